From an optimization exercise on the open Yosys and OpenROAD flow, aimed at small area and a short achievable clock period; shortcuts taken in it are not production practice.
In this exercise RTL edits were held to simulation tests only and were not proved equivalent to the original.
The runs stand in the order in which they began. Some may have run side by side, so a run need not build on the results above it, and the first need not be the original design.
The series may have gaps, and a smaller design here may also do less where the tests do not look.
Power figures rest on the tool's default switching activity, not on a simulated workload.

==> flow/design.v <==
module calc_op_master #(
  parameter int WIDTH   = 32,
  parameter int TIMEOUT = 64,
  parameter int CNT_W   = 16
) (
  input  logic             clk,
  input  logic             rst,
  input  logic             cmd_valid,
  output logic             cmd_ready,
  input  logic [1:0]       cmd_op,
  input  logic [WIDTH-1:0] cmd_a,
  input  logic [WIDTH-1:0] cmd_b,
  output logic [1:0]       calc_ctrl,
  output logic [WIDTH-1:0] calc_a,
  output logic [WIDTH-1:0] calc_b,
  output logic             calc_din_valid,
  input  logic             calc_stall_out,
  output logic             calc_stall_in,
  input  logic [WIDTH-1:0] calc_out,
  input  logic             calc_dout_valid,
  output logic             res_valid,
  input  logic             res_ready,
  output logic [WIDTH-1:0] res_data,
  output logic [1:0]       res_op,
  output logic             res_err,
  output logic             res_dz,
  output logic             res_timeout,
  output logic [CNT_W-1:0] op_cnt,
  output logic [CNT_W-1:0] err_cnt
);
  typedef enum logic [1:0] {IDLE, ISSUE, WAIT_RES, REPORT} state_t;
  localparam int            TW         = $clog2(TIMEOUT + 1);
  localparam logic [TW-1:0] TIMER_LAST = TW'(TIMEOUT - 1);
  localparam logic [CNT_W-1:0] CNT_MAX = '1;
  state_t           state_reg;
  logic [TW-1:0]    timer_reg;
  logic [WIDTH-1:0] expected_reg;
  logic [WIDTH-1:0] expected_next;
  logic             dz_reg;
  logic             dz_next;
  assign cmd_ready     = (state_reg == IDLE);
  assign calc_stall_in = (state_reg == WAIT_RES);
  always_comb begin
    expected_next = '0;
    dz_next       = 1'b0;
    case (cmd_op)
      2'd0: expected_next = cmd_a + cmd_b;
      2'd1: expected_next = cmd_a - cmd_b;
      2'd2: expected_next = cmd_a * cmd_b;
      default: begin
        if (cmd_b == '0) begin
          dz_next = 1'b1;
        end else begin
          expected_next = cmd_a / cmd_b;
        end
      end
    endcase
  end
  always_ff @(posedge clk) begin
    if (rst) begin
      state_reg      <= IDLE;
      timer_reg      <= '0;
      expected_reg   <= '0;
      dz_reg         <= 1'b0;
      calc_ctrl      <= '0;
      calc_a         <= '0;
      calc_b         <= '0;
      calc_din_valid <= 1'b0;
      res_valid      <= 1'b0;
      res_data       <= '0;
      res_op         <= '0;
      res_err        <= 1'b0;
      res_dz         <= 1'b0;
      res_timeout    <= 1'b0;
      op_cnt         <= '0;
      err_cnt        <= '0;
    end else begin
      case (state_reg)
        IDLE: begin
          if (cmd_valid) begin
            calc_ctrl      <= cmd_op;
            calc_a         <= cmd_a;
            calc_b         <= cmd_b;
            expected_reg   <= expected_next;
            dz_reg         <= dz_next;
            timer_reg      <= '0;
            calc_din_valid <= 1'b1;
            state_reg      <= ISSUE;
          end
        end
        ISSUE: begin
          if (calc_stall_out) begin
            calc_din_valid <= 1'b0;
            if (op_cnt != CNT_MAX) op_cnt <= op_cnt + 1'b1;
            timer_reg      <= '0;
            state_reg      <= WAIT_RES;
          end else if (timer_reg == TIMER_LAST) begin
            calc_din_valid <= 1'b0;
            res_data       <= '0;
            res_op         <= calc_ctrl;
            res_err        <= 1'b0;
            res_dz         <= dz_reg;
            res_timeout    <= 1'b1;
            res_valid      <= 1'b1;
            state_reg      <= REPORT;
          end else begin
            timer_reg <= timer_reg + 1'b1;
          end
        end
        WAIT_RES: begin
          if (calc_dout_valid) begin
            res_data    <= calc_out;
            res_op      <= calc_ctrl;
            res_err     <= (calc_out != expected_reg) && !dz_reg;
            res_dz      <= dz_reg;
            res_timeout <= 1'b0;
            res_valid   <= 1'b1;
            state_reg   <= REPORT;
          end else if (timer_reg == TIMER_LAST) begin
            res_data    <= '0;
            res_op      <= calc_ctrl;
            res_err     <= 1'b0;
            res_dz      <= dz_reg;
            res_timeout <= 1'b1;
            res_valid   <= 1'b1;
            state_reg   <= REPORT;
          end else begin
            timer_reg <= timer_reg + 1'b1;
          end
        end
        default: begin
          if (res_ready) begin
            res_valid <= 1'b0;
            if ((res_err || res_timeout) && (err_cnt != CNT_MAX)) err_cnt <= err_cnt + 1'b1;
            state_reg <= IDLE;
          end
        end
      endcase
    end
  end
endmodule
==> flow/run.sh <==
#!/bin/bash
# synth_recipe.tcl (not shown) runs the flow's synth.tcl, then flattens the netlist and writes it again
# the make line also repeats each setting of config.mk as NAME=value (left out here)
make -C /OpenROAD-flow-scripts/flow DESIGN_CONFIG=/design/flow/config.mk WORK_HOME=/design/flow/orfs CLKGATE_MAP_FILE= SYNTH_SCRIPT=/design/flow/synth_recipe.tcl finish
==> flow/config.mk <==
export PLATFORM = sky130hd
export DESIGN_NAME = calc_op_master
export DESIGN_NICKNAME = calc_op_master
export VERILOG_FILES = /design/flow/design.v
export SDC_FILE = /design/flow/constraint.sdc
export NUM_CORES = 4
export LEC_CHECK = 0
export CAP_MARGIN = 20
export CORE_MARGIN = 2
export CORE_UTILIZATION = 40
export SLEW_MARGIN = 20
==> flow/constraint.sdc <==
create_clock -name core_clock -period 100.0 [get_ports {clk}]
set_input_delay 20.0000 -clock core_clock [delete_from_list [all_inputs] [get_ports {clk}]]
set_output_delay 20.0000 -clock core_clock [all_outputs]
set_load 0.01 [all_outputs]
==> flow_summary.yaml, run 1 <==
yosys:
  synth_edf_count: 0
  top_cells_by_area_in_the_synthesized_netlist: "sky130_fd_sc_hd__ha_1 16%, sky130_fd_sc_hd__fa_1 15%, sky130_fd_sc_hd__nand2_1 7.2%"
  yosys_register_bits: 179
  synth_area_um2: 54000
  ys_types: 110
  netlist_top_cells_count: "1041 x sky130_fd_sc_hd__nand2_1, 695 x sky130_fd_sc_hd__ha_1, 662 x sky130_fd_sc_hd__inv_1"
  synthesis.yosys.warnings: 1
  yosysTopAreaCell: "sky130_fd_sc_hd__ha_1"
  post_synth.cell_area_avg_um2: 7.37
  seq_area_frac_synth: 0.0664
  synthArstFlopShare: 0
  syn_inst: 7324
  synth.top_cell.area_share: 0.161
  most_common_flop_cell_mapped_by_yosys: "sky130_fd_sc_hd__dfxtp_1"
  yosysMostFrequentCell: "sky130_fd_sc_hd__nand2_1"
min_path:
  hp-start: "timer_reg[6]"
  hold_path_end: "timer_reg[6]"
  min_delay_path_depth: 2
  worstHoldPathType: "flip-flop to flip-flop"
timing:
  timing.max_slew.rel_slack: 0.174
  final_critical_period_ns: 96.93
  fin_crit_sh: 0.969
  setup_viol: 0
  maxSlewViolCount: 0
  final_hold_vio_count: 0
  worst_pin_slew_ns: 1.24
  clock.fmax_mhz: 10.3
  final.setup_skew_ns: 0.0145
setup_path:
  rr_startpoint: "state_reg[1]"
  criticalPathCategory: "primary input to flip-flop"
  regToRegSetupSlack_ns: 96.47
  critPathMaxFanout: 36
  regToRegEndpoint: "expected_reg[6]"
  worst_setup_end_kind: "flip-flop"
  timing.critical_path.required_ns: 100.32
  crit_path_arrival_time_ns: 97.24
  timing.critical_path.from: "cmd_b[20]"
  cell_repeated_most_along_the_worst_path: "sky130_fd_sc_hd__ha_1"
  critical_path.slowest_cell: "sky130_fd_sc_hd__o211ai_1"
  setup.worst_path.start_class: "primary input"
  worstRegToRegCells: 7
  max_stage_delay_ns: 0.72
place:
  placed_cells: 9274
  port_buffers: 242
  hpwl_um: 215000
  place.gp.congestion: 1.09
route:
  vias_per_cell: 6.24
  final_antenna_net_count: 0
  dr.first_iter.drc_count: 6982
  detail_route.wirelength_um: 272000
  post_drt_wl_per_cell_um: 29.2
  drt_first_pass_iters: 8
  drc: 0
  detailroute.via_count: 58100
finish:
  finish.net_count: 8745
  post_route_cells_drive_above_1_share: 0.0829
  instances_no_fill: 9321
  layout-area-overhead-vs-synth_pct: 12.2
run:
  max_cap_viol_count: 0
global_route:
  grt_util_all_layers: 0.384
  grt_start_max_net_pins: 99
  grt_first_pass_wirelength_um: 387000
  global_route.overflow_total: 0
  first_global_vias: 55000
  grt_antenna_before_repair: 13
status:
  run_status: "timing/DRC/antenna clean"
cts:
  cts_root_buffer: "sky130_fd_sc_hd__clkbuf_16"
  htree_levels: 4
  clk_path_buf_depth: 2
  cts_tree: "built"
  postCtsHoldBufs: 0
  tritoncts.num_buffers: 17
  tritoncts_num_sinks: 179
  clock_latency_ns: 0.46
  clock_transition_at_the_registers_of_the_reported_paths_ns: 0.08
floorplan:
  vertical_extent_of_the_die_um: 371
  initial_core_util: 0.404
  fp-row-count: 134
  die_area_um2: 138000
  die_w_um: 371
  floorplan.core_area_um2: 134000
  boundaryPins: 243
-- layout make-up --
class | instances | area [um^2]
clock buffer | 19 | 453
antenna | 3 | 7.51
tap | 1768 | 2210
inverter | 664 | 2490
fill | 13600 | 73100
timing repair buffer | 513 | 4430
multi-input combinational | 6162 | 47200
clock inverter | 13 | 169
sequential | 179 | 3580
-- critical path, delay by kind of cell --
kind	cells	cell delay [ns]
compound gates	151	39.90
fa+ha+maj	31	10.11
buf+inv	23	5.12
mux	8	3.22
simple gates	79	18.56
-- kinds of logic after synthesis --
kind of cell,Yosys count,share of synthesized area
compound gates,1772,0.217
simple gates,2636,0.224
flops,179,0.0664
mux,104,0.0212
fa+ha+maj,1104,0.313
buf+inv,983,0.0691
xor+xnor,546,0.0886
-- placed cells by master, fill, tap and decap left out, types with 71 or more instances in the layout --
master,instances
sky130_fd_sc_hd__xor2_1,210
sky130_fd_sc_hd__fa_1,409
sky130_fd_sc_hd__buf_4,267
sky130_fd_sc_hd__a21o_1,166
sky130_fd_sc_hd__o21a_1,127
sky130_fd_sc_hd__ha_1,695
sky130_fd_sc_hd__clkdlybuf4s50_1,228
sky130_fd_sc_hd__nand2_1,1032
sky130_fd_sc_hd__and2_1,101
sky130_fd_sc_hd__o21ai_0,276
sky130_fd_sc_hd__nor3_1,203
sky130_fd_sc_hd__a21oi_1,536
sky130_fd_sc_hd__dfxtp_1,179
sky130_fd_sc_hd__nand4_1,71
sky130_fd_sc_hd__nor2_1,628
sky130_fd_sc_hd__inv_1,651
sky130_fd_sc_hd__nand3_1,147
sky130_fd_sc_hd__xnor2_1,336
-- per-stage QoR --
stage          hold slack [ns]  worst slack [ns]   util  setup TNS [ns]  cell area (um^2)
3_3_place_gp             0.418             -2.13  0.444           -2.80             59400
6_report                 0.431              3.07  0.453               0             60500
2_1_floorplan            0.410              9.09      -               0             54000
4_1_cts                  0.432             0.170  0.450               0             60100
5_1_grt                  0.454            -0.269  0.453          -0.269             60500
3_5_place_dp             0.421             -2.39  0.444           -3.24             59400
-- per-layer routing --
metal  vias to the layer above  routed length (um)  track usage
met5                         -                  92            0
met2                      3355              111000        0.562
met3                       673               32200       0.0971
li1                      25800                   -            -
met1                     28300              114000        0.525
met4                        14               14900        0.176
-- how the worst max path moves through the flow --
stage	cells past startpoint	endpoint	slack, ns
4_1_cts	294	expected_reg[0]	0.17
6_report	292	expected_reg[0]	3.07
3_5_place_dp	288	expected_reg[0]	-2.39
2_1_floorplan	316	expected_reg[0]	9.09
3_3_place_gp	291	expected_reg[0]	-2.13
5_1_grt	304	expected_reg[0]	-0.27
-- repair_timing --
action | in CTS | in global routing
setup buffers | 5 | 7
gates resized for setup | 18 | 76
hold endpoints to repair | 0 | 0
endpoints found under the setup margin | 2 | 3
pin swaps | 3 | 7
Power of run 1 is not shown: the default activity estimate is doubtful for this run.
==> run 2: too many edits to list; what changed since run 1 <==
flow/design.v: 141 -> 1656 lines; modules unchanged: 0
  calc_op_master: edited, 141 -> 1656 lines, shown in part
==> module calc_op_master, changes in run 2, first 44 of 1609 lines <==
@@ -29,30 +29,1549 @@
   output logic [CNT_W-1:0] err_cnt
 );
-  typedef enum logic [1:0] {IDLE, ISSUE, WAIT_RES, REPORT} state_t;
-  localparam int            TW         = $clog2(TIMEOUT + 1);
-  localparam logic [TW-1:0] TIMER_LAST = TW'(TIMEOUT - 1);
+  localparam logic [1:0] IDLE = 2'd0, ISSUE = 2'd1, WAIT_RES = 2'd2, REPORT = 2'd3;
+  localparam logic [5:0] TIMER_LAST = 6'(TIMEOUT - 1);
   localparam logic [CNT_W-1:0] CNT_MAX = '1;
-  state_t           state_reg;
-  logic [TW-1:0]    timer_reg;
-  logic [WIDTH-1:0] expected_reg;
-  logic [WIDTH-1:0] expected_next;
-  logic             dz_reg;
-  logic             dz_next;
+  logic [1:0] state_reg;
+  logic [5:0] timer_reg;
   assign cmd_ready     = (state_reg == IDLE);
   assign calc_stall_in = (state_reg == WAIT_RES);
+  wire        is_div = (calc_ctrl == 2'd3);
+  wire        dz     = is_div && (calc_b == '0);
+  wire [31:0] mx     = is_div ? calc_out : calc_a;
+  wire [32:0] addsub = {1'b0, calc_a} + ({1'b0, calc_b} ^ {33{calc_ctrl[0]}})
+                       + {32'd0, calc_ctrl[0]};
+  wire [40-1:0] ts, tc;
+  wire pp0_0 = mx[0] & calc_b[0];
+  wire pp0_1 = mx[0] & calc_b[1];
+  wire pp0_2 = mx[0] & calc_b[2];
+  wire pp0_3 = mx[0] & calc_b[3];
+  wire pp0_4 = mx[0] & calc_b[4];
+  wire pp0_5 = mx[0] & calc_b[5];
+  wire pp0_6 = mx[0] & calc_b[6];
+  wire pp0_7 = mx[0] & calc_b[7];
+  wire pp0_8 = mx[0] & calc_b[8];
+  wire pp0_9 = mx[0] & calc_b[9];
+  wire pp0_10 = mx[0] & calc_b[10];
+  wire pp0_11 = mx[0] & calc_b[11];
+  wire pp0_12 = mx[0] & calc_b[12];
+  wire pp0_13 = mx[0] & calc_b[13];
+  wire pp0_14 = mx[0] & calc_b[14];
+  wire pp0_15 = mx[0] & calc_b[15];
+  wire pp0_16 = mx[0] & calc_b[16];
+  wire pp0_17 = mx[0] & calc_b[17];
+  wire pp0_18 = mx[0] & calc_b[18];
==> run 2 against run 1 <==
  * Setup slack better by 68 ns
  * Clock skew grew 0.0020 ns
  * Still clean on timing, DRC and antenna
  * Worst hold slack better by 0.033 ns
  * Maximum frequency grew to 3.3 times the previous value
  * Wire length is 62% lower
  * Die area decreased by 47%
==> flow_summary.yaml, run 2 <==
route:
  post_drt_wl_per_cell_um: 23.6
  detail_route.wirelength.met1_um: 43000
  dr.first_iter.drc_count: 2059
  detailroute.via_count: 23400
  wl_met2_um: 47100
  drc: 0
  drt_first_pass_iters: 7
  final_antenna_net_count: 0
  detail_route.wirelength_um: 103000
  topRoutingLayerUsed: "met5"
  met3RoutedLength_um: 9210
  vias_per_cell: 5.35
finish:
  post-route-util: 0.460
  final.fill_count: 7046
  most_frequent_cells_in_the_layout: "609 x sky130_fd_sc_hd__inv_1, 538 x sky130_fd_sc_hd__fa_1, 391 x sky130_fd_sc_hd__nand2_1"
  final_common_cell: "sky130_fd_sc_hd__inv_1"
  layout-area-overhead-vs-synth_pct: 14.1
  instances_no_fill: 4362
  biggestRegsByFlops: "calc_a (32), calc_b (32), res_data (32)"
  finish.net_count: 4196
  post_route_cells_drive_above_1_share: 0.0401
yosys:
  netlist_top_cells_count: "609 x sky130_fd_sc_hd__inv_1, 538 x sky130_fd_sc_hd__fa_1, 392 x sky130_fd_sc_hd__nand2_1"
  yosys_register_bits: 145
  most_common_flop_cell_mapped_by_yosys: "sky130_fd_sc_hd__dfxtp_1"
  top_cells_by_area_in_the_synthesized_netlist: "sky130_fd_sc_hd__fa_1 38%, sky130_fd_sc_hd__dfxtp_1 10%, sky130_fd_sc_hd__inv_1 8.1%"
  synthesis.yosys.warnings: 1
  ys_types: 86
  syn_inst: 3249
  yosysMostFrequentCell: "sky130_fd_sc_hd__inv_1"
  seq_area_frac_synth: 0.103
  yosysTopAreaCell: "sky130_fd_sc_hd__fa_1"
  synth_edf_count: 0
  post_synth.cell_area_avg_um2: 8.68
  synthArstFlopShare: 0
  synth.top_cell.area_share: 0.382
  synth_area_um2: 28200
power_and_ir_drop:
  finalPower_uw: 640
  peak_vdd_ir_uv: 14.5
  power_per_cell_area_nw_per_um2: 19.9
  power_leakage_nw: 13.9
floorplan:
  initial_core_util: 0.403
  floorplan.core_area_um2: 69900
  die_w_um: 270
  fp-row-count: 97
  vertical_extent_of_the_die_um: 270
  boundaryPins: 243
  die_area_um2: 72600
place:
  port_buffers: 242
  placed_cells: 4328
  place.gp.congestion: 0.987
  hpwl_um: 79100
cts:
  cts_root_buffer: "sky130_fd_sc_hd__clkbuf_16"
  tritoncts.num_buffers: 17
  clk_path_buf_depth: 2
  post-cts-setup-buffer-count: 0
  htree_levels: 4
  postCtsHoldBufs: 0
  cts_resized: 0
  clock_latency_ns: 0.46
  tritoncts_num_sinks: 145
  clock_transition_at_the_registers_of_the_reported_paths_ns: 0.08
  cts_tree: "built"
global_route:
  grt_util_all_layers: 0.285
  grt_start_max_net_pins: 82
  grt_antenna_before_repair: 6
  grt_first_pass_wirelength_um: 154000
  first_global_vias: 23600
  global_route.overflow_total: 0
timing:
  grt_setup_unrepaired: "no"
  setup_viol: 0
  clock.fmax_mhz: 34.5
  timing.max_slew.rel_slack: 0.144
  maxSlewViolCount: 0
  final_hold_vio_count: 0
  tns_ns: 0
  final_critical_period_ns: 29.02
  final.setup_skew_ns: 0.0165
  fin_crit_sh: 0.290
  worst_pin_slew_ns: 1.27
setup_path:
  crit_path_arrival_time_ns: 29.41
  worst_setup_end_kind: "flip-flop"
  critPathMaxFanout: 22
  timing.critical_path.required_ns: 100.38
  criticalPathCategory: "primary input to flip-flop"
  setup.worst_path.start_class: "primary input"
run:
  max_cap_viol_count: 0
status:
  run_status: "timing/DRC/antenna clean"
min_path:
  worstHoldPathType: "flip-flop to flip-flop"
==> run 2: worst max-delay path: stages <==
cell and delay, ns:
sky130_fd_sc_hd__clkdlybuf4s50_1 0.69, sky130_fd_sc_hd__mux2_2 0.67, sky130_fd_sc_hd__nand2_1 0.16, sky130_fd_sc_hd__fa_1 0.53
sky130_fd_sc_hd__inv_1 0.06, sky130_fd_sc_hd__fa_1 0.54, sky130_fd_sc_hd__inv_1 0.07, sky130_fd_sc_hd__fa_1 0.51
sky130_fd_sc_hd__inv_1 0.05, sky130_fd_sc_hd__fa_1 0.46, sky130_fd_sc_hd__fa_1 0.52, sky130_fd_sc_hd__inv_1 0.06
sky130_fd_sc_hd__fa_1 0.45, sky130_fd_sc_hd__fa_1 0.49, sky130_fd_sc_hd__fa_1 0.54, sky130_fd_sc_hd__inv_1 0.07
sky130_fd_sc_hd__ha_1 0.27, sky130_fd_sc_hd__inv_1 0.04, sky130_fd_sc_hd__ha_1 0.28, sky130_fd_sc_hd__nand3_1 0.06
sky130_fd_sc_hd__nor2_1 0.33, sky130_fd_sc_hd__nand2_1 0.23, sky130_fd_sc_hd__a211oi_1 0.93, sky130_fd_sc_hd__o211ai_1 0.57
sky130_fd_sc_hd__o2111a_1 0.33, sky130_fd_sc_hd__a211oi_1 0.25, sky130_fd_sc_hd__o21ai_2 0.07, sky130_fd_sc_hd__a31oi_1 0.13
==> run 2: power breakdown <==
group          leakage (nW)  switching [mW]  total, mW  internal (mW)
clock network         0.282          0.0323     0.0679         0.0356
logic                  12.4           0.306      0.495          0.190
registers              1.18          0.0125     0.0766         0.0641
==> run 2: metal layers <==
layer  global-route usage  vias up
li1                     -    10300
met1                0.388    11800
met2                0.453     1045
met3               0.0590      200
met4               0.0953        2
met5                    0        -
==> run 2: logic make-up after synthesis <==
family | synth area share
flip-flops | 0.103
multiplexers | 0.0164
AO/OA/AOI/OAI | 0.0799
XOR/XNOR | 0.0564
AND/OR/NAND/NOR | 0.186
adder cells (fa/ha/maj) | 0.450
buffers and inverters | 0.108
==> run 2: per-stage QoR <==
| step | instance area [um^2] | hold WS [ns] | worst slack (ns) |
|---|---|---|---|
| 2_1_floorplan | 28200 | 0.475 | 72.85 |
| 5_1_grt | 32200 | 0.482 | 70.91 |
| 3_3_place_gp | 31600 | 0.450 | 71.06 |
| 6_report | 32200 | 0.463 | 70.98 |
| 3_5_place_dp | 31600 | 0.452 | 70.85 |
| 4_1_cts | 32200 | 0.463 | 71.29 |
==> run 2: area by class of cell <==
cell class	instances	area, um^2	area share
clock inverters	14	170	0.00529
repair buffers	306	2900	0.0901
diodes	2	5.00	0.000156
clock buffers	18	429	0.0133
multi-input cells	2327	22300	0.693
well taps	940	1180	0.0366
inverters	610	2290	0.0712
flip-flops and latches	145	2910	0.0903
==> run 2: worst paths after layout <==
path,from,to,depth (start not counted),slack (ns)
hold reg to reg,calc_b[8],calc_b[8],2,0.46
hold / removal,calc_b[8],calc_b[8],2,0.46
setup reg to reg,calc_ctrl[0],res_err,30,89.32
setup / recovery,calc_out[7],res_err,28,70.98
==> inputs of run 3 (changes only) <==
==> flow/design.v (replaced) <==
module calc_op_master #(
  parameter int WIDTH   = 32,
  parameter int TIMEOUT = 64,
  parameter int CNT_W   = 16
) (
  input  logic             clk,
  input  logic             rst,
  input  logic             cmd_valid,
  output logic             cmd_ready,
  input  logic [1:0]       cmd_op,
  input  logic [WIDTH-1:0] cmd_a,
  input  logic [WIDTH-1:0] cmd_b,
  output logic [1:0]       calc_ctrl,
  output logic [WIDTH-1:0] calc_a,
  output logic [WIDTH-1:0] calc_b,
  output logic             calc_din_valid,
  input  logic             calc_stall_out,
  output logic             calc_stall_in,
  input  logic [WIDTH-1:0] calc_out,
  input  logic             calc_dout_valid,
  output logic             res_valid,
  input  logic             res_ready,
  output logic [WIDTH-1:0] res_data,
  output logic [1:0]       res_op,
  output logic             res_err,
  output logic             res_dz,
  output logic             res_timeout,
  output logic [CNT_W-1:0] op_cnt,
  output logic [CNT_W-1:0] err_cnt
);
  localparam logic [1:0] IDLE = 2'd0, ISSUE = 2'd1, WAIT_RES = 2'd2, REPORT = 2'd3;
  localparam logic [5:0] TIMER_LAST = 6'(TIMEOUT - 1);
  localparam logic [CNT_W-1:0] CNT_MAX = '1;
  logic [1:0] state_reg;
  logic [5:0] timer_reg;
  assign cmd_ready     = (state_reg == IDLE);
  assign calc_stall_in = (state_reg == WAIT_RES);
  wire        is_div = (calc_ctrl == 2'd3);
  wire        dz     = is_div && (calc_b == '0);
  wire [31:0] mx     = is_div ? calc_out : calc_a;
  wire [32:0] addsub = {1'b0, calc_a} + ({1'b0, calc_b} ^ {33{calc_ctrl[0]}})
                       + {32'd0, calc_ctrl[0]};
  wire [32:0] b3 = {1'b0, calc_b} + {calc_b, 1'b0};
  wire [40-1:0] ts, tc;
  wire r0_1 = mx[0] & ~mx[1];
  wire r0_2 = ~mx[0] & mx[1];
  wire r0_3 = mx[0] & mx[1];
  wire pp0_0 = (r0_1 & calc_b[0]) | (r0_2 & 1'b0) | (r0_3 & b3[0]);
  wire pp0_1 = (r0_1 & calc_b[1]) | (r0_2 & calc_b[0]) | (r0_3 & b3[1]);
  wire pp0_2 = (r0_1 & calc_b[2]) | (r0_2 & calc_b[1]) | (r0_3 & b3[2]);
  wire pp0_3 = (r0_1 & calc_b[3]) | (r0_2 & calc_b[2]) | (r0_3 & b3[3]);
  wire pp0_4 = (r0_1 & calc_b[4]) | (r0_2 & calc_b[3]) | (r0_3 & b3[4]);
  wire pp0_5 = (r0_1 & calc_b[5]) | (r0_2 & calc_b[4]) | (r0_3 & b3[5]);
  wire pp0_6 = (r0_1 & calc_b[6]) | (r0_2 & calc_b[5]) | (r0_3 & b3[6]);
  wire pp0_7 = (r0_1 & calc_b[7]) | (r0_2 & calc_b[6]) | (r0_3 & b3[7]);
  wire pp0_8 = (r0_1 & calc_b[8]) | (r0_2 & calc_b[7]) | (r0_3 & b3[8]);
  wire pp0_9 = (r0_1 & calc_b[9]) | (r0_2 & calc_b[8]) | (r0_3 & b3[9]);
  wire pp0_10 = (r0_1 & calc_b[10]) | (r0_2 & calc_b[9]) | (r0_3 & b3[10]);
  wire pp0_11 = (r0_1 & calc_b[11]) | (r0_2 & calc_b[10]) | (r0_3 & b3[11]);
  wire pp0_12 = (r0_1 & calc_b[12]) | (r0_2 & calc_b[11]) | (r0_3 & b3[12]);
  wire pp0_13 = (r0_1 & calc_b[13]) | (r0_2 & calc_b[12]) | (r0_3 & b3[13]);
  wire pp0_14 = (r0_1 & calc_b[14]) | (r0_2 & calc_b[13]) | (r0_3 & b3[14]);
  wire pp0_15 = (r0_1 & calc_b[15]) | (r0_2 & calc_b[14]) | (r0_3 & b3[15]);
  wire pp0_16 = (r0_1 & calc_b[16]) | (r0_2 & calc_b[15]) | (r0_3 & b3[16]);
  wire pp0_17 = (r0_1 & calc_b[17]) | (r0_2 & calc_b[16]) | (r0_3 & b3[17]);
  wire pp0_18 = (r0_1 & calc_b[18]) | (r0_2 & calc_b[17]) | (r0_3 & b3[18]);
  wire pp0_19 = (r0_1 & calc_b[19]) | (r0_2 & calc_b[18]) | (r0_3 & b3[19]);
  wire pp0_20 = (r0_1 & calc_b[20]) | (r0_2 & calc_b[19]) | (r0_3 & b3[20]);
  wire pp0_21 = (r0_1 & calc_b[21]) | (r0_2 & calc_b[20]) | (r0_3 & b3[21]);
  wire pp0_22 = (r0_1 & calc_b[22]) | (r0_2 & calc_b[21]) | (r0_3 & b3[22]);
  wire pp0_23 = (r0_1 & calc_b[23]) | (r0_2 & calc_b[22]) | (r0_3 & b3[23]);
  wire pp0_24 = (r0_1 & calc_b[24]) | (r0_2 & calc_b[23]) | (r0_3 & b3[24]);
  wire pp0_25 = (r0_1 & calc_b[25]) | (r0_2 & calc_b[24]) | (r0_3 & b3[25]);
  wire pp0_26 = (r0_1 & calc_b[26]) | (r0_2 & calc_b[25]) | (r0_3 & b3[26]);
  wire pp0_27 = (r0_1 & calc_b[27]) | (r0_2 & calc_b[26]) | (r0_3 & b3[27]);
  wire pp0_28 = (r0_1 & calc_b[28]) | (r0_2 & calc_b[27]) | (r0_3 & b3[28]);
  wire pp0_29 = (r0_1 & calc_b[29]) | (r0_2 & calc_b[28]) | (r0_3 & b3[29]);
  wire pp0_30 = (r0_1 & calc_b[30]) | (r0_2 & calc_b[29]) | (r0_3 & b3[30]);
  wire pp0_31 = (r0_1 & calc_b[31]) | (r0_2 & calc_b[30]) | (r0_3 & b3[31]);
  wire pp0_32 = (r0_1 & 1'b0) | (r0_2 & calc_b[31]) | (r0_3 & b3[32]);
  wire r1_1 = mx[2] & ~mx[3];
  wire r1_2 = ~mx[2] & mx[3];
  wire r1_3 = mx[2] & mx[3];
  wire pp1_0 = (r1_1 & calc_b[0]) | (r1_2 & 1'b0) | (r1_3 & b3[0]);
  wire pp1_1 = (r1_1 & calc_b[1]) | (r1_2 & calc_b[0]) | (r1_3 & b3[1]);
  wire pp1_2 = (r1_1 & calc_b[2]) | (r1_2 & calc_b[1]) | (r1_3 & b3[2]);
  wire pp1_3 = (r1_1 & calc_b[3]) | (r1_2 & calc_b[2]) | (r1_3 & b3[3]);
  wire pp1_4 = (r1_1 & calc_b[4]) | (r1_2 & calc_b[3]) | (r1_3 & b3[4]);
  wire pp1_5 = (r1_1 & calc_b[5]) | (r1_2 & calc_b[4]) | (r1_3 & b3[5]);
  wire pp1_6 = (r1_1 & calc_b[6]) | (r1_2 & calc_b[5]) | (r1_3 & b3[6]);
  wire pp1_7 = (r1_1 & calc_b[7]) | (r1_2 & calc_b[6]) | (r1_3 & b3[7]);
  wire pp1_8 = (r1_1 & calc_b[8]) | (r1_2 & calc_b[7]) | (r1_3 & b3[8]);
  wire pp1_9 = (r1_1 & calc_b[9]) | (r1_2 & calc_b[8]) | (r1_3 & b3[9]);
  wire pp1_10 = (r1_1 & calc_b[10]) | (r1_2 & calc_b[9]) | (r1_3 & b3[10]);
  wire pp1_11 = (r1_1 & calc_b[11]) | (r1_2 & calc_b[10]) | (r1_3 & b3[11]);
  wire pp1_12 = (r1_1 & calc_b[12]) | (r1_2 & calc_b[11]) | (r1_3 & b3[12]);
  wire pp1_13 = (r1_1 & calc_b[13]) | (r1_2 & calc_b[12]) | (r1_3 & b3[13]);
  wire pp1_14 = (r1_1 & calc_b[14]) | (r1_2 & calc_b[13]) | (r1_3 & b3[14]);
  wire pp1_15 = (r1_1 & calc_b[15]) | (r1_2 & calc_b[14]) | (r1_3 & b3[15]);
  wire pp1_16 = (r1_1 & calc_b[16]) | (r1_2 & calc_b[15]) | (r1_3 & b3[16]);
  wire pp1_17 = (r1_1 & calc_b[17]) | (r1_2 & calc_b[16]) | (r1_3 & b3[17]);
  wire pp1_18 = (r1_1 & calc_b[18]) | (r1_2 & calc_b[17]) | (r1_3 & b3[18]);
  wire pp1_19 = (r1_1 & calc_b[19]) | (r1_2 & calc_b[18]) | (r1_3 & b3[19]);
  wire pp1_20 = (r1_1 & calc_b[20]) | (r1_2 & calc_b[19]) | (r1_3 & b3[20]);
  wire pp1_21 = (r1_1 & calc_b[21]) | (r1_2 & calc_b[20]) | (r1_3 & b3[21]);
  wire pp1_22 = (r1_1 & calc_b[22]) | (r1_2 & calc_b[21]) | (r1_3 & b3[22]);
  wire pp1_23 = (r1_1 & calc_b[23]) | (r1_2 & calc_b[22]) | (r1_3 & b3[23]);
  wire pp1_24 = (r1_1 & calc_b[24]) | (r1_2 & calc_b[23]) | (r1_3 & b3[24]);
  wire pp1_25 = (r1_1 & calc_b[25]) | (r1_2 & calc_b[24]) | (r1_3 & b3[25]);
  wire pp1_26 = (r1_1 & calc_b[26]) | (r1_2 & calc_b[25]) | (r1_3 & b3[26]);
  wire pp1_27 = (r1_1 & calc_b[27]) | (r1_2 & calc_b[26]) | (r1_3 & b3[27]);
  wire pp1_28 = (r1_1 & calc_b[28]) | (r1_2 & calc_b[27]) | (r1_3 & b3[28]);
  wire pp1_29 = (r1_1 & calc_b[29]) | (r1_2 & calc_b[28]) | (r1_3 & b3[29]);
  wire pp1_30 = (r1_1 & calc_b[30]) | (r1_2 & calc_b[29]) | (r1_3 & b3[30]);
  wire r2_1 = mx[4] & ~mx[5];
  wire r2_2 = ~mx[4] & mx[5];
  wire r2_3 = mx[4] & mx[5];
  wire pp2_0 = (r2_1 & calc_b[0]) | (r2_2 & 1'b0) | (r2_3 & b3[0]);
  wire pp2_1 = (r2_1 & calc_b[1]) | (r2_2 & calc_b[0]) | (r2_3 & b3[1]);
  wire pp2_2 = (r2_1 & calc_b[2]) | (r2_2 & calc_b[1]) | (r2_3 & b3[2]);
  wire pp2_3 = (r2_1 & calc_b[3]) | (r2_2 & calc_b[2]) | (r2_3 & b3[3]);
  wire pp2_4 = (r2_1 & calc_b[4]) | (r2_2 & calc_b[3]) | (r2_3 & b3[4]);
  wire pp2_5 = (r2_1 & calc_b[5]) | (r2_2 & calc_b[4]) | (r2_3 & b3[5]);
  wire pp2_6 = (r2_1 & calc_b[6]) | (r2_2 & calc_b[5]) | (r2_3 & b3[6]);
  wire pp2_7 = (r2_1 & calc_b[7]) | (r2_2 & calc_b[6]) | (r2_3 & b3[7]);
  wire pp2_8 = (r2_1 & calc_b[8]) | (r2_2 & calc_b[7]) | (r2_3 & b3[8]);
  wire pp2_9 = (r2_1 & calc_b[9]) | (r2_2 & calc_b[8]) | (r2_3 & b3[9]);
  wire pp2_10 = (r2_1 & calc_b[10]) | (r2_2 & calc_b[9]) | (r2_3 & b3[10]);
  wire pp2_11 = (r2_1 & calc_b[11]) | (r2_2 & calc_b[10]) | (r2_3 & b3[11]);
  wire pp2_12 = (r2_1 & calc_b[12]) | (r2_2 & calc_b[11]) | (r2_3 & b3[12]);
  wire pp2_13 = (r2_1 & calc_b[13]) | (r2_2 & calc_b[12]) | (r2_3 & b3[13]);
  wire pp2_14 = (r2_1 & calc_b[14]) | (r2_2 & calc_b[13]) | (r2_3 & b3[14]);
  wire pp2_15 = (r2_1 & calc_b[15]) | (r2_2 & calc_b[14]) | (r2_3 & b3[15]);
  wire pp2_16 = (r2_1 & calc_b[16]) | (r2_2 & calc_b[15]) | (r2_3 & b3[16]);
  wire pp2_17 = (r2_1 & calc_b[17]) | (r2_2 & calc_b[16]) | (r2_3 & b3[17]);
  wire pp2_18 = (r2_1 & calc_b[18]) | (r2_2 & calc_b[17]) | (r2_3 & b3[18]);
  wire pp2_19 = (r2_1 & calc_b[19]) | (r2_2 & calc_b[18]) | (r2_3 & b3[19]);
  wire pp2_20 = (r2_1 & calc_b[20]) | (r2_2 & calc_b[19]) | (r2_3 & b3[20]);
  wire pp2_21 = (r2_1 & calc_b[21]) | (r2_2 & calc_b[20]) | (r2_3 & b3[21]);
  wire pp2_22 = (r2_1 & calc_b[22]) | (r2_2 & calc_b[21]) | (r2_3 & b3[22]);
  wire pp2_23 = (r2_1 & calc_b[23]) | (r2_2 & calc_b[22]) | (r2_3 & b3[23]);
  wire pp2_24 = (r2_1 & calc_b[24]) | (r2_2 & calc_b[23]) | (r2_3 & b3[24]);
  wire pp2_25 = (r2_1 & calc_b[25]) | (r2_2 & calc_b[24]) | (r2_3 & b3[25]);
  wire pp2_26 = (r2_1 & calc_b[26]) | (r2_2 & calc_b[25]) | (r2_3 & b3[26]);
  wire pp2_27 = (r2_1 & calc_b[27]) | (r2_2 & calc_b[26]) | (r2_3 & b3[27]);
  wire pp2_28 = (r2_1 & calc_b[28]) | (r2_2 & calc_b[27]) | (r2_3 & b3[28]);
  wire r3_1 = mx[6] & ~mx[7];
  wire r3_2 = ~mx[6] & mx[7];
  wire r3_3 = mx[6] & mx[7];
  wire pp3_0 = (r3_1 & calc_b[0]) | (r3_2 & 1'b0) | (r3_3 & b3[0]);
  wire pp3_1 = (r3_1 & calc_b[1]) | (r3_2 & calc_b[0]) | (r3_3 & b3[1]);
  wire pp3_2 = (r3_1 & calc_b[2]) | (r3_2 & calc_b[1]) | (r3_3 & b3[2]);
  wire pp3_3 = (r3_1 & calc_b[3]) | (r3_2 & calc_b[2]) | (r3_3 & b3[3]);
  wire pp3_4 = (r3_1 & calc_b[4]) | (r3_2 & calc_b[3]) | (r3_3 & b3[4]);
  wire pp3_5 = (r3_1 & calc_b[5]) | (r3_2 & calc_b[4]) | (r3_3 & b3[5]);
  wire pp3_6 = (r3_1 & calc_b[6]) | (r3_2 & calc_b[5]) | (r3_3 & b3[6]);
  wire pp3_7 = (r3_1 & calc_b[7]) | (r3_2 & calc_b[6]) | (r3_3 & b3[7]);
  wire pp3_8 = (r3_1 & calc_b[8]) | (r3_2 & calc_b[7]) | (r3_3 & b3[8]);
  wire pp3_9 = (r3_1 & calc_b[9]) | (r3_2 & calc_b[8]) | (r3_3 & b3[9]);
  wire pp3_10 = (r3_1 & calc_b[10]) | (r3_2 & calc_b[9]) | (r3_3 & b3[10]);
  wire pp3_11 = (r3_1 & calc_b[11]) | (r3_2 & calc_b[10]) | (r3_3 & b3[11]);
  wire pp3_12 = (r3_1 & calc_b[12]) | (r3_2 & calc_b[11]) | (r3_3 & b3[12]);
  wire pp3_13 = (r3_1 & calc_b[13]) | (r3_2 & calc_b[12]) | (r3_3 & b3[13]);
  wire pp3_14 = (r3_1 & calc_b[14]) | (r3_2 & calc_b[13]) | (r3_3 & b3[14]);
  wire pp3_15 = (r3_1 & calc_b[15]) | (r3_2 & calc_b[14]) | (r3_3 & b3[15]);
  wire pp3_16 = (r3_1 & calc_b[16]) | (r3_2 & calc_b[15]) | (r3_3 & b3[16]);
  wire pp3_17 = (r3_1 & calc_b[17]) | (r3_2 & calc_b[16]) | (r3_3 & b3[17]);
  wire pp3_18 = (r3_1 & calc_b[18]) | (r3_2 & calc_b[17]) | (r3_3 & b3[18]);
  wire pp3_19 = (r3_1 & calc_b[19]) | (r3_2 & calc_b[18]) | (r3_3 & b3[19]);
  wire pp3_20 = (r3_1 & calc_b[20]) | (r3_2 & calc_b[19]) | (r3_3 & b3[20]);
  wire pp3_21 = (r3_1 & calc_b[21]) | (r3_2 & calc_b[20]) | (r3_3 & b3[21]);
  wire pp3_22 = (r3_1 & calc_b[22]) | (r3_2 & calc_b[21]) | (r3_3 & b3[22]);
  wire pp3_23 = (r3_1 & calc_b[23]) | (r3_2 & calc_b[22]) | (r3_3 & b3[23]);
  wire pp3_24 = (r3_1 & calc_b[24]) | (r3_2 & calc_b[23]) | (r3_3 & b3[24]);
  wire pp3_25 = (r3_1 & calc_b[25]) | (r3_2 & calc_b[24]) | (r3_3 & b3[25]);
  wire pp3_26 = (r3_1 & calc_b[26]) | (r3_2 & calc_b[25]) | (r3_3 & b3[26]);
  wire r4_1 = mx[8] & ~mx[9];
  wire r4_2 = ~mx[8] & mx[9];
  wire r4_3 = mx[8] & mx[9];
  wire pp4_0 = (r4_1 & calc_b[0]) | (r4_2 & 1'b0) | (r4_3 & b3[0]);
  wire pp4_1 = (r4_1 & calc_b[1]) | (r4_2 & calc_b[0]) | (r4_3 & b3[1]);
  wire pp4_2 = (r4_1 & calc_b[2]) | (r4_2 & calc_b[1]) | (r4_3 & b3[2]);
  wire pp4_3 = (r4_1 & calc_b[3]) | (r4_2 & calc_b[2]) | (r4_3 & b3[3]);
  wire pp4_4 = (r4_1 & calc_b[4]) | (r4_2 & calc_b[3]) | (r4_3 & b3[4]);
  wire pp4_5 = (r4_1 & calc_b[5]) | (r4_2 & calc_b[4]) | (r4_3 & b3[5]);
  wire pp4_6 = (r4_1 & calc_b[6]) | (r4_2 & calc_b[5]) | (r4_3 & b3[6]);
  wire pp4_7 = (r4_1 & calc_b[7]) | (r4_2 & calc_b[6]) | (r4_3 & b3[7]);
  wire pp4_8 = (r4_1 & calc_b[8]) | (r4_2 & calc_b[7]) | (r4_3 & b3[8]);
  wire pp4_9 = (r4_1 & calc_b[9]) | (r4_2 & calc_b[8]) | (r4_3 & b3[9]);
  wire pp4_10 = (r4_1 & calc_b[10]) | (r4_2 & calc_b[9]) | (r4_3 & b3[10]);
  wire pp4_11 = (r4_1 & calc_b[11]) | (r4_2 & calc_b[10]) | (r4_3 & b3[11]);
  wire pp4_12 = (r4_1 & calc_b[12]) | (r4_2 & calc_b[11]) | (r4_3 & b3[12]);
  wire pp4_13 = (r4_1 & calc_b[13]) | (r4_2 & calc_b[12]) | (r4_3 & b3[13]);
  wire pp4_14 = (r4_1 & calc_b[14]) | (r4_2 & calc_b[13]) | (r4_3 & b3[14]);
  wire pp4_15 = (r4_1 & calc_b[15]) | (r4_2 & calc_b[14]) | (r4_3 & b3[15]);
  wire pp4_16 = (r4_1 & calc_b[16]) | (r4_2 & calc_b[15]) | (r4_3 & b3[16]);
  wire pp4_17 = (r4_1 & calc_b[17]) | (r4_2 & calc_b[16]) | (r4_3 & b3[17]);
  wire pp4_18 = (r4_1 & calc_b[18]) | (r4_2 & calc_b[17]) | (r4_3 & b3[18]);
  wire pp4_19 = (r4_1 & calc_b[19]) | (r4_2 & calc_b[18]) | (r4_3 & b3[19]);
  wire pp4_20 = (r4_1 & calc_b[20]) | (r4_2 & calc_b[19]) | (r4_3 & b3[20]);
  wire pp4_21 = (r4_1 & calc_b[21]) | (r4_2 & calc_b[20]) | (r4_3 & b3[21]);
  wire pp4_22 = (r4_1 & calc_b[22]) | (r4_2 & calc_b[21]) | (r4_3 & b3[22]);
  wire pp4_23 = (r4_1 & calc_b[23]) | (r4_2 & calc_b[22]) | (r4_3 & b3[23]);
  wire pp4_24 = (r4_1 & calc_b[24]) | (r4_2 & calc_b[23]) | (r4_3 & b3[24]);
  wire r5_1 = mx[10] & ~mx[11];
  wire r5_2 = ~mx[10] & mx[11];
  wire r5_3 = mx[10] & mx[11];
  wire pp5_0 = (r5_1 & calc_b[0]) | (r5_2 & 1'b0) | (r5_3 & b3[0]);
  wire pp5_1 = (r5_1 & calc_b[1]) | (r5_2 & calc_b[0]) | (r5_3 & b3[1]);
  wire pp5_2 = (r5_1 & calc_b[2]) | (r5_2 & calc_b[1]) | (r5_3 & b3[2]);
  wire pp5_3 = (r5_1 & calc_b[3]) | (r5_2 & calc_b[2]) | (r5_3 & b3[3]);
  wire pp5_4 = (r5_1 & calc_b[4]) | (r5_2 & calc_b[3]) | (r5_3 & b3[4]);
  wire pp5_5 = (r5_1 & calc_b[5]) | (r5_2 & calc_b[4]) | (r5_3 & b3[5]);
  wire pp5_6 = (r5_1 & calc_b[6]) | (r5_2 & calc_b[5]) | (r5_3 & b3[6]);
  wire pp5_7 = (r5_1 & calc_b[7]) | (r5_2 & calc_b[6]) | (r5_3 & b3[7]);
  wire pp5_8 = (r5_1 & calc_b[8]) | (r5_2 & calc_b[7]) | (r5_3 & b3[8]);
  wire pp5_9 = (r5_1 & calc_b[9]) | (r5_2 & calc_b[8]) | (r5_3 & b3[9]);
  wire pp5_10 = (r5_1 & calc_b[10]) | (r5_2 & calc_b[9]) | (r5_3 & b3[10]);
  wire pp5_11 = (r5_1 & calc_b[11]) | (r5_2 & calc_b[10]) | (r5_3 & b3[11]);
  wire pp5_12 = (r5_1 & calc_b[12]) | (r5_2 & calc_b[11]) | (r5_3 & b3[12]);
  wire pp5_13 = (r5_1 & calc_b[13]) | (r5_2 & calc_b[12]) | (r5_3 & b3[13]);
  wire pp5_14 = (r5_1 & calc_b[14]) | (r5_2 & calc_b[13]) | (r5_3 & b3[14]);
  wire pp5_15 = (r5_1 & calc_b[15]) | (r5_2 & calc_b[14]) | (r5_3 & b3[15]);
  wire pp5_16 = (r5_1 & calc_b[16]) | (r5_2 & calc_b[15]) | (r5_3 & b3[16]);
  wire pp5_17 = (r5_1 & calc_b[17]) | (r5_2 & calc_b[16]) | (r5_3 & b3[17]);
  wire pp5_18 = (r5_1 & calc_b[18]) | (r5_2 & calc_b[17]) | (r5_3 & b3[18]);
  wire pp5_19 = (r5_1 & calc_b[19]) | (r5_2 & calc_b[18]) | (r5_3 & b3[19]);
  wire pp5_20 = (r5_1 & calc_b[20]) | (r5_2 & calc_b[19]) | (r5_3 & b3[20]);
  wire pp5_21 = (r5_1 & calc_b[21]) | (r5_2 & calc_b[20]) | (r5_3 & b3[21]);
  wire pp5_22 = (r5_1 & calc_b[22]) | (r5_2 & calc_b[21]) | (r5_3 & b3[22]);
  wire r6_1 = mx[12] & ~mx[13];
  wire r6_2 = ~mx[12] & mx[13];
  wire r6_3 = mx[12] & mx[13];
  wire pp6_0 = (r6_1 & calc_b[0]) | (r6_2 & 1'b0) | (r6_3 & b3[0]);
  wire pp6_1 = (r6_1 & calc_b[1]) | (r6_2 & calc_b[0]) | (r6_3 & b3[1]);
  wire pp6_2 = (r6_1 & calc_b[2]) | (r6_2 & calc_b[1]) | (r6_3 & b3[2]);
  wire pp6_3 = (r6_1 & calc_b[3]) | (r6_2 & calc_b[2]) | (r6_3 & b3[3]);
  wire pp6_4 = (r6_1 & calc_b[4]) | (r6_2 & calc_b[3]) | (r6_3 & b3[4]);
  wire pp6_5 = (r6_1 & calc_b[5]) | (r6_2 & calc_b[4]) | (r6_3 & b3[5]);
  wire pp6_6 = (r6_1 & calc_b[6]) | (r6_2 & calc_b[5]) | (r6_3 & b3[6]);
  wire pp6_7 = (r6_1 & calc_b[7]) | (r6_2 & calc_b[6]) | (r6_3 & b3[7]);
  wire pp6_8 = (r6_1 & calc_b[8]) | (r6_2 & calc_b[7]) | (r6_3 & b3[8]);
  wire pp6_9 = (r6_1 & calc_b[9]) | (r6_2 & calc_b[8]) | (r6_3 & b3[9]);
  wire pp6_10 = (r6_1 & calc_b[10]) | (r6_2 & calc_b[9]) | (r6_3 & b3[10]);
  wire pp6_11 = (r6_1 & calc_b[11]) | (r6_2 & calc_b[10]) | (r6_3 & b3[11]);
  wire pp6_12 = (r6_1 & calc_b[12]) | (r6_2 & calc_b[11]) | (r6_3 & b3[12]);
  wire pp6_13 = (r6_1 & calc_b[13]) | (r6_2 & calc_b[12]) | (r6_3 & b3[13]);
  wire pp6_14 = (r6_1 & calc_b[14]) | (r6_2 & calc_b[13]) | (r6_3 & b3[14]);
  wire pp6_15 = (r6_1 & calc_b[15]) | (r6_2 & calc_b[14]) | (r6_3 & b3[15]);
  wire pp6_16 = (r6_1 & calc_b[16]) | (r6_2 & calc_b[15]) | (r6_3 & b3[16]);
  wire pp6_17 = (r6_1 & calc_b[17]) | (r6_2 & calc_b[16]) | (r6_3 & b3[17]);
  wire pp6_18 = (r6_1 & calc_b[18]) | (r6_2 & calc_b[17]) | (r6_3 & b3[18]);
  wire pp6_19 = (r6_1 & calc_b[19]) | (r6_2 & calc_b[18]) | (r6_3 & b3[19]);
  wire pp6_20 = (r6_1 & calc_b[20]) | (r6_2 & calc_b[19]) | (r6_3 & b3[20]);
  wire r7_1 = mx[14] & ~mx[15];
  wire r7_2 = ~mx[14] & mx[15];
  wire r7_3 = mx[14] & mx[15];
  wire pp7_0 = (r7_1 & calc_b[0]) | (r7_2 & 1'b0) | (r7_3 & b3[0]);
  wire pp7_1 = (r7_1 & calc_b[1]) | (r7_2 & calc_b[0]) | (r7_3 & b3[1]);
  wire pp7_2 = (r7_1 & calc_b[2]) | (r7_2 & calc_b[1]) | (r7_3 & b3[2]);
  wire pp7_3 = (r7_1 & calc_b[3]) | (r7_2 & calc_b[2]) | (r7_3 & b3[3]);
  wire pp7_4 = (r7_1 & calc_b[4]) | (r7_2 & calc_b[3]) | (r7_3 & b3[4]);
  wire pp7_5 = (r7_1 & calc_b[5]) | (r7_2 & calc_b[4]) | (r7_3 & b3[5]);
  wire pp7_6 = (r7_1 & calc_b[6]) | (r7_2 & calc_b[5]) | (r7_3 & b3[6]);
  wire pp7_7 = (r7_1 & calc_b[7]) | (r7_2 & calc_b[6]) | (r7_3 & b3[7]);
  wire pp7_8 = (r7_1 & calc_b[8]) | (r7_2 & calc_b[7]) | (r7_3 & b3[8]);
  wire pp7_9 = (r7_1 & calc_b[9]) | (r7_2 & calc_b[8]) | (r7_3 & b3[9]);
  wire pp7_10 = (r7_1 & calc_b[10]) | (r7_2 & calc_b[9]) | (r7_3 & b3[10]);
  wire pp7_11 = (r7_1 & calc_b[11]) | (r7_2 & calc_b[10]) | (r7_3 & b3[11]);
  wire pp7_12 = (r7_1 & calc_b[12]) | (r7_2 & calc_b[11]) | (r7_3 & b3[12]);
  wire pp7_13 = (r7_1 & calc_b[13]) | (r7_2 & calc_b[12]) | (r7_3 & b3[13]);
  wire pp7_14 = (r7_1 & calc_b[14]) | (r7_2 & calc_b[13]) | (r7_3 & b3[14]);
  wire pp7_15 = (r7_1 & calc_b[15]) | (r7_2 & calc_b[14]) | (r7_3 & b3[15]);
  wire pp7_16 = (r7_1 & calc_b[16]) | (r7_2 & calc_b[15]) | (r7_3 & b3[16]);
  wire pp7_17 = (r7_1 & calc_b[17]) | (r7_2 & calc_b[16]) | (r7_3 & b3[17]);
  wire pp7_18 = (r7_1 & calc_b[18]) | (r7_2 & calc_b[17]) | (r7_3 & b3[18]);
  wire r8_1 = mx[16] & ~mx[17];
  wire r8_2 = ~mx[16] & mx[17];
  wire r8_3 = mx[16] & mx[17];
  wire pp8_0 = (r8_1 & calc_b[0]) | (r8_2 & 1'b0) | (r8_3 & b3[0]);
  wire pp8_1 = (r8_1 & calc_b[1]) | (r8_2 & calc_b[0]) | (r8_3 & b3[1]);
  wire pp8_2 = (r8_1 & calc_b[2]) | (r8_2 & calc_b[1]) | (r8_3 & b3[2]);
  wire pp8_3 = (r8_1 & calc_b[3]) | (r8_2 & calc_b[2]) | (r8_3 & b3[3]);
  wire pp8_4 = (r8_1 & calc_b[4]) | (r8_2 & calc_b[3]) | (r8_3 & b3[4]);
  wire pp8_5 = (r8_1 & calc_b[5]) | (r8_2 & calc_b[4]) | (r8_3 & b3[5]);
  wire pp8_6 = (r8_1 & calc_b[6]) | (r8_2 & calc_b[5]) | (r8_3 & b3[6]);
  wire pp8_7 = (r8_1 & calc_b[7]) | (r8_2 & calc_b[6]) | (r8_3 & b3[7]);
  wire pp8_8 = (r8_1 & calc_b[8]) | (r8_2 & calc_b[7]) | (r8_3 & b3[8]);
  wire pp8_9 = (r8_1 & calc_b[9]) | (r8_2 & calc_b[8]) | (r8_3 & b3[9]);
  wire pp8_10 = (r8_1 & calc_b[10]) | (r8_2 & calc_b[9]) | (r8_3 & b3[10]);
  wire pp8_11 = (r8_1 & calc_b[11]) | (r8_2 & calc_b[10]) | (r8_3 & b3[11]);
  wire pp8_12 = (r8_1 & calc_b[12]) | (r8_2 & calc_b[11]) | (r8_3 & b3[12]);
  wire pp8_13 = (r8_1 & calc_b[13]) | (r8_2 & calc_b[12]) | (r8_3 & b3[13]);
  wire pp8_14 = (r8_1 & calc_b[14]) | (r8_2 & calc_b[13]) | (r8_3 & b3[14]);
  wire pp8_15 = (r8_1 & calc_b[15]) | (r8_2 & calc_b[14]) | (r8_3 & b3[15]);
  wire pp8_16 = (r8_1 & calc_b[16]) | (r8_2 & calc_b[15]) | (r8_3 & b3[16]);
  wire r9_1 = mx[18] & ~mx[19];
  wire r9_2 = ~mx[18] & mx[19];
  wire r9_3 = mx[18] & mx[19];
  wire pp9_0 = (r9_1 & calc_b[0]) | (r9_2 & 1'b0) | (r9_3 & b3[0]);
  wire pp9_1 = (r9_1 & calc_b[1]) | (r9_2 & calc_b[0]) | (r9_3 & b3[1]);
  wire pp9_2 = (r9_1 & calc_b[2]) | (r9_2 & calc_b[1]) | (r9_3 & b3[2]);
  wire pp9_3 = (r9_1 & calc_b[3]) | (r9_2 & calc_b[2]) | (r9_3 & b3[3]);
  wire pp9_4 = (r9_1 & calc_b[4]) | (r9_2 & calc_b[3]) | (r9_3 & b3[4]);
  wire pp9_5 = (r9_1 & calc_b[5]) | (r9_2 & calc_b[4]) | (r9_3 & b3[5]);
  wire pp9_6 = (r9_1 & calc_b[6]) | (r9_2 & calc_b[5]) | (r9_3 & b3[6]);
  wire pp9_7 = (r9_1 & calc_b[7]) | (r9_2 & calc_b[6]) | (r9_3 & b3[7]);
  wire pp9_8 = (r9_1 & calc_b[8]) | (r9_2 & calc_b[7]) | (r9_3 & b3[8]);
  wire pp9_9 = (r9_1 & calc_b[9]) | (r9_2 & calc_b[8]) | (r9_3 & b3[9]);
  wire pp9_10 = (r9_1 & calc_b[10]) | (r9_2 & calc_b[9]) | (r9_3 & b3[10]);
  wire pp9_11 = (r9_1 & calc_b[11]) | (r9_2 & calc_b[10]) | (r9_3 & b3[11]);
  wire pp9_12 = (r9_1 & calc_b[12]) | (r9_2 & calc_b[11]) | (r9_3 & b3[12]);
  wire pp9_13 = (r9_1 & calc_b[13]) | (r9_2 & calc_b[12]) | (r9_3 & b3[13]);
  wire pp9_14 = (r9_1 & calc_b[14]) | (r9_2 & calc_b[13]) | (r9_3 & b3[14]);
  wire r10_1 = mx[20] & ~mx[21];
  wire r10_2 = ~mx[20] & mx[21];
  wire r10_3 = mx[20] & mx[21];
  wire pp10_0 = (r10_1 & calc_b[0]) | (r10_2 & 1'b0) | (r10_3 & b3[0]);
  wire pp10_1 = (r10_1 & calc_b[1]) | (r10_2 & calc_b[0]) | (r10_3 & b3[1]);
  wire pp10_2 = (r10_1 & calc_b[2]) | (r10_2 & calc_b[1]) | (r10_3 & b3[2]);
  wire pp10_3 = (r10_1 & calc_b[3]) | (r10_2 & calc_b[2]) | (r10_3 & b3[3]);
  wire pp10_4 = (r10_1 & calc_b[4]) | (r10_2 & calc_b[3]) | (r10_3 & b3[4]);
  wire pp10_5 = (r10_1 & calc_b[5]) | (r10_2 & calc_b[4]) | (r10_3 & b3[5]);
  wire pp10_6 = (r10_1 & calc_b[6]) | (r10_2 & calc_b[5]) | (r10_3 & b3[6]);
  wire pp10_7 = (r10_1 & calc_b[7]) | (r10_2 & calc_b[6]) | (r10_3 & b3[7]);
  wire pp10_8 = (r10_1 & calc_b[8]) | (r10_2 & calc_b[7]) | (r10_3 & b3[8]);
  wire pp10_9 = (r10_1 & calc_b[9]) | (r10_2 & calc_b[8]) | (r10_3 & b3[9]);
  wire pp10_10 = (r10_1 & calc_b[10]) | (r10_2 & calc_b[9]) | (r10_3 & b3[10]);
  wire pp10_11 = (r10_1 & calc_b[11]) | (r10_2 & calc_b[10]) | (r10_3 & b3[11]);
  wire pp10_12 = (r10_1 & calc_b[12]) | (r10_2 & calc_b[11]) | (r10_3 & b3[12]);
  wire r11_1 = mx[22] & ~mx[23];
  wire r11_2 = ~mx[22] & mx[23];
  wire r11_3 = mx[22] & mx[23];
  wire pp11_0 = (r11_1 & calc_b[0]) | (r11_2 & 1'b0) | (r11_3 & b3[0]);
  wire pp11_1 = (r11_1 & calc_b[1]) | (r11_2 & calc_b[0]) | (r11_3 & b3[1]);
  wire pp11_2 = (r11_1 & calc_b[2]) | (r11_2 & calc_b[1]) | (r11_3 & b3[2]);
  wire pp11_3 = (r11_1 & calc_b[3]) | (r11_2 & calc_b[2]) | (r11_3 & b3[3]);
  wire pp11_4 = (r11_1 & calc_b[4]) | (r11_2 & calc_b[3]) | (r11_3 & b3[4]);
  wire pp11_5 = (r11_1 & calc_b[5]) | (r11_2 & calc_b[4]) | (r11_3 & b3[5]);
  wire pp11_6 = (r11_1 & calc_b[6]) | (r11_2 & calc_b[5]) | (r11_3 & b3[6]);
  wire pp11_7 = (r11_1 & calc_b[7]) | (r11_2 & calc_b[6]) | (r11_3 & b3[7]);
  wire pp11_8 = (r11_1 & calc_b[8]) | (r11_2 & calc_b[7]) | (r11_3 & b3[8]);
  wire pp11_9 = (r11_1 & calc_b[9]) | (r11_2 & calc_b[8]) | (r11_3 & b3[9]);
  wire pp11_10 = (r11_1 & calc_b[10]) | (r11_2 & calc_b[9]) | (r11_3 & b3[10]);
  wire r12_1 = mx[24] & ~mx[25];
  wire r12_2 = ~mx[24] & mx[25];
  wire r12_3 = mx[24] & mx[25];
  wire pp12_0 = (r12_1 & calc_b[0]) | (r12_2 & 1'b0) | (r12_3 & b3[0]);
  wire pp12_1 = (r12_1 & calc_b[1]) | (r12_2 & calc_b[0]) | (r12_3 & b3[1]);
  wire pp12_2 = (r12_1 & calc_b[2]) | (r12_2 & calc_b[1]) | (r12_3 & b3[2]);
  wire pp12_3 = (r12_1 & calc_b[3]) | (r12_2 & calc_b[2]) | (r12_3 & b3[3]);
  wire pp12_4 = (r12_1 & calc_b[4]) | (r12_2 & calc_b[3]) | (r12_3 & b3[4]);
  wire pp12_5 = (r12_1 & calc_b[5]) | (r12_2 & calc_b[4]) | (r12_3 & b3[5]);
  wire pp12_6 = (r12_1 & calc_b[6]) | (r12_2 & calc_b[5]) | (r12_3 & b3[6]);
  wire pp12_7 = (r12_1 & calc_b[7]) | (r12_2 & calc_b[6]) | (r12_3 & b3[7]);
  wire pp12_8 = (r12_1 & calc_b[8]) | (r12_2 & calc_b[7]) | (r12_3 & b3[8]);
  wire r13_1 = mx[26] & ~mx[27];
  wire r13_2 = ~mx[26] & mx[27];
  wire r13_3 = mx[26] & mx[27];
  wire pp13_0 = (r13_1 & calc_b[0]) | (r13_2 & 1'b0) | (r13_3 & b3[0]);
  wire pp13_1 = (r13_1 & calc_b[1]) | (r13_2 & calc_b[0]) | (r13_3 & b3[1]);
  wire pp13_2 = (r13_1 & calc_b[2]) | (r13_2 & calc_b[1]) | (r13_3 & b3[2]);
  wire pp13_3 = (r13_1 & calc_b[3]) | (r13_2 & calc_b[2]) | (r13_3 & b3[3]);
  wire pp13_4 = (r13_1 & calc_b[4]) | (r13_2 & calc_b[3]) | (r13_3 & b3[4]);
  wire pp13_5 = (r13_1 & calc_b[5]) | (r13_2 & calc_b[4]) | (r13_3 & b3[5]);
  wire pp13_6 = (r13_1 & calc_b[6]) | (r13_2 & calc_b[5]) | (r13_3 & b3[6]);
  wire r14_1 = mx[28] & ~mx[29];
  wire r14_2 = ~mx[28] & mx[29];
  wire r14_3 = mx[28] & mx[29];
  wire pp14_0 = (r14_1 & calc_b[0]) | (r14_2 & 1'b0) | (r14_3 & b3[0]);
  wire pp14_1 = (r14_1 & calc_b[1]) | (r14_2 & calc_b[0]) | (r14_3 & b3[1]);
  wire pp14_2 = (r14_1 & calc_b[2]) | (r14_2 & calc_b[1]) | (r14_3 & b3[2]);
  wire pp14_3 = (r14_1 & calc_b[3]) | (r14_2 & calc_b[2]) | (r14_3 & b3[3]);
  wire pp14_4 = (r14_1 & calc_b[4]) | (r14_2 & calc_b[3]) | (r14_3 & b3[4]);
  wire r15_1 = mx[30] & ~mx[31];
  wire r15_2 = ~mx[30] & mx[31];
  wire r15_3 = mx[30] & mx[31];
  wire pp15_0 = (r15_1 & calc_b[0]) | (r15_2 & 1'b0) | (r15_3 & b3[0]);
  wire pp15_1 = (r15_1 & calc_b[1]) | (r15_2 & calc_b[0]) | (r15_3 & b3[1]);
  wire pp15_2 = (r15_1 & calc_b[2]) | (r15_2 & calc_b[1]) | (r15_3 & b3[2]);
  wire hs1 = pp0_26 ^ pp1_24;
  wire hc2 = pp0_26 & pp1_24;
  wire fs3 = pp0_27 ^ pp1_25 ^ pp2_23;
  wire fc4 = (pp0_27 & pp1_25) | (pp0_27 & pp2_23) | (pp1_25 & pp2_23);
  wire fs5 = pp0_28 ^ pp1_26 ^ pp2_24;
  wire fc6 = (pp0_28 & pp1_26) | (pp0_28 & pp2_24) | (pp1_26 & pp2_24);
  wire hs7 = pp3_22 ^ pp4_20;
  wire hc8 = pp3_22 & pp4_20;
  wire fs9 = pp0_29 ^ pp1_27 ^ pp2_25;
  wire fc10 = (pp0_29 & pp1_27) | (pp0_29 & pp2_25) | (pp1_27 & pp2_25);
  wire fs11 = pp3_23 ^ pp4_21 ^ pp5_19;
  wire fc12 = (pp3_23 & pp4_21) | (pp3_23 & pp5_19) | (pp4_21 & pp5_19);
  wire fs13 = pp0_30 ^ pp1_28 ^ pp2_26;
  wire fc14 = (pp0_30 & pp1_28) | (pp0_30 & pp2_26) | (pp1_28 & pp2_26);
  wire fs15 = pp3_24 ^ pp4_22 ^ pp5_20;
  wire fc16 = (pp3_24 & pp4_22) | (pp3_24 & pp5_20) | (pp4_22 & pp5_20);
  wire hs17 = pp6_18 ^ pp7_16;
  wire hc18 = pp6_18 & pp7_16;
  wire fs19 = pp0_31 ^ pp1_29 ^ pp2_27;
  wire fc20 = (pp0_31 & pp1_29) | (pp0_31 & pp2_27) | (pp1_29 & pp2_27);
  wire fs21 = pp3_25 ^ pp4_23 ^ pp5_21;
  wire fc22 = (pp3_25 & pp4_23) | (pp3_25 & pp5_21) | (pp4_23 & pp5_21);
  wire fs23 = pp6_19 ^ pp7_17 ^ pp8_15;
  wire fc24 = (pp6_19 & pp7_17) | (pp6_19 & pp8_15) | (pp7_17 & pp8_15);
  wire fs25 = pp0_32 ^ pp1_30 ^ pp2_28;
  wire fc26 = (pp0_32 & pp1_30) | (pp0_32 & pp2_28) | (pp1_30 & pp2_28);
  wire fs27 = pp3_26 ^ pp4_24 ^ pp5_22;
  wire fc28 = (pp3_26 & pp4_24) | (pp3_26 & pp5_22) | (pp4_24 & pp5_22);
  wire fs29 = pp6_20 ^ pp7_18 ^ pp8_16;
  wire fc30 = (pp6_20 & pp7_18) | (pp6_20 & pp8_16) | (pp7_18 & pp8_16);
  wire hs31 = pp0_18 ^ pp1_16;
  wire hc32 = pp0_18 & pp1_16;
  wire fs33 = pp0_19 ^ pp1_17 ^ pp2_15;
  wire fc34 = (pp0_19 & pp1_17) | (pp0_19 & pp2_15) | (pp1_17 & pp2_15);
  wire fs35 = pp0_20 ^ pp1_18 ^ pp2_16;
  wire fc36 = (pp0_20 & pp1_18) | (pp0_20 & pp2_16) | (pp1_18 & pp2_16);
  wire hs37 = pp3_14 ^ pp4_12;
  wire hc38 = pp3_14 & pp4_12;
  wire fs39 = pp0_21 ^ pp1_19 ^ pp2_17;
  wire fc40 = (pp0_21 & pp1_19) | (pp0_21 & pp2_17) | (pp1_19 & pp2_17);
  wire fs41 = pp3_15 ^ pp4_13 ^ pp5_11;
  wire fc42 = (pp3_15 & pp4_13) | (pp3_15 & pp5_11) | (pp4_13 & pp5_11);
  wire fs43 = pp0_22 ^ pp1_20 ^ pp2_18;
  wire fc44 = (pp0_22 & pp1_20) | (pp0_22 & pp2_18) | (pp1_20 & pp2_18);
  wire fs45 = pp3_16 ^ pp4_14 ^ pp5_12;
  wire fc46 = (pp3_16 & pp4_14) | (pp3_16 & pp5_12) | (pp4_14 & pp5_12);
  wire hs47 = pp6_10 ^ pp7_8;
  wire hc48 = pp6_10 & pp7_8;
  wire fs49 = pp0_23 ^ pp1_21 ^ pp2_19;
  wire fc50 = (pp0_23 & pp1_21) | (pp0_23 & pp2_19) | (pp1_21 & pp2_19);
  wire fs51 = pp3_17 ^ pp4_15 ^ pp5_13;
  wire fc52 = (pp3_17 & pp4_15) | (pp3_17 & pp5_13) | (pp4_15 & pp5_13);
  wire fs53 = pp6_11 ^ pp7_9 ^ pp8_7;
  wire fc54 = (pp6_11 & pp7_9) | (pp6_11 & pp8_7) | (pp7_9 & pp8_7);
  wire fs55 = pp0_24 ^ pp1_22 ^ pp2_20;
  wire fc56 = (pp0_24 & pp1_22) | (pp0_24 & pp2_20) | (pp1_22 & pp2_20);
  wire fs57 = pp3_18 ^ pp4_16 ^ pp5_14;
  wire fc58 = (pp3_18 & pp4_16) | (pp3_18 & pp5_14) | (pp4_16 & pp5_14);
  wire fs59 = pp6_12 ^ pp7_10 ^ pp8_8;
  wire fc60 = (pp6_12 & pp7_10) | (pp6_12 & pp8_8) | (pp7_10 & pp8_8);
  wire hs61 = pp9_6 ^ pp10_4;
  wire hc62 = pp9_6 & pp10_4;
  wire fs63 = pp0_25 ^ pp1_23 ^ pp2_21;
  wire fc64 = (pp0_25 & pp1_23) | (pp0_25 & pp2_21) | (pp1_23 & pp2_21);
  wire fs65 = pp3_19 ^ pp4_17 ^ pp5_15;
  wire fc66 = (pp3_19 & pp4_17) | (pp3_19 & pp5_15) | (pp4_17 & pp5_15);
  wire fs67 = pp6_13 ^ pp7_11 ^ pp8_9;
  wire fc68 = (pp6_13 & pp7_11) | (pp6_13 & pp8_9) | (pp7_11 & pp8_9);
  wire fs69 = pp9_7 ^ pp10_5 ^ pp11_3;
  wire fc70 = (pp9_7 & pp10_5) | (pp9_7 & pp11_3) | (pp10_5 & pp11_3);
  wire fs71 = hs1 ^ pp2_22 ^ pp3_20;
  wire fc72 = (hs1 & pp2_22) | (hs1 & pp3_20) | (pp2_22 & pp3_20);
  wire fs73 = pp4_18 ^ pp5_16 ^ pp6_14;
  wire fc74 = (pp4_18 & pp5_16) | (pp4_18 & pp6_14) | (pp5_16 & pp6_14);
  wire fs75 = pp7_12 ^ pp8_10 ^ pp9_8;
  wire fc76 = (pp7_12 & pp8_10) | (pp7_12 & pp9_8) | (pp8_10 & pp9_8);
  wire fs77 = pp10_6 ^ pp11_4 ^ pp12_2;
  wire fc78 = (pp10_6 & pp11_4) | (pp10_6 & pp12_2) | (pp11_4 & pp12_2);
  wire fs79 = hc2 ^ fs3 ^ pp3_21;
  wire fc80 = (hc2 & fs3) | (hc2 & pp3_21) | (fs3 & pp3_21);
  wire fs81 = pp4_19 ^ pp5_17 ^ pp6_15;
  wire fc82 = (pp4_19 & pp5_17) | (pp4_19 & pp6_15) | (pp5_17 & pp6_15);
  wire fs83 = pp7_13 ^ pp8_11 ^ pp9_9;
  wire fc84 = (pp7_13 & pp8_11) | (pp7_13 & pp9_9) | (pp8_11 & pp9_9);
  wire fs85 = pp10_7 ^ pp11_5 ^ pp12_3;
  wire fc86 = (pp10_7 & pp11_5) | (pp10_7 & pp12_3) | (pp11_5 & pp12_3);
  wire fs87 = fc4 ^ fs5 ^ hs7;
  wire fc88 = (fc4 & fs5) | (fc4 & hs7) | (fs5 & hs7);
  wire fs89 = pp5_18 ^ pp6_16 ^ pp7_14;
  wire fc90 = (pp5_18 & pp6_16) | (pp5_18 & pp7_14) | (pp6_16 & pp7_14);
  wire fs91 = pp8_12 ^ pp9_10 ^ pp10_8;
  wire fc92 = (pp8_12 & pp9_10) | (pp8_12 & pp10_8) | (pp9_10 & pp10_8);
  wire fs93 = pp11_6 ^ pp12_4 ^ pp13_2;
  wire fc94 = (pp11_6 & pp12_4) | (pp11_6 & pp13_2) | (pp12_4 & pp13_2);
  wire fs95 = fc6 ^ hc8 ^ fs9;
  wire fc96 = (fc6 & hc8) | (fc6 & fs9) | (hc8 & fs9);
  wire fs97 = fs11 ^ pp6_17 ^ pp7_15;
  wire fc98 = (fs11 & pp6_17) | (fs11 & pp7_15) | (pp6_17 & pp7_15);
  wire fs99 = pp8_13 ^ pp9_11 ^ pp10_9;
  wire fc100 = (pp8_13 & pp9_11) | (pp8_13 & pp10_9) | (pp9_11 & pp10_9);
  wire fs101 = pp11_7 ^ pp12_5 ^ pp13_3;
  wire fc102 = (pp11_7 & pp12_5) | (pp11_7 & pp13_3) | (pp12_5 & pp13_3);
  wire fs103 = fc10 ^ fc12 ^ fs13;
  wire fc104 = (fc10 & fc12) | (fc10 & fs13) | (fc12 & fs13);
  wire fs105 = fs15 ^ hs17 ^ pp8_14;
  wire fc106 = (fs15 & hs17) | (fs15 & pp8_14) | (hs17 & pp8_14);
  wire fs107 = pp9_12 ^ pp10_10 ^ pp11_8;
  wire fc108 = (pp9_12 & pp10_10) | (pp9_12 & pp11_8) | (pp10_10 & pp11_8);
  wire fs109 = pp12_6 ^ pp13_4 ^ pp14_2;
  wire fc110 = (pp12_6 & pp13_4) | (pp12_6 & pp14_2) | (pp13_4 & pp14_2);
  wire fs111 = fc14 ^ fc16 ^ hc18;
  wire fc112 = (fc14 & fc16) | (fc14 & hc18) | (fc16 & hc18);
  wire fs113 = fs19 ^ fs21 ^ fs23;
  wire fc114 = (fs19 & fs21) | (fs19 & fs23) | (fs21 & fs23);
  wire fs115 = pp9_13 ^ pp10_11 ^ pp11_9;
  wire fc116 = (pp9_13 & pp10_11) | (pp9_13 & pp11_9) | (pp10_11 & pp11_9);
  wire fs117 = pp12_7 ^ pp13_5 ^ pp14_3;
  wire fc118 = (pp12_7 & pp13_5) | (pp12_7 & pp14_3) | (pp13_5 & pp14_3);
  wire fs119 = fc20 ^ fc22 ^ fc24;
  wire fc120 = (fc20 & fc22) | (fc20 & fc24) | (fc22 & fc24);
  wire fs121 = fs25 ^ fs27 ^ fs29;
  wire fc122 = (fs25 & fs27) | (fs25 & fs29) | (fs27 & fs29);
  wire fs123 = pp9_14 ^ pp10_12 ^ pp11_10;
  wire fc124 = (pp9_14 & pp10_12) | (pp9_14 & pp11_10) | (pp10_12 & pp11_10);
  wire fs125 = pp12_8 ^ pp13_6 ^ pp14_4;
  wire fc126 = (pp12_8 & pp13_6) | (pp12_8 & pp14_4) | (pp13_6 & pp14_4);
  wire hs127 = pp0_12 ^ pp1_10;
  wire hc128 = pp0_12 & pp1_10;
  wire fs129 = pp0_13 ^ pp1_11 ^ pp2_9;
  wire fc130 = (pp0_13 & pp1_11) | (pp0_13 & pp2_9) | (pp1_11 & pp2_9);
  wire fs131 = pp0_14 ^ pp1_12 ^ pp2_10;
  wire fc132 = (pp0_14 & pp1_12) | (pp0_14 & pp2_10) | (pp1_12 & pp2_10);
  wire hs133 = pp3_8 ^ pp4_6;
  wire hc134 = pp3_8 & pp4_6;
  wire fs135 = pp0_15 ^ pp1_13 ^ pp2_11;
  wire fc136 = (pp0_15 & pp1_13) | (pp0_15 & pp2_11) | (pp1_13 & pp2_11);
  wire fs137 = pp3_9 ^ pp4_7 ^ pp5_5;
  wire fc138 = (pp3_9 & pp4_7) | (pp3_9 & pp5_5) | (pp4_7 & pp5_5);
  wire fs139 = pp0_16 ^ pp1_14 ^ pp2_12;
  wire fc140 = (pp0_16 & pp1_14) | (pp0_16 & pp2_12) | (pp1_14 & pp2_12);
  wire fs141 = pp3_10 ^ pp4_8 ^ pp5_6;
  wire fc142 = (pp3_10 & pp4_8) | (pp3_10 & pp5_6) | (pp4_8 & pp5_6);
  wire hs143 = pp6_4 ^ pp7_2;
  wire hc144 = pp6_4 & pp7_2;
  wire fs145 = pp0_17 ^ pp1_15 ^ pp2_13;
  wire fc146 = (pp0_17 & pp1_15) | (pp0_17 & pp2_13) | (pp1_15 & pp2_13);
  wire fs147 = pp3_11 ^ pp4_9 ^ pp5_7;
  wire fc148 = (pp3_11 & pp4_9) | (pp3_11 & pp5_7) | (pp4_9 & pp5_7);
  wire fs149 = pp6_5 ^ pp7_3 ^ pp8_1;
  wire fc150 = (pp6_5 & pp7_3) | (pp6_5 & pp8_1) | (pp7_3 & pp8_1);
  wire fs151 = hs31 ^ pp2_14 ^ pp3_12;
  wire fc152 = (hs31 & pp2_14) | (hs31 & pp3_12) | (pp2_14 & pp3_12);
  wire fs153 = pp4_10 ^ pp5_8 ^ pp6_6;
  wire fc154 = (pp4_10 & pp5_8) | (pp4_10 & pp6_6) | (pp5_8 & pp6_6);
  wire fs155 = pp7_4 ^ pp8_2 ^ pp9_0;
  wire fc156 = (pp7_4 & pp8_2) | (pp7_4 & pp9_0) | (pp8_2 & pp9_0);
  wire fs157 = hc32 ^ fs33 ^ pp3_13;
  wire fc158 = (hc32 & fs33) | (hc32 & pp3_13) | (fs33 & pp3_13);
  wire fs159 = pp4_11 ^ pp5_9 ^ pp6_7;
  wire fc160 = (pp4_11 & pp5_9) | (pp4_11 & pp6_7) | (pp5_9 & pp6_7);
  wire fs161 = pp7_5 ^ pp8_3 ^ pp9_1;
  wire fc162 = (pp7_5 & pp8_3) | (pp7_5 & pp9_1) | (pp8_3 & pp9_1);
  wire fs163 = fc34 ^ fs35 ^ hs37;
  wire fc164 = (fc34 & fs35) | (fc34 & hs37) | (fs35 & hs37);
  wire fs165 = pp5_10 ^ pp6_8 ^ pp7_6;
  wire fc166 = (pp5_10 & pp6_8) | (pp5_10 & pp7_6) | (pp6_8 & pp7_6);
  wire fs167 = pp8_4 ^ pp9_2 ^ pp10_0;
  wire fc168 = (pp8_4 & pp9_2) | (pp8_4 & pp10_0) | (pp9_2 & pp10_0);
  wire fs169 = fc36 ^ hc38 ^ fs39;
  wire fc170 = (fc36 & hc38) | (fc36 & fs39) | (hc38 & fs39);
  wire fs171 = fs41 ^ pp6_9 ^ pp7_7;
  wire fc172 = (fs41 & pp6_9) | (fs41 & pp7_7) | (pp6_9 & pp7_7);
  wire fs173 = pp8_5 ^ pp9_3 ^ pp10_1;
  wire fc174 = (pp8_5 & pp9_3) | (pp8_5 & pp10_1) | (pp9_3 & pp10_1);
  wire fs175 = fc40 ^ fc42 ^ fs43;
  wire fc176 = (fc40 & fc42) | (fc40 & fs43) | (fc42 & fs43);
  wire fs177 = fs45 ^ hs47 ^ pp8_6;
  wire fc178 = (fs45 & hs47) | (fs45 & pp8_6) | (hs47 & pp8_6);
  wire fs179 = pp9_4 ^ pp10_2 ^ pp11_0;
  wire fc180 = (pp9_4 & pp10_2) | (pp9_4 & pp11_0) | (pp10_2 & pp11_0);
  wire fs181 = fc44 ^ fc46 ^ hc48;
  wire fc182 = (fc44 & fc46) | (fc44 & hc48) | (fc46 & hc48);
  wire fs183 = fs49 ^ fs51 ^ fs53;
  wire fc184 = (fs49 & fs51) | (fs49 & fs53) | (fs51 & fs53);
  wire fs185 = pp9_5 ^ pp10_3 ^ pp11_1;
  wire fc186 = (pp9_5 & pp10_3) | (pp9_5 & pp11_1) | (pp10_3 & pp11_1);
  wire fs187 = fc50 ^ fc52 ^ fc54;
  wire fc188 = (fc50 & fc52) | (fc50 & fc54) | (fc52 & fc54);
  wire fs189 = fs55 ^ fs57 ^ fs59;
  wire fc190 = (fs55 & fs57) | (fs55 & fs59) | (fs57 & fs59);
  wire fs191 = hs61 ^ pp11_2 ^ pp12_0;
  wire fc192 = (hs61 & pp11_2) | (hs61 & pp12_0) | (pp11_2 & pp12_0);
  wire fs193 = fc56 ^ fc58 ^ fc60;
  wire fc194 = (fc56 & fc58) | (fc56 & fc60) | (fc58 & fc60);
  wire fs195 = hc62 ^ fs63 ^ fs65;
  wire fc196 = (hc62 & fs63) | (hc62 & fs65) | (fs63 & fs65);
  wire fs197 = fs67 ^ fs69 ^ pp12_1;
  wire fc198 = (fs67 & fs69) | (fs67 & pp12_1) | (fs69 & pp12_1);
  wire fs199 = fc64 ^ fc66 ^ fc68;
  wire fc200 = (fc64 & fc66) | (fc64 & fc68) | (fc66 & fc68);
  wire fs201 = fc70 ^ fs71 ^ fs73;
  wire fc202 = (fc70 & fs71) | (fc70 & fs73) | (fs71 & fs73);
  wire fs203 = fs75 ^ fs77 ^ pp13_0;
  wire fc204 = (fs75 & fs77) | (fs75 & pp13_0) | (fs77 & pp13_0);
  wire fs205 = fc72 ^ fc74 ^ fc76;
  wire fc206 = (fc72 & fc74) | (fc72 & fc76) | (fc74 & fc76);
  wire fs207 = fc78 ^ fs79 ^ fs81;
  wire fc208 = (fc78 & fs79) | (fc78 & fs81) | (fs79 & fs81);
  wire fs209 = fs83 ^ fs85 ^ pp13_1;
  wire fc210 = (fs83 & fs85) | (fs83 & pp13_1) | (fs85 & pp13_1);
  wire fs211 = fc80 ^ fc82 ^ fc84;
  wire fc212 = (fc80 & fc82) | (fc80 & fc84) | (fc82 & fc84);
  wire fs213 = fc86 ^ fs87 ^ fs89;
  wire fc214 = (fc86 & fs87) | (fc86 & fs89) | (fs87 & fs89);
  wire fs215 = fs91 ^ fs93 ^ pp14_0;
  wire fc216 = (fs91 & fs93) | (fs91 & pp14_0) | (fs93 & pp14_0);
  wire fs217 = fc88 ^ fc90 ^ fc92;
  wire fc218 = (fc88 & fc90) | (fc88 & fc92) | (fc90 & fc92);
  wire fs219 = fc94 ^ fs95 ^ fs97;
  wire fc220 = (fc94 & fs95) | (fc94 & fs97) | (fs95 & fs97);
  wire fs221 = fs99 ^ fs101 ^ pp14_1;
  wire fc222 = (fs99 & fs101) | (fs99 & pp14_1) | (fs101 & pp14_1);
  wire fs223 = fc96 ^ fc98 ^ fc100;
  wire fc224 = (fc96 & fc98) | (fc96 & fc100) | (fc98 & fc100);
  wire fs225 = fc102 ^ fs103 ^ fs105;
  wire fc226 = (fc102 & fs103) | (fc102 & fs105) | (fs103 & fs105);
  wire fs227 = fs107 ^ fs109 ^ pp15_0;
  wire fc228 = (fs107 & fs109) | (fs107 & pp15_0) | (fs109 & pp15_0);
  wire fs229 = fc104 ^ fc106 ^ fc108;
  wire fc230 = (fc104 & fc106) | (fc104 & fc108) | (fc106 & fc108);
  wire fs231 = fc110 ^ fs111 ^ fs113;
  wire fc232 = (fc110 & fs111) | (fc110 & fs113) | (fs111 & fs113);
  wire fs233 = fs115 ^ fs117 ^ pp15_1;
  wire fc234 = (fs115 & fs117) | (fs115 & pp15_1) | (fs117 & pp15_1);
  wire fs235 = fc112 ^ fc114 ^ fc116;
  wire fc236 = (fc112 & fc114) | (fc112 & fc116) | (fc114 & fc116);
  wire fs237 = fc118 ^ fs119 ^ fs121;
  wire fc238 = (fc118 & fs119) | (fc118 & fs121) | (fs119 & fs121);
  wire fs239 = fs123 ^ fs125 ^ pp15_2;
  wire fc240 = (fs123 & fs125) | (fs123 & pp15_2) | (fs125 & pp15_2);
  wire fs241 = fc120 ^ fc122 ^ fc124;
  wire fc242 = (fc120 & fc122) | (fc120 & fc124) | (fc122 & fc124);
  wire fs243 = fc126 ^ fc26 ^ fc28;
  wire fc244 = (fc126 & fc26) | (fc126 & fc28) | (fc26 & fc28);
  wire hs245 = pp0_8 ^ pp1_6;
  wire hc246 = pp0_8 & pp1_6;
  wire fs247 = pp0_9 ^ pp1_7 ^ pp2_5;
  wire fc248 = (pp0_9 & pp1_7) | (pp0_9 & pp2_5) | (pp1_7 & pp2_5);
  wire fs249 = pp0_10 ^ pp1_8 ^ pp2_6;
  wire fc250 = (pp0_10 & pp1_8) | (pp0_10 & pp2_6) | (pp1_8 & pp2_6);
  wire hs251 = pp3_4 ^ pp4_2;
  wire hc252 = pp3_4 & pp4_2;
  wire fs253 = pp0_11 ^ pp1_9 ^ pp2_7;
  wire fc254 = (pp0_11 & pp1_9) | (pp0_11 & pp2_7) | (pp1_9 & pp2_7);
  wire fs255 = pp3_5 ^ pp4_3 ^ pp5_1;
  wire fc256 = (pp3_5 & pp4_3) | (pp3_5 & pp5_1) | (pp4_3 & pp5_1);
  wire fs257 = hs127 ^ pp2_8 ^ pp3_6;
  wire fc258 = (hs127 & pp2_8) | (hs127 & pp3_6) | (pp2_8 & pp3_6);
  wire fs259 = pp4_4 ^ pp5_2 ^ pp6_0;
  wire fc260 = (pp4_4 & pp5_2) | (pp4_4 & pp6_0) | (pp5_2 & pp6_0);
  wire fs261 = hc128 ^ fs129 ^ pp3_7;
  wire fc262 = (hc128 & fs129) | (hc128 & pp3_7) | (fs129 & pp3_7);
  wire fs263 = pp4_5 ^ pp5_3 ^ pp6_1;
  wire fc264 = (pp4_5 & pp5_3) | (pp4_5 & pp6_1) | (pp5_3 & pp6_1);
  wire fs265 = fc130 ^ fs131 ^ hs133;
  wire fc266 = (fc130 & fs131) | (fc130 & hs133) | (fs131 & hs133);
  wire fs267 = pp5_4 ^ pp6_2 ^ pp7_0;
  wire fc268 = (pp5_4 & pp6_2) | (pp5_4 & pp7_0) | (pp6_2 & pp7_0);
  wire fs269 = fc132 ^ hc134 ^ fs135;
  wire fc270 = (fc132 & hc134) | (fc132 & fs135) | (hc134 & fs135);
  wire fs271 = fs137 ^ pp6_3 ^ pp7_1;
  wire fc272 = (fs137 & pp6_3) | (fs137 & pp7_1) | (pp6_3 & pp7_1);
  wire fs273 = fc136 ^ fc138 ^ fs139;
  wire fc274 = (fc136 & fc138) | (fc136 & fs139) | (fc138 & fs139);
  wire fs275 = fs141 ^ hs143 ^ pp8_0;
  wire fc276 = (fs141 & hs143) | (fs141 & pp8_0) | (hs143 & pp8_0);
  wire fs277 = fc140 ^ fc142 ^ hc144;
  wire fc278 = (fc140 & fc142) | (fc140 & hc144) | (fc142 & hc144);
  wire fs279 = fs145 ^ fs147 ^ fs149;
  wire fc280 = (fs145 & fs147) | (fs145 & fs149) | (fs147 & fs149);
  wire fs281 = fc146 ^ fc148 ^ fc150;
  wire fc282 = (fc146 & fc148) | (fc146 & fc150) | (fc148 & fc150);
  wire fs283 = fs151 ^ fs153 ^ fs155;
  wire fc284 = (fs151 & fs153) | (fs151 & fs155) | (fs153 & fs155);
  wire fs285 = fc152 ^ fc154 ^ fc156;
  wire fc286 = (fc152 & fc154) | (fc152 & fc156) | (fc154 & fc156);
  wire fs287 = fs157 ^ fs159 ^ fs161;
  wire fc288 = (fs157 & fs159) | (fs157 & fs161) | (fs159 & fs161);
  wire fs289 = fc158 ^ fc160 ^ fc162;
  wire fc290 = (fc158 & fc160) | (fc158 & fc162) | (fc160 & fc162);
  wire fs291 = fs163 ^ fs165 ^ fs167;
  wire fc292 = (fs163 & fs165) | (fs163 & fs167) | (fs165 & fs167);
  wire fs293 = fc164 ^ fc166 ^ fc168;
  wire fc294 = (fc164 & fc166) | (fc164 & fc168) | (fc166 & fc168);
  wire fs295 = fs169 ^ fs171 ^ fs173;
  wire fc296 = (fs169 & fs171) | (fs169 & fs173) | (fs171 & fs173);
  wire fs297 = fc170 ^ fc172 ^ fc174;
  wire fc298 = (fc170 & fc172) | (fc170 & fc174) | (fc172 & fc174);
  wire fs299 = fs175 ^ fs177 ^ fs179;
  wire fc300 = (fs175 & fs177) | (fs175 & fs179) | (fs177 & fs179);
  wire fs301 = fc176 ^ fc178 ^ fc180;
  wire fc302 = (fc176 & fc178) | (fc176 & fc180) | (fc178 & fc180);
  wire fs303 = fs181 ^ fs183 ^ fs185;
  wire fc304 = (fs181 & fs183) | (fs181 & fs185) | (fs183 & fs185);
  wire fs305 = fc182 ^ fc184 ^ fc186;
  wire fc306 = (fc182 & fc184) | (fc182 & fc186) | (fc184 & fc186);
  wire fs307 = fs187 ^ fs189 ^ fs191;
  wire fc308 = (fs187 & fs189) | (fs187 & fs191) | (fs189 & fs191);
  wire fs309 = fc188 ^ fc190 ^ fc192;
  wire fc310 = (fc188 & fc190) | (fc188 & fc192) | (fc190 & fc192);
  wire fs311 = fs193 ^ fs195 ^ fs197;
  wire fc312 = (fs193 & fs195) | (fs193 & fs197) | (fs195 & fs197);
  wire fs313 = fc194 ^ fc196 ^ fc198;
  wire fc314 = (fc194 & fc196) | (fc194 & fc198) | (fc196 & fc198);
  wire fs315 = fs199 ^ fs201 ^ fs203;
  wire fc316 = (fs199 & fs201) | (fs199 & fs203) | (fs201 & fs203);
  wire fs317 = fc200 ^ fc202 ^ fc204;
  wire fc318 = (fc200 & fc202) | (fc200 & fc204) | (fc202 & fc204);
  wire fs319 = fs205 ^ fs207 ^ fs209;
  wire fc320 = (fs205 & fs207) | (fs205 & fs209) | (fs207 & fs209);
  wire fs321 = fc206 ^ fc208 ^ fc210;
  wire fc322 = (fc206 & fc208) | (fc206 & fc210) | (fc208 & fc210);
  wire fs323 = fs211 ^ fs213 ^ fs215;
  wire fc324 = (fs211 & fs213) | (fs211 & fs215) | (fs213 & fs215);
  wire fs325 = fc212 ^ fc214 ^ fc216;
  wire fc326 = (fc212 & fc214) | (fc212 & fc216) | (fc214 & fc216);
  wire fs327 = fs217 ^ fs219 ^ fs221;
  wire fc328 = (fs217 & fs219) | (fs217 & fs221) | (fs219 & fs221);
  wire fs329 = fc218 ^ fc220 ^ fc222;
  wire fc330 = (fc218 & fc220) | (fc218 & fc222) | (fc220 & fc222);
  wire fs331 = fs223 ^ fs225 ^ fs227;
  wire fc332 = (fs223 & fs225) | (fs223 & fs227) | (fs225 & fs227);
  wire fs333 = fc224 ^ fc226 ^ fc228;
  wire fc334 = (fc224 & fc226) | (fc224 & fc228) | (fc226 & fc228);
  wire fs335 = fs229 ^ fs231 ^ fs233;
  wire fc336 = (fs229 & fs231) | (fs229 & fs233) | (fs231 & fs233);
  wire fs337 = fc230 ^ fc232 ^ fc234;
  wire fc338 = (fc230 & fc232) | (fc230 & fc234) | (fc232 & fc234);
  wire fs339 = fs235 ^ fs237 ^ fs239;
  wire fc340 = (fs235 & fs237) | (fs235 & fs239) | (fs237 & fs239);
  wire fs341 = fc236 ^ fc238 ^ fc240;
  wire fc342 = (fc236 & fc238) | (fc236 & fc240) | (fc238 & fc240);
  wire fs343 = fs241 ^ fs243 ^ fc30;
  wire fc344 = (fs241 & fs243) | (fs241 & fc30) | (fs243 & fc30);
  wire hs345 = pp0_6 ^ pp1_4;
  wire hc346 = pp0_6 & pp1_4;
  wire fs347 = pp0_7 ^ pp1_5 ^ pp2_3;
  wire fc348 = (pp0_7 & pp1_5) | (pp0_7 & pp2_3) | (pp1_5 & pp2_3);
  wire fs349 = hs245 ^ pp2_4 ^ pp3_2;
  wire fc350 = (hs245 & pp2_4) | (hs245 & pp3_2) | (pp2_4 & pp3_2);
  wire fs351 = hc246 ^ fs247 ^ pp3_3;
  wire fc352 = (hc246 & fs247) | (hc246 & pp3_3) | (fs247 & pp3_3);
  wire fs353 = fc248 ^ fs249 ^ hs251;
  wire fc354 = (fc248 & fs249) | (fc248 & hs251) | (fs249 & hs251);
  wire fs355 = fc250 ^ hc252 ^ fs253;
  wire fc356 = (fc250 & hc252) | (fc250 & fs253) | (hc252 & fs253);
  wire fs357 = fc254 ^ fc256 ^ fs257;
  wire fc358 = (fc254 & fc256) | (fc254 & fs257) | (fc256 & fs257);
  wire fs359 = fc258 ^ fc260 ^ fs261;
  wire fc360 = (fc258 & fc260) | (fc258 & fs261) | (fc260 & fs261);
  wire fs361 = fc262 ^ fc264 ^ fs265;
  wire fc362 = (fc262 & fc264) | (fc262 & fs265) | (fc264 & fs265);
  wire fs363 = fc266 ^ fc268 ^ fs269;
  wire fc364 = (fc266 & fc268) | (fc266 & fs269) | (fc268 & fs269);
  wire fs365 = fc270 ^ fc272 ^ fs273;
  wire fc366 = (fc270 & fc272) | (fc270 & fs273) | (fc272 & fs273);
  wire fs367 = fc274 ^ fc276 ^ fs277;
  wire fc368 = (fc274 & fc276) | (fc274 & fs277) | (fc276 & fs277);
  wire fs369 = fc278 ^ fc280 ^ fs281;
  wire fc370 = (fc278 & fc280) | (fc278 & fs281) | (fc280 & fs281);
  wire fs371 = fc282 ^ fc284 ^ fs285;
  wire fc372 = (fc282 & fc284) | (fc282 & fs285) | (fc284 & fs285);
  wire fs373 = fc286 ^ fc288 ^ fs289;
  wire fc374 = (fc286 & fc288) | (fc286 & fs289) | (fc288 & fs289);
  wire fs375 = fc290 ^ fc292 ^ fs293;
  wire fc376 = (fc290 & fc292) | (fc290 & fs293) | (fc292 & fs293);
  wire fs377 = fc294 ^ fc296 ^ fs297;
  wire fc378 = (fc294 & fc296) | (fc294 & fs297) | (fc296 & fs297);
  wire fs379 = fc298 ^ fc300 ^ fs301;
  wire fc380 = (fc298 & fc300) | (fc298 & fs301) | (fc300 & fs301);
  wire fs381 = fc302 ^ fc304 ^ fs305;
  wire fc382 = (fc302 & fc304) | (fc302 & fs305) | (fc304 & fs305);
  wire fs383 = fc306 ^ fc308 ^ fs309;
  wire fc384 = (fc306 & fc308) | (fc306 & fs309) | (fc308 & fs309);
  wire fs385 = fc310 ^ fc312 ^ fs313;
  wire fc386 = (fc310 & fc312) | (fc310 & fs313) | (fc312 & fs313);
  wire fs387 = fc314 ^ fc316 ^ fs317;
  wire fc388 = (fc314 & fc316) | (fc314 & fs317) | (fc316 & fs317);
  wire fs389 = fc318 ^ fc320 ^ fs321;
  wire fc390 = (fc318 & fc320) | (fc318 & fs321) | (fc320 & fs321);
  wire fs391 = fc322 ^ fc324 ^ fs325;
  wire fc392 = (fc322 & fc324) | (fc322 & fs325) | (fc324 & fs325);
  wire fs393 = fc326 ^ fc328 ^ fs329;
  wire fc394 = (fc326 & fc328) | (fc326 & fs329) | (fc328 & fs329);
  wire fs395 = fc330 ^ fc332 ^ fs333;
  wire fc396 = (fc330 & fc332) | (fc330 & fs333) | (fc332 & fs333);
  wire fs397 = fc334 ^ fc336 ^ fs337;
  wire fc398 = (fc334 & fc336) | (fc334 & fs337) | (fc336 & fs337);
  wire fs399 = fc338 ^ fc340 ^ fs341;
  wire fc400 = (fc338 & fc340) | (fc338 & fs341) | (fc340 & fs341);
  wire fs401 = fc342 ^ fc344 ^ fc242;
  wire fc402 = (fc342 & fc344) | (fc342 & fc242) | (fc344 & fc242);
  wire hs403 = pp0_4 ^ pp1_2;
  wire hc404 = pp0_4 & pp1_2;
  wire fs405 = pp0_5 ^ pp1_3 ^ pp2_1;
  wire fc406 = (pp0_5 & pp1_3) | (pp0_5 & pp2_1) | (pp1_3 & pp2_1);
  wire fs407 = hs345 ^ pp2_2 ^ pp3_0;
  wire fc408 = (hs345 & pp2_2) | (hs345 & pp3_0) | (pp2_2 & pp3_0);
  wire fs409 = hc346 ^ fs347 ^ pp3_1;
  wire fc410 = (hc346 & fs347) | (hc346 & pp3_1) | (fs347 & pp3_1);
  wire fs411 = fc348 ^ fs349 ^ pp4_0;
  wire fc412 = (fc348 & fs349) | (fc348 & pp4_0) | (fs349 & pp4_0);
  wire fs413 = fc350 ^ fs351 ^ pp4_1;
  wire fc414 = (fc350 & fs351) | (fc350 & pp4_1) | (fs351 & pp4_1);
  wire fs415 = fc352 ^ fs353 ^ pp5_0;
  wire fc416 = (fc352 & fs353) | (fc352 & pp5_0) | (fs353 & pp5_0);
  wire fs417 = fc354 ^ fs355 ^ fs255;
  wire fc418 = (fc354 & fs355) | (fc354 & fs255) | (fs355 & fs255);
  wire fs419 = fc356 ^ fs357 ^ fs259;
  wire fc420 = (fc356 & fs357) | (fc356 & fs259) | (fs357 & fs259);
  wire fs421 = fc358 ^ fs359 ^ fs263;
  wire fc422 = (fc358 & fs359) | (fc358 & fs263) | (fs359 & fs263);
  wire fs423 = fc360 ^ fs361 ^ fs267;
  wire fc424 = (fc360 & fs361) | (fc360 & fs267) | (fs361 & fs267);
  wire fs425 = fc362 ^ fs363 ^ fs271;
  wire fc426 = (fc362 & fs363) | (fc362 & fs271) | (fs363 & fs271);
  wire fs427 = fc364 ^ fs365 ^ fs275;
  wire fc428 = (fc364 & fs365) | (fc364 & fs275) | (fs365 & fs275);
  wire fs429 = fc366 ^ fs367 ^ fs279;
  wire fc430 = (fc366 & fs367) | (fc366 & fs279) | (fs367 & fs279);
  wire fs431 = fc368 ^ fs369 ^ fs283;
  wire fc432 = (fc368 & fs369) | (fc368 & fs283) | (fs369 & fs283);
  wire fs433 = fc370 ^ fs371 ^ fs287;
  wire fc434 = (fc370 & fs371) | (fc370 & fs287) | (fs371 & fs287);
  wire fs435 = fc372 ^ fs373 ^ fs291;
  wire fc436 = (fc372 & fs373) | (fc372 & fs291) | (fs373 & fs291);
  wire fs437 = fc374 ^ fs375 ^ fs295;
  wire fc438 = (fc374 & fs375) | (fc374 & fs295) | (fs375 & fs295);
  wire fs439 = fc376 ^ fs377 ^ fs299;
  wire fc440 = (fc376 & fs377) | (fc376 & fs299) | (fs377 & fs299);
  wire fs441 = fc378 ^ fs379 ^ fs303;
  wire fc442 = (fc378 & fs379) | (fc378 & fs303) | (fs379 & fs303);
  wire fs443 = fc380 ^ fs381 ^ fs307;
  wire fc444 = (fc380 & fs381) | (fc380 & fs307) | (fs381 & fs307);
  wire fs445 = fc382 ^ fs383 ^ fs311;
  wire fc446 = (fc382 & fs383) | (fc382 & fs311) | (fs383 & fs311);
  wire fs447 = fc384 ^ fs385 ^ fs315;
  wire fc448 = (fc384 & fs385) | (fc384 & fs315) | (fs385 & fs315);
  wire fs449 = fc386 ^ fs387 ^ fs319;
  wire fc450 = (fc386 & fs387) | (fc386 & fs319) | (fs387 & fs319);
  wire fs451 = fc388 ^ fs389 ^ fs323;
  wire fc452 = (fc388 & fs389) | (fc388 & fs323) | (fs389 & fs323);
  wire fs453 = fc390 ^ fs391 ^ fs327;
  wire fc454 = (fc390 & fs391) | (fc390 & fs327) | (fs391 & fs327);
  wire fs455 = fc392 ^ fs393 ^ fs331;
  wire fc456 = (fc392 & fs393) | (fc392 & fs331) | (fs393 & fs331);
  wire fs457 = fc394 ^ fs395 ^ fs335;
  wire fc458 = (fc394 & fs395) | (fc394 & fs335) | (fs395 & fs335);
  wire fs459 = fc396 ^ fs397 ^ fs339;
  wire fc460 = (fc396 & fs397) | (fc396 & fs339) | (fs397 & fs339);
  wire fs461 = fc398 ^ fs399 ^ fs343;
  wire fc462 = (fc398 & fs399) | (fc398 & fs343) | (fs399 & fs343);
  wire fs463 = fc400 ^ fs401 ^ fc244;
  wire fc464 = (fc400 & fs401) | (fc400 & fc244) | (fs401 & fc244);
  assign ts = {1'b0, 1'b0, 1'b0, 1'b0, fc464, fc462, fc460, fc458, fc456, fc454, fc452, fc450, fc448, fc446, fc444, fc442, fc440, fc438, fc436, fc434, fc432, fc430, fc428, fc426, fc424, fc422, fc420, fc418, fc416, fc414, fc412, fc410, fc408, fc406, hc404, hs403, pp0_3, pp0_2, pp0_1, pp0_0};
  assign tc = {1'b0, 1'b0, 1'b0, 1'b0, fc402, fs463, fs461, fs459, fs457, fs455, fs453, fs451, fs449, fs447, fs445, fs443, fs441, fs439, fs437, fs435, fs433, fs431, fs429, fs427, fs425, fs423, fs421, fs419, fs417, fs415, fs413, fs411, fs409, fs407, fs405, pp2_0, pp1_1, pp1_0, 1'b0, 1'b0};
  wire ne01 = (calc_out != addsub[31:0]);
  wire [31:0] z2   = ~calc_out;
  wire [31:0] e_s  = ts[31:0] ^ tc[31:0] ^ z2;
  wire [31:0] e_c  = (ts[31:0] & tc[31:0]) | (ts[31:0] & z2) | (tc[31:0] & z2);
  wire        eq2  = &(e_s ^ {e_c[30:0], 1'b0});
  logic [31:0] bsuf;
  always_comb begin
    bsuf[0] = 1'b0;
    for (int i = 1; i < 32; i++) bsuf[i] = bsuf[i-1] | calc_b[32-i];
  end
  wire ovf = |(mx & bsuf);
  wire [40-1:0] na  = ~{{(40-32){1'b0}}, calc_a};
  wire [40-1:0] nk  = ~{{(40-33){addsub[32]}}, addsub};
  wire [40-1:0] s1  = ts ^ tc ^ na;
  wire [40-1:0] c1  = {(ts[40-2:0] & tc[40-2:0]) | (ts[40-2:0] & na[40-2:0]) |
                        (tc[40-2:0] & na[40-2:0]), 1'b0};
  wire [40-1:0] t1  = s1 + c1;
  wire [40-1:0] s2  = ts ^ tc ^ nk;
  wire [40-1:0] c2  = {(ts[40-2:0] & tc[40-2:0]) | (ts[40-2:0] & nk[40-2:0]) |
                        (tc[40-2:0] & nk[40-2:0]), 1'b0};
  wire [40-1:0] t2  = s2 + c2;
  wire        ok3 = !ovf && t1[40-1] && !t2[40-1];
  logic wrong;
  always_comb begin
    case (calc_ctrl)
      2'd0, 2'd1: wrong = ne01;
      2'd2:       wrong = !eq2;
      default:    wrong = !dz && !ok3;
    endcase
  end
  always_ff @(posedge clk) begin
    if (rst) begin
      state_reg      <= IDLE;
      timer_reg      <= '0;
      calc_ctrl      <= '0;
      calc_a         <= '0;
      calc_b         <= '0;
      calc_din_valid <= 1'b0;
      res_valid      <= 1'b0;
      res_data       <= '0;
      res_op         <= '0;
      res_err        <= 1'b0;
      res_dz         <= 1'b0;
      res_timeout    <= 1'b0;
      op_cnt         <= '0;
      err_cnt        <= '0;
    end else begin
      case (state_reg)
        IDLE: begin
          if (cmd_valid) begin
            calc_ctrl      <= cmd_op;
            calc_a         <= cmd_a;
            calc_b         <= cmd_b;
            timer_reg      <= '0;
            calc_din_valid <= 1'b1;
            state_reg      <= ISSUE;
          end
        end
        ISSUE: begin
          if (calc_stall_out) begin
            calc_din_valid <= 1'b0;
            if (op_cnt != CNT_MAX) op_cnt <= op_cnt + 1'b1;
            timer_reg      <= '0;
            state_reg      <= WAIT_RES;
          end else if (timer_reg == TIMER_LAST) begin
            calc_din_valid <= 1'b0;
            res_data       <= '0;
            res_op         <= calc_ctrl;
            res_err        <= 1'b0;
            res_dz         <= dz;
            res_timeout    <= 1'b1;
            res_valid      <= 1'b1;
            state_reg      <= REPORT;
          end else begin
            timer_reg <= timer_reg + 1'b1;
          end
        end
        WAIT_RES: begin
          if (calc_dout_valid) begin
            res_data    <= calc_out;
            res_op      <= calc_ctrl;
            res_err     <= wrong;
            res_dz      <= dz;
            res_timeout <= 1'b0;
            res_valid   <= 1'b1;
            state_reg   <= REPORT;
          end else if (timer_reg == TIMER_LAST) begin
            res_data    <= '0;
            res_op      <= calc_ctrl;
            res_err     <= 1'b0;
            res_dz      <= dz;
            res_timeout <= 1'b1;
            res_valid   <= 1'b1;
            state_reg   <= REPORT;
          end else begin
            timer_reg <= timer_reg + 1'b1;
          end
        end
        default: begin
          if (res_ready) begin
            res_valid <= 1'b0;
            if ((res_err || res_timeout) && (err_cnt != CNT_MAX)) err_cnt <= err_cnt + 1'b1;
            state_reg <= IDLE;
          end
        end
      endcase
    end
  end
endmodule
==> run 3 against run 2 <==
  * Sequential cell count did not move
  * Via count rose by 13%
  * Clock skew rose by 0.0015 ns
  * Wire length rose by 9.3%
  * Worst hold slack improved by 0.0032 ns
  * Clock power rose by 4.1%
  * Setup slack improved by 1.9 ns
  * Die area fell by 6.6%
  * Design area fell by 5.5%
  * Synthesized cell count rose by 7.3%
  * Non-clock buffer count rose by 34
  * Global-route usage rose by 4.7 points
  * Highest routed layer is now met4
==> flow_summary.yaml, run 3 <==
status:
  run_status: "timing/DRC/antenna clean"
floorplan:
  die_w_um: 261
  die_area_um2: 67900
  initial_core_util: 0.402
  fp-row-count: 94
  boundaryPins: 243
  vertical_extent_of_the_die_um: 261
  floorplan.core_area_um2: 65500
route:
  detailroute.via_count: 26300
  final_antenna_net_count: 0
  post_drt_wl_per_cell_um: 25.1
  vias_per_cell: 5.86
  drc: 0
  detail_route.wirelength_um: 113000
  drt_first_pass_iters: 9
  dr.first_iter.drc_count: 3216
timing:
  final_critical_period_ns: 27.16
  fin_crit_sh: 0.272
  worst_pin_slew_ns: 1.29
  timing.max_slew.rel_slack: 0.139
  final.setup_skew_ns: 0.0181
  setup_viol: 0
  clock.fmax_mhz: 36.8
  final_hold_vio_count: 0
  tns_ns: 0
  grt_setup_unrepaired: "no"
  maxSlewViolCount: 0
yosys:
  synthesis.yosys.warnings: 1
  synth-compound-area-share: 0.197
  synth_area_um2: 26300
  synth.top_cell.area_share: 0.237
  synthMuxAreaShare: 0.0448
  seq_area_frac_synth: 0.110
  yosys_register_bits: 145
  adder_cell_fraction_of_synth_area: 0.322
  synthArstFlopShare: 0
  ys_types: 86
  xor_and_xnor_area_share_after_synthesis: 0.0611
  largest_family_of_logic_cells_by_synthesized_area: "adder cells"
  yosysMostFrequentCell: "sky130_fd_sc_hd__nand2_1"
  netlist_top_cells_count: "493 x sky130_fd_sc_hd__nand2_1, 413 x sky130_fd_sc_hd__inv_1, 364 x sky130_fd_sc_hd__a21oi_1"
  post_synth.cell_area_avg_um2: 7.55
  synth_edf_count: 0
  most_common_flop_cell_mapped_by_yosys: "sky130_fd_sc_hd__dfxtp_1"
  top_cells_by_area_in_the_synthesized_netlist: "sky130_fd_sc_hd__fa_1 24%, sky130_fd_sc_hd__dfxtp_1 11%, sky130_fd_sc_hd__ha_1 8.5%"
  yosysTopAreaCell: "sky130_fd_sc_hd__fa_1"
  syn_inst: 3486
  synth_simple_gate_area_share: 0.170
run:
  max_cap_viol_count: 0
power_and_ir_drop:
  finalPower_uw: 716
  power_leakage_nw: 12.5
  power_per_cell_area_nw_per_um2: 23.6
  peak_vdd_ir_uv: 15.5
setup_path:
  ordered_cell_list_for_the_critical_path: "clkdlybuf4s50_1, nand2_1, o21ai_0, nor2_4, a22oi_1, fa_1, fa_1, fa_1, fa_1, fa_1, inv_1, fa_1, inv_1, fa_1, inv_1, ha_1, a21o_1, a221oi_1, o2111ai_1, a2111oi_2, nand4_1, o21ai_1, nand3_1, o2bb2ai_1"
  timing.critical_path.from: "calc_out[1]"
  buffering_stage_count_on_the_worst_path_with_inverters_included: 4
  regToRegSetupSlack_ns: 90.20
  timing.critical_path.max_delay_family: "adder cells"
  rr_startpoint: "calc_b[3]"
  criticalPathCategory: "primary input to flip-flop"
  critPathMaxFanout: 29
  worst_setup_end_kind: "flip-flop"
  setup.worst_path.start_class: "primary input"
  critical_path.slowest_cell: "sky130_fd_sc_hd__nor2_4"
  cell_repeated_most_along_the_worst_path: "sky130_fd_sc_hd__fa_1"
  crit_path_arrival_time_ns: 27.55
  max_stage_delay_ns: 0.69
  regToRegEndpoint: "res_err"
  timing.critical_path.required_ns: 100.38
  worstRegToRegCells: 32
finish:
  final_common_cell: "sky130_fd_sc_hd__nand2_1"
  biggestRegsByFlops: "calc_a (32), calc_b (32), res_data (32)"
  finish.net_count: 4202
  post_route_cells_drive_above_1_share: 0.0539
  final.fill_count: 6598
  layout-area-overhead-vs-synth_pct: 15.5
  most_frequent_cells_in_the_layout: "492 x sky130_fd_sc_hd__nand2_1, 413 x sky130_fd_sc_hd__inv_1, 363 x sky130_fd_sc_hd__a21oi_1"
global_route:
  grt_start_max_net_pins: 82
  global_route.overflow_total: 0
  grt_util_all_layers: 0.332
  grt_antenna_before_repair: 3
  first_global_vias: 25000
  grt_first_pass_wirelength_um: 167000
cts:
  cts_resized: 0
  clock_transition_at_the_registers_of_the_reported_paths_ns: 0.08
  post-cts-setup-buffer-count: 0
  cts_root_buffer: "sky130_fd_sc_hd__clkbuf_16"
  tritoncts.num_buffers: 17
  tritoncts_num_sinks: 145
  clk_path_buf_depth: 2
  postCtsHoldBufs: 0
  cts_tree: "built"
  clock_latency_ns: 0.49
  htree_levels: 4
place:
  port_buffers: 242
  hpwl_um: 87000
  place.gp.congestion: 1.01
min_path:
  hold_path_end: "res_data[12]"
  min_delay_path_depth: 2
  worstHoldPathType: "flip-flop to flip-flop"
  hp-start: "res_data[12]"
run 3: metal layers:
metal,share of wire,up-vias,GRT usage
met4,0.048,0,0.142
li1,-,11800,-
met3,0.11,265,0.0802
met1,0.41,12600,0.450
met5,0,-,0
met2,0.43,1579,0.504
run 3: area by class of cell:
type	instances	area, um^2	area share
Inverter	413	1550	0.0510
Clock buffer	18	429	0.0141
Antenna cell	1	2.50	0.0000823
Clock inverter	14	186	0.00613
Sequential cell	145	2900	0.0955
Timing Repair Buffer	340	3160	0.104
Multi-Input combinational cell	2691	21100	0.694
Tap cell	864	1080	0.0355
run 3: worst max-delay path by stage:
stage,end,cells after the start
2_1_floorplan,res_err,29
6_report,res_err,24
5_1_grt,res_err,27
3_5_place_dp,res_err,24
4_1_cts,res_err,24
3_3_place_gp,res_err,24
run 3: stage by stage:
step | instances | hold slack (ns) | utilization | setup slack, ns | cell area [um^2]
final | 4486 | 0.467 | 0.464 | 72.84 | 30400
after global routing | 4485 | 0.481 | 0.464 | 72.44 | 30400
after CTS | 4485 | 0.469 | 0.464 | 72.57 | 30400
after detailed placement | 4453 | 0.459 | 0.455 | 72.05 | 29800
after global placement | 4453 | 0.450 | 0.455 | 72.19 | 29800
after floorplan | 3486 | 0.490 | - | 73.47 | 26300
run 3: cells by family (layout without fill, tap and decap cells):
| kind of cell | after synthesis | after routing |
|---|---|---|
| and+or+nand+nor | 1034 | 1034 |
| other | 0 | 1 |
| DFF | 145 | 145 |
| xor gates and xnor gates | 178 | 178 |
| AOI/OAI and AO/OA | 875 | 875 |
| muxes | 114 | 114 |
| adders and majority gates | 490 | 490 |
| buffers and inverters | 650 | 785 |
run 3: power by group:
group	switching, mW	total (mW)	internal (mW)
clock network	0.0326	0.0707	0.0381
registers	0.0128	0.0771	0.0643
logic	0.356	0.568	0.212
run 3: worst reg2reg max path, delay by kind of cell, from the launching register on:
family,cells,cell delay (ns)
flops,1,0.56
simple gates,4,0.60
compound gates,14,3.59
fa+ha+maj,9,4.09
buf+inv,5,0.89
--- run 4: outline of the changes from run 3 ---
flow/design.v: 955 -> 1609 lines; modules unchanged: 0
  calc_op_master: edited, 955 -> 1609 lines, shown in part
==> module calc_op_master, changes in run 4, first 30 of 2259 lines <==
@@ -39,815 +39,1479 @@
   wire        dz     = is_div && (calc_b == '0);
   wire [31:0] mx     = is_div ? calc_out : calc_a;
-  wire [32:0] addsub = {1'b0, calc_a} + ({1'b0, calc_b} ^ {33{calc_ctrl[0]}})
-                       + {32'd0, calc_ctrl[0]};
-  wire [32:0] b3 = {1'b0, calc_b} + {calc_b, 1'b0};
-  wire [40-1:0] ts, tc;
+  wire rs1 = calc_b[0] ^ 1'b0 ^ 1'b0;
+  wire rc2 = (calc_b[0] & 1'b0) | (calc_b[0] & 1'b0) | (1'b0 & 1'b0);
+  wire rs3 = calc_b[1] ^ calc_b[0] ^ rc2;
+  wire rc4 = (calc_b[1] & calc_b[0]) | (calc_b[1] & rc2) | (calc_b[0] & rc2);
+  wire rs5 = calc_b[2] ^ calc_b[1] ^ rc4;
+  wire rc6 = (calc_b[2] & calc_b[1]) | (calc_b[2] & rc4) | (calc_b[1] & rc4);
+  wire rs7 = calc_b[3] ^ calc_b[2] ^ rc6;
+  wire rc8 = (calc_b[3] & calc_b[2]) | (calc_b[3] & rc6) | (calc_b[2] & rc6);
+  wire rs9 = calc_b[4] ^ calc_b[3] ^ rc8;
+  wire rc10 = (calc_b[4] & calc_b[3]) | (calc_b[4] & rc8) | (calc_b[3] & rc8);
+  wire rs11 = calc_b[5] ^ calc_b[4] ^ rc10;
+  wire rc12 = (calc_b[5] & calc_b[4]) | (calc_b[5] & rc10) | (calc_b[4] & rc10);
+  wire rs13 = calc_b[6] ^ calc_b[5] ^ rc12;
+  wire rc14 = (calc_b[6] & calc_b[5]) | (calc_b[6] & rc12) | (calc_b[5] & rc12);
+  wire rs15 = calc_b[7] ^ calc_b[6] ^ rc14;
+  wire rc16 = (calc_b[7] & calc_b[6]) | (calc_b[7] & rc14) | (calc_b[6] & rc14);
+  wire rs17 = calc_b[8] ^ calc_b[7] ^ rc16;
+  wire rc18 = (calc_b[8] & calc_b[7]) | (calc_b[8] & rc16) | (calc_b[7] & rc16);
+  wire rs19 = calc_b[9] ^ calc_b[8] ^ rc18;
+  wire rc20 = (calc_b[9] & calc_b[8]) | (calc_b[9] & rc18) | (calc_b[8] & rc18);
+  wire rs21 = calc_b[10] ^ calc_b[9] ^ rc20;
+  wire rc22 = (calc_b[10] & calc_b[9]) | (calc_b[10] & rc20) | (calc_b[9] & rc20);
+  wire rs23 = calc_b[11] ^ calc_b[10] ^ rc22;
==> run 4 against run 3 <==
  * Via count is 13% lower
  * Clock power is 8.9% lower
  * Sequential share of layout area is 1.2 points higher
  * Clock skew is 0.0066 ns higher
  * Cell count is 13% lower
  * Non-clock buffer count is 12 lower
  * Global-route usage is 0.92 points higher
  * Setup slack worse by 0.87 ns
  * Highest routed layer is now met5
  * Maximum frequency is 3.1% lower
==> flow_summary.yaml, run 4 <==
yosys:
  yosysMostFrequentCell: "sky130_fd_sc_hd__nand2_1"
  synth-compound-area-share: 0.203
  yosys_register_bits: 145
  synth_area_um2: 23100
  post_synth.cell_area_avg_um2: 7.77
  ys_types: 67
  synthArstFlopShare: 0
  most_common_flop_cell_mapped_by_yosys: "sky130_fd_sc_hd__dfxtp_1"
  synth_edf_count: 0
  synthesis.yosys.warnings: 1
  synthMuxAreaShare: 0.0249
  yosysTopAreaCell: "sky130_fd_sc_hd__fa_1"
  xor_and_xnor_area_share_after_synthesis: 0.0465
  adder_cell_fraction_of_synth_area: 0.353
  synth_simple_gate_area_share: 0.149
  seq_area_frac_synth: 0.125
  netlist_top_cells_count: "453 x sky130_fd_sc_hd__nand2_1, 373 x sky130_fd_sc_hd__inv_1, 371 x sky130_fd_sc_hd__fa_1"
  syn_inst: 2981
  top_cells_by_area_in_the_synthesized_netlist: "sky130_fd_sc_hd__fa_1 32%, sky130_fd_sc_hd__dfxtp_1 13%, sky130_fd_sc_hd__nand2_1 7.3%"
  largest_family_of_logic_cells_by_synthesized_area: "adder cells"
  synth.top_cell.area_share: 0.321
route:
  vias_per_cell: 5.88
  drt_first_pass_iters: 6
  detailroute.via_count: 22800
  drc: 0
  dr.first_iter.drc_count: 2796
  final_antenna_net_count: 0
  detail_route.wirelength_um: 102000
  post_drt_wl_per_cell_um: 26.2
setup_path:
  criticalPathCategory: "primary input to flip-flop"
  cell_repeated_most_along_the_worst_path: "sky130_fd_sc_hd__fa_1"
  setup.worst_path.start_class: "primary input"
  max_stage_delay_ns: 0.67
  rr_startpoint: "calc_b[0]"
  critical_path.slowest_cell: "sky130_fd_sc_hd__clkdlybuf4s50_1"
  timing.critical_path.from: "calc_out[2]"
  crit_path_arrival_time_ns: 28.45
  timing.critical_path.required_ns: 100.41
  critPathMaxFanout: 62
  worst_setup_end_kind: "flip-flop"
global_route:
  grt_antenna_before_repair: 1
  grt_start_max_net_pins: 91
  grt_util_all_layers: 0.341
  first_global_vias: 22600
  global_route.overflow_total: 0
  grt_first_pass_wirelength_um: 150000
power_and_ir_drop:
  power_leakage_nw: 11.0
  power_per_cell_area_nw_per_um2: 25.0
  power_frac_clock: 0.095
  cell_internal_pwr_uw: 288
  combPwrFrac: 0.798
  power.switching_uw: 388
  peak_vdd_ir_uv: 16.2
  power.sequential.fraction: 0.107
  sw_frac_of_total: 0.574
run:
  max_cap_viol_count: 0
timing:
  tns_ns: 0
  setup_viol: 0
  final_critical_period_ns: 28.03
  final.setup_skew_ns: 0.0246
  finalWorstSetupSlack_ns: 71.97
  fin_crit_sh: 0.280
  worst_pin_slew_ns: 1.17
  final_hold_vio_count: 0
  timing.max_slew.rel_slack: 0.218
  maxSlewViolCount: 0
  clock.fmax_mhz: 35.7
  grt_setup_unrepaired: "no"
floorplan:
  fp-row-count: 88
  boundaryPins: 243
  vertical_extent_of_the_die_um: 245
  die_area_um2: 59800
  floorplan.core_area_um2: 57500
  die_w_um: 245
  initial_core_util: 0.403
cts:
  postCtsHoldBufs: 0
  post-cts-setup-buffer-count: 0
  tritoncts_num_sinks: 145
  cts_tree: "built"
  clock_transition_at_the_registers_of_the_reported_paths_ns: 0.08
  htree_levels: 4
  tritoncts.num_buffers: 17
  clock_latency_ns: 0.49
  cts_root_buffer: "sky130_fd_sc_hd__clkbuf_16"
  clk_path_buf_depth: 2
  cts_resized: 0
finish:
  instances_no_fill: 3881
  biggestRegsByFlops: "calc_a (32), calc_b (32), res_data (32)"
  finish.net_count: 3627
  most_frequent_cells_in_the_layout: "451 x sky130_fd_sc_hd__nand2_1, 373 x sky130_fd_sc_hd__inv_1, 371 x sky130_fd_sc_hd__fa_1"
  final.fill_count: 5734
  antenna_cells_inserted: 0
  final_common_cell: "sky130_fd_sc_hd__nand2_1"
  layout-area-overhead-vs-synth_pct: 16.8
  post_route_cells_drive_above_1_share: 0.0507
place:
  place.gp.congestion: 1.01
  preCtsSetupSlack_ns: 71.74
  placed_cells: 3849
  hpwl_um: 78200
  port_buffers: 242
min_path:
  worstHoldPathType: "flip-flop to flip-flop"
  hp-start: "res_dz"
status:
  run_status: "timing/DRC/antenna clean"
[run 4: cell type report]
cell class	count	area (um^2)	area share
clock buffers	19	443	0.0164
inverters	374	1400	0.0519
repair buffers	328	3070	0.113
multi-input cells	2237	18100	0.671
well taps	765	957	0.0354
flip-flops and latches	145	2900	0.107
clock inverters	13	120	0.00444
[run 4: kinds of logic (layout without fill, tap and decap cells)]
family                     count (synthesis)  in the layout
AOI/OAI and AO/OA                        798            798
xor gates and xnor gates                 123            123
adders and majority gates                432            432
buffers and inverters                    599            734
DFF                                      145            145
muxes                                     57             57
and+or+nand+nor                          827            827
[run 4: final timing paths]
kind,endpoint,depth (start not counted),slack [ns]
worst max-delay path,res_err,25,71.97
worst min-delay path,res_dz,2,0.50
worst max register to register,res_err,52,80.81
worst min register to register,res_dz,2,0.50
[run 4: power by group through the flow]
stage	logic, mW	registers (mW)	clock network, mW
finish	0.539	0.0723	0.0644
global route	0.579	0.0731	0.0681
CTS	0.522	0.0723	0.0662
detailed placement	0.519	0.0736	0
global placement	0.517	0.0734	0
floorplan	0.325	0.0727	0
[run 4: metal layers]
layer  track usage  up-vias  part of all wire
met5             0        -           0.00012
met4         0.132        2             0.039
met3        0.0863      224              0.11
met2         0.536     1373              0.46
met1         0.451    11200              0.40
li1              -     9981                 -
[run 4: worst max-delay path: cells and delay by family]
kind | cells | cell delay (ns)
compound gates | 5 | 0.81
mux | 1 | 0.10
buf+inv | 7 | 1.62
fa+ha+maj | 10 | 4.63
simple gates | 2 | 1.20
[run 4: stage by stage]
step	hold slack [ns]	power, mW	cell area (um^2)	util
global placement	0.475	0.591	26500	0.461
finish	0.501	0.676	27000	0.471
CTS	0.501	0.661	27000	0.471
floorplan	0.508	0.398	23100	-
global route	0.523	0.721	27000	0.471
detailed placement	0.484	0.592	26500	0.461
## Run 5: large edit since run 4, in outline
flow/design.v: 1609 -> 1480 lines; modules unchanged: 0
  calc_op_master: edited, 1609 -> 1470 lines, shown in part
  calc_op_master_fa: new, 10 lines
==> module calc_op_master as of run 5, first 46 of 1470 lines <==
module calc_op_master #(
  parameter int WIDTH   = 32,
  parameter int TIMEOUT = 64,
  parameter int CNT_W   = 16
) (
  input  logic             clk,
  input  logic             rst,
  input  logic             cmd_valid,
  output logic             cmd_ready,
  input  logic [1:0]       cmd_op,
  input  logic [WIDTH-1:0] cmd_a,
  input  logic [WIDTH-1:0] cmd_b,
  output logic [1:0]       calc_ctrl,
  output logic [WIDTH-1:0] calc_a,
  output logic [WIDTH-1:0] calc_b,
  output logic             calc_din_valid,
  input  logic             calc_stall_out,
  output logic             calc_stall_in,
  input  logic [WIDTH-1:0] calc_out,
  input  logic             calc_dout_valid,
  output logic             res_valid,
  input  logic             res_ready,
  output logic [WIDTH-1:0] res_data,
  output logic [1:0]       res_op,
  output logic             res_err,
  output logic             res_dz,
  output logic             res_timeout,
  output logic [CNT_W-1:0] op_cnt,
  output logic [CNT_W-1:0] err_cnt
);
  localparam logic [1:0] IDLE = 2'd0, ISSUE = 2'd1, WAIT_RES = 2'd2, REPORT = 2'd3;
  localparam logic [5:0] TIMER_LAST = 6'(TIMEOUT - 1);
  localparam logic [CNT_W-1:0] CNT_MAX = '1;
  logic [1:0] state_reg;
  logic [5:0] timer_reg;
  assign cmd_ready     = (state_reg == IDLE);
  assign calc_stall_in = (state_reg == WAIT_RES);
  wire        is_div = (calc_ctrl == 2'd3);
  wire        dz     = is_div && (calc_b == '0);
  wire [31:0] mx     = is_div ? calc_out : calc_a;
  wire rs1 = calc_b[0] ^ 1'b0 ^ 1'b0;
  wire rc2 = (calc_b[0] & 1'b0) | (calc_b[0] & 1'b0) | (1'b0 & 1'b0);
  wire rs3, rc4;
  calc_op_master_fa u_rs3 (.a(calc_b[1]), .b(calc_b[0]), .c(rc2), .s(rs3), .co(rc4));
  wire rs5, rc6;
  calc_op_master_fa u_rs5 (.a(calc_b[2]), .b(calc_b[1]), .c(rc4), .s(rs5), .co(rc6));
==> module calc_op_master_fa as of run 5 <==
module calc_op_master_fa (
  input  logic a,
  input  logic b,
  input  logic c,
  output logic s,
  output logic co
);
  assign s  = a ^ b ^ c;
  assign co = (a & b) | (a & c) | (b & c);
endmodule
--- a/flow/config.mk
+++ b/flow/config.mk
@@ -6,6 +6,9 @@
 export NUM_CORES = 4
 export LEC_CHECK = 0
+export ABC_AREA = 1
 export CAP_MARGIN = 20
 export CORE_MARGIN = 2
 export CORE_UTILIZATION = 40
 export SLEW_MARGIN = 20
+export SYNTH_HIERARCHICAL = 1
+export SYNTH_MINIMUM_KEEP_SIZE = 0
==> run 5 against run 4 <==
  * Clock-buffer cell count down 1
  * Sequential cell count unchanged
  * Setup slack better by 0.42 ns
  * Synthesized cell count down 12%
  * Highest routed layer is now met4
  * Synthesized area down 9.6%
  * Cell count down 11%
  * Wire length down 3.8%
  * Sequential share of layout area up 1.1 points
  * Register-to-register slack better by 0.52 ns
  * Critical path depth up 3
==> flow_summary.yaml, run 5 <==
cts:
  clk_path_buf_depth: 2
  cts_tree: "built"
  cts_root_buffer: "sky130_fd_sc_hd__clkbuf_16"
  clock_latency_ns: 0.51
  post-cts-setup-buffer-count: 0
  postCtsHoldBufs: 0
  tritoncts_num_sinks: 145
  cts_resized: 0
  tritoncts.num_buffers: 17
  htree_levels: 4
  clock_transition_at_the_registers_of_the_reported_paths_ns: 0.10
place:
  hpwl_um: 76100
  place.gp.congestion: 0.995
  port_buffers: 242
route:
  drc: 0
  detail_route.wirelength_um: 97900
  post_drt_wl_per_cell_um: 28.2
  dr.first_iter.drc_count: 2237
  final_antenna_net_count: 0
  drt_first_pass_iters: 6
  vias_per_cell: 6.15
  detailroute.via_count: 21300
setup_path:
  cell_repeated_most_along_the_worst_path: "sky130_fd_sc_hd__fa_1"
  max_stage_delay_ns: 0.71
  buffering_stage_count_on_the_worst_path_with_inverters_included: 5
  timing.critical_path.max_delay_family: "adder cells"
  worst_setup_end_kind: "flip-flop"
  criticalPathCategory: "primary input to flip-flop"
  timing.critical_path.required_ns: 100.40
  critical_path.slowest_cell: "sky130_fd_sc_hd__o311ai_0"
  setup.worst_path.start_class: "primary input"
  crit_path_arrival_time_ns: 28.01
  critPathMaxFanout: 17
finish:
  finish.net_count: 3309
  biggestRegsByFlops: "calc_a (32), calc_b (32), res_data (32)"
  final_common_cell: "sky130_fd_sc_hd__a21oi_1"
  seqCellArea_um2: 2900
  final.fill_count: 5108
  multiInputGateArea_um2: 16000
  most_frequent_cells_in_the_layout: "386 x sky130_fd_sc_hd__a21oi_1, 345 x sky130_fd_sc_hd__fa_1, 325 x sky130_fd_sc_hd__inv_1"
  layout-area-overhead-vs-synth_pct: 17.2
  post_route_cells_drive_above_1_share: 0.0484
global_route:
  grt_antenna_before_repair: 2
  grt_first_pass_wirelength_um: 143000
  grt_util_all_layers: 0.363
  global_route.overflow_total: 0
  grt_start_max_net_pins: 92
  first_global_vias: 21700
yosys:
  post_synth.cell_area_avg_um2: 7.98
  ys_types: 52
  yosysMostFrequentCell: "sky130_fd_sc_hd__a21oi_1"
  synth_area_um2: 20900
  synthArstFlopShare: 0
  synth_edf_count: 0
  most_common_flop_cell_mapped_by_yosys: "sky130_fd_sc_hd__dfxtp_1"
  syn_inst: 2622
  netlist_top_cells_count: "386 x sky130_fd_sc_hd__a21oi_1, 345 x sky130_fd_sc_hd__fa_1, 326 x sky130_fd_sc_hd__inv_1"
  yosysTopAreaCell: "sky130_fd_sc_hd__fa_1"
  synthesis.yosys.warnings: 7
  seq_area_frac_synth: 0.139
  yosys_register_bits: 145
  synth.top_cell.area_share: 0.330
  top_cells_by_area_in_the_synthesized_netlist: "sky130_fd_sc_hd__fa_1 33%, sky130_fd_sc_hd__dfxtp_1 14%, sky130_fd_sc_hd__a21oi_1 9.2%"
timing:
  tns_ns: 0
  setup_viol: 0
  maxSlewViolCount: 0
  timing.max_slew.rel_slack: 0.134
  worst_hold_margin_ns: 0.462
  fin_crit_sh: 0.276
  grt_setup_unrepaired: "no"
  final.setup_skew_ns: 0.0295
  worst_pin_slew_ns: 1.29
  clock.fmax_mhz: 36.2
  final_critical_period_ns: 27.61
  final_hold_vio_count: 0
status:
  run_status: "timing/DRC/antenna clean"
floorplan:
  floorplan.core_area_um2: 51500
  fp-row-count: 83
  die_w_um: 233
  die_area_um2: 54200
  initial_core_util: 0.406
  vertical_extent_of_the_die_um: 233
  boundaryPins: 243
min_path:
  worstHoldPathType: "flip-flop to flip-flop"
run:
  max_cap_viol_count: 0
## run 5: layout make-up
| class | count | share of cell area |
|---|---|---|
| tap | 680 | 0.0347 |
| timing repair buffer | 301 | 0.117 |
| antenna | 2 | 0.000204 |
| multi-input combinational | 1956 | 0.652 |
| sequential | 145 | 0.118 |
| clock buffer | 18 | 0.0175 |
| clock inverter | 14 | 0.00571 |
| inverter | 356 | 0.0545 |
## run 5: final timing paths
check / startpoint / to / slack, ns / depth (start not counted)
min: res_data[1] / res_data[1] / 0.46 / 2
max: calc_out[1] / res_err / 72.39 / 28
max reg2reg: calc_b[1] / res_err / 81.33 / 54
min reg2reg: res_data[1] / res_data[1] / 0.46 / 2
## run 5: kinds of logic after synthesis
kind of cell,count (synthesis),share of synthesized area
other,2,0.000359
adders and majority gates,428,0.380
and+or+nand+nor,566,0.119
DFF,145,0.139
AOI/OAI and AO/OA,891,0.237
xor gates and xnor gates,66,0.0276
buffers and inverters,524,0.0979
## run 5: per-module statistics from Yosys (local to each module, per instance)
| module | flip-flops and latches | cells inside | area, um^2 | times used |
|---|---|---|---|---|
| calc_op_master | 145 | 2277 | 14000 | 1 |
| calc_op_master_fa | 0 | 1 | 20.0 | 345 |
## run 5: worst reg2reg max path: cells and delay by family (launching register included)
kind / cells / cell delay, ns
adder cells (fa/ha/maj): 38 / 16.21
buffers and inverters: 2 / 0.33
AND/OR/NAND/NOR: 10 / 0.98
flip-flops: 1 / 0.32
AO/OA/AOI/OAI: 4 / 0.74
## run 5: through the flow
step | area (um^2) | util | std cells | setup WS (ns)
CTS | 24500 | 0.476 | 3470 | 72.50
detailed placement | 24000 | 0.465 | 3438 | 71.98
global route | 24500 | 0.476 | 3470 | 72.08
finish | 24500 | 0.476 | 3472 | 72.39
global placement | 24000 | 0.465 | 3438 | 72.04
floorplan | 20900 | - | 2625 | 74.27
## run 5: per-layer routing
layer,vias up,track usage,routed length (um)
met5,-,0,0
met4,0,0.213,5860
met3,338,0.100,10000
met2,1331,0.565,44000
met1,10500,0.450,38000
li1,9172,-,-
Power of run 5 is not shown: the default activity estimate is doubtful for this run.
==> inputs of run 6 (changes only) <==
==> flow/flow/run.sh (new file) <==
#!/bin/bash
# The standard layout (standard.sh), with the ports buffered by the smallest plain buffer
# (buf_1) instead of the delay buffer buffer_ports picks by default.
set -euo pipefail
bash standard.sh 'BUFFER_PORTS_ARGS=-buffer_cell sky130_fd_sc_hd__buf_1' finish > standard_flow.log 2>&1
==> flow/standard.sh (new file) <==
#!/bin/bash
# synth_recipe.tcl (not shown) runs the flow's synth.tcl, then flattens the netlist and writes it again
# the make line also repeats each setting of config.mk as NAME=value (left out here)
make -C /OpenROAD-flow-scripts/flow DESIGN_CONFIG=/design/flow/config.mk WORK_HOME=/design/flow/orfs CLKGATE_MAP_FILE= SYNTH_SCRIPT=/design/flow/synth_recipe.tcl "${@:-finish}"
removed: flow/run.sh
==> run 6 against run 5 <==
  * Still clean on timing, DRC and antenna
  * Non-clock buffer count decreased by 2
  * Cell count decreased by 0.12%
  * Synthesized cell count unchanged
  * Via count increased by 0.60%
  * Clock-buffer cell count unchanged
  * Clock skew decreased by 0.016 ns
  * Synthesized area unchanged
  * Setup slack improved by 0.33 ns
  * First-iteration DRC count increased by 15%
  * Utilization decreased by 3.0 points
  * Design area decreased by 6.2%
  * Critical endpoint unchanged
  * Highest routed layer is now met5
==> flow_summary.yaml, run 6 <==
finish:
  most_frequent_cells_in_the_layout: "386 x sky130_fd_sc_hd__a21oi_1, 345 x sky130_fd_sc_hd__fa_1, 325 x sky130_fd_sc_hd__inv_1"
  multiInputGateArea_um2: 16000
  finish.net_count: 3307
  antenna_cells_inserted: 0
  post_route_cells_drive_above_1_share: 0.0481
  final_common_cell: "sky130_fd_sc_hd__a21oi_1"
  layout-area-overhead-vs-synth_pct: 9.90
  biggestRegsByFlops: "calc_a (32), calc_b (32), res_data (32)"
  final.fill_count: 5297
  seqCellArea_um2: 2900
timing:
  timing.max_slew.rel_slack: 0.186
  clock.fmax_mhz: 36.7
  tns_ns: 0
  fin_crit_sh: 0.273
  grt_setup_unrepaired: "no"
  final_critical_period_ns: 27.28
  setup_viol: 0
  maxSlewViolCount: 0
  final.setup_skew_ns: 0.0130
  final_hold_vio_count: 0
  worst_pin_slew_ns: 1.21
route:
  final_antenna_net_count: 0
  dr.first_iter.drc_count: 2567
  post_drt_wl_per_cell_um: 27.3
  drc: 0
  vias_per_cell: 6.19
  detailroute.via_count: 21500
  detail_route.wirelength_um: 94500
  drt_first_pass_iters: 8
cts:
  tritoncts.num_buffers: 17
  postCtsHoldBufs: 0
  clk_path_buf_depth: 2
  clock_latency_ns: 0.49
  tritoncts_num_sinks: 145
  cts_tree: "built"
  cts_root_buffer: "sky130_fd_sc_hd__clkbuf_16"
  htree_levels: 4
  post-cts-setup-buffer-count: 0
  cts_resized: 0
  clock_transition_at_the_registers_of_the_reported_paths_ns: 0.07
global_route:
  grt_use_met3: 0.112
  grt_util_all_layers: 0.350
  gr-max-usage-layer: "met2"
  global_route.overflow_total: 0
  grt_start_max_net_pins: 102
  grt_first_pass_wirelength_um: 138000
  grt_antenna_before_repair: 1
  first_global_vias: 21300
  globalRouteMet1Util: 0.430
  grtUsageMet2: 0.542
place:
  hpwl_um: 74000
  place.gp.congestion: 1.10
  port_buffers: 242
yosys:
  yosys_register_bits: 145
  top_cells_by_area_in_the_synthesized_netlist: "sky130_fd_sc_hd__fa_1 33%, sky130_fd_sc_hd__dfxtp_1 14%, sky130_fd_sc_hd__a21oi_1 9.2%"
  yosysTopAreaCell: "sky130_fd_sc_hd__fa_1"
  synth_area_um2: 20900
  most_common_flop_cell_mapped_by_yosys: "sky130_fd_sc_hd__dfxtp_1"
  seq_area_frac_synth: 0.139
  post_synth.cell_area_avg_um2: 7.98
  synthesis.yosys.warnings: 7
  synth.top_cell.area_share: 0.330
  netlist_top_cells_count: "386 x sky130_fd_sc_hd__a21oi_1, 345 x sky130_fd_sc_hd__fa_1, 326 x sky130_fd_sc_hd__inv_1"
  ys_types: 52
  synthArstFlopShare: 0
  yosysMostFrequentCell: "sky130_fd_sc_hd__a21oi_1"
  syn_inst: 2622
  synth_edf_count: 0
floorplan:
  fp-row-count: 83
  die_w_um: 233
  die_area_um2: 54200
  initial_core_util: 0.406
  vertical_extent_of_the_die_um: 233
  boundaryPins: 243
  floorplan.core_area_um2: 51500
min_path:
  hp-start: "res_data[1]"
  min_delay_path_depth: 2
  worstHoldPathType: "flip-flop to flip-flop"
  hold_path_end: "res_data[1]"
setup_path:
  worst_setup_end_kind: "flip-flop"
  crit_path_arrival_time_ns: 27.66
  regToRegEndpoint: "res_err"
  critPathMaxFanout: 13
  regToRegSetupSlack_ns: 81.56
  setup.worst_path.start_class: "primary input"
  criticalPathCategory: "primary input to flip-flop"
  rr_startpoint: "calc_b[1]"
  worstRegToRegCells: 50
  timing.critical_path.required_ns: 100.38
run:
  max_cap_viol_count: 0
status:
  run_status: "timing/DRC/antenna clean"
==> run 6: cell types whose count changed in the layout (fill, tap and decap cells not counted), sizes merged <==
cell / previous run / this run
bufinv: 0 / 1
inv: 343 / 342
clkbuf: 18 / 19
diode: 2 / 0
buf: 60 / 298
clkinvlp: 0 / 1
clkdlybuf4s50: 241 / 0
clkinv: 27 / 26
==> run 6: worst max-delay path by stage <==
stage                     slack (ns)  endpoint        start  cells past startpoint
after floorplan                74.27   res_err  calc_out[0]                     29
after detailed placement       72.38   res_err  calc_out[8]                     23
after global routing           72.55   res_err  calc_out[8]                     28
after CTS                      72.90   res_err  calc_out[8]                     23
after global placement         72.47   res_err  calc_out[8]                     28
final                          72.72   res_err  calc_out[8]                     23
==> run 6: metal layers <==
metal	part of all wire	vias to the layer above	wire length, um
met1	0.37	10500	35400
met3	0.12	396	10900
li1	-	9179	-
met4	0.067	2	6340
met2	0.44	1425	41800
met5	0.00014	-	13
==> run 6: logic make-up after synthesis <==
kind of cell / synth area share
compound gates: 0.237
xor+xnor: 0.0276
fa+ha+maj: 0.380
buf+inv: 0.0979
flops: 0.139
other cells: 0.000359
simple gates: 0.119
==> run 6: per-stage QoR <==
stage,worst slack [ns],hold slack [ns],instances,util,area (um^2)
floorplan,74.27,0.437,2625,-,20900
global placement,72.47,0.447,3436,0.435,22400
detailed placement,72.38,0.456,3436,0.435,22400
CTS,72.90,0.465,3468,0.447,23000
global route,72.55,0.483,3468,0.447,23000
finish,72.72,0.464,3468,0.447,23000
==> run 6: cell type report <==
type,instances,area share
well taps,680,0.0370
multi-input cells,1956,0.696
flip-flops and latches,145,0.126
repair buffers,299,0.0581
inverters,356,0.0581
clock buffers,18,0.0187
clock inverters,14,0.00620
==> run 6: worst max-delay path, cell delays in order <==
cell and delay, ns:
sky130_fd_sc_hd__buf_1 0.16, sky130_fd_sc_hd__o21ai_0 0.34, sky130_fd_sc_hd__inv_1 0.12, sky130_fd_sc_hd__nor2_1 0.78, sky130_fd_sc_hd__inv_1 0.63, sky130_fd_sc_hd__o22ai_1 0.29, sky130_fd_sc_hd__a21oi_1 0.09, sky130_fd_sc_hd__fa_1 0.52
sky130_fd_sc_hd__fa_1 0.61, sky130_fd_sc_hd__fa_1 0.45, sky130_fd_sc_hd__fa_1 0.43, sky130_fd_sc_hd__fa_1 0.50, sky130_fd_sc_hd__fa_1 0.53, sky130_fd_sc_hd__fa_1 0.55, sky130_fd_sc_hd__inv_1 0.05, sky130_fd_sc_hd__ha_1 0.26
sky130_fd_sc_hd__nand4_1 0.18, sky130_fd_sc_hd__nor4_1 0.59, sky130_fd_sc_hd__nand2_1 0.12, sky130_fd_sc_hd__a31oi_1 0.24, sky130_fd_sc_hd__nand2_1 0.08, sky130_fd_sc_hd__nand2_1 0.06, sky130_fd_sc_hd__a21oi_1 0.06
==> run 6: per-module statistics from Yosys, one instance, submodules excluded <==
module | cells inside | times used
calc_op_master | 2277 | 1
calc_op_master_fa | 1 | 345
Power of run 6 is not shown: the default activity estimate is doubtful for this run.
==> inputs of run 7 (changes only) <==
==> flow/flow/run.sh (replaced) <==
#!/bin/bash
# The standard layout (standard.sh) with two changes in effort, none in constraints:
# - the ports are buffered by the smallest plain buffer (buf_1) instead of the delay buffer
#   buffer_ports picks by default;
# - the timing repair steps aim for extra setup slack (SETUP_SLACK_MARGIN), so that they
#   shorten the calc_out-to-res_err paths, which otherwise meet the 100 ns clock untouched.
set -euo pipefail
bash standard.sh 'BUFFER_PORTS_ARGS=-buffer_cell sky130_fd_sc_hd__buf_1' \
  SETUP_SLACK_MARGIN=75 finish > standard_flow.log 2>&1
==> run 7 against run 6 <==
  * Sequential share of layout area is 0.74 points lower
  * Sequential cell count did not move
  * Via count grew 1.6%
  * Still clean on timing, DRC and antenna
  * Highest routed layer unchanged
  * Synthesized cell count is the same
  * Maximum frequency rose by 6.1%
  * Critical endpoint unchanged
  * Die area stayed put
  * Non-clock buffer count grew 82
==> flow_summary.yaml, run 7 <==
yosys:
  yosys_register_bits: 145
  synthArstFlopShare: 0
  post_synth.cell_area_avg_um2: 7.98
  seq_area_frac_synth: 0.139
  syn_inst: 2622
  synth_area_um2: 20900
  yosysMostFrequentCell: "sky130_fd_sc_hd__a21oi_1"
  ys_types: 52
  synth.top_cell.area_share: 0.330
  synth_edf_count: 0
  most_common_flop_cell_mapped_by_yosys: "sky130_fd_sc_hd__dfxtp_1"
  netlist_top_cells_count: "386 x sky130_fd_sc_hd__a21oi_1, 345 x sky130_fd_sc_hd__fa_1, 326 x sky130_fd_sc_hd__inv_1"
  yosysTopAreaCell: "sky130_fd_sc_hd__fa_1"
  synthesis.yosys.warnings: 7
  top_cells_by_area_in_the_synthesized_netlist: "sky130_fd_sc_hd__fa_1 33%, sky130_fd_sc_hd__dfxtp_1 14%, sky130_fd_sc_hd__a21oi_1 9.2%"
setup_path:
  criticalPathCategory: "primary input to flip-flop"
  regToRegEndpoint: "res_err"
  critPathMaxFanout: 5
  rr_startpoint: "calc_b[1]"
  setup.worst_path.start_class: "primary input"
  worst_setup_end_kind: "flip-flop"
  worstRegToRegCells: 56
  crit_path_arrival_time_ns: 26.10
  timing.critical_path.required_ns: 100.39
  regToRegSetupSlack_ns: 81.62
floorplan:
  die_w_um: 233
  initial_core_util: 0.406
  boundaryPins: 243
  floorplan.core_area_um2: 51500
  vertical_extent_of_the_die_um: 233
  fp-row-count: 83
  die_area_um2: 54200
timing:
  final_critical_period_ns: 25.71
  fin_crit_sh: 0.257
  setup_viol: 0
  timing.max_slew.rel_slack: 0.279
  maxSlewViolCount: 0
  grt_setup_unrepaired: "yes"
  clock.fmax_mhz: 38.9
  tns_ns: 0
  final_hold_vio_count: 0
  final.setup_skew_ns: 0.0264
  worst_pin_slew_ns: 1.08
cts:
  cts_tree: "built"
  cts_root_buffer: "sky130_fd_sc_hd__clkbuf_16"
  tritoncts_num_sinks: 145
  clock_transition_at_the_registers_of_the_reported_paths_ns: 0.07
  tritoncts.num_buffers: 17
  clk_path_buf_depth: 2
  clock_latency_ns: 0.50
  htree_levels: 4
min_path:
  worstHoldPathType: "flip-flop to flip-flop"
  hp-start: "res_data[7]"
  hold_path_end: "res_data[7]"
  min_delay_path_depth: 2
finish:
  antenna_cells_inserted: 0
  post_route_cells_drive_above_1_share: 0.128
  seqCellArea_um2: 2900
  most_frequent_cells_in_the_layout: "374 x sky130_fd_sc_hd__a21oi_1, 310 x sky130_fd_sc_hd__fa_1, 307 x sky130_fd_sc_hd__nand2_1"
  layout-area-overhead-vs-synth_pct: 16.8
  final_common_cell: "sky130_fd_sc_hd__a21oi_1"
  final.fill_count: 5208
  multiInputGateArea_um2: 16600
  biggestRegsByFlops: "calc_a (32), calc_b (32), res_data (32)"
  finish.net_count: 3394
route:
  drt_first_pass_iters: 8
  drc: 0
  vias_per_cell: 6.14
  dr.first_iter.drc_count: 2412
  detailroute.via_count: 21800
  post_drt_wl_per_cell_um: 27.4
  detail_route.wirelength_um: 97200
  final_antenna_net_count: 0
place:
  port_buffers: 242
  place.gp.congestion: 1.03
  hpwl_um: 73100
global_route:
  grt_first_pass_wirelength_um: 141000
  global_route.overflow_total: 0
  grt_antenna_before_repair: 3
  grt_start_max_net_pins: 98
  grt_util_all_layers: 0.357
  first_global_vias: 21800
run:
  max_cap_viol_count: 0
status:
  run_status: "timing/DRC/antenna clean"
-- run 7: cell families after synthesis --
family / Yosys count / synth area share
other cells: 2 / 0.000359
compound gates: 891 / 0.237
xor+xnor: 66 / 0.0276
fa+ha+maj: 428 / 0.380
flops: 145 / 0.139
simple gates: 566 / 0.119
buf+inv: 524 / 0.0979
-- run 7: metal layers --
metal / GRT usage / up-vias / wire [um]
met2: 0.547 / 1407 / 42500
met1: 0.439 / 10700 / 37000
met3: 0.109 / 401 / 10600
met5: 0 / - / 37
li1: - / 9336 / -
met4: 0.220 / 6 / 7000
-- run 7: worst max path at each step --
stage | startpoint | end | slack [ns] | cells after the start
finish | calc_out[3] | res_err | 74.29 | 24
global route | calc_out[1] | res_err | 74.15 | 29
CTS | calc_out[2] | res_err | 74.42 | 23
detailed placement | calc_out[4] | res_err | 72.78 | 26
global placement | calc_out[8] | res_err | 72.87 | 26
floorplan | calc_out[0] | res_err | 74.66 | 29
-- run 7: modules after synthesis (local to each module, per instance) --
module             flip-flops and latches  copies in the design  area (um^2)  cells
calc_op_master                        145                     1        14000   2277
calc_op_master_fa                       0                   345         20.0      1
-- run 7: cell type report --
type / instances / share of cell area
clock inverters: 12 / 0.00558
repair inverters: 5 / 0.00107
flip-flops and latches: 145 / 0.119
inverters: 356 / 0.0588
clock buffers: 17 / 0.0174
well taps: 680 / 0.0348
multi-input cells: 1956 / 0.679
repair buffers: 381 / 0.0845
-- run 7: metrics by stage --
step	std cells	hold WS, ns	setup WS (ns)	instance area [um^2]	utilization
after global placement	3436	0.447	72.87	22600	0.439
after global routing	3552	0.472	74.15	24400	0.475
after floorplan	2625	0.437	74.66	21200	-
final	3552	0.462	74.29	24400	0.475
after detailed placement	3436	0.453	72.78	22600	0.439
after CTS	3546	0.462	74.42	24300	0.472
-- run 7: repair_timing --
action,CTS,global route
hold buffers,0,0
setup buffers,74,5
resized for setup,150,23
pin swaps,73,15
gates cloned,7,1
endpoints found under the setup margin,1,1
-- run 7: critical path: stages --
cell and delay [ns]:
sky130_fd_sc_hd__buf_8 0.10, sky130_fd_sc_hd__o21ai_4 0.17, sky130_fd_sc_hd__inv_2 0.08, sky130_fd_sc_hd__nor2_4 0.13, sky130_fd_sc_hd__buf_6 0.12, sky130_fd_sc_hd__clkinvlp_4 0.14, sky130_fd_sc_hd__o22ai_2 0.13, sky130_fd_sc_hd__a21oi_2 0.07
sky130_fd_sc_hd__fa_2 0.71, sky130_fd_sc_hd__fa_2 0.50, sky130_fd_sc_hd__fa_2 0.39, sky130_fd_sc_hd__fa_2 0.58, sky130_fd_sc_hd__fa_2 0.45, sky130_fd_sc_hd__fa_2 0.47, sky130_fd_sc_hd__fa_1 0.55, sky130_fd_sc_hd__inv_1 0.05
sky130_fd_sc_hd__ha_1 0.27, sky130_fd_sc_hd__nand4_1 0.32, sky130_fd_sc_hd__nor4_4 0.39, sky130_fd_sc_hd__nand2_1 0.10, sky130_fd_sc_hd__a31oi_1 0.17, sky130_fd_sc_hd__nand2_1 0.08, sky130_fd_sc_hd__nand2_1 0.06, sky130_fd_sc_hd__a21oi_1 0.06
Power of run 7 is not shown: default switching activity piles up to over one toggle a cycle in this logic, so the estimate is an artifact.
==> inputs of run 8 (changes only) <==
==> flow/flow/run.sh (replaced) <==
#!/bin/bash
# The standard layout (standard.sh) with two changes in effort, none in constraints:
# - the ports are buffered by the smallest plain buffer (buf_1) instead of the delay buffer
#   buffer_ports picks by default;
# - the floorplan step's timing repair (gate sizing only) aims for extra setup slack
#   (SETUP_SLACK_MARGIN), so that it strengthens the weak drivers on the calc_out-to-res_err
#   paths, which otherwise meet the 100 ns clock untouched. The later steps run as standard.
set -euo pipefail
bash standard.sh 'BUFFER_PORTS_ARGS=-buffer_cell sky130_fd_sc_hd__buf_1' \
  SETUP_SLACK_MARGIN=76 floorplan > standard_flow_floorplan.log 2>&1
bash standard.sh 'BUFFER_PORTS_ARGS=-buffer_cell sky130_fd_sc_hd__buf_1' \
  finish > standard_flow.log 2>&1
==> run 8 against run 7 <==
  * Still clean on timing, DRC and antenna
  * Global-route usage decreased by 1.2 points
  * Cell count shrank 2.4%
  * Clock-buffer cell count unchanged
  * First-iteration DRC count fell by 14%
  * Sequential cell count unchanged
  * Register-to-register slack lost 0.39 ns
  * Via count decreased by 2.6%
  * Maximum frequency fell by 4.3%
  * Non-clock buffer count decreased by 82
  * Utilization fell by 2.4 points
  * Die area unchanged
  * Sequential share of layout area up 0.64 points
  * Critical endpoint unchanged
  * Largest cell class unchanged
==> flow_summary.yaml, run 8 <==
global_route:
  global_route.overflow_total: 0
  grt_first_pass_wirelength_um: 137000
  grt_start_max_net_pins: 98
  grt_util_all_layers: 0.344
  first_global_vias: 21300
  grt_antenna_before_repair: 0
timing:
  grt_setup_unrepaired: "no"
  fin_crit_sh: 0.269
  final_hold_vio_count: 0
  clock.fmax_mhz: 37.2
  maxSlewViolCount: 0
  final.setup_skew_ns: 0.0252
  final_critical_period_ns: 26.86
  setup_viol: 0
  worst_pin_slew_ns: 1.21
  timing.max_slew.rel_slack: 0.186
  tns_ns: 0
yosys:
  netlist_top_cells_count: "386 x sky130_fd_sc_hd__a21oi_1, 345 x sky130_fd_sc_hd__fa_1, 326 x sky130_fd_sc_hd__inv_1"
  yosysMostFrequentCell: "sky130_fd_sc_hd__a21oi_1"
  yosysTopAreaCell: "sky130_fd_sc_hd__fa_1"
  ys_types: 52
  seq_area_frac_synth: 0.139
  synth_edf_count: 0
  syn_inst: 2622
  yosys_register_bits: 145
  synth_area_um2: 20900
  synth.top_cell.area_share: 0.330
  most_common_flop_cell_mapped_by_yosys: "sky130_fd_sc_hd__dfxtp_1"
  top_cells_by_area_in_the_synthesized_netlist: "sky130_fd_sc_hd__fa_1 33%, sky130_fd_sc_hd__dfxtp_1 14%, sky130_fd_sc_hd__a21oi_1 9.2%"
  synthArstFlopShare: 0
  post_synth.cell_area_avg_um2: 7.98
  synthesis.yosys.warnings: 7
place:
  place.gp.congestion: 1.03
  hpwl_um: 73100
  port_buffers: 242
finish:
  antenna_cells_inserted: 0
  final.fill_count: 5286
  finish.net_count: 3307
  post_route_cells_drive_above_1_share: 0.0661
  biggestRegsByFlops: "calc_a (32), calc_b (32), res_data (32)"
  most_frequent_cells_in_the_layout: "386 x sky130_fd_sc_hd__a21oi_1, 323 x sky130_fd_sc_hd__fa_1, 319 x sky130_fd_sc_hd__inv_1"
  final_common_cell: "sky130_fd_sc_hd__a21oi_1"
  layout-area-overhead-vs-synth_pct: 10.8
setup_path:
  timing.critical_path.required_ns: 100.38
  critPathMaxFanout: 19
  worst_setup_end_kind: "flip-flop"
  setup.worst_path.start_class: "primary input"
  crit_path_arrival_time_ns: 27.25
  criticalPathCategory: "primary input to flip-flop"
cts:
  clock_latency_ns: 0.51
  cts_tree: "built"
  clk_path_buf_depth: 2
  clock_transition_at_the_registers_of_the_reported_paths_ns: 0.06
  cts_root_buffer: "sky130_fd_sc_hd__clkbuf_16"
  htree_levels: 4
  post-cts-setup-buffer-count: 0
  cts_resized: 0
  tritoncts.num_buffers: 17
  tritoncts_num_sinks: 145
  postCtsHoldBufs: 0
floorplan:
  fp-row-count: 83
  die_area_um2: 54200
  initial_core_util: 0.406
  die_w_um: 233
  boundaryPins: 243
  floorplan.core_area_um2: 51500
  vertical_extent_of_the_die_um: 233
route:
  vias_per_cell: 6.14
  final_antenna_net_count: 0
  detail_route.wirelength_um: 93300
  post_drt_wl_per_cell_um: 26.9
  dr.first_iter.drc_count: 2083
  drc: 0
  drt_first_pass_iters: 6
  detailroute.via_count: 21300
run:
  max_cap_viol_count: 0
min_path:
  worstHoldPathType: "flip-flop to flip-flop"
status:
  run_status: "timing/DRC/antenna clean"
run 8: cell counts after synthesis:
Identical to the previous run, type by type.
run 8: logic make-up after synthesis:
logic type,synth area share
adders and majority gates,0.380
and+or+nand+nor,0.119
xor gates and xnor gates,0.0276
other,0.000359
buffers and inverters,0.0979
DFF,0.139
AOI/OAI and AO/OA,0.237
run 8: area by class of cell:
class / instances / area (um^2) / share of cell area
multi-input combinational: 1956 / 16200 / 0.698
sequential: 145 / 2900 / 0.125
inverter: 356 / 1350 / 0.0583
timing repair buffer: 299 / 1340 / 0.0577
tap: 680 / 851 / 0.0367
clock buffer: 17 / 425 / 0.0183
clock inverter: 12 / 136 / 0.00588
run 8: final timing paths:
path / start / endpoint / slack [ns] / cells past startpoint
max: calc_out[4] / res_err / 73.14 / 26
min: res_data[7] / res_data[7] / 0.46 / 2
max reg2reg: calc_b[1] / res_err / 81.23 / 52
min reg2reg: res_data[7] / res_data[7] / 0.46 / 2
run 8: worst max-delay path: stages:
cell                       delay (ns)
sky130_fd_sc_hd__buf_1           0.19
sky130_fd_sc_hd__o21ai_1         0.17
sky130_fd_sc_hd__nor2_2          0.58
sky130_fd_sc_hd__inv_2           0.36
sky130_fd_sc_hd__o22ai_1         0.20
sky130_fd_sc_hd__a21oi_1         0.08
sky130_fd_sc_hd__fa_1            0.71
sky130_fd_sc_hd__fa_2            0.52
sky130_fd_sc_hd__fa_2            0.36
sky130_fd_sc_hd__fa_2            0.55
sky130_fd_sc_hd__fa_2            0.45
sky130_fd_sc_hd__fa_1            0.51
sky130_fd_sc_hd__fa_1            0.54
sky130_fd_sc_hd__inv_1           0.08
sky130_fd_sc_hd__ha_1            0.13
sky130_fd_sc_hd__a21oi_1         0.06
sky130_fd_sc_hd__o311ai_0        0.97
sky130_fd_sc_hd__a21oi_1         0.13
sky130_fd_sc_hd__nand2_1         0.12
sky130_fd_sc_hd__nand2_1         0.05
sky130_fd_sc_hd__nand2_1         0.07
sky130_fd_sc_hd__nand4_1         0.10
sky130_fd_sc_hd__nand2_1         0.11
sky130_fd_sc_hd__nand2_1         0.06
sky130_fd_sc_hd__nand2_1         0.06
sky130_fd_sc_hd__a21oi_1         0.06
run 8: per-stage QoR:
| stage | instance area, um^2 | hold slack [ns] | worst slack [ns] | utilization | std cells |
|---|---|---|---|---|---|
| final | 23200 | 0.462 | 73.14 | 0.450 | 3465 |
| after global routing | 23200 | 0.472 | 73.01 | 0.450 | 3465 |
| after CTS | 23200 | 0.462 | 73.33 | 0.450 | 3465 |
| after detailed placement | 22600 | 0.453 | 72.78 | 0.439 | 3436 |
| after global placement | 22600 | 0.447 | 72.87 | 0.439 | 3436 |
| after floorplan | 21200 | 0.437 | 74.66 | - | 2625 |
run 8: per-layer routing:
layer	global-route usage	vias up	share of wire
met3	0.104	317	0.11
met4	0.187	0	0.059
met2	0.527	1308	0.44
met1	0.435	10500	0.39
met5	0	-	0
li1	-	9157	-
run 8: Yosys stat by module (local to each module, per instance):
module	flops+latches	cells inside
calc_op_master	145	2277
calc_op_master_fa	0	1
Power of run 8 is left out for the same reason.
==> inputs of run 9 (changes only) <==
--- a/flow/design.v
+++ b/flow/design.v
@@ -510,12 +510,12 @@
   wire pn15_1 = ~((r15_1 & calc_b[1]) | (r15_2 & calc_b[0]) | (r15_3 & b3[1]));
   wire pn15_2 = ~((r15_1 & calc_b[2]) | (r15_2 & calc_b[1]) | (r15_3 & b3[2]));
-  wire hs133 = ~(pn0_26 ^ pn1_24);
-  wire hc134 = pn0_26 | pn1_24;
+  wire hs133, hc134;
+  calc_op_master_fa u_hs133 (.a(pn0_26), .b(pn1_24), .c(1'b1), .s(hs133), .co(hc134));
   wire fs135, fc136;
   calc_op_master_fa u_fs135 (.a(pn0_27), .b(pn1_25), .c(pn2_23), .s(fs135), .co(fc136));
   wire fs137, fc138;
   calc_op_master_fa u_fs137 (.a(pn0_28), .b(pn1_26), .c(pn2_24), .s(fs137), .co(fc138));
-  wire hs139 = ~(pn3_22 ^ pn4_20);
-  wire hc140 = pn3_22 | pn4_20;
+  wire hs139, hc140;
+  calc_op_master_fa u_hs139 (.a(pn3_22), .b(pn4_20), .c(1'b1), .s(hs139), .co(hc140));
   wire fs141, fc142;
   calc_op_master_fa u_fs141 (.a(pn0_29), .b(pn1_27), .c(pn2_25), .s(fs141), .co(fc142));
@@ -526,6 +526,6 @@
   wire fs147, fc148;
   calc_op_master_fa u_fs147 (.a(pn3_24), .b(pn4_22), .c(pn5_20), .s(fs147), .co(fc148));
-  wire hs149 = ~(pn6_18 ^ pn7_16);
-  wire hc150 = pn6_18 | pn7_16;
+  wire hs149, hc150;
+  calc_op_master_fa u_hs149 (.a(pn6_18), .b(pn7_16), .c(1'b1), .s(hs149), .co(hc150));
   wire fs151, fc152;
   calc_op_master_fa u_fs151 (.a(pn0_31), .b(pn1_29), .c(pn2_27), .s(fs151), .co(fc152));
@@ -540,12 +540,12 @@
   wire fs161, fc162;
   calc_op_master_fa u_fs161 (.a(pn6_20), .b(pn7_18), .c(pn8_16), .s(fs161), .co(fc162));
-  wire hs163 = ~(pn0_18 ^ pn1_16);
-  wire hc164 = pn0_18 | pn1_16;
+  wire hs163, hc164;
+  calc_op_master_fa u_hs163 (.a(pn0_18), .b(pn1_16), .c(1'b1), .s(hs163), .co(hc164));
   wire fs165, fc166;
   calc_op_master_fa u_fs165 (.a(pn0_19), .b(pn1_17), .c(pn2_15), .s(fs165), .co(fc166));
   wire fs167, fc168;
   calc_op_master_fa u_fs167 (.a(pn0_20), .b(pn1_18), .c(pn2_16), .s(fs167), .co(fc168));
-  wire hs169 = ~(pn3_14 ^ pn4_12);
-  wire hc170 = pn3_14 | pn4_12;
+  wire hs169, hc170;
+  calc_op_master_fa u_hs169 (.a(pn3_14), .b(pn4_12), .c(1'b1), .s(hs169), .co(hc170));
   wire fs171, fc172;
   calc_op_master_fa u_fs171 (.a(pn0_21), .b(pn1_19), .c(pn2_17), .s(fs171), .co(fc172));
@@ -556,6 +556,6 @@
   wire fs177, fc178;
   calc_op_master_fa u_fs177 (.a(pn3_16), .b(pn4_14), .c(pn5_12), .s(fs177), .co(fc178));
-  wire hs179 = ~(pn6_10 ^ pn7_8);
-  wire hc180 = pn6_10 | pn7_8;
+  wire hs179, hc180;
+  calc_op_master_fa u_hs179 (.a(pn6_10), .b(pn7_8), .c(1'b1), .s(hs179), .co(hc180));
   wire fs181, fc182;
   calc_op_master_fa u_fs181 (.a(pn0_23), .b(pn1_21), .c(pn2_19), .s(fs181), .co(fc182));
@@ -570,6 +570,6 @@
   wire fs191, fc192;
   calc_op_master_fa u_fs191 (.a(pn6_12), .b(pn7_10), .c(pn8_8), .s(fs191), .co(fc192));
-  wire hs193 = ~(pn9_6 ^ pn10_4);
-  wire hc194 = pn9_6 | pn10_4;
+  wire hs193, hc194;
+  calc_op_master_fa u_hs193 (.a(pn9_6), .b(pn10_4), .c(1'b1), .s(hs193), .co(hc194));
   wire fs195, fc196;
   calc_op_master_fa u_fs195 (.a(pn0_25), .b(pn1_23), .c(pn2_21), .s(fs195), .co(fc196));
@@ -636,12 +636,12 @@
   wire fs257, fc258;
   calc_op_master_fa u_fs257 (.a(pn12_8), .b(pn13_6), .c(pn14_4), .s(fs257), .co(fc258));
-  wire hs259 = ~(pn0_12 ^ pn1_10);
-  wire hc260 = pn0_12 | pn1_10;
+  wire hs259, hc260;
+  calc_op_master_fa u_hs259 (.a(pn0_12), .b(pn1_10), .c(1'b1), .s(hs259), .co(hc260));
   wire fs261, fc262;
   calc_op_master_fa u_fs261 (.a(pn0_13), .b(pn1_11), .c(pn2_9), .s(fs261), .co(fc262));
   wire fs263, fc264;
   calc_op_master_fa u_fs263 (.a(pn0_14), .b(pn1_12), .c(pn2_10), .s(fs263), .co(fc264));
-  wire hs265 = ~(pn3_8 ^ pn4_6);
-  wire hc266 = pn3_8 | pn4_6;
+  wire hs265, hc266;
+  calc_op_master_fa u_hs265 (.a(pn3_8), .b(pn4_6), .c(1'b1), .s(hs265), .co(hc266));
   wire fs267, fc268;
   calc_op_master_fa u_fs267 (.a(pn0_15), .b(pn1_13), .c(pn2_11), .s(fs267), .co(fc268));
@@ -652,6 +652,6 @@
   wire fs273, fc274;
   calc_op_master_fa u_fs273 (.a(pn3_10), .b(pn4_8), .c(pn5_6), .s(fs273), .co(fc274));
-  wire hs275 = ~(pn6_4 ^ pn7_2);
-  wire hc276 = pn6_4 | pn7_2;
+  wire hs275, hc276;
+  calc_op_master_fa u_hs275 (.a(pn6_4), .b(pn7_2), .c(1'b1), .s(hs275), .co(hc276));
   wire fs277, fc278;
   calc_op_master_fa u_fs277 (.a(pn0_17), .b(pn1_15), .c(pn2_13), .s(fs277), .co(fc278));
@@ -754,12 +754,12 @@
   wire fs375, fc376;
   calc_op_master_fa u_fs375 (.a(fc258), .b(fc158), .c(fc160), .s(fs375), .co(fc376));
-  wire hs377 = ~(pn0_8 ^ pn1_6);
-  wire hc378 = pn0_8 | pn1_6;
+  wire hs377, hc378;
+  calc_op_master_fa u_hs377 (.a(pn0_8), .b(pn1_6), .c(1'b1), .s(hs377), .co(hc378));
   wire fs379, fc380;
   calc_op_master_fa u_fs379 (.a(pn0_9), .b(pn1_7), .c(pn2_5), .s(fs379), .co(fc380));
   wire fs381, fc382;
   calc_op_master_fa u_fs381 (.a(pn0_10), .b(pn1_8), .c(pn2_6), .s(fs381), .co(fc382));
-  wire hs383 = ~(pn3_4 ^ pn4_2);
-  wire hc384 = pn3_4 | pn4_2;
+  wire hs383, hc384;
+  calc_op_master_fa u_hs383 (.a(pn3_4), .b(pn4_2), .c(1'b1), .s(hs383), .co(hc384));
   wire fs385, fc386;
   calc_op_master_fa u_fs385 (.a(pn0_11), .b(pn1_9), .c(pn2_7), .s(fs385), .co(fc386));
@@ -854,6 +854,6 @@
   wire fs475, fc476;
   calc_op_master_fa u_fs475 (.a(fs373), .b(fs375), .c(fc162), .s(fs475), .co(fc476));
-  wire hs477 = ~(pn0_6 ^ pn1_4);
-  wire hc478 = pn0_6 | pn1_4;
+  wire hs477, hc478;
+  calc_op_master_fa u_hs477 (.a(pn0_6), .b(pn1_4), .c(1'b1), .s(hs477), .co(hc478));
   wire fs479, fc480;
   calc_op_master_fa u_fs479 (.a(pn0_7), .b(pn1_5), .c(pn2_3), .s(fs479), .co(fc480));
@@ -910,6 +910,6 @@
   wire fs531, fc532;
   calc_op_master_fa u_fs531 (.a(fc470), .b(fc472), .c(fs473), .s(fs531), .co(fc532));
-  wire hs533 = ~(pn0_4 ^ pn1_2);
-  wire hc534 = pn0_4 | pn1_2;
+  wire hs533, hc534;
+  calc_op_master_fa u_hs533 (.a(pn0_4), .b(pn1_2), .c(1'b1), .s(hs533), .co(hc534));
   wire fs535, fc536;
   calc_op_master_fa u_fs535 (.a(pn0_5), .b(pn1_3), .c(pn2_1), .s(fs535), .co(fc536));
@@ -1043,71 +1043,70 @@
   wire [33:0] es_n = {es659, es657, es655, es653, es651, es649, es647, es645, es643, es641, es639, es637, es635, es633, es631, es629, es627, es625, es623, es621, es619, es617, es615, es613, es611, es609, es607, es605, es603, es601, es599, es597, es595, es593};
   wire [33:0] ec_n = {ec660, ec658, ec656, ec654, ec652, ec650, ec648, ec646, ec644, ec642, ec640, ec638, ec636, ec634, ec632, ec630, ec628, ec626, ec624, ec622, ec620, ec618, ec616, ec614, ec612, ec610, ec608, ec606, ec604, ec602, ec600, ec598, ec596, ec594};
-  wire eq2 = &(es_n[31:0] ^ {ec_n[30:0], 1'b1});
-  wire g661 = ~es_n[0] & 1'b0;
-  wire p662 = ~es_n[0] | 1'b0;
-  wire g663 = ~es_n[1] & ~ec_n[0];
-  wire p664 = ~es_n[1] | ~ec_n[0];
-  wire g665 = ~es_n[2] & ~ec_n[1];
-  wire p666 = ~es_n[2] | ~ec_n[1];
-  wire g667 = ~es_n[3] & ~ec_n[2];
-  wire p668 = ~es_n[3] | ~ec_n[2];
-  wire g669 = ~es_n[4] & ~ec_n[3];
-  wire p670 = ~es_n[4] | ~ec_n[3];
-  wire g671 = ~es_n[5] & ~ec_n[4];
-  wire p672 = ~es_n[5] | ~ec_n[4];
-  wire g673 = ~es_n[6] & ~ec_n[5];
-  wire p674 = ~es_n[6] | ~ec_n[5];
-  wire g675 = ~es_n[7] & ~ec_n[6];
-  wire p676 = ~es_n[7] | ~ec_n[6];
-  wire g677 = ~es_n[8] & ~ec_n[7];
-  wire p678 = ~es_n[8] | ~ec_n[7];
-  wire g679 = ~es_n[9] & ~ec_n[8];
-  wire p680 = ~es_n[9] | ~ec_n[8];
-  wire g681 = ~es_n[10] & ~ec_n[9];
-  wire p682 = ~es_n[10] | ~ec_n[9];
-  wire g683 = ~es_n[11] & ~ec_n[10];
-  wire p684 = ~es_n[11] | ~ec_n[10];
-  wire g685 = ~es_n[12] & ~ec_n[11];
-  wire p686 = ~es_n[12] | ~ec_n[11];
-  wire g687 = ~es_n[13] & ~ec_n[12];
-  wire p688 = ~es_n[13] | ~ec_n[12];
-  wire g689 = ~es_n[14] & ~ec_n[13];
-  wire p690 = ~es_n[14] | ~ec_n[13];
-  wire g691 = ~es_n[15] & ~ec_n[14];
-  wire p692 = ~es_n[15] | ~ec_n[14];
-  wire g693 = ~es_n[16] & ~ec_n[15];
-  wire p694 = ~es_n[16] | ~ec_n[15];
-  wire g695 = ~es_n[17] & ~ec_n[16];
-  wire p696 = ~es_n[17] | ~ec_n[16];
-  wire g697 = ~es_n[18] & ~ec_n[17];
-  wire p698 = ~es_n[18] | ~ec_n[17];
-  wire g699 = ~es_n[19] & ~ec_n[18];
-  wire p700 = ~es_n[19] | ~ec_n[18];
-  wire g701 = ~es_n[20] & ~ec_n[19];
-  wire p702 = ~es_n[20] | ~ec_n[19];
-  wire g703 = ~es_n[21] & ~ec_n[20];
-  wire p704 = ~es_n[21] | ~ec_n[20];
-  wire g705 = ~es_n[22] & ~ec_n[21];
-  wire p706 = ~es_n[22] | ~ec_n[21];
-  wire g707 = ~es_n[23] & ~ec_n[22];
-  wire p708 = ~es_n[23] | ~ec_n[22];
-  wire g709 = ~es_n[24] & ~ec_n[23];
-  wire p710 = ~es_n[24] | ~ec_n[23];
-  wire g711 = ~es_n[25] & ~ec_n[24];
-  wire p712 = ~es_n[25] | ~ec_n[24];
-  wire g713 = ~es_n[26] & ~ec_n[25];
-  wire p714 = ~es_n[26] | ~ec_n[25];
-  wire g715 = ~es_n[27] & ~ec_n[26];
-  wire p716 = ~es_n[27] | ~ec_n[26];
-  wire g717 = ~es_n[28] & ~ec_n[27];
-  wire p718 = ~es_n[28] | ~ec_n[27];
-  wire g719 = ~es_n[29] & ~ec_n[28];
-  wire p720 = ~es_n[29] | ~ec_n[28];
-  wire g721 = ~es_n[30] & ~ec_n[29];
-  wire p722 = ~es_n[30] | ~ec_n[29];
-  wire g723 = ~es_n[31] & ~ec_n[30];
-  wire p724 = ~es_n[31] | ~ec_n[30];
-  wire g725 = ~es_n[32] & ~ec_n[31];
-  wire p726 = ~es_n[32] | ~ec_n[31];
+  wire g661 = ~(es_n[0] | 1'b1);
+  wire p662 = ~(es_n[0] & 1'b1);
+  wire g663 = ~(es_n[1] | ec_n[0]);
+  wire p664 = ~(es_n[1] & ec_n[0]);
+  wire g665 = ~(es_n[2] | ec_n[1]);
+  wire p666 = ~(es_n[2] & ec_n[1]);
+  wire g667 = ~(es_n[3] | ec_n[2]);
+  wire p668 = ~(es_n[3] & ec_n[2]);
+  wire g669 = ~(es_n[4] | ec_n[3]);
+  wire p670 = ~(es_n[4] & ec_n[3]);
+  wire g671 = ~(es_n[5] | ec_n[4]);
+  wire p672 = ~(es_n[5] & ec_n[4]);
+  wire g673 = ~(es_n[6] | ec_n[5]);
+  wire p674 = ~(es_n[6] & ec_n[5]);
+  wire g675 = ~(es_n[7] | ec_n[6]);
+  wire p676 = ~(es_n[7] & ec_n[6]);
+  wire g677 = ~(es_n[8] | ec_n[7]);
+  wire p678 = ~(es_n[8] & ec_n[7]);
+  wire g679 = ~(es_n[9] | ec_n[8]);
+  wire p680 = ~(es_n[9] & ec_n[8]);
+  wire g681 = ~(es_n[10] | ec_n[9]);
+  wire p682 = ~(es_n[10] & ec_n[9]);
+  wire g683 = ~(es_n[11] | ec_n[10]);
+  wire p684 = ~(es_n[11] & ec_n[10]);
+  wire g685 = ~(es_n[12] | ec_n[11]);
+  wire p686 = ~(es_n[12] & ec_n[11]);
+  wire g687 = ~(es_n[13] | ec_n[12]);
+  wire p688 = ~(es_n[13] & ec_n[12]);
+  wire g689 = ~(es_n[14] | ec_n[13]);
+  wire p690 = ~(es_n[14] & ec_n[13]);
+  wire g691 = ~(es_n[15] | ec_n[14]);
+  wire p692 = ~(es_n[15] & ec_n[14]);
+  wire g693 = ~(es_n[16] | ec_n[15]);
+  wire p694 = ~(es_n[16] & ec_n[15]);
+  wire g695 = ~(es_n[17] | ec_n[16]);
+  wire p696 = ~(es_n[17] & ec_n[16]);
+  wire g697 = ~(es_n[18] | ec_n[17]);
+  wire p698 = ~(es_n[18] & ec_n[17]);
+  wire g699 = ~(es_n[19] | ec_n[18]);
+  wire p700 = ~(es_n[19] & ec_n[18]);
+  wire g701 = ~(es_n[20] | ec_n[19]);
+  wire p702 = ~(es_n[20] & ec_n[19]);
+  wire g703 = ~(es_n[21] | ec_n[20]);
+  wire p704 = ~(es_n[21] & ec_n[20]);
+  wire g705 = ~(es_n[22] | ec_n[21]);
+  wire p706 = ~(es_n[22] & ec_n[21]);
+  wire g707 = ~(es_n[23] | ec_n[22]);
+  wire p708 = ~(es_n[23] & ec_n[22]);
+  wire g709 = ~(es_n[24] | ec_n[23]);
+  wire p710 = ~(es_n[24] & ec_n[23]);
+  wire g711 = ~(es_n[25] | ec_n[24]);
+  wire p712 = ~(es_n[25] & ec_n[24]);
+  wire g713 = ~(es_n[26] | ec_n[25]);
+  wire p714 = ~(es_n[26] & ec_n[25]);
+  wire g715 = ~(es_n[27] | ec_n[26]);
+  wire p716 = ~(es_n[27] & ec_n[26]);
+  wire g717 = ~(es_n[28] | ec_n[27]);
+  wire p718 = ~(es_n[28] & ec_n[27]);
+  wire g719 = ~(es_n[29] | ec_n[28]);
+  wire p720 = ~(es_n[29] & ec_n[28]);
+  wire g721 = ~(es_n[30] | ec_n[29]);
+  wire p722 = ~(es_n[30] & ec_n[29]);
+  wire g723 = ~(es_n[31] | ec_n[30]);
+  wire p724 = ~(es_n[31] & ec_n[30]);
+  wire g725 = ~(es_n[32] | ec_n[31]);
+  wire p726 = ~(es_n[32] & ec_n[31]);
   wire G727 = g663 | (p664 & g661);
   wire P728 = p664 & p662;
@@ -1174,5 +1173,6 @@
   wire G789 = G787 | (P788 & G757);
   wire P790 = P788 & P758;
-  wire t1_neg = ~es_n[33] ^ ~ec_n[32] ^ G789;
+  wire t1_neg = es_n[33] ^ ec_n[32] ^ G789;
+  wire eq2 = &{p662, p664, p666, p668, p670, p672, p674, p676, p678, p680, p682, p684, p686, p688, p690, p692, p694, p696, p698, p700, p702, p704, p706, p708, p710, p712, p714, p716, p718, p720, p722, p724} & ~|{g661, g663, g665, g667, g669, g671, g673, g675, g677, g679, g681, g683, g685, g687, g689, g691, g693, g695, g697, g699, g701, g703, g705, g707, g709, g711, g713, g715, g717, g719, g721, g723};
   wire t2s791, t2c792;
   calc_op_master_fa u_t2s791 (.a(ts_n[0]), .b(tc_n[0]), .c(addsub[0]), .s(t2s791), .co(t2c792));
@@ -1243,70 +1243,70 @@
   wire t2s857, t2c858;
   calc_op_master_fa u_t2s857 (.a(ts_n[33]), .b(tc_n[33]), .c(addsub[32]), .s(t2s857), .co(t2c858));
-  wire g859 = ~t2s791 & 1'b0;
-  wire p860 = ~t2s791 | 1'b0;
-  wire g861 = ~t2s793 & ~t2c792;
-  wire p862 = ~t2s793 | ~t2c792;
-  wire g863 = ~t2s795 & ~t2c794;
-  wire p864 = ~t2s795 | ~t2c794;
-  wire g865 = ~t2s797 & ~t2c796;
-  wire p866 = ~t2s797 | ~t2c796;
-  wire g867 = ~t2s799 & ~t2c798;
-  wire p868 = ~t2s799 | ~t2c798;
-  wire g869 = ~t2s801 & ~t2c800;
-  wire p870 = ~t2s801 | ~t2c800;
-  wire g871 = ~t2s803 & ~t2c802;
-  wire p872 = ~t2s803 | ~t2c802;
-  wire g873 = ~t2s805 & ~t2c804;
-  wire p874 = ~t2s805 | ~t2c804;
-  wire g875 = ~t2s807 & ~t2c806;
-  wire p876 = ~t2s807 | ~t2c806;
-  wire g877 = ~t2s809 & ~t2c808;
-  wire p878 = ~t2s809 | ~t2c808;
-  wire g879 = ~t2s811 & ~t2c810;
-  wire p880 = ~t2s811 | ~t2c810;
-  wire g881 = ~t2s813 & ~t2c812;
-  wire p882 = ~t2s813 | ~t2c812;
-  wire g883 = ~t2s815 & ~t2c814;
-  wire p884 = ~t2s815 | ~t2c814;
-  wire g885 = ~t2s817 & ~t2c816;
-  wire p886 = ~t2s817 | ~t2c816;
-  wire g887 = ~t2s819 & ~t2c818;
-  wire p888 = ~t2s819 | ~t2c818;
-  wire g889 = ~t2s821 & ~t2c820;
-  wire p890 = ~t2s821 | ~t2c820;
-  wire g891 = ~t2s823 & ~t2c822;
-  wire p892 = ~t2s823 | ~t2c822;
-  wire g893 = ~t2s825 & ~t2c824;
-  wire p894 = ~t2s825 | ~t2c824;
-  wire g895 = ~t2s827 & ~t2c826;
-  wire p896 = ~t2s827 | ~t2c826;
-  wire g897 = ~t2s829 & ~t2c828;
-  wire p898 = ~t2s829 | ~t2c828;
-  wire g899 = ~t2s831 & ~t2c830;
-  wire p900 = ~t2s831 | ~t2c830;
-  wire g901 = ~t2s833 & ~t2c832;
-  wire p902 = ~t2s833 | ~t2c832;
-  wire g903 = ~t2s835 & ~t2c834;
-  wire p904 = ~t2s835 | ~t2c834;
-  wire g905 = ~t2s837 & ~t2c836;
-  wire p906 = ~t2s837 | ~t2c836;
-  wire g907 = ~t2s839 & ~t2c838;
-  wire p908 = ~t2s839 | ~t2c838;
-  wire g909 = ~t2s841 & ~t2c840;
-  wire p910 = ~t2s841 | ~t2c840;
-  wire g911 = ~t2s843 & ~t2c842;
-  wire p912 = ~t2s843 | ~t2c842;
-  wire g913 = ~t2s845 & ~t2c844;
-  wire p914 = ~t2s845 | ~t2c844;
-  wire g915 = ~t2s847 & ~t2c846;
-  wire p916 = ~t2s847 | ~t2c846;
-  wire g917 = ~t2s849 & ~t2c848;
-  wire p918 = ~t2s849 | ~t2c848;
-  wire g919 = ~t2s851 & ~t2c850;
-  wire p920 = ~t2s851 | ~t2c850;
-  wire g921 = ~t2s853 & ~t2c852;
-  wire p922 = ~t2s853 | ~t2c852;
-  wire g923 = ~t2s855 & ~t2c854;
-  wire p924 = ~t2s855 | ~t2c854;
+  wire g859 = ~(t2s791 | 1'b1);
+  wire p860 = ~(t2s791 & 1'b1);
+  wire g861 = ~(t2s793 | t2c792);
+  wire p862 = ~(t2s793 & t2c792);
+  wire g863 = ~(t2s795 | t2c794);
+  wire p864 = ~(t2s795 & t2c794);
+  wire g865 = ~(t2s797 | t2c796);
+  wire p866 = ~(t2s797 & t2c796);
+  wire g867 = ~(t2s799 | t2c798);
+  wire p868 = ~(t2s799 & t2c798);
+  wire g869 = ~(t2s801 | t2c800);
+  wire p870 = ~(t2s801 & t2c800);
+  wire g871 = ~(t2s803 | t2c802);
+  wire p872 = ~(t2s803 & t2c802);
+  wire g873 = ~(t2s805 | t2c804);
+  wire p874 = ~(t2s805 & t2c804);
+  wire g875 = ~(t2s807 | t2c806);
+  wire p876 = ~(t2s807 & t2c806);
+  wire g877 = ~(t2s809 | t2c808);
+  wire p878 = ~(t2s809 & t2c808);
+  wire g879 = ~(t2s811 | t2c810);
+  wire p880 = ~(t2s811 & t2c810);
+  wire g881 = ~(t2s813 | t2c812);
+  wire p882 = ~(t2s813 & t2c812);
+  wire g883 = ~(t2s815 | t2c814);
+  wire p884 = ~(t2s815 & t2c814);
+  wire g885 = ~(t2s817 | t2c816);
+  wire p886 = ~(t2s817 & t2c816);
+  wire g887 = ~(t2s819 | t2c818);
+  wire p888 = ~(t2s819 & t2c818);
+  wire g889 = ~(t2s821 | t2c820);
+  wire p890 = ~(t2s821 & t2c820);
+  wire g891 = ~(t2s823 | t2c822);
+  wire p892 = ~(t2s823 & t2c822);
+  wire g893 = ~(t2s825 | t2c824);
+  wire p894 = ~(t2s825 & t2c824);
+  wire g895 = ~(t2s827 | t2c826);
+  wire p896 = ~(t2s827 & t2c826);
+  wire g897 = ~(t2s829 | t2c828);
+  wire p898 = ~(t2s829 & t2c828);
+  wire g899 = ~(t2s831 | t2c830);
+  wire p900 = ~(t2s831 & t2c830);
+  wire g901 = ~(t2s833 | t2c832);
+  wire p902 = ~(t2s833 & t2c832);
+  wire g903 = ~(t2s835 | t2c834);
+  wire p904 = ~(t2s835 & t2c834);
+  wire g905 = ~(t2s837 | t2c836);
+  wire p906 = ~(t2s837 & t2c836);
+  wire g907 = ~(t2s839 | t2c838);
+  wire p908 = ~(t2s839 & t2c838);
+  wire g909 = ~(t2s841 | t2c840);
+  wire p910 = ~(t2s841 & t2c840);
+  wire g911 = ~(t2s843 | t2c842);
+  wire p912 = ~(t2s843 & t2c842);
+  wire g913 = ~(t2s845 | t2c844);
+  wire p914 = ~(t2s845 & t2c844);
+  wire g915 = ~(t2s847 | t2c846);
+  wire p916 = ~(t2s847 & t2c846);
+  wire g917 = ~(t2s849 | t2c848);
+  wire p918 = ~(t2s849 & t2c848);
+  wire g919 = ~(t2s851 | t2c850);
+  wire p920 = ~(t2s851 & t2c850);
+  wire g921 = ~(t2s853 | t2c852);
+  wire p922 = ~(t2s853 & t2c852);
+  wire g923 = ~(t2s855 | t2c854);
+  wire p924 = ~(t2s855 & t2c854);
   wire G925 = g861 | (p862 & g859);
   wire P926 = p862 & p860;
@@ -1373,5 +1373,5 @@
   wire G987 = G985 | (P986 & G955);
   wire P988 = P986 & P956;
-  wire t2_neg = ~t2s857 ^ ~t2c856 ^ G987;
+  wire t2_neg = t2s857 ^ t2c856 ^ G987;
   wire ne01 = (calc_out != addsub[31:0]);
   logic [31:0] bsuf;
==> run 9 against run 8 <==
  * Sequential share of layout area grew 0.27 points
  * Still clean
  * Utilization grew 0.42 points
  * Design area shrank 2.1%
  * Clock-buffer cell count is the same
  * Highest routed layer unchanged
  * Global-route usage grew 2.3 points
  * Die area shrank 3.5%
  * Critical path depth grew 1
  * Setup slack gained 0.022 ns
  * Maximum frequency is essentially flat
==> flow_summary.yaml, run 9 <==
floorplan:
  die_area_um2: 52300
  boundaryPins: 243
  die_w_um: 229
  fp-row-count: 82
  floorplan.core_area_um2: 50000
  vertical_extent_of_the_die_um: 229
  initial_core_util: 0.404
cts:
  clk_path_buf_depth: 2
  clock_latency_ns: 0.49
  cts_resized: 0
  tritoncts.num_buffers: 17
  post-cts-setup-buffer-count: 0
  cts_tree: "built"
  cts_root_buffer: "sky130_fd_sc_hd__clkbuf_16"
  postCtsHoldBufs: 0
  tritoncts_num_sinks: 145
  htree_levels: 4
  clock_transition_at_the_registers_of_the_reported_paths_ns: 0.06
route:
  drc: 0
  final_antenna_net_count: 0
  detailroute.via_count: 20900
  vias_per_cell: 6.18
  dr.first_iter.drc_count: 2986
  detail_route.wirelength_um: 97200
  drt_first_pass_iters: 6
  post_drt_wl_per_cell_um: 28.7
place:
  place.gp.congestion: 1.02
  hpwl_um: 75000
  port_buffers: 242
min_path:
  hp-start: "res_data[28]"
  worstHoldPathType: "flip-flop to flip-flop"
  hold_path_end: "res_data[28]"
  min_delay_path_depth: 2
timing:
  fin_crit_sh: 0.268
  tns_ns: 0
  final_hold_vio_count: 0
  maxSlewViolCount: 0
  setup_viol: 0
  timing.max_slew.rel_slack: 0.299
  final_critical_period_ns: 26.84
  final.setup_skew_ns: 0.0168
  grt_setup_unrepaired: "no"
  clock.fmax_mhz: 37.3
  worst_pin_slew_ns: 1.05
finish:
  post_route_cells_drive_above_1_share: 0.0944
  multiInputGateArea_um2: 16100
  final.fill_count: 5135
  final_common_cell: "sky130_fd_sc_hd__a21oi_1"
  seqCellArea_um2: 2900
  layout-area-overhead-vs-synth_pct: 12.5
  most_frequent_cells_in_the_layout: "392 x sky130_fd_sc_hd__a21oi_1, 347 x sky130_fd_sc_hd__nand2_1, 333 x sky130_fd_sc_hd__fa_1"
  biggestRegsByFlops: "calc_a (32), calc_b (32), res_data (32)"
  finish.net_count: 3170
  antenna_cells_inserted: 0
yosys:
  synth_area_um2: 20200
  largest_family_of_logic_cells_by_synthesized_area: "adder cells"
  synth_simple_gate_area_share: 0.140
  adder_cell_fraction_of_synth_area: 0.361
  synth_edf_count: 0
  synthArstFlopShare: 0
  syn_inst: 2531
  xor_and_xnor_area_share_after_synthesis: 0.0239
  yosys_register_bits: 145
  synth-compound-area-share: 0.250
  post_synth.cell_area_avg_um2: 7.97
  yosysTopAreaCell: "sky130_fd_sc_hd__fa_1"
  synthMuxAreaShare: 0
  seq_area_frac_synth: 0.144
  most_common_flop_cell_mapped_by_yosys: "sky130_fd_sc_hd__dfxtp_1"
  synth.top_cell.area_share: 0.356
  yosysMostFrequentCell: "sky130_fd_sc_hd__a21oi_1"
  netlist_top_cells_count: "405 x sky130_fd_sc_hd__a21oi_1, 359 x sky130_fd_sc_hd__fa_1, 358 x sky130_fd_sc_hd__nand2_1"
  ys_types: 53
  top_cells_by_area_in_the_synthesized_netlist: "sky130_fd_sc_hd__fa_1 36%, sky130_fd_sc_hd__dfxtp_1 14%, sky130_fd_sc_hd__a21oi_1 10%"
  synthesis.yosys.warnings: 7
setup_path:
  regToRegEndpoint: "res_err"
  timing.critical_path.required_ns: 100.37
  rr_startpoint: "calc_b[1]"
  crit_path_arrival_time_ns: 27.21
  setup.worst_path.start_class: "primary input"
  worstRegToRegCells: 54
  critPathMaxFanout: 11
  worst_setup_end_kind: "flip-flop"
  regToRegSetupSlack_ns: 81.57
  criticalPathCategory: "primary input to flip-flop"
global_route:
  grt_antenna_before_repair: 0
  grt_first_pass_wirelength_um: 140000
  grt_util_all_layers: 0.368
  grt_start_max_net_pins: 95
  first_global_vias: 20600
  global_route.overflow_total: 0
status:
  run_status: "timing/DRC/antenna clean"
run:
  max_cap_viol_count: 0
[run 9: changes by cell type after synthesis, sizes merged, moves of 13 or more]
cell    delta
nand2     +48
o22ai     +28
a21oi     +20
buf       -13
nand3     +14
o21ai     -14
xnor2     +13
fa        +14
o221ai    -27
xor2      -24
ha        -75
inv      -100
or2       +15
[run 9: final cells by class]
cell class | instances | share of cell area
Tap cell | 672 | 0.0370
Multi-Input combinational cell | 1992 | 0.709
Clock inverter | 15 | 0.00854
Sequential cell | 145 | 0.128
Inverter | 251 | 0.0424
Timing Repair Buffer | 292 | 0.0566
Clock buffer | 17 | 0.0187
[run 9: per-module statistics from Yosys, one instance, submodules excluded]
module	area [um^2]	cells	times used	flip-flops and latches
calc_op_master	13000	2172	1	145
calc_op_master_fa	20.0	1	359	0
[run 9: kinds of logic after synthesis]
logic type,Yosys count
compound gates,910
simple gates,641
buf+inv,411
fa+ha+maj,367
flops,145
xor+xnor,55
other cells,2
[run 9: worst max path at each step]
stage                    to    startpoint  slack, ns  depth (start not counted)
finish              res_err  calc_out[15]      73.16                         27
global route        res_err  calc_out[14]      72.93                         28
CTS                 res_err  calc_out[14]      73.48                         27
detailed placement  res_err  calc_out[14]      72.96                         27
global placement    res_err  calc_out[14]      73.01                         28
floorplan           res_err  calc_out[17]      74.81                         27
[run 9: critical path, cell delays in order]
cell and delay, ns:
sky130_fd_sc_hd__buf_1 0.28, sky130_fd_sc_hd__o21ai_1 0.17, sky130_fd_sc_hd__nor2_1 0.82, sky130_fd_sc_hd__inv_1 0.54, sky130_fd_sc_hd__o22ai_1 0.26, sky130_fd_sc_hd__a21oi_1 0.18, sky130_fd_sc_hd__fa_1 0.54, sky130_fd_sc_hd__fa_1 0.53
sky130_fd_sc_hd__fa_2 0.37, sky130_fd_sc_hd__fa_1 0.53, sky130_fd_sc_hd__fa_2 0.46, sky130_fd_sc_hd__fa_1 0.61, sky130_fd_sc_hd__fa_1 0.44, sky130_fd_sc_hd__inv_1 0.09, sky130_fd_sc_hd__o21ai_2 0.07, sky130_fd_sc_hd__a211oi_2 0.27
sky130_fd_sc_hd__nand3_1 0.20, sky130_fd_sc_hd__a21oi_1 0.18, sky130_fd_sc_hd__nor2_1 0.08, sky130_fd_sc_hd__nand3_1 0.08, sky130_fd_sc_hd__nand2_1 0.05, sky130_fd_sc_hd__nor2_1 0.09, sky130_fd_sc_hd__nand3_1 0.09, sky130_fd_sc_hd__nand2_1 0.08
sky130_fd_sc_hd__nand2_1 0.07, sky130_fd_sc_hd__nand2_1 0.06, sky130_fd_sc_hd__a21oi_1 0.06
[run 9: metal layers]
metal / vias up / GRT usage / routed length, um / part of all wire
met2: 1407 / 0.553 / 42500 / 0.44
met3: 333 / 0.117 / 11200 / 0.11
li1: 8972 / - / - / -
met4: 0 / 0.174 / 5210 / 0.054
met5: - / 0 / 0 / 0
met1: 10200 / 0.480 / 38400 / 0.39
[run 9: per-stage QoR]
stage                     area (um^2)  setup slack [ns]  std cells  hold WS [ns]  utilization
after floorplan                 20800             74.81       2548         0.456            -
after global routing            22700             72.93       3384         0.484        0.455
after global placement          22100             73.01       3352         0.448        0.442
after CTS                       22700             73.48       3384         0.462        0.455
final                           22700             73.16       3384         0.461        0.455
after detailed placement        22100             72.96       3352         0.452        0.442
Power of run 9 is left out for the same reason.
==> inputs of run 10 (changes only) <==
==> flow/flow/run.sh (replaced) <==
#!/bin/bash
# The standard layout (standard.sh) with changes in effort only, none in constraints:
# - the ports are buffered by the smallest plain buffer (buf_1) instead of the delay buffer
#   buffer_ports picks by default;
# - the timing repair steps aim for extra setup slack (SETUP_SLACK_MARGIN), so that they
#   strengthen the calc_out-to-res_err paths, which otherwise meet the 100 ns clock untouched;
#   after placement they may only resize cells and swap pins (no new buffers).
set -euo pipefail
BUF='BUFFER_PORTS_ARGS=-buffer_cell sky130_fd_sc_hd__buf_1'
bash standard.sh "$BUF" SETUP_SLACK_MARGIN=76 floorplan > standard_flow_floorplan.log 2>&1
bash standard.sh "$BUF" SETUP_SLACK_MARGIN=76 SETUP_MOVE_SEQUENCE=sizeup,swap \
  finish > standard_flow.log 2>&1
==> run 10 against run 9 <==
  * Clock skew up 0.0013 ns
  * Clock-buffer cell count stayed put
  * First-iteration DRC count fell by 1.5%
  * Utilization is 0.47 points higher
  * Maximum frequency increased by 2.8%
  * Highest routed layer is now met5
==> flow_summary.yaml, run 10 <==
status:
  run_status: "timing/DRC/antenna clean"
setup_path:
  criticalPathCategory: "primary input to flip-flop"
  timing.critical_path.required_ns: 100.37
  max_stage_delay_ns: 0.65
  setup.worst_path.start_class: "primary input"
  buffering_stage_count_on_the_worst_path_with_inverters_included: 4
  crit_path_arrival_time_ns: 26.49
  critPathMaxFanout: 11
  worst_setup_end_kind: "flip-flop"
  critical_path.slowest_cell: "sky130_fd_sc_hd__fa_2"
  timing.critical_path.max_delay_family: "adder cells"
global_route:
  grt_first_pass_wirelength_um: 141000
  grt_util_all_layers: 0.368
  first_global_vias: 20600
  global_route.overflow_total: 0
  grt_start_max_net_pins: 95
  grt_antenna_before_repair: 1
timing:
  final_hold_vio_count: 0
  final.setup_skew_ns: 0.0181
  fin_crit_sh: 0.261
  timing.max_slew.rel_slack: 0.304
  worst_pin_slew_ns: 1.04
  maxSlewViolCount: 0
  tns_ns: 0
  setup_viol: 0
  final_critical_period_ns: 26.12
  clock.fmax_mhz: 38.3
  grt_setup_unrepaired: "yes"
place:
  place.gp.congestion: 1.02
  hpwl_um: 75000
  port_buffers: 242
cts:
  htree_levels: 4
  clk_path_buf_depth: 2
  cts_root_buffer: "sky130_fd_sc_hd__clkbuf_16"
  tritoncts_num_sinks: 145
  clock_latency_ns: 0.49
  clock_transition_at_the_registers_of_the_reported_paths_ns: 0.06
  cts_tree: "built"
  post-cts-setup-buffer-count: 0
  tritoncts.num_buffers: 17
route:
  vias_per_cell: 6.22
  drt_first_pass_iters: 9
  post_drt_wl_per_cell_um: 28.8
  final_antenna_net_count: 0
  detail_route.wirelength_um: 97300
  detailroute.via_count: 21000
  drc: 0
  dr.first_iter.drc_count: 2941
floorplan:
  initial_core_util: 0.404
  vertical_extent_of_the_die_um: 229
  die_area_um2: 52300
  floorplan.core_area_um2: 50000
  die_w_um: 229
  fp-row-count: 82
  boundaryPins: 243
finish:
  final.fill_count: 5107
  final_common_cell: "sky130_fd_sc_hd__a21oi_1"
  finish.net_count: 3170
  antenna_cells_inserted: 0
  biggestRegsByFlops: "calc_a (32), calc_b (32), res_data (32)"
  most_frequent_cells_in_the_layout: "388 x sky130_fd_sc_hd__a21oi_1, 346 x sky130_fd_sc_hd__nand2_1, 326 x sky130_fd_sc_hd__fa_1"
  post_route_cells_drive_above_1_share: 0.107
  layout-area-overhead-vs-synth_pct: 13.7
yosys:
  synth.top_cell.area_share: 0.356
  netlist_top_cells_count: "405 x sky130_fd_sc_hd__a21oi_1, 359 x sky130_fd_sc_hd__fa_1, 358 x sky130_fd_sc_hd__nand2_1"
  synth_area_um2: 20200
  synthesis.yosys.warnings: 7
  synth_edf_count: 0
  yosysMostFrequentCell: "sky130_fd_sc_hd__a21oi_1"
  top_cells_by_area_in_the_synthesized_netlist: "sky130_fd_sc_hd__fa_1 36%, sky130_fd_sc_hd__dfxtp_1 14%, sky130_fd_sc_hd__a21oi_1 10%"
  syn_inst: 2531
  post_synth.cell_area_avg_um2: 7.97
  yosys_register_bits: 145
  ys_types: 53
  yosysTopAreaCell: "sky130_fd_sc_hd__fa_1"
  most_common_flop_cell_mapped_by_yosys: "sky130_fd_sc_hd__dfxtp_1"
  seq_area_frac_synth: 0.144
  synthArstFlopShare: 0
min_path:
  worstHoldPathType: "flip-flop to flip-flop"
run:
  max_cap_viol_count: 0
-- run 10: final timing paths --
kind / start / slack (ns) / to / depth (start not counted)
min: res_data[28] / 0.46 / res_data[28] / 2
max reg2reg: calc_b[1] / 81.62 / res_err / 54
min reg2reg: res_data[28] / 0.46 / res_data[28] / 2
max: calc_out[12] / 73.88 / res_err / 28
-- run 10: logic make-up (layout without fill, tap and decap cells) --
group | Yosys count | count (layout) | synth area share
xor+xnor | 55 | 55 | 0.0239
fa+ha+maj | 367 | 367 | 0.361
compound gates | 910 | 910 | 0.250
simple gates | 641 | 641 | 0.140
other cells | 2 | 19 | 0.000372
buf+inv | 411 | 575 | 0.0807
flops | 145 | 145 | 0.144
-- run 10: area by class of cell --
cell class / instances / area, um^2 / share of cell area
tap: 672 / 841 / 0.0366
sequential: 145 / 2900 / 0.127
multi-input combinational: 1992 / 16300 / 0.709
clock buffer: 17 / 425 / 0.0185
timing repair buffer: 292 / 1320 / 0.0574
inverter: 251 / 1000 / 0.0438
clock inverter: 15 / 194 / 0.00845
-- run 10: per-stage QoR --
step / hold WS (ns) / util / worst slack (ns) / cells / instance area, um^2
after floorplan: 0.456 / - / 74.81 / 2548 / 20800
after global placement: 0.448 / 0.442 / 73.01 / 3352 / 22100
after detailed placement: 0.452 / 0.442 / 72.96 / 3352 / 22100
after CTS: 0.462 / 0.456 / 73.98 / 3384 / 22800
after global routing: 0.484 / 0.459 / 73.68 / 3384 / 22900
final: 0.461 / 0.459 / 73.88 / 3384 / 22900
-- run 10: worst reg2reg max path: cells and delay by family (launching register included) --
kind	cells	cell delay, ns
AOI/OAI and AO/OA	3	0.40
adders and majority gates	37	15.87
buffers and inverters	1	0.25
DFF	1	0.30
and+or+nand+nor	13	1.45
-- run 10: per-module statistics from Yosys, one instance, submodules excluded --
| module | flops+latches | cells |
|---|---|---|
| calc_op_master | 145 | 2172 |
| calc_op_master_fa | 0 | 1 |
-- run 10: repair_timing --
| item | CTS | global route |
|---|---|---|
| hold buffers | 0 | 0 |
| resized for setup | 29 | 42 |
| setup endpoints to repair | 1 | 1 |
| pin swaps | 11 | 33 |
-- run 10: layer usage --
layer | wire [um] | vias to the layer above | track usage
met1 | 38300 | 10300 | 0.478
met4 | 5290 | 2 | 0.170
met3 | 11300 | 349 | 0.121
met2 | 42400 | 1405 | 0.556
met5 | 8 | - | 0
li1 | - | 8982 | -
Power of run 10 is left out for the same reason.
==> inputs of run 11 (changes only) <==
--- a/flow/config.mk
+++ b/flow/config.mk
@@ -10,4 +10,5 @@
 export CORE_MARGIN = 2
 export CORE_UTILIZATION = 40
+export CTS_BUF_LIST = sky130_fd_sc_hd__clkbuf_4 sky130_fd_sc_hd__clkbuf_8
 export SLEW_MARGIN = 20
 export SYNTH_HIERARCHICAL = 1
==> run 11 against run 10 <==
  * Sequential cell count unchanged
  * Critical endpoint unchanged
  * Synthesized cell count unchanged
  * Still clean
  * Clock-buffer cell count stayed put
  * Utilization decreased by 0.38 points
  * Cell count about the same
  * Design area down 0.82%
  * Non-clock buffer count stayed put
  * Setup slack better by 0.031 ns
  * Worst hold slack better by 0.0041 ns
  * Maximum frequency rose by 0.12%
  * Critical path depth is the same
==> flow_summary.yaml, run 11 <==
finish:
  finish.net_count: 3170
  most_frequent_cells_in_the_layout: "388 x sky130_fd_sc_hd__a21oi_1, 346 x sky130_fd_sc_hd__nand2_1, 326 x sky130_fd_sc_hd__fa_1"
  biggestRegsByFlops: "calc_a (32), calc_b (32), res_data (32)"
  final_common_cell: "sky130_fd_sc_hd__a21oi_1"
  post_route_cells_drive_above_1_share: 0.107
  layout-area-overhead-vs-synth_pct: 12.8
  final.fill_count: 5134
global_route:
  grt_start_max_net_pins: 95
  grt_util_all_layers: 0.368
  grt_first_pass_wirelength_um: 140000
  global_route.overflow_total: 0
  grt_antenna_before_repair: 0
  first_global_vias: 20600
route:
  drt_first_pass_iters: 7
  wl_met2_um: 42800
  detail_route.wirelength_um: 97400
  detail_route.wirelength.met1_um: 38200
  detailroute.via_count: 21000
  dr.first_iter.drc_count: 2879
  topRoutingLayerUsed: "met4"
  drc: 0
  vias_per_cell: 6.21
  post_drt_wl_per_cell_um: 28.8
  met3RoutedLength_um: 11400
  final_antenna_net_count: 0
cts:
  cts_tree: "built"
  tritoncts.num_buffers: 17
  cts_root_buffer: "sky130_fd_sc_hd__clkbuf_8"
  clk_path_buf_depth: 2
  htree_levels: 4
  tritoncts_num_sinks: 145
  postCtsHoldBufs: 0
  clock_transition_at_the_registers_of_the_reported_paths_ns: 0.09
  post-cts-setup-buffer-count: 0
  clock_latency_ns: 0.57
setup_path:
  max_stage_delay_ns: 0.65
  crit_path_arrival_time_ns: 26.54
  critical_path.slowest_cell: "sky130_fd_sc_hd__fa_2"
  criticalPathCategory: "primary input to flip-flop"
  timing.critical_path.required_ns: 100.45
  buffering_stage_count_on_the_worst_path_with_inverters_included: 4
  critPathMaxFanout: 11
  timing.critical_path.max_delay_family: "adder cells"
  setup.worst_path.start_class: "primary input"
  worst_setup_end_kind: "flip-flop"
yosys:
  synthArstFlopShare: 0
  synth_edf_count: 0
  post_synth.cell_area_avg_um2: 7.97
  synthesis.yosys.warnings: 7
  synth_area_um2: 20200
  netlist_top_cells_count: "405 x sky130_fd_sc_hd__a21oi_1, 359 x sky130_fd_sc_hd__fa_1, 358 x sky130_fd_sc_hd__nand2_1"
  synth.top_cell.area_share: 0.356
  syn_inst: 2531
  yosys_register_bits: 145
  seq_area_frac_synth: 0.144
  ys_types: 53
  yosysTopAreaCell: "sky130_fd_sc_hd__fa_1"
  yosysMostFrequentCell: "sky130_fd_sc_hd__a21oi_1"
  most_common_flop_cell_mapped_by_yosys: "sky130_fd_sc_hd__dfxtp_1"
  top_cells_by_area_in_the_synthesized_netlist: "sky130_fd_sc_hd__fa_1 36%, sky130_fd_sc_hd__dfxtp_1 14%, sky130_fd_sc_hd__a21oi_1 10%"
floorplan:
  floorplan.core_area_um2: 50000
  initial_core_util: 0.404
  fp-row-count: 82
  die_w_um: 229
  vertical_extent_of_the_die_um: 229
  die_area_um2: 52300
  boundaryPins: 243
run:
  max_cap_viol_count: 0
min_path:
  worstHoldPathType: "flip-flop to flip-flop"
timing:
  grt_setup_unrepaired: "yes"
  final_critical_period_ns: 26.09
  worst_pin_slew_ns: 1.04
  tns_ns: 0
  clock.fmax_mhz: 38.3
  timing.max_slew.rel_slack: 0.306
  final_hold_vio_count: 0
  fin_crit_sh: 0.261
  final.setup_skew_ns: 0.0205
  setup_viol: 0
  maxSlewViolCount: 0
place:
  port_buffers: 242
  place.gp.congestion: 1.02
  hpwl_um: 75000
status:
  run_status: "timing/DRC/antenna clean"
[run 11: cell counts after synthesis]
No cell type changed its count.
[run 11: through the flow]
step	instances	instance area (um^2)	worst slack [ns]	util	hold WS (ns)
floorplan	2548	20800	74.81	-	0.456
global placement	3352	22100	73.01	0.442	0.448
detailed placement	3352	22100	72.96	0.442	0.452
CTS	3384	22600	74.10	0.453	0.466
global route	3384	22800	73.81	0.455	0.489
finish	3385	22800	73.91	0.456	0.465
[run 11: path summary, 6_finish.rpt]
kind / slack (ns) / depth (start not counted) / endpoint / startpoint
worst max register to register: 81.57 / 54 / res_err / calc_b[1]
worst min-delay path: 0.47 / 2 / res_data[28] / res_data[28]
worst max-delay path: 73.91 / 28 / res_err / calc_out[12]
worst min register to register: 0.47 / 2 / res_data[28] / res_data[28]
[run 11: area by class of cell]
cell class | count | area [um^2] | area share
inverter | 251 | 1010 | 0.0442
antenna | 1 | 2.50 | 0.000110
timing repair buffer | 292 | 1320 | 0.0578
clock inverter | 15 | 194 | 0.00852
multi-input combinational | 1992 | 16300 | 0.715
clock buffer | 17 | 234 | 0.0103
sequential | 145 | 2900 | 0.128
tap | 672 | 841 | 0.0369
[run 11: worst reg2reg max path: cells and delay by family, from the launching register on]
family,cells,cell delay [ns]
fa+ha+maj,37,15.88
compound gates,3,0.41
buf+inv,1,0.24
flops,1,0.31
simple gates,13,1.46
[run 11: cell families after synthesis]
kind of cell | count (synthesis) | synth area share
AOI/OAI and AO/OA | 910 | 0.250
DFF | 145 | 0.144
xor gates and xnor gates | 55 | 0.0239
and+or+nand+nor | 641 | 0.140
adders and majority gates | 367 | 0.361
buffers and inverters | 411 | 0.0807
other | 2 | 0.000372
[run 11: what timing repair did]
item | CTS | global route
endpoints found under the hold margin | 0 | 0
pin swaps | 11 | 34
setup endpoints to repair | 1 | 1
gates resized for setup | 29 | 41
[run 11: Yosys stat by module, one instance, submodules excluded]
module,times used,area (um^2),flops+latches
calc_op_master_fa,359,20.0,0
calc_op_master,1,13000,145
[run 11: metal layers]
| layer | up-vias | track usage |
|---|---|---|
| met2 | 1448 | 0.555 |
| met5 | - | 0 |
| met1 | 10300 | 0.476 |
| li1 | 8979 | - |
| met4 | 0 | 0.167 |
| met3 | 348 | 0.125 |
Power of run 11 is left out for the same reason.
==> inputs of run 12 (changes only) <==
--- a/flow/config.mk
+++ b/flow/config.mk
@@ -11,4 +11,5 @@
 export CORE_UTILIZATION = 40
 export CTS_BUF_LIST = sky130_fd_sc_hd__clkbuf_4 sky130_fd_sc_hd__clkbuf_8
+export PLACE_DENSITY = 0.8
 export SLEW_MARGIN = 20
 export SYNTH_HIERARCHICAL = 1
==> run 12 against run 11 <==
  * Still clean
  * Clock-buffer cell count unchanged
  * Clock skew increased by 0.0019 ns
  * Sequential share of layout area increased by 0.060 points
  * Maximum frequency increased by 0.75%
  * Register-to-register slack improved by 0.05 ns
  * Largest cell class unchanged
==> flow_summary.yaml, run 12 <==
status:
  run_status: "timing/DRC/antenna clean"
global_route:
  globalRouteMet1Util: 0.440
  grt_util_all_layers: 0.346
  first_global_vias: 20400
  grt_start_max_net_pins: 84
  global_route.overflow_total: 0
  grtUsageMet2: 0.508
  gr-max-usage-layer: "met2"
  grt_first_pass_wirelength_um: 134000
  grt_use_met3: 0.124
  grt_antenna_before_repair: 1
cts:
  clock_transition_at_the_registers_of_the_reported_paths_ns: 0.11
  cts_root_buffer: "sky130_fd_sc_hd__clkbuf_8"
  tritoncts.num_buffers: 17
  tritoncts_num_sinks: 145
  cts_tree: "built"
  post-cts-setup-buffer-count: 0
  clk_path_buf_depth: 2
  htree_levels: 4
  postCtsHoldBufs: 0
  clock_latency_ns: 0.58
setup_path:
  cell_repeated_most_along_the_worst_path: "sky130_fd_sc_hd__nand2_1"
  criticalPathCategory: "primary input to flip-flop"
  critical_path.slowest_cell: "sky130_fd_sc_hd__fa_1"
  crit_path_arrival_time_ns: 26.42
  setup.worst_path.start_class: "primary input"
  timing.critical_path.from: "calc_out[16]"
  timing.critical_path.required_ns: 100.52
  rr_startpoint: "calc_b[1]"
  worst_setup_end_kind: "flip-flop"
  timing.critical_path.max_delay_family: "adder cells"
  buffering_stage_count_on_the_worst_path_with_inverters_included: 1
  max_stage_delay_ns: 0.75
  critPathMaxFanout: 8
route:
  dr.first_iter.drc_count: 3778
  final_antenna_net_count: 0
  drt_first_pass_iters: 9
  detail_route.wirelength_um: 91500
  drc: 0
  post_drt_wl_per_cell_um: 27.1
  detailroute.via_count: 21400
  vias_per_cell: 6.34
finish:
  post_route_cells_drive_above_1_share: 0.105
  biggestRegsByFlops: "calc_a (32), calc_b (32), res_data (32)"
  post-route-util: 0.453
  final.fill_count: 4955
  finish.net_count: 3166
  final_common_cell: "sky130_fd_sc_hd__a21oi_1"
  layout-area-overhead-vs-synth_pct: 12.2
  most_frequent_cells_in_the_layout: "388 x sky130_fd_sc_hd__a21oi_1, 346 x sky130_fd_sc_hd__nand2_1, 330 x sky130_fd_sc_hd__fa_1"
yosys:
  netlist_top_cells_count: "405 x sky130_fd_sc_hd__a21oi_1, 359 x sky130_fd_sc_hd__fa_1, 358 x sky130_fd_sc_hd__nand2_1"
  synth_area_um2: 20200
  yosys_register_bits: 145
  yosysTopAreaCell: "sky130_fd_sc_hd__fa_1"
  synthesis.yosys.warnings: 7
  yosysMostFrequentCell: "sky130_fd_sc_hd__a21oi_1"
  top_cells_by_area_in_the_synthesized_netlist: "sky130_fd_sc_hd__fa_1 36%, sky130_fd_sc_hd__dfxtp_1 14%, sky130_fd_sc_hd__a21oi_1 10%"
  synthArstFlopShare: 0
  post_synth.cell_area_avg_um2: 7.97
  syn_inst: 2531
  seq_area_frac_synth: 0.144
  synth_edf_count: 0
  most_common_flop_cell_mapped_by_yosys: "sky130_fd_sc_hd__dfxtp_1"
  synth.top_cell.area_share: 0.356
  ys_types: 53
place:
  port_buffers: 242
  hpwl_um: 70500
  place.gp.congestion: 1.05
timing:
  setup_viol: 0
  worst_pin_slew_ns: 1.06
  maxSlewViolCount: 0
  clock.fmax_mhz: 38.6
  final.setup_skew_ns: 0.0224
  timing.max_slew.rel_slack: 0.296
  final_critical_period_ns: 25.90
  fin_crit_sh: 0.259
  grt_setup_unrepaired: "yes"
  tns_ns: 0
  final_hold_vio_count: 0
floorplan:
  fp-row-count: 82
  boundaryPins: 243
  die_w_um: 229
  vertical_extent_of_the_die_um: 229
  die_area_um2: 52300
  initial_core_util: 0.404
  floorplan.core_area_um2: 50000
run:
  max_cap_viol_count: 0
min_path:
  hp-start: "res_data[13]"
  worstHoldPathType: "flip-flop to flip-flop"
## run 12: worst paths after layout
check,slack [ns],depth (start not counted),end
max reg2reg,81.62,55,res_err
min reg2reg,0.47,2,res_data[13]
max,74.10,26,res_err
min,0.47,2,res_data[13]
## run 12: area by class of cell
cell class / count / area [um^2] / area share
antenna: 1 / 2.50 / 0.000110
multi-input combinational: 1992 / 16200 / 0.717
sequential: 145 / 2900 / 0.128
clock inverter: 14 / 171 / 0.00757
clock buffer: 17 / 234 / 0.0103
timing repair buffer: 288 / 1270 / 0.0560
tap: 672 / 841 / 0.0371
inverter: 251 / 998 / 0.0441
## run 12: logic make-up (layout without fill, tap and decap cells)
| family | after synthesis | after routing | synth area share |
|---|---|---|---|
| fa+ha+maj | 367 | 367 | 0.361 |
| buf+inv | 411 | 570 | 0.0807 |
| compound gates | 910 | 910 | 0.250 |
| xor+xnor | 55 | 55 | 0.0239 |
| flops | 145 | 145 | 0.144 |
| other cells | 2 | 20 | 0.000372 |
| simple gates | 641 | 641 | 0.140 |
## run 12: stage by stage
stage / hold slack [ns] / cells / cell area [um^2] / setup slack, ns
after floorplan: 0.456 / 2548 / 20800 / 74.81
after global placement: 0.447 / 3348 / 22100 / 73.38
after detailed placement: 0.453 / 3348 / 22100 / 73.29
after CTS: 0.467 / 3379 / 22600 / 74.31
after global routing: 0.487 / 3379 / 22700 / 73.89
final: 0.466 / 3380 / 22700 / 74.10
## run 12: per-module statistics from Yosys, one instance, submodules excluded
module | times used | cells | cell area, um^2
calc_op_master | 1 | 2172 | 13000
calc_op_master_fa | 359 | 1 | 20.0
## run 12: metal layers
metal,wire length (um),share of wire
met4,6560,0.072
met5,73,0.00080
met3,12400,0.14
met1,33800,0.37
met2,38600,0.42
## run 12: tightest hold or removal path, delay by kind of cell (launching register included)
kind | cells | cell delay [ns]
compound gates | 1 | 0.05
flops | 1 | 0.32
simple gates | 1 | 0.06
## run 12: timing repair
| item | CTS | global route |
|---|---|---|
| setup endpoints to repair | 1 | 1 |
| resized for setup | 31 | 25 |
| pin swaps | 21 | 15 |
Power of run 12 is left out for the same reason.
==> inputs of run 13 (changes only) <==
--- a/flow/config.mk
+++ b/flow/config.mk
@@ -7,10 +7,9 @@
 export LEC_CHECK = 0
 export ABC_AREA = 1
-export CAP_MARGIN = 20
+export CAP_MARGIN = 10
 export CORE_MARGIN = 2
 export CORE_UTILIZATION = 40
 export CTS_BUF_LIST = sky130_fd_sc_hd__clkbuf_4 sky130_fd_sc_hd__clkbuf_8
-export PLACE_DENSITY = 0.8
-export SLEW_MARGIN = 20
+export SLEW_MARGIN = 10
 export SYNTH_HIERARCHICAL = 1
 export SYNTH_MINIMUM_KEEP_SIZE = 0
==> run 13 against run 12 <==
  * Design area up 0.46%
  * Clock skew fell by 0.0017 ns
  * Via count down 1.9%
  * Non-clock buffer count up 4
  * Setup slack worse by 0.18 ns
  * Synthesized cell count stayed put
  * Sequential share of layout area shrank 0.058 points
  * Worst hold slack about the same
  * Clock-buffer cell count unchanged
  * Critical path type unchanged
==> flow_summary.yaml, run 13 <==
setup_path:
  buffering_stage_count_on_the_worst_path_with_inverters_included: 4
  criticalPathCategory: "primary input to flip-flop"
  setup.worst_path.start_class: "primary input"
  timing.critical_path.required_ns: 100.45
  critPathMaxFanout: 11
  crit_path_arrival_time_ns: 26.53
  regToRegSetupSlack_ns: 81.57
  max_stage_delay_ns: 0.65
  worst_setup_end_kind: "flip-flop"
  critical_path.slowest_cell: "sky130_fd_sc_hd__fa_2"
  timing.critical_path.max_delay_family: "adder cells"
cts:
  clock_latency_ns: 0.57
  clock_transition_at_the_registers_of_the_reported_paths_ns: 0.09
  cts_root_buffer: "sky130_fd_sc_hd__clkbuf_8"
  tritoncts_num_sinks: 145
  tritoncts.num_buffers: 17
  clk_path_buf_depth: 2
  cts_tree: "built"
  post-cts-setup-buffer-count: 0
  htree_levels: 4
floorplan:
  die_w_um: 229
  initial_core_util: 0.404
  floorplan.core_area_um2: 50000
  fp-row-count: 82
  die_area_um2: 52300
  boundaryPins: 243
  vertical_extent_of_the_die_um: 229
yosys:
  synthArstFlopShare: 0
  synth_edf_count: 0
  yosysMostFrequentCell: "sky130_fd_sc_hd__a21oi_1"
  synth_area_um2: 20200
  seq_area_frac_synth: 0.144
  netlist_top_cells_count: "405 x sky130_fd_sc_hd__a21oi_1, 359 x sky130_fd_sc_hd__fa_1, 358 x sky130_fd_sc_hd__nand2_1"
  most_common_flop_cell_mapped_by_yosys: "sky130_fd_sc_hd__dfxtp_1"
  ys_types: 53
  yosysTopAreaCell: "sky130_fd_sc_hd__fa_1"
  top_cells_by_area_in_the_synthesized_netlist: "sky130_fd_sc_hd__fa_1 36%, sky130_fd_sc_hd__dfxtp_1 14%, sky130_fd_sc_hd__a21oi_1 10%"
  synth.top_cell.area_share: 0.356
  synthesis.yosys.warnings: 7
  yosys_register_bits: 145
  post_synth.cell_area_avg_um2: 7.97
  syn_inst: 2531
place:
  hpwl_um: 75000
  place.gp.congestion: 1.02
  place_area_um2: 22100
  port_buffers: 242
timing:
  fin_crit_sh: 0.261
  final_critical_period_ns: 26.08
  timing.max_slew.rel_slack: 0.211
  clock.fmax_mhz: 38.3
  final.setup_skew_ns: 0.0207
  grt_setup_unrepaired: "yes"
  maxSlewViolCount: 0
  setup_viol: 0
  final_hold_vio_count: 0
  tns_ns: 0
  worst_pin_slew_ns: 1.18
finish:
  multiInputGateArea_um2: 16300
  finish.net_count: 3170
  seqCellArea_um2: 2900
  layout-area-overhead-vs-synth_pct: 12.8
  final_common_cell: "sky130_fd_sc_hd__a21oi_1"
  post_route_cells_drive_above_1_share: 0.107
  biggestRegsByFlops: "calc_a (32), calc_b (32), res_data (32)"
  final.fill_count: 5133
  most_frequent_cells_in_the_layout: "388 x sky130_fd_sc_hd__a21oi_1, 347 x sky130_fd_sc_hd__nand2_1, 326 x sky130_fd_sc_hd__fa_1"
  post-route-util: 0.455
  final_design_area_no_fill_um2: 22800
route:
  drt_first_pass_iters: 7
  final_antenna_net_count: 0
  vias_per_cell: 6.21
  detail_route.wirelength_um: 97400
  dr.first_iter.drc_count: 2879
  drc: 0
  detailroute.via_count: 21000
  post_drt_wl_per_cell_um: 28.8
global_route:
  first_global_vias: 20600
  grt_start_max_net_pins: 95
  gr-max-usage-layer: "met2"
  globalRouteMet1Util: 0.476
  grt_first_pass_wirelength_um: 140000
  global_route.overflow_total: 0
  grt_use_met3: 0.125
  grt_antenna_before_repair: 0
  grt_util_all_layers: 0.368
  grtUsageMet2: 0.555
status:
  run_status: "timing/DRC/antenna clean"
run:
  max_cap_viol_count: 0
min_path:
  worstHoldPathType: "flip-flop to flip-flop"
-- run 13: cell types whose count changed in the layout (fill, tap and decap cells not counted), sizes merged --
cell	before	now
inv	236	237
clkbuf	21	22
clkinv	23	22
clkinvlp	4	5
buf	284	287
-- run 13: per-layer routing --
| metal | part of all wire | vias to the layer above |
|---|---|---|
| li1 | - | 8978 |
| met1 | 0.39 | 10300 |
| met3 | 0.12 | 346 |
| met4 | 0.051 | 0 |
| met5 | 0 | - |
| met2 | 0.44 | 1426 |
-- run 13: final cells by class --
| cell class | count | share of cell area |
|---|---|---|
| multi-input cells | 1992 | 0.714 |
| flip-flops and latches | 145 | 0.128 |
| repair buffers | 292 | 0.0578 |
| inverters | 251 | 0.0442 |
| well taps | 672 | 0.0369 |
| clock buffers | 17 | 0.0103 |
| clock inverters | 15 | 0.00852 |
| diodes | 1 | 0.000110 |
-- run 13: timing repair --
action / 4_1_cts / 5_1_grt
gates cloned: 0 / 0
hold buffers: 0 / 0
setup endpoints to repair: 1 / 1
pin swaps: 11 / 34
gates resized for setup: 29 / 41
-- run 13: worst register-to-register path: cells and delay by family, from the launching register on --
| family | cells | cell delay [ns] |
|---|---|---|
| AOI/OAI and AO/OA | 3 | 0.41 |
| DFF | 1 | 0.31 |
| and+or+nand+nor | 13 | 1.46 |
| buffers and inverters | 1 | 0.25 |
| adders and majority gates | 37 | 15.87 |
-- run 13: cell families (layout without fill, tap and decap cells) --
| kind of cell | count (synthesis) | count (layout) | share of synthesized area |
|---|---|---|---|
| flip-flops | 145 | 145 | 0.144 |
| other | 2 | 20 | 0.000372 |
| XOR/XNOR | 55 | 55 | 0.0239 |
| buffers and inverters | 411 | 575 | 0.0807 |
| adder cells (fa/ha/maj) | 367 | 367 | 0.361 |
| AO/OA/AOI/OAI | 910 | 910 | 0.250 |
| AND/OR/NAND/NOR | 641 | 641 | 0.140 |
-- run 13: final timing paths --
path	startpoint	to	cells past startpoint
hold / removal	res_data[28]	res_data[28]	2
setup / recovery	calc_out[12]	res_err	28
setup reg to reg	calc_b[1]	res_err	54
hold reg to reg	res_data[28]	res_data[28]	2
-- run 13: through the flow --
stage          hold slack (ns)  worst slack, ns  cells
2_1_floorplan            0.456            74.81   2548
3_3_place_gp             0.448            73.01   3352
3_5_place_dp             0.452            72.96   3352
4_1_cts                  0.466            74.10   3384
5_1_grt                  0.489            73.81   3384
6_report                 0.465            73.92   3385
-- run 13: per-module statistics from Yosys (local to each module, per instance) --
module	cells	copies in the design	cell area, um^2	flip-flops and latches
calc_op_master_fa	1	359	20.0	0
calc_op_master	2172	1	13000	145
Power of run 13 is left out for the same reason.
==> inputs of run 14 (changes only) <==
--- a/flow/config.mk
+++ b/flow/config.mk
@@ -7,9 +7,10 @@
 export LEC_CHECK = 0
 export ABC_AREA = 1
-export CAP_MARGIN = 10
+export CAP_MARGIN = 20
 export CORE_MARGIN = 2
-export CORE_UTILIZATION = 40
+export CORE_UTILIZATION = 50
 export CTS_BUF_LIST = sky130_fd_sc_hd__clkbuf_4 sky130_fd_sc_hd__clkbuf_8
-export SLEW_MARGIN = 10
+export PLACE_DENSITY = 0.8
+export SLEW_MARGIN = 20
 export SYNTH_HIERARCHICAL = 1
 export SYNTH_MINIMUM_KEEP_SIZE = 0
==> run 14 against run 13 <==
  * Clock-buffer cell count unchanged
  * Global-route usage rose by 7.2 points
  * Sequential share of layout area rose by 0.068 points
  * Setup slack improved by 0.14 ns
  * Die area is 20% lower
  * Clock skew is 0.0021 ns higher
  * Design area decreased by 0.53%
  * Maximum frequency increased by 0.54%
  * Critical path depth is the same
  * Utilization increased by 11 points
  * Worst hold slack is essentially flat
  * Cell count down 4.4%
  * Critical path type unchanged
  * Critical endpoint unchanged
  * Largest cell class unchanged
==> flow_summary.yaml, run 14 <==
status:
  run_status: "timing/DRC/antenna clean"
place:
  place.gp.congestion: 1.10
  placed_cells: 3203
  preCtsSetupSlack_ns: 73.16
  port_buffers: 242
  hpwl_um: 70500
setup_path:
  max_stage_delay_ns: 0.63
  critical_path.slowest_cell: "sky130_fd_sc_hd__fa_2"
  regToRegSetupSlack_ns: 81.81
  crit_path_arrival_time_ns: 26.39
  regToRegEndpoint: "res_err"
  rr_startpoint: "calc_b[1]"
  worst_setup_end_kind: "flip-flop"
  criticalPathCategory: "primary input to flip-flop"
  worstRegToRegCells: 54
  timing.critical_path.required_ns: 100.45
  setup.worst_path.start_class: "primary input"
  critPathMaxFanout: 16
floorplan:
  fp-row-count: 73
  boundaryPins: 243
  die_area_um2: 42000
  die_w_um: 205
  initial_core_util: 0.507
  vertical_extent_of_the_die_um: 205
  floorplan.core_area_um2: 39800
yosys:
  synth.top_cell.area_share: 0.356
  top_cells_by_area_in_the_synthesized_netlist: "sky130_fd_sc_hd__fa_1 36%, sky130_fd_sc_hd__dfxtp_1 14%, sky130_fd_sc_hd__a21oi_1 10%"
  synth_area_um2: 20200
  synthMuxAreaShare: 0
  synthArstFlopShare: 0
  seq_area_frac_synth: 0.144
  yosysMostFrequentCell: "sky130_fd_sc_hd__a21oi_1"
  synth_simple_gate_area_share: 0.140
  ys_types: 53
  synthesis.yosys.warnings: 7
  yosysTopAreaCell: "sky130_fd_sc_hd__fa_1"
  largest_family_of_logic_cells_by_synthesized_area: "adder cells"
  adder_cell_fraction_of_synth_area: 0.361
  xor_and_xnor_area_share_after_synthesis: 0.0239
  post_synth.cell_area_avg_um2: 7.97
  synth-compound-area-share: 0.250
  syn_inst: 2531
  most_common_flop_cell_mapped_by_yosys: "sky130_fd_sc_hd__dfxtp_1"
  yosys_register_bits: 145
  netlist_top_cells_count: "405 x sky130_fd_sc_hd__a21oi_1, 359 x sky130_fd_sc_hd__fa_1, 358 x sky130_fd_sc_hd__nand2_1"
  synth_edf_count: 0
timing:
  final.setup_skew_ns: 0.0228
  timing.max_slew.rel_slack: 0.318
  clock.fmax_mhz: 38.6
  worst_hold_margin_ns: 0.465
  grt_setup_unrepaired: "yes"
  setup_viol: 0
  tns_ns: 0
  maxSlewViolCount: 0
  finalWorstSetupSlack_ns: 74.06
  final_hold_vio_count: 0
  worst_pin_slew_ns: 1.02
  final_critical_period_ns: 25.94
  fin_crit_sh: 0.259
route:
  drc: 0
  post_drt_wl_per_cell_um: 28.1
  drt_first_pass_iters: 8
  vias_per_cell: 6.66
  detail_route.wirelength_um: 91100
  final_antenna_net_count: 0
  dr.first_iter.drc_count: 3087
  detailroute.via_count: 21600
min_path:
  hp-start: "res_data[1]"
  min_delay_path_depth: 2
  worstHoldPathType: "flip-flop to flip-flop"
  hold_path_end: "res_data[1]"
cts:
  htree_levels: 4
  cts_root_buffer: "sky130_fd_sc_hd__clkbuf_8"
  clk_path_buf_depth: 2
  clock_transition_at_the_registers_of_the_reported_paths_ns: 0.10
  clock_latency_ns: 0.57
  post-cts-setup-buffer-count: 0
  cts_tree: "built"
  tritoncts.num_buffers: 17
  postCtsHoldBufs: 0
  tritoncts_num_sinks: 145
global_route:
  global_route.overflow_total: 0
  first_global_vias: 21100
  grt_start_max_net_pins: 95
  grt_first_pass_wirelength_um: 134000
  grt_util_all_layers: 0.440
  grt_antenna_before_repair: 0
finish:
  finish.net_count: 3168
  biggestRegsByFlops: "calc_a (32), calc_b (32), res_data (32)"
  instances_no_fill: 3237
  final.fill_count: 3791
  post_route_cells_drive_above_1_share: 0.110
  seqCellArea_um2: 2900
  most_frequent_cells_in_the_layout: "387 x sky130_fd_sc_hd__a21oi_1, 342 x sky130_fd_sc_hd__nand2_1, 325 x sky130_fd_sc_hd__fa_1"
  multiInputGateArea_um2: 16300
  final_common_cell: "sky130_fd_sc_hd__a21oi_1"
  layout-area-overhead-vs-synth_pct: 12.2
run:
  max_cap_viol_count: 0
[run 14: logic make-up (layout without fill, tap and decap cells)]
logic type / after synthesis / count (layout)
compound gates: 910 / 910
xor+xnor: 55 / 55
fa+ha+maj: 367 / 367
buf+inv: 411 / 573
flops: 145 / 145
other cells: 2 / 21
simple gates: 641 / 641
[run 14: layout make-up]
class	instances	share of cell area
Clock buffer	17	0.0103
Clock inverter	15	0.0114
Tap cell	525	0.0290
Timing Repair Buffer	290	0.0574
Sequential cell	145	0.128
Multi-Input combinational cell	1992	0.719
Antenna cell	2	0.000221
Inverter	251	0.0446
[run 14: how the worst max path moves through the flow]
stage | cells after the start | from | endpoint | slack (ns)
CTS | 30 | calc_out[1] | res_err | 74.22
detailed placement | 27 | calc_out[15] | res_err | 73.16
floorplan | 27 | calc_out[17] | res_err | 74.81
global placement | 26 | calc_out[15] | res_err | 73.21
global route | 28 | calc_out[6] | res_err | 73.91
finish | 28 | calc_out[6] | res_err | 74.06
[run 14: per-module statistics from Yosys (local to each module, per instance)]
module	flops+latches	cell area, um^2	cells	copies in the design
calc_op_master_fa	0	20.0	1	359
calc_op_master	145	13000	2172	1
[run 14: repair_timing]
action                                  CTS  global route
gates resized for setup                  40            32
pin swaps                                23            29
cloned                                    0             0
endpoints found under the setup margin    1             1
[run 14: per-stage QoR]
stage | area, um^2 | util
floorplan | 20800 | -
global placement | 21900 | 0.550
detailed placement | 21900 | 0.550
CTS | 22500 | 0.566
global route | 22600 | 0.568
finish | 22600 | 0.568
[run 14: worst max-delay path: cells and delay by family]
kind,cells,cell delay [ns]
adder cells (fa/ha/maj),7,3.45
AND/OR/NAND/NOR,10,1.26
AO/OA/AOI/OAI,7,1.03
buffers and inverters,4,0.61
[run 14: per-layer routing]
metal	share of wire	up-vias	wire [um]	GRT usage
li1	-	8990	-	-
met1	0.37	10300	33300	0.561
met2	0.43	1793	38800	0.648
met3	0.14	465	12500	0.153
met4	0.071	0	6460	0.253
met5	0	-	0	0
Power of run 14 is left out for the same reason.
==> inputs of run 15 (changes only) <==
==> flow/flow/run.sh (replaced) <==
#!/bin/bash
# The standard layout (standard.sh) with changes in effort only, none in constraints:
# - the ports are buffered by the smallest plain buffer (buf_1) instead of the delay buffer
#   buffer_ports picks by default;
# - the timing repair steps aim for extra setup slack (SETUP_SLACK_MARGIN), so that they
#   strengthen the calc_out-to-res_err paths, which otherwise meet the 100 ns clock untouched;
#   after placement they may remove buffers, resize cells, swap pins and split loads.
set -euo pipefail
BUF='BUFFER_PORTS_ARGS=-buffer_cell sky130_fd_sc_hd__buf_1'
bash standard.sh "$BUF" SETUP_SLACK_MARGIN=76 floorplan > standard_flow_floorplan.log 2>&1
bash standard.sh "$BUF" SETUP_SLACK_MARGIN=76 SETUP_MOVE_SEQUENCE=unbuffer,sizeup,swap,split \
  finish > standard_flow.log 2>&1
--- a/flow/config.mk
+++ b/flow/config.mk
@@ -9,5 +9,5 @@
 export CAP_MARGIN = 20
 export CORE_MARGIN = 2
-export CORE_UTILIZATION = 50
+export CORE_UTILIZATION = 40
 export CTS_BUF_LIST = sky130_fd_sc_hd__clkbuf_4 sky130_fd_sc_hd__clkbuf_8
 export PLACE_DENSITY = 0.8
==> run 15 against run 14 <==
  * Sequential cell count did not move
  * Cell count rose by 4.9%
  * Setup slack better by 0.22 ns
  * Clock skew up 0.0011 ns
  * Critical path type unchanged
  * Critical endpoint unchanged
==> flow_summary.yaml, run 15 <==
status:
  run_status: "timing/DRC/antenna clean"
setup_path:
  worstRegToRegCells: 55
  max_stage_delay_ns: 0.66
  critical_path.slowest_cell: "sky130_fd_sc_hd__fa_2"
  timing.critical_path.required_ns: 100.54
  cell_repeated_most_along_the_worst_path: "sky130_fd_sc_hd__nand2_1"
  crit_path_arrival_time_ns: 26.25
  critPathMaxFanout: 8
  criticalPathCategory: "primary input to flip-flop"
  worst_setup_end_kind: "flip-flop"
  regToRegSetupSlack_ns: 81.70
  setup.worst_path.start_class: "primary input"
finish:
  biggestRegsByFlops: "calc_a (32), calc_b (32), res_data (32)"
  final_design_area_no_fill_um2: 22700
  finish.net_count: 3180
  layout-area-overhead-vs-synth_pct: 12.5
  most_frequent_cells_in_the_layout: "391 x sky130_fd_sc_hd__a21oi_1, 346 x sky130_fd_sc_hd__nand2_1, 331 x sky130_fd_sc_hd__fa_1"
  final_common_cell: "sky130_fd_sc_hd__a21oi_1"
  post_route_cells_drive_above_1_share: 0.105
  post-route-util: 0.455
floorplan:
  initial_core_util: 0.404
  boundaryPins: 243
  die_area_um2: 52300
  vertical_extent_of_the_die_um: 229
  floorplan.core_area_um2: 50000
  fp-row-count: 82
  die_w_um: 229
yosys:
  syn_inst: 2531
  synth_area_um2: 20200
  synthesis.yosys.warnings: 7
  yosysMostFrequentCell: "sky130_fd_sc_hd__a21oi_1"
  yosys_register_bits: 145
  synthArstFlopShare: 0
  most_common_flop_cell_mapped_by_yosys: "sky130_fd_sc_hd__dfxtp_1"
  synth_edf_count: 0
  synth.top_cell.area_share: 0.356
  ys_types: 53
  netlist_top_cells_count: "405 x sky130_fd_sc_hd__a21oi_1, 359 x sky130_fd_sc_hd__fa_1, 358 x sky130_fd_sc_hd__nand2_1"
  top_cells_by_area_in_the_synthesized_netlist: "sky130_fd_sc_hd__fa_1 36%, sky130_fd_sc_hd__dfxtp_1 14%, sky130_fd_sc_hd__a21oi_1 10%"
  seq_area_frac_synth: 0.144
  post_synth.cell_area_avg_um2: 7.97
  yosysTopAreaCell: "sky130_fd_sc_hd__fa_1"
place:
  preCtsSetupSlack_ns: 73.29
  port_buffers: 242
  hpwl_um: 70500
  place.gp.congestion: 1.05
  place_area_um2: 22100
min_path:
  worstHoldPathType: "flip-flop to flip-flop"
  min_delay_path_depth: 2
route:
  post_drt_wl_per_cell_um: 27.5
  final_antenna_net_count: 0
  drt_first_pass_iters: 9
  detailroute.via_count: 21700
  vias_per_cell: 6.39
  detail_route.wirelength_um: 93300
  dr.first_iter.drc_count: 3572
  drc: 0
cts:
  tritoncts_num_sinks: 145
  clock_latency_ns: 0.60
  clk_path_buf_depth: 2
  tritoncts.num_buffers: 17
  htree_levels: 4
  clock_transition_at_the_registers_of_the_reported_paths_ns: 0.11
  cts_root_buffer: "sky130_fd_sc_hd__clkbuf_8"
  cts_tree: "built"
global_route:
  first_global_vias: 20700
  grt_antenna_before_repair: 2
  global_route.overflow_total: 0
  grt_first_pass_wirelength_um: 136000
  grt_util_all_layers: 0.355
  grt_start_max_net_pins: 84
timing:
  finalWorstSetupSlack_ns: 74.28
  worst_pin_slew_ns: 1.08
  setup_viol: 0
  tns_ns: 0
  final.setup_skew_ns: 0.0239
  fin_crit_sh: 0.257
  timing.max_slew.rel_slack: 0.277
  final_hold_vio_count: 0
  clock.fmax_mhz: 38.9
  final_critical_period_ns: 25.72
  grt_setup_unrepaired: "yes"
  maxSlewViolCount: 0
run:
  max_cap_viol_count: 0
-- run 15: cell types whose count changed in the layout (fill, tap and decap cells not counted), sizes merged --
cell and delta:
clkdlybuf4s18 +1, clkinv +2, bufinv -3, inv -1, buf +13, clkbuf -2
clkinvlp +1
-- run 15: worst paths after layout --
check | end | startpoint
worst max-delay path | res_err | calc_out[11]
worst min-delay path | res_data[13] | res_data[13]
worst max register to register | res_err | calc_b[1]
worst min register to register | res_data[13] | res_data[13]
-- run 15: routing by layer --
metal  GRT usage  share of wire
met5           0              0
met4       0.210          0.074
met3       0.138           0.14
met2       0.514           0.42
met1       0.447           0.36
-- run 15: stage by stage --
step | cells | hold slack [ns]
6_report | 3395 | 0.466
3_3_place_gp | 3348 | 0.447
2_1_floorplan | 2548 | 0.456
3_5_place_dp | 3348 | 0.453
4_1_cts | 3393 | 0.467
5_1_grt | 3393 | 0.487
-- run 15: cell type report --
cell class,count,area [um^2]
Tap cell,672,841
Inverter,251,1000
Sequential cell,145,2900
Fill cell,4950,27300
Timing Repair Buffer,302,1370
Clock inverter,14,171
Clock buffer,17,234
Multi-Input combinational cell,1992,16200
Antenna cell,2,5.00
-- run 15: critical path, delay by kind of cell --
family	cells	cell delay, ns
AO/OA/AOI/OAI	4	0.62
adder cells (fa/ha/maj)	7	3.52
buffers and inverters	3	0.44
AND/OR/NAND/NOR	14	1.65
-- run 15: Yosys stat by module, one instance, submodules excluded --
module,copies in the design,cell area [um^2]
calc_op_master,1,13000
calc_op_master_fa,359,20.0
-- run 15: cell families after synthesis --
family / Yosys count / synth area share
adder cells (fa/ha/maj): 367 / 0.361
buffers and inverters: 411 / 0.0807
flip-flops: 145 / 0.144
AO/OA/AOI/OAI: 910 / 0.250
XOR/XNOR: 55 / 0.0239
AND/OR/NAND/NOR: 641 / 0.140
other: 2 / 0.000372
-- run 15: what timing repair did --
| action | 4_1_cts | 5_1_grt |
|---|---|---|
| hold buffers | 0 | 0 |
| pin swaps | 13 | 3 |
| setup buffers | 14 | 0 |
| setup endpoints to repair | 1 | 1 |
| resized for setup | 42 | 2 |
Power of run 15 is left out for the same reason.
==> inputs of run 16 (changes only) <==
--- a/flow/config.mk
+++ b/flow/config.mk
@@ -11,5 +11,5 @@
 export CORE_UTILIZATION = 40
 export CTS_BUF_LIST = sky130_fd_sc_hd__clkbuf_4 sky130_fd_sc_hd__clkbuf_8
-export PLACE_DENSITY = 0.8
+export PLACE_DENSITY = 0.92
 export SLEW_MARGIN = 20
 export SYNTH_HIERARCHICAL = 1
==> run 16 against run 15 <==
  * Still clean
  * Critical path depth fell by 6
  * Design area rose by 0.68%
  * Synthesized cell count did not move
  * Via count rose by 2.0%
  * Clock-buffer cell count rose by 1
  * Sequential share of layout area fell by 0.086 points
  * Utilization rose by 0.31 points
  * Largest cell class unchanged
==> flow_summary.yaml, run 16 <==
status:
  run_status: "timing/DRC/antenna clean"
yosys:
  ys_types: 53
  seq_area_frac_synth: 0.144
  synthArstFlopShare: 0
  yosysTopAreaCell: "sky130_fd_sc_hd__fa_1"
  post_synth.cell_area_avg_um2: 7.97
  synth_area_um2: 20200
  top_cells_by_area_in_the_synthesized_netlist: "sky130_fd_sc_hd__fa_1 36%, sky130_fd_sc_hd__dfxtp_1 14%, sky130_fd_sc_hd__a21oi_1 10%"
  most_common_flop_cell_mapped_by_yosys: "sky130_fd_sc_hd__dfxtp_1"
  syn_inst: 2531
  yosys_register_bits: 145
  synthesis.yosys.warnings: 7
  synth_edf_count: 0
  netlist_top_cells_count: "405 x sky130_fd_sc_hd__a21oi_1, 359 x sky130_fd_sc_hd__fa_1, 358 x sky130_fd_sc_hd__nand2_1"
  synth.top_cell.area_share: 0.356
  yosysMostFrequentCell: "sky130_fd_sc_hd__a21oi_1"
setup_path:
  critPathMaxFanout: 8
  worst_setup_end_kind: "flip-flop"
  ordered_cell_list_for_the_critical_path: "buf_2, inv_2, o21ai_4, inv_2, nor2_4, buf_2, buf_4, a21oi_1, fa_1, fa_1, fa_1, fa_1, fa_1, nor2_1, nor4_1, nand4_1, nor4_1, nand4_1, nand2_1, nand2_1, nand2_1, a21oi_1"
  criticalPathCategory: "primary input to flip-flop"
  timing.critical_path.from: "calc_out[0]"
  timing.critical_path.required_ns: 100.50
  max_stage_delay_ns: 0.71
  rr_startpoint: "calc_b[1]"
  setup.worst_path.start_class: "primary input"
  crit_path_arrival_time_ns: 26.33
  cell_repeated_most_along_the_worst_path: "sky130_fd_sc_hd__fa_1"
  critical_path.slowest_cell: "sky130_fd_sc_hd__nor4_1"
floorplan:
  die_w_um: 229
  vertical_extent_of_the_die_um: 229
  floorplan.core_area_um2: 50000
  initial_core_util: 0.404
  fp-row-count: 82
  die_area_um2: 52300
  boundaryPins: 243
route:
  drc: 0
  detailroute.via_count: 22100
  final_antenna_net_count: 0
  dr.first_iter.drc_count: 4102
  drt_first_pass_iters: 12
  post_drt_wl_per_cell_um: 27.7
  detail_route.wirelength_um: 94100
  vias_per_cell: 6.50
cts:
  cts_tree: "built"
  cts_root_buffer: "sky130_fd_sc_hd__clkbuf_8"
  clk_path_buf_depth: 2
  tritoncts_num_sinks: 145
  tritoncts.num_buffers: 17
  clock_latency_ns: 0.61
  clock_transition_at_the_registers_of_the_reported_paths_ns: 0.10
  postCtsHoldBufs: 0
  htree_levels: 4
global_route:
  grt_util_all_layers: 0.356
  first_global_vias: 21200
  global_route.overflow_total: 0
  grt_start_max_net_pins: 95
  grt_first_pass_wirelength_um: 137000
  grt_antenna_before_repair: 3
timing:
  worst_pin_slew_ns: 1.12
  setup_viol: 0
  tns_ns: 0
  final_hold_vio_count: 0
  maxSlewViolCount: 0
  clock.fmax_mhz: 38.7
  final.setup_skew_ns: 0.0147
  timing.max_slew.rel_slack: 0.254
  grt_setup_unrepaired: "yes"
  fin_crit_sh: 0.258
  final_critical_period_ns: 25.82
place:
  hpwl_um: 70400
  place.gp.congestion: 1.07
  port_buffers: 242
finish:
  most_frequent_cells_in_the_layout: "387 x sky130_fd_sc_hd__a21oi_1, 346 x sky130_fd_sc_hd__nand2_1, 330 x sky130_fd_sc_hd__fa_1"
  post-route-util: 0.458
  finish.net_count: 3184
  final.fill_count: 4858
  layout-area-overhead-vs-synth_pct: 13.3
  seqCellArea_um2: 2900
  final_common_cell: "sky130_fd_sc_hd__a21oi_1"
  biggestRegsByFlops: "calc_a (32), calc_b (32), res_data (32)"
  post_route_cells_drive_above_1_share: 0.112
  multiInputGateArea_um2: 16300
run:
  max_cap_viol_count: 0
min_path:
  hp-start: "res_data[13]"
  worstHoldPathType: "flip-flop to flip-flop"
==> run 16: area by class of cell <==
| type | count | area share |
|---|---|---|
| Multi-Input combinational cell | 1992 | 0.712 |
| Inverter | 251 | 0.0438 |
| Tap cell | 672 | 0.0368 |
| Antenna cell | 2 | 0.000219 |
| Sequential cell | 145 | 0.127 |
| Clock buffer | 18 | 0.0108 |
| Timing Repair Buffer | 306 | 0.0627 |
| Clock inverter | 14 | 0.00695 |
==> run 16: kinds of logic after synthesis <==
group                    after synthesis  share of synthesized area
AO/OA/AOI/OAI                        910                      0.250
buffers and inverters                411                     0.0807
XOR/XNOR                              55                     0.0239
flip-flops                           145                      0.144
other                                  2                   0.000372
adder cells (fa/ha/maj)              367                      0.361
AND/OR/NAND/NOR                      641                      0.140
==> run 16: per-module statistics from Yosys (local to each module, per instance) <==
module,times used,cells
calc_op_master,1,2172
calc_op_master_fa,359,1
==> run 16: worst paths after layout <==
| check | slack, ns | to | cells after the start |
|---|---|---|---|
| worst min register to register | 0.46 | res_data[13] | 2 |
| worst min-delay path | 0.46 | res_data[13] | 2 |
| worst max-delay path | 74.18 | res_err | 22 |
| worst max register to register | 81.39 | res_err | 51 |
==> run 16: critical path, delay by kind of cell <==
kind	cells	cell delay [ns]
AO/OA/AOI/OAI	3	0.35
adder cells (fa/ha/maj)	5	2.75
buffers and inverters	5	0.92
AND/OR/NAND/NOR	9	2.29
==> run 16: through the flow <==
stage	setup slack, ns	hold slack (ns)	cell area [um^2]	instances
6_report	74.18	0.465	22900	3400
2_1_floorplan	74.81	0.456	20800	2548
4_1_cts	74.50	0.467	22800	3397
3_3_place_gp	73.36	0.447	22000	3345
5_1_grt	74.16	0.485	22900	3399
3_5_place_dp	73.24	0.452	22100	3346
==> run 16: repair_timing <==
action	in CTS	in global routing
setup buffers	19	1
pin swaps	41	17
resized for setup	61	13
endpoints found under the setup margin	1	1
==> run 16: routing by layer <==
| metal | routed length, um | GRT usage | part of all wire |
|---|---|---|---|
| met1 | 32500 | 0.430 | 0.35 |
| met2 | 38400 | 0.506 | 0.41 |
| met3 | 15400 | 0.179 | 0.16 |
| met4 | 7770 | 0.217 | 0.083 |
| met5 | 0 | 0.00184 | 0 |
Power of run 16 is left out for the same reason.

## port drivers added, routing unchanged
The flow's constraints put no driver on any port. The routed layouts listed below were extracted and timed again, unchanged, in two steps.
Step 1 (the two cells are an assumption about what drives the block):
set clk [get_ports {clk}]
set_driving_cell -lib_cell sky130_fd_sc_hd__clkbuf_16 $clk
set_driving_cell -lib_cell sky130_fd_sc_hd__buf_2 [delete_from_list [all_inputs] $clk]
Step 2 adds t to the input delays and takes it off the output delays; t is the mean of the earliest and latest rising clock arrival at the registers after step 1. Input paths then give back, and output paths get back, about the clock's delay inside the block.
Three values: ideal, step 1, step 2; two values: the first two.
run	t, ns	setup WS [ns]	hold WS [ns]	worst setup path at the end	cell pins on the clock port's net
run 1	0.502	3.073 / 3.098 / 2.596	0.431 / 0.431 / 0.431	input to register	1
run 2	0.499	70.975 / 71.004 / 70.505	0.463 / 0.463 / 0.463	input to register	1
run 3	0.542	72.837 / 72.876 / 72.334	0.467 / 0.467 / 0.467	input to register	1
run 4	0.536	71.968 / 72.005 / 71.469	0.501 / 0.501 / 0.501	input to register	1
run 5	0.564	72.388 / 72.408 / 71.845	0.462 / 0.462 / 0.462	input to register	1
run 6	0.548	72.718 / 72.759 / 72.211	0.464 / 0.464 / 0.464	input to register	1
run 7	0.554	74.290 / 74.315 / 73.760	0.462 / 0.462 / 0.462	input to register	1
run 8	0.546	73.138 / 73.164 / 72.618	0.462 / 0.462 / 0.462	input to register	1
run 9	0.545	73.160 / 73.203 / 72.658	0.461 / 0.461 / 0.461	input to register	1
run 10	0.544	73.879 / 73.901 / 73.356	0.461 / 0.461 / 0.461	input to register	1
run 11	0.617	73.910 / 73.913 / 73.295	0.465 / 0.465 / 0.465	input to register	1
run 12	0.621	74.103 / 74.129 / 73.508	0.466 / 0.466 / 0.466	input to register	1
run 13	0.617	73.920 / 73.923 / 73.306	0.465 / 0.465 / 0.465	input to register	1
run 14	0.604	74.061 / 74.086 / 73.482	0.465 / 0.465 / 0.465	input to register	1
run 15	0.641	74.284 / 74.319 / 73.678	0.466 / 0.466 / 0.466	input to register	1
run 16	0.654	74.175 / 74.208 / 73.554	0.465 / 0.465 / 0.465	input to register	1
After both steps setup and hold are still met in every run listed. For run 16, which loses most, drivers alone change the setup slack by +0.033 ns; drivers and shift together by -0.621 ns.
